Source: an optimization exercise on an open RTL-to-GDS flow (aim: a short achievable clock period and few clock cycles per item). Production flows keep margins and buffers that such runs may drop. The RTL was checked by simulation tests, not by an equivalence proof against the original design. Runs are listed by start time; runs that overlapped did not see each other's results, and the first one shown may already differ from the original design. The series may have gaps, and a smaller design here may also do less where the tests do not look. The clock cells of runs 8 to 17 come from the design's own scripts or RTL, not from TritonCTS. The clock input has no modelled driver; a real chip could not lean on it and would need a root buffer or a full tree. Power figures rest on the tool's default switching activity, not on a simulated workload.

File: flow/design.v
package alu_issue_ctrl_pkg;
    localparam int DATA_WIDTH_DEF     = 32;
    localparam int ALU_OPRN_WIDTH_DEF = 6;
    localparam int REG_ADDR_WIDTH_DEF = 5;
    localparam int RF_GRP_SIZE_DEF    = 8;
    localparam int RSPQ_DEPTH_DEF     = 5;
endpackage
module alu_issue_ctrl_register_file
#(
    parameter int DATA_WIDTH     = alu_issue_ctrl_pkg::DATA_WIDTH_DEF,
    parameter int REG_ADDR_WIDTH = alu_issue_ctrl_pkg::REG_ADDR_WIDTH_DEF,
    parameter int GRP_SIZE       = alu_issue_ctrl_pkg::RF_GRP_SIZE_DEF,
    localparam int NREG          = 1 << REG_ADDR_WIDTH,
    localparam int NGRP          = NREG / GRP_SIZE
) (
    input  logic                      clk_i,
    input  logic                      rst_i,
    input  logic [NREG-1:0]           rsel1_i,
    input  logic [NREG-1:0]           rsel2_i,
    output logic [NGRP-1:0][DATA_WIDTH-1:0] rpart1_o,
    output logic [NGRP-1:0][DATA_WIDTH-1:0] rpart2_o,
    input  logic [NREG-1:0]           we_i,
    input  logic [DATA_WIDTH-1:0]     wdata_i
);
    logic [DATA_WIDTH-1:0] regs_q [1:NREG-1];
    for (genvar r = 1; r < NREG; r++) begin : g_reg
        always_ff @(posedge clk_i or posedge rst_i) begin
            if (rst_i) begin
                regs_q[r] <= '0;
            end else if (we_i[r]) begin
                regs_q[r] <= wdata_i;
            end
        end
    end
    always_comb begin
        for (int g = 0; g < NGRP; g++) begin
            rpart1_o[g] = '0;
            rpart2_o[g] = '0;
            for (int k = 0; k < GRP_SIZE; k++) begin
                if (g * GRP_SIZE + k != 0) begin
                    rpart1_o[g] = rpart1_o[g] | ({DATA_WIDTH{rsel1_i[g*GRP_SIZE+k]}} & regs_q[g*GRP_SIZE+k]);
                    rpart2_o[g] = rpart2_o[g] | ({DATA_WIDTH{rsel2_i[g*GRP_SIZE+k]}} & regs_q[g*GRP_SIZE+k]);
                end
            end
        end
    end
endmodule
module alu_issue_ctrl
#(
    parameter int DATA_WIDTH     = alu_issue_ctrl_pkg::DATA_WIDTH_DEF,
    parameter int ALU_OPRN_WIDTH = alu_issue_ctrl_pkg::ALU_OPRN_WIDTH_DEF,
    parameter int REG_ADDR_WIDTH = alu_issue_ctrl_pkg::REG_ADDR_WIDTH_DEF
) (
    input  logic                      CLK,
    input  logic                      RST,
    input  logic                      REQ_VALID,
    output logic                      REQ_READY,
    input  logic [ALU_OPRN_WIDTH-1:0] REQ_OPRN,
    input  logic [REG_ADDR_WIDTH-1:0] REQ_RS1,
    input  logic [REG_ADDR_WIDTH-1:0] REQ_RS2,
    input  logic [REG_ADDR_WIDTH-1:0] REQ_RD,
    input  logic                      REQ_IMM_SEL,
    input  logic [DATA_WIDTH-1:0]     REQ_IMM,
    output logic [DATA_WIDTH-1:0]     ALU_OP1,
    output logic [DATA_WIDTH-1:0]     ALU_OP2,
    output logic [ALU_OPRN_WIDTH-1:0] ALU_OPRN,
    input  logic [DATA_WIDTH-1:0]     ALU_RESULT,
    output logic                      RSP_VALID,
    input  logic                      RSP_READY,
    output logic [DATA_WIDTH-1:0]     RSP_DATA,
    output logic [REG_ADDR_WIDTH-1:0] RSP_RD
);
    localparam int NREG     = 1 << REG_ADDR_WIDTH;
    localparam int GRP_SIZE = alu_issue_ctrl_pkg::RF_GRP_SIZE_DEF;
    localparam int NGRP     = NREG / GRP_SIZE;
    localparam int QD       = alu_issue_ctrl_pkg::RSPQ_DEPTH_DEF;
    localparam int QPW      = 3;           
    localparam int CAP      = QD + 1;
    localparam int CW       = 4;           
    localparam int RW       = DATA_WIDTH + REG_ADDR_WIDTH;
    logic accept;
    logic rsp_pop;
    logic                      v_r1;
    logic [ALU_OPRN_WIDTH-1:0] oprn_r1;
    logic [REG_ADDR_WIDTH-1:0] rs1_r1, rs2_r1, rd_r1;
    logic                      imm_sel_r1;
    logic [DATA_WIDTH-1:0]     imm_r1;
    logic [NREG-1:0]           sel1_r1, sel2_r1;
    logic                      v_r2;
    logic [ALU_OPRN_WIDTH-1:0] oprn_r2;
    logic [REG_ADDR_WIDTH-1:0] rd_r2;
    logic [DATA_WIDTH-1:0]     imm_r2;
    logic [NGRP-1:0][DATA_WIDTH-1:0] part1_r2;
    logic [NGRP-1:0][DATA_WIDTH-1:0] part2_r2;
    logic                      f1_ex_r2, f1_wb_r2, f1_wb2_r2, f1_rf_r2;
    logic                      f2_ex_r2, f2_wb_r2, f2_wb2_r2, f2_rf_r2, f2_imm_r2;
    logic                      v_ex;
    logic [REG_ADDR_WIDTH-1:0] rd_ex;
    logic [DATA_WIDTH-1:0]     op1_ex, op2_ex;
    logic [ALU_OPRN_WIDTH-1:0] oprn_ex;
    logic                      v_wb;
    logic [REG_ADDR_WIDTH-1:0] rd_wb;
    logic [DATA_WIDTH-1:0]     res_wb;
    logic [NREG-1:0]           we_wb;
    logic [DATA_WIDTH-1:0]     res_wb2;
    logic [NGRP-1:0][DATA_WIDTH-1:0] rpart1;
    logic [NGRP-1:0][DATA_WIDTH-1:0] rpart2;
    alu_issue_ctrl_register_file #(
        .DATA_WIDTH     (DATA_WIDTH),
        .REG_ADDR_WIDTH (REG_ADDR_WIDTH),
        .GRP_SIZE       (GRP_SIZE)
    ) u_register_file (
        .clk_i    (CLK),
        .rst_i    (RST),
        .rsel1_i  (sel1_r1),
        .rsel2_i  (sel2_r1),
        .rpart1_o (rpart1),
        .rpart2_o (rpart2),
        .we_i     (we_wb),
        .wdata_i  (res_wb)
    );
    logic [NREG-1:0] sel1_d, sel2_d;
    always_comb begin
        for (int k = 0; k < NREG; k++) begin
            sel1_d[k] = (k != 0) && (REQ_RS1 == REG_ADDR_WIDTH'(k));
            sel2_d[k] = (k != 0) && (REQ_RS2 == REG_ADDR_WIDTH'(k));
        end
    end
    always_ff @(posedge CLK) begin
        oprn_r1    <= REQ_OPRN;
        rs1_r1     <= REQ_RS1;
        rs2_r1     <= REQ_RS2;
        rd_r1      <= REQ_RD;
        imm_sel_r1 <= REQ_IMM_SEL;
        imm_r1     <= REQ_IMM;
        sel1_r1    <= sel1_d;
        sel2_r1    <= sel2_d;
    end
    logic h1_ex, h1_wb, h1_wb2;
    logic h2_ex, h2_wb, h2_wb2;
    always_comb begin
        h1_ex  = v_r2 && (rd_r2 != '0) && (rd_r2 == rs1_r1);
        h1_wb  = v_ex && (rd_ex != '0) && (rd_ex == rs1_r1);
        h1_wb2 = v_wb && (rd_wb != '0) && (rd_wb == rs1_r1);
        h2_ex  = v_r2 && (rd_r2 != '0) && (rd_r2 == rs2_r1);
        h2_wb  = v_ex && (rd_ex != '0) && (rd_ex == rs2_r1);
        h2_wb2 = v_wb && (rd_wb != '0) && (rd_wb == rs2_r1);
    end
    always_ff @(posedge CLK) begin
        oprn_r2   <= oprn_r1;
        rd_r2     <= rd_r1;
        imm_r2    <= imm_r1;
        part1_r2  <= rpart1;
        part2_r2  <= rpart2;
        f1_ex_r2  <= h1_ex;
        f1_wb_r2  <= !h1_ex && h1_wb;
        f1_wb2_r2 <= !h1_ex && !h1_wb && h1_wb2;
        f1_rf_r2  <= !h1_ex && !h1_wb && !h1_wb2;
        f2_imm_r2 <= imm_sel_r1;
        f2_ex_r2  <= !imm_sel_r1 && h2_ex;
        f2_wb_r2  <= !imm_sel_r1 && !h2_ex && h2_wb;
        f2_wb2_r2 <= !imm_sel_r1 && !h2_ex && !h2_wb && h2_wb2;
        f2_rf_r2  <= !imm_sel_r1 && !h2_ex && !h2_wb && !h2_wb2;
    end
    logic [DATA_WIDTH-1:0] rf1, rf2, op1_d, op2_d;
    always_comb begin
        rf1 = '0;
        rf2 = '0;
        for (int g = 0; g < NGRP; g++) begin
            rf1 = rf1 | part1_r2[g];
            rf2 = rf2 | part2_r2[g];
        end
        op1_d = ({DATA_WIDTH{f1_ex_r2}}  & ALU_RESULT)
              | ({DATA_WIDTH{f1_wb_r2}}  & res_wb)
              | ({DATA_WIDTH{f1_wb2_r2}} & res_wb2)
              | ({DATA_WIDTH{f1_rf_r2}}  & rf1);
        op2_d = ({DATA_WIDTH{f2_ex_r2}}  & ALU_RESULT)
              | ({DATA_WIDTH{f2_wb_r2}}  & res_wb)
              | ({DATA_WIDTH{f2_wb2_r2}} & res_wb2)
              | ({DATA_WIDTH{f2_rf_r2}}  & rf2)
              | ({DATA_WIDTH{f2_imm_r2}} & imm_r2);
    end
    always_ff @(posedge CLK) begin
        op1_ex  <= op1_d;
        op2_ex  <= op2_d;
        oprn_ex <= oprn_r2;
        rd_ex   <= rd_r2;
    end
    always_ff @(posedge CLK) begin
        res_wb  <= ALU_RESULT;
        rd_wb   <= rd_ex;
        res_wb2 <= res_wb;
    end
    always_ff @(posedge CLK or posedge RST) begin
        if (RST) begin
            we_wb <= '0;
        end else begin
            for (int k = 0; k < NREG; k++) begin
                we_wb[k] <= v_ex && (k != 0) && (rd_ex == REG_ADDR_WIDTH'(k));
            end
        end
    end
    always_ff @(posedge CLK or posedge RST) begin
        if (RST) begin
            v_r1 <= 1'b0;
            v_r2 <= 1'b0;
            v_ex <= 1'b0;
            v_wb <= 1'b0;
        end else begin
            v_r1 <= accept;
            v_r2 <= v_r1;
            v_ex <= v_r2;
            v_wb <= v_ex;
        end
    end
    logic              rsp_v_q;
    logic [RW-1:0]     rsp_q;
    logic [RW-1:0]     q_mem [QD];
    logic [QPW-1:0]    q_rp, q_wp;
    logic [CW-1:0]     q_cnt;
    logic              q_empty, load_out, q_pop, q_push;
    logic [RW-1:0]     wb_ent;
    assign wb_ent   = {res_wb, rd_wb};
    assign q_empty  = (q_cnt == '0);
    assign rsp_pop  = rsp_v_q && RSP_READY;
    assign load_out = !rsp_v_q || RSP_READY;
    assign q_pop    = load_out && !q_empty;
    assign q_push   = v_wb && !(load_out && q_empty);
    always_ff @(posedge CLK) begin
        if (load_out) begin
            rsp_q <= q_empty ? wb_ent : q_mem[q_rp];
        end
        if (q_push) begin
            q_mem[q_wp] <= wb_ent;
        end
    end
    always_ff @(posedge CLK or posedge RST) begin
        if (RST) begin
            rsp_v_q <= 1'b0;
            q_rp    <= '0;
            q_wp    <= '0;
            q_cnt   <= '0;
        end else begin
            if (load_out) begin
                rsp_v_q <= !q_empty || v_wb;
            end
            if (q_pop) begin
                q_rp <= (q_rp == QPW'(QD - 1)) ? '0 : q_rp + 1'b1;
            end
            if (q_push) begin
                q_wp <= (q_wp == QPW'(QD - 1)) ? '0 : q_wp + 1'b1;
            end
            q_cnt <= q_cnt + CW'(q_push) - CW'(q_pop);
        end
    end
    logic [CW-1:0] inflight_q, inflight_d;
    logic          ready_q;
    assign accept     = REQ_VALID && ready_q;
    assign inflight_d = inflight_q + CW'(accept) - CW'(rsp_pop);
    always_ff @(posedge CLK or posedge RST) begin
        if (RST) begin
            inflight_q <= '0;
            ready_q    <= 1'b1;
        end else begin
            inflight_q <= inflight_d;
            ready_q    <= (inflight_d < CW'(CAP));
        end
    end
    assign REQ_READY = ready_q;
    assign RSP_VALID = rsp_v_q;
    assign RSP_DATA  = rsp_q[RW-1:REG_ADDR_WIDTH];
    assign RSP_RD    = rsp_q[REG_ADDR_WIDTH-1:0];
    assign ALU_OP1   = op1_ex;
    assign ALU_OP2   = op2_ex;
    assign ALU_OPRN  = oprn_ex;
endmodule
File: flow/run.sh
#!/bin/bash
# synth_recipe.tcl (not shown) runs the flow's synth.tcl, then flattens the netlist and writes it again
# the make line also repeats each setting of config.mk as NAME=value (left out here)
make -C /OpenROAD-flow-scripts/flow DESIGN_CONFIG=/design/flow/config.mk WORK_HOME=/design/flow/orfs CLKGATE_MAP_FILE= SYNTH_SCRIPT=/design/flow/synth_recipe.tcl finish
File: flow/config.mk
export PLATFORM = sky130hd
export DESIGN_NAME = alu_issue_ctrl
export DESIGN_NICKNAME = alu_issue_ctrl
export VERILOG_FILES = /design/flow/design.v
export SDC_FILE = /design/flow/constraint.sdc
export NUM_CORES = 4
export LEC_CHECK = 0
export ABC_CLOCK_PERIOD_IN_PS = 2000
export CAP_MARGIN = 20
export CORE_MARGIN = 2
export CORE_UTILIZATION = 40
export PLACE_DENSITY = 0.6
export SETUP_SLACK_MARGIN = 2.5
export SLEW_MARGIN = 20
export TNS_END_PERCENT = 100
File: flow/constraint.sdc
create_clock -name core_clock -period 5.0 [get_ports {CLK}]
set_input_delay 1.0000 -clock core_clock [delete_from_list [all_inputs] [get_ports {CLK}]]
set_output_delay 1.0000 -clock core_clock [all_outputs]
set_load 0.01 [all_outputs]
==> PnR_summary.wiki, run 1 <==
{| class="wikitable"
! Metric !! Value
|-
| Outcome || no timing/DRC/antenna violations
|-
| Delay contributed by the slowest stage of the critical path || 570 ps
|-
| Horiz. Die Dim || 425 um
|-
| Worst Path Class, Setup || flop to output port
|-
| Hold-fix buffers, CTS || 0
|-
| Count of vias placed by the detailed router || 48900
|-
| Starting density of the core || 0.403
|-
| Residual overflow from global routing || 0
|-
| Worst Path Required || 4000 ps
|-
| Number of detailed-routing iterations run before antenna repair || 10
|-
| Largest net degree at the start of global routing || 123
|-
| Count of nets after finishing || 5362
|-
| Final non-filler cell total || 7765
|-
| CP Max Fanout || 2
|-
| Fraction of synthesis flops using an asynchronous set or reset pin || 0.569
|-
| Overall fraction of global-route tracks in use || 0.259
|-
| Highest-delay cell along the critical path || sky130_fd_sc_hd__dfstp_2
|-
| Count of final max-slew check failures || 0
|-
| Upper clock frequency limit || 0.399 GHz
|-
| Clock root cell || sky130_fd_sc_hd__clkbuf_16
|-
| Unrepaired setup endpoints after global routing || true
|-
| CP Cell Sequence || buf_6
|-
| Worst-case clock buffer depth || 3
|-
| Count of flip-flops with a built-in enable after synthesis || 222
|-
| Arrival time reported for the critical path endpoint || 1510 ps
|-
| Top cell family by delay on the critical path || flip-flops
|-
| Final cycle utilization of the critical path || 0.501
|-
| Sequential element share of the synthesized area || 0.622
|-
| Area fraction of the dominant cell type after synthesis || 0.368
|-
| Final Hold Viols || 0
|-
| Flop-to-flop setup slack || 2610 ps
|-
| Iter 0 DRT Violations || 6391
|-
| Transition time at the pin with the least slew margin || 1280 ps
|-
| Clock tree from TritonCTS || built
|-
| Die height || 425 um
|-
| Setup TNS || 0 ps
|-
| Synthesized area per cell || 13.8 um2
|-
| Most used flip-flop cell after synthesis || sky130_fd_sc_hd__dfrtp_1
|-
| Synth Register Bits || 1833
|-
| Layout-stage area growth over the synthesis result || 15.7%
|-
| Worst hold path depth || 0
|-
| Shortest clock period the worst path allows after layout || 2510 ps
|-
| Power per standard cell area || 476 nW/um2
|-
| # clock sinks || 1833
|-
| Combined buffer and inverter count along the critical path || 1
|-
| CP Depth || 1
|-
| Count of filler cells inserted in the layout || 15400
|-
| Final routed DRC violation total || 0
|-
| Static power due to leakage || 0.0343 uW
|-
| Average via count per standard cell || 6.30
|-
| Power Total || 39100 uW
|-
| Antenna Violating Nets Remaining || 0
|-
| Clock slew at the register clock pins of the worst setup and hold paths || 60 ps
|-
| Worst Reg-to-Reg Cells || 11
|-
| Number of cells in the design after placement || 7400
|-
| Cell types occupying the most area after synthesis || sky130_fd_sc_hd__dfrtp_1 37%, sky130_fd_sc_hd__dfxtp_1 16%, sky130_fd_sc_hd__mux2_2 16%
|-
| Worst setup slack after placement || 1500 ps
|-
| Final setup violating endpoints || 0
|-
| Vias in the first global route || 48600
|-
| Die Area || 181000 um2
|-
| H-tree depth reported by CTS || 4
|-
| Number of synthesis warnings || 3
|-
| Peak supply drop || 0.384 mV
|-
| Worst slew margin relative to its limit || 0.148
|-
| Wire length of the first global-routing pass || 346000 um
|-
| Finished layout cell area || 82100 um2
|-
| Initial antenna violation count || 15
|-
| Placeable core area || 176000 um2
|-
| Top cell types by occurrence after synthesis || 1042 x sky130_fd_sc_hd__dfrtp_1, 993 x sky130_fd_sc_hd__mux2_2, 960 x sky130_fd_sc_hd__a22oi_1
|-
| Count of max-cap constraint violations || 0
|-
| PortBufs || 198
|-
| Clock buffers created by TritonCTS || 188
|-
| Capturing element type of the critical path || output port
|-
| Post-layout worst setup margin || 2490 ps
|-
| Multi-input gate area in the final layout || 24900 um2
|-
| Placed Area || 75700 um2
|-
| Clock latency reported for the late side of the worst-skew pair || 850 ps
|-
| Post-synthesis cell type with the largest combined area || sky130_fd_sc_hd__dfrtp_1
|-
| Post-Syn Area || 70900 um2
|-
| Class of the worst hold path || flop to flop
|-
| Routability congestion estimate || 0.864
|-
| Row count || 154
|-
| Cell variety after synth || 51
|-
| FF+latch area || 44200 um2
|-
| Fraction of final layout cells with drive strength greater than 1 || 0.301
|-
| Post-Syn Nets || 5259
|-
| Wire length per cell after detailed routing || 30.8 um
|-
| Ports placed on the boundary || 199
|-
| Post-synthesis cell count || 5154
|-
| Final Routed Wirelength || 239000 um
|-
| Total half-perimeter wirelength after legalization and detailed placement || 140000 um
|-
| Crit start category || flop
|-
| Top-count cell post-synth || sky130_fd_sc_hd__dfrtp_1
|-
| Worst clock skew on the final layout || 65.0 ps
|}
## worst paths after layout
kind	from	end
max	ready_q$_DFF_PP1_	REQ_READY
min	imm_r1[23]$_DFF_P_	imm_r2[23]$_DFF_P_
max reg2reg	q_cnt[2]$_DFF_PP0_	q_cnt[1]$_DFF_PP0_
min reg2reg	imm_r1[23]$_DFF_P_	imm_r2[23]$_DFF_P_
max in group asynchronous	RST	q_rp[0]$_DFFE_PP0P_
min in group asynchronous	RST	u_register_file.regs_q[21][8]$_DFFE_PP0P_
## per-layer routing
| metal | GRT usage | part of all wire |
|---|---|---|
| met5 | 0 | 0.00030 |
| met4 | 0.120 | 0.048 |
| met3 | 0.0608 | 0.095 |
| met2 | 0.401 | 0.45 |
| met1 | 0.345 | 0.40 |
## through the flow
step	hold WS (ps)	utilization
after global routing	324	0.466
after CTS	306	0.466
after detailed placement	313	0.430
final	306	0.466
after global placement	312	0.429
after floorplan	310	-
## timing repair
| action | in CTS | in global routing |
|---|---|---|
| setup buffers | 4 | 1 |
| resized for setup | 272 | 8 |
| pin swaps | 1 | 0 |
| cloned | 2 | 0 |
| setup endpoints to repair | 157 | 40 |
## registers in the layout (all words and copies together), names as in the netlist, 31 cells and up
register / flops
sel2_r1: 31
res_wb: 32
we_wb: 31
rsp_q: 37
res_wb2: 32
part1_r2: 128
op2_ex: 32
imm_r1: 32
imm_r2: 32
q_mem: 185
part2_r2: 128
sel1_r1: 31
u_register_file.regs_q: 992
op1_ex: 32
## layout make-up
class,count,share of cell area
flip-flops and latches,1833,0.538
multi-input cells,2827,0.303
clock buffers,283,0.0681
repair buffers,386,0.0432
well taps,2340,0.0357
clock inverters,67,0.00998
inverters,21,0.00105
diodes,8,0.000244
## placed cells by master, fill, tap and decap left out, types with 11 or more instances in the layout
master | Yosys | layout
sky130_fd_sc_hd__nand4_1 | 195 | 195
sky130_fd_sc_hd__nand2b_1 | 11 | 11
sky130_fd_sc_hd__buf_12 | 0 | 17
sky130_fd_sc_hd__xnor2_1 | 26 | 26
sky130_fd_sc_hd__nand2_1 | 48 | 48
sky130_fd_sc_hd__a22oi_1 | 960 | 960
sky130_fd_sc_hd__inv_1 | 21 | 17
sky130_fd_sc_hd__a21oi_1 | 41 | 40
sky130_fd_sc_hd__clkbuf_16 | 0 | 195
sky130_fd_sc_hd__a222oi_1 | 96 | 96
sky130_fd_sc_hd__clkdlybuf4s50_1 | 0 | 89
sky130_fd_sc_hd__buf_4 | 3 | 167
sky130_fd_sc_hd__dfrtp_1 | 1042 | 1008
sky130_fd_sc_hd__dlygate4sd2_1 | 0 | 26
sky130_fd_sc_hd__mux4_2 | 37 | 37
sky130_fd_sc_hd__clkbuf_8 | 0 | 37
sky130_fd_sc_hd__o41ai_1 | 64 | 64
sky130_fd_sc_hd__mux2i_1 | 37 | 37
sky130_fd_sc_hd__clkinv_2 | 0 | 33
sky130_fd_sc_hd__clkbuf_1 | 358 | 48
sky130_fd_sc_hd__edfxtp_1 | 222 | 222
sky130_fd_sc_hd__dfrtp_2 | 0 | 33
sky130_fd_sc_hd__dfxtp_1 | 568 | 562
sky130_fd_sc_hd__ha_1 | 13 | 11
sky130_fd_sc_hd__nand3_1 | 106 | 106
sky130_fd_sc_hd__clkdlybuf4s15_2 | 0 | 20
sky130_fd_sc_hd__buf_2 | 107 | 23
sky130_fd_sc_hd__mux2_2 | 993 | 993
sky130_fd_sc_hd__clkdlybuf4s15_1 | 0 | 37
sky130_fd_sc_hd__nor3_1 | 21 | 21
sky130_fd_sc_hd__nor2_1 | 116 | 116
## cell families after synthesis
logic type,synth area share
flip-flops,0.622
adder cells (fa/ha/maj),0.00286
buffers and inverters,0.0285
XOR/XNOR,0.00432
AO/OA/AOI/OAI,0.127
multiplexers,0.175
AND/OR/NAND/NOR,0.0402
## where the power goes
group / leakage (uW) / internal, uW / total, uW / switching [uW]
logic: 0.0104 / 2710 / 5030 / 2330
clock network: 0.00315 / 8220 / 14300 / 6130
registers: 0.0207 / 17700 / 19700 / 2070
Testbench counts, summed over its fixed seeds: cycles 12,040, items 12,000.
==> run 2, diff against run 1 <==
--- a/flow/config.mk
+++ b/flow/config.mk
@@ -12,3 +12,3 @@
 export PLACE_DENSITY = 0.6
-export SETUP_SLACK_MARGIN = 2.5
+export SETUP_SLACK_MARGIN = 3.0
 export SLEW_MARGIN = 20
==> run 2 against run 1 <==
Against the previous run:
- first-iteration DRC count is 3.4% lower
- flip-flop and latch count unchanged
- largest cell class unchanged
- worst hold slack improved by 19 ps
- still clean
- final area rose by 1.7%
- maximum frequency rose by 1.6%
- power grew 2.0%
- count of clock-buffer cells in the layout unchanged
- largest power group unchanged
- area after synthesis is the same
- highest routed layer unchanged
==> PnR_summary.wiki, run 2 <==
{| class="wikitable"
! Metric !! Value
|-
| Outcome || no timing/DRC/antenna violations
|-
| Top cell family by delay on the critical path || flip-flops
|-
| Worst slew margin relative to its limit || 0.173
|-
| Starting density of the core || 0.403
|-
| WHS || 325 ps
|-
| Class of the worst hold path || flop to flop
|-
| Ports placed on the boundary || 199
|-
| Capturing element type of the critical path || output port
|-
| Post-Syn Nets || 5259
|-
| Highest-count cells in the layout ignoring fill and taps || 1008 x sky130_fd_sc_hd__dfrtp_1, 993 x sky130_fd_sc_hd__mux2_2, 960 x sky130_fd_sc_hd__a22oi_1
|-
| Post-Syn Area || 70900 um2
|-
| Synth Register Bits || 1833
|-
| Crit start category || flop
|-
| Worst-case clock buffer depth || 3
|-
| Wire length of the first global-routing pass || 342000 um
|-
| Power per standard cell area || 478 nW/um2
|-
| Top-count cell post-synth || sky130_fd_sc_hd__dfrtp_1
|-
| CP Depth || 1
|-
| Number of detailed-routing iterations run before antenna repair || 12
|-
| Iter 0 DRT Violations || 6172
|-
| Final routed DRC violation total || 0
|-
| Cell types occupying the most area after synthesis || sky130_fd_sc_hd__dfrtp_1 37%, sky130_fd_sc_hd__dfxtp_1 16%, sky130_fd_sc_hd__mux2_2 16%
|-
| Count of max-cap constraint violations || 0
|-
| Top cell types by occurrence after synthesis || 1042 x sky130_fd_sc_hd__dfrtp_1, 993 x sky130_fd_sc_hd__mux2_2, 960 x sky130_fd_sc_hd__a22oi_1
|-
| CP Max Fanout || 2
|-
| Synthesized area per cell || 13.8 um2
|-
| Delay contributed by the slowest stage of the critical path || 550 ps
|-
| Worst hold path depth || 0
|-
| Count of nets after finishing || 5424
|-
| Final setup violating endpoints || 0
|-
| Largest net degree at the start of global routing || 111
|-
| Post-synthesis cell count || 5154
|-
| Combined buffer and inverter count along the critical path || 1
|-
| Die height || 425 um
|-
| Fraction of final layout cells with drive strength greater than 1 || 0.338
|-
| Final cycle utilization of the critical path || 0.494
|-
| H-tree depth reported by CTS || 4
|-
| Highest-delay cell along the critical path || sky130_fd_sc_hd__dfstp_2
|-
| Largest registers || u_register_file.regs_q x992, q_mem x185
|-
| Final non-filler cell total || 7829
|-
| Clock latency reported for the late side of the worst-skew pair || 840 ps
|-
| Row count || 154
|-
| CP Cell Sequence || buf_6
|-
| Count of filler cells inserted in the layout || 15400
|-
| First element of the critical path || ready_q$_DFF_PP1_
|-
| Antenna Violating Nets Remaining || 0
|-
| Static power due to leakage || 0.0349 uW
|-
| Cell variety after synth || 51
|-
| Average via count per standard cell || 6.27
|-
| Overall fraction of global-route tracks in use || 0.256
|-
| Upper clock frequency limit || 0.405 GHz
|-
| Placeable core area || 176000 um2
|-
| Count of final max-slew check failures || 0
|-
| Final Hold Viols || 0
|-
| Finished layout cell area || 83500 um2
|-
| Register containing the most flip-flops in the final layout || u_register_file.regs_q
|-
| Residual overflow from global routing || 0
|-
| Clock buffers created by TritonCTS || 190
|-
| Worst Path Class, Setup || flop to output port
|-
| R2r endpoint || q_cnt[1]$_DFF_PP0_
|-
| Worst clock skew on the final layout || 59.5 ps
|-
| Worst Path Required || 4000 ps
|-
| Worst Reg-to-Reg Cells || 11
|-
| Initial antenna violation count || 12
|-
| Most used flip-flop cell after synthesis || sky130_fd_sc_hd__dfrtp_1
|-
| Peak supply drop || 0.363 mV
|-
| Placed Area || 75500 um2
|-
| Max reg flops || 992
|-
| Startpoint of the most critical register-to-register path || q_cnt[2]$_DFF_PP0_
|-
| Vias in the first global route || 48800
|-
| Routability congestion estimate || 0.875
|-
| Fraction of synthesis flops using an asynchronous set or reset pin || 0.569
|-
| Number of cells in the design after placement || 7387
|-
| Clock root cell || sky130_fd_sc_hd__clkbuf_16
|-
| Number of synthesis warnings || 3
|-
| Total half-perimeter wirelength after legalization and detailed placement || 139000 um
|-
| Leading cell type in the layout, fill and taps excluded || sky130_fd_sc_hd__dfrtp_1
|-
| # clock sinks || 1833
|-
| Arrival time reported for the critical path endpoint || 1470 ps
|-
| Die Area || 181000 um2
|-
| Transition time at the pin with the least slew margin || 1220 ps
|-
| Flop-to-flop setup slack || 2600 ps
|-
| Clock tree from TritonCTS || built
|-
| Layout-stage area growth over the synthesis result || 17.6%
|-
| Critical Path End || REQ_READY
|-
| PortBufs || 198
|-
| Setup TNS || 0 ps
|-
| Wire length per cell after detailed routing || 30.9 um
|-
| Clock slew at the register clock pins of the worst setup and hold paths || 60 ps
|-
| Post-synthesis cell type with the largest combined area || sky130_fd_sc_hd__dfrtp_1
|-
| Horiz. Die Dim || 425 um
|-
| Shortest clock period the worst path allows after layout || 2470 ps
|-
| Sequential element share of the synthesized area || 0.622
|-
| Count of vias placed by the detailed router || 49100
|-
| Unrepaired setup endpoints after global routing || true
|-
| Area fraction of the dominant cell type after synthesis || 0.368
|-
| Count of flip-flops with a built-in enable after synthesis || 222
|-
| Final Routed Wirelength || 242000 um
|}
-- run 2: worst min path at each step --
| stage | slack [ps] | startpoint | to |
|---|---|---|---|
| after detailed placement | 310 | imm_r1[30]$_DFF_P_ | imm_r2[30]$_DFF_P_ |
| final | 320 | imm_r1[24]$_DFF_P_ | imm_r2[24]$_DFF_P_ |
| after floorplan | 310 | imm_r1[0]$_DFF_P_ | imm_r2[0]$_DFF_P_ |
| after CTS | 330 | oprn_r2[0]$_DFF_P_ | oprn_ex[0]$_DFF_P_ |
| after global routing | 330 | oprn_r2[0]$_DFF_P_ | oprn_ex[0]$_DFF_P_ |
| after global placement | 310 | imm_r1[17]$_DFF_P_ | imm_r2[17]$_DFF_P_ |
-- run 2: per-stage QoR --
step	utilization	total power (uW)	setup WS (ps)
after global routing	0.474	41400	2490
after detailed placement	0.429	25100	1480
after global placement	0.429	24900	1510
final	0.474	39900	2530
after CTS	0.468	39700	2470
after floorplan	-	22900	-10380
-- run 2: metal layers --
metal  routed length [um]  GRT usage
met1                97800      0.343
met5                   41   0.000794
met3                20500     0.0538
met2               111000      0.398
met4                12200      0.121
-- run 2: repair_timing --
item                                    CTS  global route
hold buffers                              0             0
pin swaps                                 7            10
cloned                                    5            30
endpoints found under the setup margin  339           426
setup buffers                            28            16
resized for setup                       591            87
-- run 2: logic make-up (layout without fill, tap and decap cells) --
family,count (synthesis),after routing,synth area share
muxes,1067,1067,0.175
xor gates and xnor gates,35,35,0.00432
buffers and inverters,494,826,0.0285
other,0,3,0
DFF,1833,1833,0.622
and+or+nand+nor,535,535,0.0402
AOI/OAI and AO/OA,1175,1175,0.127
adders and majority gates,15,15,0.00286
-- run 2: where the power goes --
| part | internal [uW] | switching [uW] | leakage, uW |
|---|---|---|---|
| clock | 8350 | 6130 | 0.00324 |
| combinational | 3100 | 2560 | 0.0110 |
| sequential | 17700 | 2090 | 0.0207 |
-- run 2: final cells by class --
| class | count | area (um2) | area share |
|---|---|---|---|
| Tap cell | 2340 | 2930 | 0.0351 |
| Inverter | 21 | 88.8 | 0.00106 |
| Timing Repair Buffer | 445 | 4640 | 0.0556 |
| Sequential cell | 1833 | 44300 | 0.530 |
| Clock inverter | 76 | 767 | 0.00919 |
| Clock buffer | 283 | 5730 | 0.0686 |
| Multi-Input combinational cell | 2827 | 25000 | 0.300 |
| Antenna cell | 3 | 7.51 | 0.0000899 |
| Timing Repair inverter | 1 | 5.00 | 0.0000600 |
==> run 3, diff against run 2 <==
==> flow/design.v (replaced) <==
package alu_issue_ctrl_pkg;
    localparam int DATA_WIDTH_DEF     = 32;
    localparam int ALU_OPRN_WIDTH_DEF = 6;
    localparam int REG_ADDR_WIDTH_DEF = 5;
    localparam int INFLIGHT_CAP_DEF   = 4;
endpackage
module alu_issue_ctrl_register_file
#(
    parameter int DATA_WIDTH     = alu_issue_ctrl_pkg::DATA_WIDTH_DEF,
    parameter int REG_ADDR_WIDTH = alu_issue_ctrl_pkg::REG_ADDR_WIDTH_DEF,
    localparam int NREG          = 1 << REG_ADDR_WIDTH
) (
    input  logic                      clk_i,
    input  logic                      rst_i,
    input  logic [NREG-1:1]           rsel1_i,
    input  logic [NREG-1:1]           rsel2_i,
    output logic [DATA_WIDTH-1:0]     rdata1_o,
    output logic [DATA_WIDTH-1:0]     rdata2_o,
    input  logic [NREG-1:1]           we_i,
    input  logic [DATA_WIDTH-1:0]     wdata_i
);
    logic [DATA_WIDTH-1:0] regs_q [1:NREG-1];
    for (genvar r = 1; r < NREG; r++) begin : g_reg
        always_ff @(posedge clk_i or posedge rst_i) begin
            if (rst_i) begin
                regs_q[r] <= '0;
            end else if (we_i[r]) begin
                regs_q[r] <= wdata_i;
            end
        end
    end
    always_comb begin
        rdata1_o = '0;
        rdata2_o = '0;
        for (int k = 1; k < NREG; k++) begin
            rdata1_o = rdata1_o | ({DATA_WIDTH{rsel1_i[k]}} & regs_q[k]);
            rdata2_o = rdata2_o | ({DATA_WIDTH{rsel2_i[k]}} & regs_q[k]);
        end
    end
endmodule
module alu_issue_ctrl
#(
    parameter int DATA_WIDTH     = alu_issue_ctrl_pkg::DATA_WIDTH_DEF,
    parameter int ALU_OPRN_WIDTH = alu_issue_ctrl_pkg::ALU_OPRN_WIDTH_DEF,
    parameter int REG_ADDR_WIDTH = alu_issue_ctrl_pkg::REG_ADDR_WIDTH_DEF
) (
    input  logic                      CLK,
    input  logic                      RST,
    input  logic                      REQ_VALID,
    output logic                      REQ_READY,
    input  logic [ALU_OPRN_WIDTH-1:0] REQ_OPRN,
    input  logic [REG_ADDR_WIDTH-1:0] REQ_RS1,
    input  logic [REG_ADDR_WIDTH-1:0] REQ_RS2,
    input  logic [REG_ADDR_WIDTH-1:0] REQ_RD,
    input  logic                      REQ_IMM_SEL,
    input  logic [DATA_WIDTH-1:0]     REQ_IMM,
    output logic [DATA_WIDTH-1:0]     ALU_OP1,
    output logic [DATA_WIDTH-1:0]     ALU_OP2,
    output logic [ALU_OPRN_WIDTH-1:0] ALU_OPRN,
    input  logic [DATA_WIDTH-1:0]     ALU_RESULT,
    output logic                      RSP_VALID,
    input  logic                      RSP_READY,
    output logic [DATA_WIDTH-1:0]     RSP_DATA,
    output logic [REG_ADDR_WIDTH-1:0] RSP_RD
);
    localparam int NREG = 1 << REG_ADDR_WIDTH;
    localparam int CAP  = alu_issue_ctrl_pkg::INFLIGHT_CAP_DEF;
    localparam int QN   = 4;
    localparam int QPW  = 2;
    localparam int RW   = DATA_WIDTH + REG_ADDR_WIDTH;
    logic accept;
    logic rsp_pop;
    logic                      v_rd;
    logic [ALU_OPRN_WIDTH-1:0] oprn_rd;
    logic [REG_ADDR_WIDTH-1:0] rd_rd;
    logic [DATA_WIDTH-1:0]     imm_rd;       
    logic [NREG-1:1]           sel1_rd;      
    logic [NREG-1:1]           sel2_rd;      
    logic                      f1_ex_rd, f1_wb_rd, f2_ex_rd, f2_wb_rd;
    logic                      v_ex;
    logic [REG_ADDR_WIDTH-1:0] rd_ex;
    logic [DATA_WIDTH-1:0]     op1_ex, op2_ex;
    logic [ALU_OPRN_WIDTH-1:0] oprn_ex;
    logic [DATA_WIDTH-1:0]     res_wb;
    logic [NREG-1:1]           we_wb;
    logic [DATA_WIDTH-1:0] rdata1, rdata2;
    alu_issue_ctrl_register_file #(
        .DATA_WIDTH     (DATA_WIDTH),
        .REG_ADDR_WIDTH (REG_ADDR_WIDTH)
    ) u_register_file (
        .clk_i    (CLK),
        .rst_i    (RST),
        .rsel1_i  (sel1_rd),
        .rsel2_i  (sel2_rd),
        .rdata1_o (rdata1),
        .rdata2_o (rdata2),
        .we_i     (we_wb),
        .wdata_i  (res_wb)
    );
    logic h1_ex, h1_wb, h2_ex, h2_wb;
    always_comb begin
        h1_ex = v_rd && (rd_rd != '0) && (rd_rd == REQ_RS1);
        h1_wb = v_ex && (rd_ex != '0) && (rd_ex == REQ_RS1);
        h2_ex = v_rd && (rd_rd != '0) && (rd_rd == REQ_RS2);
        h2_wb = v_ex && (rd_ex != '0) && (rd_ex == REQ_RS2);
    end
    always_ff @(posedge CLK) begin
        oprn_rd  <= REQ_OPRN;
        rd_rd    <= REQ_RD;
        imm_rd   <= REQ_IMM_SEL ? REQ_IMM : '0;
        for (int k = 1; k < NREG; k++) begin
            sel1_rd[k] <= (REQ_RS1 == REG_ADDR_WIDTH'(k)) && !h1_ex && !h1_wb;
            sel2_rd[k] <= (REQ_RS2 == REG_ADDR_WIDTH'(k)) && !h2_ex && !h2_wb && !REQ_IMM_SEL;
        end
        f1_ex_rd <= h1_ex;
        f1_wb_rd <= !h1_ex && h1_wb;
        f2_ex_rd <= !REQ_IMM_SEL && h2_ex;
        f2_wb_rd <= !REQ_IMM_SEL && !h2_ex && h2_wb;
    end
    always_ff @(posedge CLK) begin
        op1_ex  <= ({DATA_WIDTH{f1_ex_rd}} & ALU_RESULT)
                 | ({DATA_WIDTH{f1_wb_rd}} & res_wb)
                 | rdata1;
        op2_ex  <= ({DATA_WIDTH{f2_ex_rd}} & ALU_RESULT)
                 | ({DATA_WIDTH{f2_wb_rd}} & res_wb)
                 | imm_rd
                 | rdata2;
        oprn_ex <= oprn_rd;
        rd_ex   <= rd_rd;
    end
    always_ff @(posedge CLK) begin
        res_wb <= ALU_RESULT;
    end
    always_ff @(posedge CLK or posedge RST) begin
        if (RST) begin
            we_wb <= '0;
        end else begin
            for (int k = 1; k < NREG; k++) begin
                we_wb[k] <= v_ex && (rd_ex == REG_ADDR_WIDTH'(k));
            end
        end
    end
    always_ff @(posedge CLK or posedge RST) begin
        if (RST) begin
            v_rd <= 1'b0;
            v_ex <= 1'b0;
        end else begin
            v_rd <= accept;
            v_ex <= v_rd;
        end
    end
    logic              rsp_v_q;
    logic [RW-1:0]     rsp_q;
    logic [RW-1:0]     q_mem [QN];
    logic [QPW-1:0]    q_rp, q_wp;
    logic              q_empty, load_out;
    logic [RW-1:0]     ex_ent;
    assign ex_ent   = {ALU_RESULT, rd_ex};
    assign q_empty  = (q_rp == q_wp);
    assign rsp_pop  = rsp_v_q && RSP_READY;
    assign load_out = !rsp_v_q || RSP_READY;
    always_ff @(posedge CLK) begin
        if (load_out) begin
            rsp_q <= q_empty ? ex_ent : q_mem[q_rp];
        end
        q_mem[q_wp] <= ex_ent;
    end
    always_ff @(posedge CLK or posedge RST) begin
        if (RST) begin
            rsp_v_q <= 1'b0;
            q_rp    <= '0;
            q_wp    <= '0;
        end else begin
            if (load_out) begin
                rsp_v_q <= !q_empty || v_ex;
            end
            if (load_out && !q_empty) begin
                q_rp <= q_rp + 1'b1;
            end
            if (v_ex && !(load_out && q_empty)) begin
                q_wp <= q_wp + 1'b1;
            end
        end
    end
    logic [CAP-1:0] cnt_q, cnt_d;
    logic           ready_q;
    assign accept = REQ_VALID && ready_q;
    always_comb begin
        cnt_d = cnt_q;
        if (accept && !rsp_pop) begin
            cnt_d = {cnt_q[CAP-2:0], 1'b1};
        end else if (!accept && rsp_pop) begin
            cnt_d = {1'b0, cnt_q[CAP-1:1]};
        end
    end
    always_ff @(posedge CLK or posedge RST) begin
        if (RST) begin
            cnt_q <= '0;
        end else begin
            cnt_q <= cnt_d;
        end
    end
    always_ff @(posedge CLK) begin
        ready_q <= !cnt_d[CAP-1];
    end
    assign REQ_READY = ready_q;
    assign RSP_VALID = rsp_v_q;
    assign RSP_DATA  = rsp_q[RW-1:REG_ADDR_WIDTH];
    assign RSP_RD    = rsp_q[REG_ADDR_WIDTH-1:0];
    assign ALU_OP1   = op1_ex;
    assign ALU_OP2   = op2_ex;
    assign ALU_OPRN  = oprn_ex;
endmodule
==> run 3 against run 2 <==
Against the previous run:
- combinational power down 13%
- area after synthesis down 13%
- critical path type unchanged
- still clean on timing, DRC and antenna
- critical endpoint is now ALU_OP1[1]
- flip-flop and latch count is 397 lower
- via count is 1.2% higher
==> PnR_summary.wiki, run 3 <==
{| class="wikitable"
! Metric !! Value
|-
| Outcome || no timing/DRC/antenna violations
|-
| Cell types occupying the most area after synthesis || sky130_fd_sc_hd__dfrtp_1 42%, sky130_fd_sc_hd__mux2_2 19%, sky130_fd_sc_hd__edfxtp_1 9.0%
|-
| Top cell family by delay on the critical path || flip-flops
|-
| Synthesized area per cell || 13.3 um2
|-
| Fraction of synthesis flops using an asynchronous set or reset pin || 0.720
|-
| Wire length per cell after detailed routing || 41.3 um
|-
| Post-synthesis cell count || 4661
|-
| Horiz. Die Dim || 397 um
|-
| Antenna Violating Nets Remaining || 0
|-
| Routability congestion estimate || 0.902
|-
| CP Cell Sequence || buf_6
|-
| Total half-perimeter wirelength after legalization and detailed placement || 144000 um
|-
| Register containing the most flip-flops in the final layout || u_register_file.regs_q
|-
| Count of max-cap constraint violations || 0
|-
| Worst Path Class, Setup || flop to output port
|-
| Worst-case clock buffer depth || 3
|-
| Count of vias placed by the detailed router || 49700
|-
| CP Max Fanout || 1
|-
| Delay contributed by the slowest stage of the critical path || 440 ps
|-
| Transition time at the pin with the least slew margin || 1250 ps
|-
| Clock buffers created by TritonCTS || 157
|-
| Highest-delay cell along the critical path || sky130_fd_sc_hd__dfxtp_4
|-
| Clock root cell || sky130_fd_sc_hd__clkbuf_16
|-
| Final Hold Viols || 0
|-
| Layout-stage area growth over the synthesis result || 18.1%
|-
| Worst slew margin relative to its limit || 0.170
|-
| Clock latency reported for the late side of the worst-skew pair || 830 ps
|-
| Cell variety after synth || 46
|-
| Worst Path Required || 4000 ps
|-
| PortBufs || 198
|-
| Area fraction of the dominant cell type after synthesis || 0.418
|-
| Post-Syn Nets || 4757
|-
| Starting density of the core || 0.402
|-
| Worst clock skew on the final layout || 27.9 ps
|-
| Leading cell type in the layout, fill and taps excluded || sky130_fd_sc_hd__mux2_2
|-
| Synth Register Bits || 1436
|-
| Overall fraction of global-route tracks in use || 0.356
|-
| Die height || 397 um
|-
| Combined buffer and inverter count along the critical path || 1
|-
| Final cycle utilization of the critical path || 0.478
|-
| # clock sinks || 1436
|-
| GR met1 Demand/Resource || 0.438
|-
| Final routed DRC violation total || 0
|-
| Wire length of the first global-routing pass || 392000 um
|-
| Upper clock frequency limit || 0.418 GHz
|-
| Count of flip-flops with a built-in enable after synthesis || 185
|-
| Capturing element type of the critical path || output port
|-
| Row count || 144
|-
| Peak supply drop || 0.378 mV
|-
| Clock tree from TritonCTS || built
|-
| Post-layout worst setup margin || 2610 ps
|-
| Static power due to leakage || 0.0301 uW
|-
| Max reg flops || 992
|-
| Clock slew at the register clock pins of the worst setup and hold paths || 60 ps
|-
| Worst setup slack after placement || 1920 ps
|-
| Fraction of final layout cells with drive strength greater than 1 || 0.380
|-
| Post-Syn Area || 61900 um2
|-
| Die Area || 158000 um2
|-
| Power per standard cell area || 457 nW/um2
|-
| Ports placed on the boundary || 199
|-
| Top-count cell post-synth || sky130_fd_sc_hd__dfrtp_1
|-
| Final Routed Wirelength || 287000 um
|-
| Highest-count cells in the layout ignoring fill and taps || 1029 x sky130_fd_sc_hd__mux2_2, 1001 x sky130_fd_sc_hd__dfrtp_1, 736 x sky130_fd_sc_hd__a22oi_1
|-
| Global-route layer with the greatest usage || met2
|-
| Placeable core area || 154000 um2
|-
| Average via count per standard cell || 7.15
|-
| Count of nets after finishing || 4848
|-
| Hold-fix buffers, CTS || 0
|-
| Unrepaired setup endpoints after global routing || true
|-
| Residual overflow from global routing || 0
|-
| Top cell types by occurrence after synthesis || 1034 x sky130_fd_sc_hd__dfrtp_1, 1029 x sky130_fd_sc_hd__mux2_2, 736 x sky130_fd_sc_hd__a22oi_1
|-
| Final setup violating endpoints || 0
|-
| Arrival time reported for the critical path endpoint || 1390 ps
|-
| Met3 capacity usage during global routing || 0.157
|-
| Largest net degree at the start of global routing || 144
|-
| Count of final max-slew check failures || 0
|-
| Class of the worst hold path || flop to flop
|-
| Largest registers || u_register_file.regs_q x992, q_mem x148, rsp_q x37
|-
| Met2 Use GR || 0.500
|-
| Setup TNS || 0 ps
|-
| Sequential element share of the synthesized area || 0.578
|-
| H-tree depth reported by CTS || 4
|-
| Crit start category || flop
|-
| Post-synthesis cell type with the largest combined area || sky130_fd_sc_hd__dfrtp_1
|-
| Initial antenna violation count || 16
|-
| Iter 0 DRT Violations || 9642
|-
| Shortest clock period the worst path allows after layout || 2390 ps
|-
| Vias in the first global route || 48000
|-
| Number of detailed-routing iterations run before antenna repair || 12
|-
| Most used flip-flop cell after synthesis || sky130_fd_sc_hd__dfrtp_1
|-
| Number of synthesis warnings || 3
|}
-- run 3: worst paths after layout --
kind,endpoint,cells after the start,slack (ps),startpoint
worst max register to register,u_register_file.regs_q[6][14]$_DFFE_PP0P_,2,2890,we_wb[6]$_DFF_PP0_
max in group asynchronous,u_register_file.regs_q[1][14]$_DFFE_PP0P_,5,3330,RST
worst max-delay path,ALU_OP1[1],1,2610,op1_ex[1]$_DFF_P_
worst min-delay path,oprn_ex[3]$_DFF_P_,0,320,oprn_rd[3]$_DFF_P_
min in group asynchronous,we_wb[12]$_DFF_PP0_,3,550,RST
worst min register to register,oprn_ex[3]$_DFF_P_,0,320,oprn_rd[3]$_DFF_P_
-- run 3: cells by family after synthesis --
| family | synth area share |
|---|---|
| buffers and inverters | 0.0296 |
| DFF | 0.578 |
| and+or+nand+nor | 0.0522 |
| xor gates and xnor gates | 0.00354 |
| muxes | 0.201 |
| AOI/OAI and AO/OA | 0.135 |
| adders and majority gates | 0.00121 |
-- run 3: power breakdown --
| group | total, uW | internal [uW] | switching, uW |
|---|---|---|---|
| registers | 16400 | 14400 | 2020 |
| clock network | 12100 | 7010 | 5110 |
| logic | 4910 | 2650 | 2260 |
| total | 33400 | 24000 | 9390 |
-- run 3: cell type report --
class,instances,area [um2]
well taps,2044,2560
flip-flops and latches,1436,36200
clock inverters,57,646
clock buffers,239,4710
repair buffers,396,4300
diodes,8,20.0
inverters,9,41.3
multi-input cells,2752,24600
fillers,13600,80800
-- run 3: stage by stage --
step,power (uW),instances,cell area [um2],hold WS [ps],util
floorplan,19100,4661,62100,310,-
global placement,21200,6572,66100,310,0.430
detailed placement,21300,6573,66100,313,0.430
CTS,33300,6905,72400,327,0.471
global route,34500,6934,73100,334,0.475
finish,33400,6941,73100,323,0.475
-- run 3: repair_timing --
action,4_1_cts,5_1_grt
cloned,8,2
resized for setup,729,81
pin swaps,3,8
setup buffers,28,26
setup endpoints to repair,514,509
-- run 3: per-layer routing --
layer	up-vias	share of wire
met2	4519	0.41
met1	25200	0.35
met4	26	0.085
met5	-	0.0011
met3	1540	0.15
li1	18400	-
Testbench counts for the RTL of run 3, summed over its fixed seeds: cycles 12,024, items 12,000.
==> run 4, diff against run 3 <==
--- a/flow/design.v
+++ b/flow/design.v
@@ -161,6 +161,7 @@
     assign load_out = !rsp_v_q || RSP_READY;
-    always_ff @(posedge CLK) begin
-        if (load_out) begin
-            rsp_q <= q_empty ? ex_ent : q_mem[q_rp];
-        end
+    logic [RW-1:0]     rsp_h, rsp_new;
+    assign rsp_new = q_empty ? ex_ent : q_mem[q_rp];
+    always_ff @(posedge CLK) begin
+        rsp_q <= load_out ? rsp_new : rsp_h;
+        rsp_h <= load_out ? rsp_new : rsp_q;
         q_mem[q_wp] <= ex_ent;
==> flow/flow/run.sh (new file) <==
#!/bin/bash
# Standard ORFS layout, with a hook before clock tree synthesis that places
# the output flip-flops beside their output buffers (flow/pre_cts.tcl).
set -euo pipefail
here=$(pwd)
bash standard.sh PRE_CTS_TCL="$here/flow/pre_cts.tcl" finish > "$here/orfs_make.log" 2>&1
==> flow/flow/pre_cts.tcl (new file) <==
# Before clock tree synthesis: put each flip-flop that drives an output
# port's buffer right beside that buffer, so the flop-to-buffer wire is short,
# then legalise the placement again.
set block [ord::get_db_block]
set moved 0
foreach bt [$block getBTerms] {
  if {[$bt getIoType] ne "OUTPUT"} { continue }
  set net [$bt getNet]
  if {$net eq "NULL"} { continue }
  set buf ""
  foreach it [$net getITerms] {
    if {[$it isOutputSignal]} { set buf [$it getInst] }
  }
  if {$buf eq ""} { continue }
  set in_net ""
  foreach it [$buf getITerms] {
    if {[$it isInputSignal] && [$it getNet] ne "NULL"} { set in_net [$it getNet] }
  }
  if {$in_net eq ""} { continue }
  set ff ""
  foreach it [$in_net getITerms] {
    if {[$it isOutputSignal]} { set ff [$it getInst] }
  }
  if {$ff eq ""} { continue }
  if {![[$ff getMaster] isSequential]} { continue }
  # only when the flop drives nothing but this buffer
  if {[llength [$in_net getITerms]] != 2} { continue }
  set loc [$buf getLocation]
  set w [[$ff getMaster] getWidth]
  set x [expr {[lindex $loc 0] - $w}]
  if {$x < 0} { set x [expr {[lindex $loc 0] + [[$buf getMaster] getWidth]}] }
  $ff setLocation $x [lindex $loc 1]
  incr moved
}
puts "pre_cts: moved $moved output flip-flops beside their buffers"
detailed_placement
check_placement -verbose
==> flow/standard.sh (new file) <==
#!/bin/bash
# synth_recipe.tcl (not shown) runs the flow's synth.tcl, then flattens the netlist and writes it again
# the make line also repeats each setting of config.mk as NAME=value (left out here)
make -C /OpenROAD-flow-scripts/flow DESIGN_CONFIG=/design/flow/config.mk WORK_HOME=/design/flow/orfs CLKGATE_MAP_FILE= SYNTH_SCRIPT=/design/flow/synth_recipe.tcl "${@:-finish}"
--- a/flow/config.mk
+++ b/flow/config.mk
@@ -11,2 +11,4 @@
 export CORE_UTILIZATION = 40
+export CTS_CLUSTER_DIAMETER = 150
+export CTS_CLUSTER_SIZE = 20
 export PLACE_DENSITY = 0.6
removed: flow/run.sh
==> run 4 against run 3 <==
Against the previous run:
- count of clock-buffer cells in the layout is 91 lower
- largest cell class unchanged
- still clean on timing, DRC and antenna
- combinational power rose by 22%
- register-to-register slack got worse by 60 ps
==> PnR_summary.wiki, run 4 <==
{| class="wikitable"
! Metric !! Value
|-
| Outcome || no timing/DRC/antenna violations
|-
| Vias in the first global route || 48700
|-
| PortBufs || 198
|-
| Final Routed Wirelength || 309000 um
|-
| Die Area || 161000 um2
|-
| Unrepaired setup endpoints after global routing || true
|-
| Iter 0 DRT Violations || 10100
|-
| CP Cell Sequence || buf_6
|-
| Worst clock skew on the final layout || 55.6 ps
|-
| Peak supply drop || 0.285 mV
|-
| Sequential cell fraction of total power || 0.549
|-
| Worst Reg-to-Reg Cells || 6
|-
| Total half-perimeter wirelength after legalization and detailed placement || 153000 um
|-
| Count of max-cap constraint violations || 0
|-
| Count of final max-slew check failures || 0
|-
| Worst hold path depth || 0
|-
| Class of the worst hold path || flop to flop
|-
| Worst slew margin relative to its limit || 0.195
|-
| Leading cell type in the layout, fill and taps excluded || sky130_fd_sc_hd__dfrtp_1
|-
| Post-synthesis cell type with the largest combined area || sky130_fd_sc_hd__dfrtp_1
|-
| Highest-delay cell along the critical path || sky130_fd_sc_hd__dfxtp_4
|-
| Final routed DRC violation total || 0
|-
| Clock Power Share || 0.253
|-
| Cell variety after synth || 45
|-
| Final setup violating endpoints || 0
|-
| Power spent charging and discharging nets || 9250 uW
|-
| Initial antenna violation count || 32
|-
| Clock slew at the register clock pins of the worst setup and hold paths || 90 ps
|-
| Ports placed on the boundary || 199
|-
| R2r endpoint || op2_ex[12]$_DFF_P_
|-
| Fraction of power spent switching nets || 0.304
|-
| Capturing element type of the critical path || output port
|-
| Fraction of final layout cells with drive strength greater than 1 || 0.386
|-
| Horiz. Die Dim || 401 um
|-
| Upper clock frequency limit || 0.419 GHz
|-
| Worst Path Required || 4000 ps
|-
| Fraction of synthesis flops using an asynchronous set or reset pin || 0.702
|-
| Cell types occupying the most area after synthesis || sky130_fd_sc_hd__dfrtp_1 41%, sky130_fd_sc_hd__mux2_2 18%, sky130_fd_sc_hd__dfxtp_1 9.2%
|-
| Overall fraction of global-route tracks in use || 0.363
|-
| Post-Syn Area || 63000 um2
|-
| Most used flip-flop cell after synthesis || sky130_fd_sc_hd__dfrtp_1
|-
| Clock tree from TritonCTS || built
|-
| # clock sinks || 1473
|-
| Average via count per standard cell || 7.41
|-
| Wire length per cell after detailed routing || 43.5 um
|-
| Post-Syn Nets || 4874
|-
| Count of vias placed by the detailed router || 52500
|-
| Row count || 145
|-
| Final Hold Viols || 0
|-
| Final cycle utilization of the critical path || 0.477
|-
| Shortest clock period the worst path allows after layout || 2380 ps
|-
| Cell Int Power || 21200 uW
|-
| Count of filler cells inserted in the layout || 14000
|-
| Clock latency reported for the late side of the worst-skew pair || 780 ps
|-
| Destination of the worst hold path || oprn_ex[5]$_DFF_P_
|-
| Crit start category || flop
|-
| Delay contributed by the slowest stage of the critical path || 470 ps
|-
| Layout-stage area growth over the synthesis result || 16.8%
|-
| Die height || 401 um
|-
| Count of flip-flops with a built-in enable after synthesis || 148
|-
| CP Max Fanout || 3
|-
| FF+latch area || 36600 um2
|-
| Placeable core area || 156000 um2
|-
| Power Total || 30400 uW
|-
| Largest net degree at the start of global routing || 115
|-
| Wire length of the first global-routing pass || 408000 um
|-
| Combined buffer and inverter count along the critical path || 1
|-
| Static power due to leakage || 0.0302 uW
|-
| Post-synthesis cell count || 4778
|-
| Arrival time reported for the critical path endpoint || 1380 ps
|-
| Flop-to-flop setup slack || 2830 ps
|-
| Count of nets after finishing || 5029
|-
| Number of detailed-routing iterations run before antenna repair || 12
|-
| Gate power share || 0.197
|-
| Register containing the most flip-flops in the final layout || u_register_file.regs_q
|-
| Starting density of the core || 0.403
|-
| Max reg flops || 992
|-
| Top cell family by delay on the critical path || flip-flops
|-
| Number of synthesis warnings || 3
|-
| Routability congestion estimate || 0.916
|-
| Synth Register Bits || 1473
|-
| Multi-input gate area in the final layout || 25800 um2
|-
| Highest-count cells in the layout ignoring fill and taps || 1001 x sky130_fd_sc_hd__dfrtp_1, 993 x sky130_fd_sc_hd__mux2_2, 732 x sky130_fd_sc_hd__a22oi_1
|-
| Sequential element share of the synthesized area || 0.573
|-
| Clock buffers created by TritonCTS || 84
|-
| Top cell types by occurrence after synthesis || 1034 x sky130_fd_sc_hd__dfrtp_1, 993 x sky130_fd_sc_hd__mux2_2, 736 x sky130_fd_sc_hd__a22oi_1
|-
| Setup TNS || 0 ps
|-
| Startpoint of the most critical register-to-register path || sel2_rd[10]$_DFF_P_
|-
| Transition time at the pin with the least slew margin || 1210 ps
|-
| Power per standard cell area || 413 nW/um2
|-
| Worst Path Class, Setup || flop to output port
|-
| Largest registers || u_register_file.regs_q x992, q_mem x148
|-
| Origin of the worst min-delay path || oprn_rd[5]$_DFF_P_
|-
| Top-count cell post-synth || sky130_fd_sc_hd__dfrtp_1
|-
| Area fraction of the dominant cell type after synthesis || 0.410
|-
| Residual overflow from global routing || 0
|-
| Antenna Violating Nets Remaining || 0
|-
| Synthesized area per cell || 13.2 um2
|}
## run 4: repair_timing
action	CTS	global route
resized for setup	827	151
pin swaps	18	43
endpoints found under the setup margin	723	283
setup buffers	103	69
hold endpoints to repair	0	0
gates cloned	11	7
hold buffers	0	0
## run 4: final cells by class
cell class,instances,area share
Multi-Input combinational cell,2817,0.350
Tap cell,2058,0.0350
Clock buffer,148,0.0327
Timing Repair Buffer,548,0.0820
Sequential cell,1473,0.496
Antenna cell,30,0.00102
Inverter,8,0.000459
Timing Repair inverter,1,0.0000680
Clock inverter,8,0.00190
## run 4: kinds of logic (layout without fill, tap and decap cells)
logic type,Yosys count,in the layout,share of synthesized area
AOI/OAI and AO/OA,1140,1140,0.144
DFF,1473,1473,0.573
xor gates and xnor gates,25,25,0.00347
buffers and inverters,488,713,0.0304
other,0,30,0
adders and majority gates,6,6,0.00119
and+or+nand+nor,616,616,0.0573
muxes,1030,1030,0.191
## run 4: worst max-delay path by stage
stage                                  from                    to  slack [ps]  cells past startpoint
after floorplan                         RST  cnt_q[0]$_DFFE_PP0P_      -10250                      1
after global placement        ALU_RESULT[5]     op2_ex[5]$_DFF_P_        1830                      5
after detailed placement      ALU_RESULT[5]     op2_ex[5]$_DFF_P_        1790                      5
after CTS                 rsp_q[30]$_DFF_P_          RSP_DATA[25]        2640                      1
after global routing      rsp_q[30]$_DFF_P_          RSP_DATA[25]        2630                      1
final                     rsp_q[30]$_DFF_P_          RSP_DATA[25]        2620                      1
## run 4: power groups by stage
| stage | clock, uW | sequential, uW | combinational [uW] |
|---|---|---|---|
| 2_1_floorplan | 0 | 16100 | 3680 |
| 3_3_place_gp | 0 | 16800 | 5200 |
| 3_5_place_dp | 0 | 16900 | 5340 |
| 4_1_cts | 7730 | 16600 | 5830 |
| 5_1_grt | 8150 | 16900 | 6380 |
| 6_report | 7700 | 16700 | 6010 |
## run 4: metrics by stage
stage | area (um2) | utilization | setup slack (ps) | hold slack [ps] | cells
floorplan | 63300 | - | -10250 | 310 | 4778
global placement | 67400 | 0.431 | 1830 | 311 | 6714
detailed placement | 67400 | 0.431 | 1790 | 315 | 6714
CTS | 72000 | 0.460 | 2640 | 324 | 6984
global route | 73600 | 0.470 | 2630 | 334 | 7061
finish | 73600 | 0.471 | 2620 | 318 | 7091
## run 4: metal layers
| metal | share of wire | wire length, um | vias up | track usage |
|---|---|---|---|---|
| met4 | 0.097 | 29900 | 10 | 0.254 |
| met1 | 0.35 | 109000 | 26500 | 0.455 |
| met3 | 0.16 | 48600 | 1726 | 0.150 |
| met2 | 0.39 | 121000 | 5348 | 0.502 |
| li1 | - | - | 18900 | - |
| met5 | 0.00094 | 289 | - | 0.0181 |
Testbench counts for the RTL of run 4, summed over its fixed seeds: cycles 12,024, items 12,000.
==> run 5, diff against run 4 <==
==> flow/run.sh (new file) <==
#!/bin/bash
# synth_recipe.tcl (not shown) runs the flow's synth.tcl, then flattens the netlist and writes it again
# the make line also repeats each setting of config.mk as NAME=value (left out here)
make -C /OpenROAD-flow-scripts/flow DESIGN_CONFIG=/design/flow/config.mk WORK_HOME=/design/flow/orfs CLKGATE_MAP_FILE= SYNTH_SCRIPT=/design/flow/synth_recipe.tcl finish
removed: flow/flow/run.sh
removed: flow/flow/pre_cts.tcl
removed: flow/standard.sh
==> run 5 against run 4 <==
Against the previous run:
- worst hold slack better by 13 ps
- synthesized cell count did not move
- setup slack improved by 13 ps
- combinational power shrank 3.8%
- critical path type unchanged
- largest cell class unchanged
==> PnR_summary.wiki, run 5 <==
{| class="wikitable"
! Metric !! Value
|-
| Max reg flops || 992
|-
| Residual overflow from global routing || 0
|-
| Largest net degree at the start of global routing || 115
|-
| Register containing the most flip-flops in the final layout || u_register_file.regs_q
|-
| Count of final max-slew check failures || 0
|-
| Class of the worst hold path || flop to flop
|-
| Leading cell type in the layout, fill and taps excluded || sky130_fd_sc_hd__dfrtp_1
|-
| CP Max Fanout || 3
|-
| # clock sinks || 1473
|-
| Worst Path Required || 4000 ps
|-
| Layout-stage area growth over the synthesis result || 15.0%
|-
| Power per standard cell area || 416 nW/um2
|-
| Worst Path Class, Setup || flop to output port
|-
| Post-synthesis cell count || 4778
|-
| Most used flip-flop cell after synthesis || sky130_fd_sc_hd__dfrtp_1
|-
| Ports placed on the boundary || 199
|-
| PortBufs || 198
|-
| Horiz. Die Dim || 401 um
|-
| Clock buffers created by TritonCTS || 83
|-
| Count of flip-flops with a built-in enable after synthesis || 148
|-
| Placeable core area || 156000 um2
|-
| Power Total || 30100 uW
|-
| Worst slew margin relative to its limit || 0.165
|-
| Highest-count cells in the layout ignoring fill and taps || 1001 x sky130_fd_sc_hd__dfrtp_1, 993 x sky130_fd_sc_hd__mux2_2, 736 x sky130_fd_sc_hd__a22oi_1
|-
| Peak supply drop || 0.304 mV
|-
| Unrepaired setup endpoints after global routing || true
|-
| Count of filler cells inserted in the layout || 14100
|-
| Cell types occupying the most area after synthesis || sky130_fd_sc_hd__dfrtp_1 41%, sky130_fd_sc_hd__mux2_2 18%, sky130_fd_sc_hd__dfxtp_1 9.2%
|-
| Clock slew at the register clock pins of the worst setup and hold paths || 90 ps
|-
| Wire length of the first global-routing pass || 402000 um
|-
| Count of vias placed by the detailed router || 51100
|-
| Number of synthesis warnings || 3
|-
| CP Cell Sequence || buf_6
|-
| H-tree depth reported by CTS || 3
|-
| Capturing element type of the critical path || output port
|-
| Fraction of final layout cells with drive strength greater than 1 || 0.370
|-
| Antenna Violating Nets Remaining || 0
|-
| Largest registers || u_register_file.regs_q x992, q_mem x148
|-
| Average via count per standard cell || 7.29
|-
| Transition time at the pin with the least slew margin || 1250 ps
|-
| Sequential element share of the synthesized area || 0.573
|-
| Top cell family by delay on the critical path || flip-flops
|-
| Final setup violating endpoints || 0
|-
| Row count || 145
|-
| Total half-perimeter wirelength after legalization and detailed placement || 153000 um
|-
| Static power due to leakage || 0.0296 uW
|-
| Clock latency reported for the late side of the worst-skew pair || 780 ps
|-
| Synthesized area per cell || 13.2 um2
|-
| Routability congestion estimate || 0.916
|-
| Number of detailed-routing iterations run before antenna repair || 7
|-
| Starting density of the core || 0.403
|-
| Count of nets after finishing || 4963
|-
| Final routed DRC violation total || 0
|-
| Outcome || no timing/DRC/antenna violations
|-
| Worst clock skew on the final layout || 42.2 ps
|-
| Synth Register Bits || 1473
|-
| Top cell types by occurrence after synthesis || 1034 x sky130_fd_sc_hd__dfrtp_1, 993 x sky130_fd_sc_hd__mux2_2, 736 x sky130_fd_sc_hd__a22oi_1
|-
| Overall fraction of global-route tracks in use || 0.357
|-
| Wire length per cell after detailed routing || 42.3 um
|-
| Count of max-cap constraint violations || 0
|-
| Top-count cell post-synth || sky130_fd_sc_hd__dfrtp_1
|-
| WHS || 331 ps
|-
| Initial antenna violation count || 27
|-
| Clock tree from TritonCTS || built
|-
| Area fraction of the dominant cell type after synthesis || 0.410
|-
| Upper clock frequency limit || 0.422 GHz
|-
| Die height || 401 um
|-
| Clock root cell || sky130_fd_sc_hd__clkbuf_16
|-
| Vias in the first global route || 48200
|-
| Post-Syn Area || 63000 um2
|-
| Post-synthesis cell type with the largest combined area || sky130_fd_sc_hd__dfrtp_1
|-
| Hold-fix buffers, CTS || 0
|-
| Setup TNS || 0 ps
|-
| Fraction of synthesis flops using an asynchronous set or reset pin || 0.702
|-
| Cell variety after synth || 45
|-
| Number of cells in the design after placement || 6714
|-
| Arrival time reported for the critical path endpoint || 1370 ps
|-
| Final Routed Wirelength || 296000 um
|-
| Highest-delay cell along the critical path || sky130_fd_sc_hd__dfxtp_4
|-
| Crit start category || flop
|-
| Shortest clock period the worst path allows after layout || 2370 ps
|-
| Final non-filler cell total || 7010
|-
| Delay contributed by the slowest stage of the critical path || 460 ps
|-
| Die Area || 161000 um2
|-
| Worst setup slack after placement || 1790 ps
|-
| Post-Syn Nets || 4874
|-
| Worst-case clock buffer depth || 3
|-
| Iter 0 DRT Violations || 10100
|-
| Final Hold Viols || 0
|-
| Final cycle utilization of the critical path || 0.474
|-
| Post-layout worst setup margin || 2630 ps
|-
| Combined buffer and inverter count along the critical path || 1
|}
[run 5: cell types whose count changed in the layout (fill, tap and decap cells not counted), sizes merged]
cell and change:
buf -63, bufbuf +1, bufinv +1, clkbuf -7
clkdlybuf4s15 -1, clkdlybuf4s50 +3, clkinv -4, diode -12
dlygate4sd2 -5, dlymetal6s2s +4, inv +2
[run 5: cells by family (layout without fill, tap and decap cells)]
group,after synthesis,in the layout,share of synthesized area
AO/OA/AOI/OAI,1140,1140,0.144
XOR/XNOR,25,25,0.00347
adder cells (fa/ha/maj),6,6,0.00119
buffers and inverters,488,644,0.0304
flip-flops,1473,1473,0.573
multiplexers,1030,1030,0.191
other,0,18,0
AND/OR/NAND/NOR,616,616,0.0573
[run 5: what timing repair did]
action	4_1_cts	5_1_grt
setup buffers	77	38
pin swaps	2	10
gates resized for setup	865	107
cloned	8	3
setup endpoints to repair	734	313
[run 5: layout make-up]
| class | instances | area [um2] | area share |
|---|---|---|---|
| Tap cell | 2058 | 2570 | 0.0355 |
| Inverter | 8 | 33.8 | 0.000466 |
| Multi-Input combinational cell | 2817 | 25400 | 0.351 |
| Sequential cell | 1473 | 36700 | 0.506 |
| Timing Repair Buffer | 483 | 5350 | 0.0737 |
| Antenna cell | 18 | 45.0 | 0.000621 |
| Clock buffer | 145 | 2310 | 0.0319 |
| Clock inverter | 7 | 105 | 0.00145 |
| Timing Repair inverter | 1 | 5.00 | 0.0000690 |
[run 5: final timing paths]
path / slack, ps / endpoint / cells past startpoint / startpoint
hold reg to reg: 330 / oprn_ex[0]$_DFF_P_ / 0 / oprn_rd[0]$_DFF_P_
setup / recovery: 2630 / RSP_DATA[25] / 1 / rsp_q[30]$_DFF_P_
hold / removal: 330 / oprn_ex[0]$_DFF_P_ / 0 / oprn_rd[0]$_DFF_P_
setup reg to reg: 2890 / op1_ex[7]$_DFF_P_ / 5 / sel1_rd[2]$_DFF_P_
max in group asynchronous: 3250 / we_wb[4]$_DFF_PP0_ / 5 / RST
min in group asynchronous: 980 / u_register_file.regs_q[2][29]$_DFFE_PP0P_ / 2 / RST
[run 5: worst register-to-register path: stages (launching register included)]
cell and delay (ps):
sky130_fd_sc_hd__dfxtp_4 420, sky130_fd_sc_hd__buf_4 350, sky130_fd_sc_hd__a22oi_1 450, sky130_fd_sc_hd__nand4_1 170
sky130_fd_sc_hd__nor4_2 390, sky130_fd_sc_hd__nand2_1 160
[run 5: layer usage]
| layer | part of all wire | track usage | vias up |
|---|---|---|---|
| li1 | - | - | 18800 |
| met1 | 0.36 | 0.447 | 25900 |
| met2 | 0.40 | 0.494 | 4940 |
| met3 | 0.15 | 0.152 | 1506 |
| met4 | 0.089 | 0.243 | 28 |
| met5 | 0.0021 | 0.0119 | - |
[run 5: where the power goes]
group,internal [uW],switching [uW]
combinational,3160,2620
sequential,14700,2180
clock,3240,4260
total,21100,9060
[run 5: per-stage QoR]
stage	cell area [um2]	utilization
after floorplan	63300	-
after global placement	67400	0.431
after detailed placement	67400	0.431
after CTS	71600	0.458
after global routing	72500	0.463
final	72500	0.464
==> run 6, diff against run 5 <==
--- a/flow/design.v
+++ b/flow/design.v
@@ -151,3 +151,4 @@
     end
-    logic              rsp_v_q;
+    logic              rsp_v_q;      
+    logic              rsp_v_h;      
     logic [RW-1:0]     rsp_q;
@@ -159,4 +160,4 @@
     assign q_empty  = (q_rp == q_wp);
-    assign rsp_pop  = rsp_v_q && RSP_READY;
-    assign load_out = !rsp_v_q || RSP_READY;
+    assign rsp_pop  = rsp_v_h && RSP_READY;
+    assign load_out = !rsp_v_h || RSP_READY;
     logic [RW-1:0]     rsp_h, rsp_new;
@@ -171,2 +172,3 @@
             rsp_v_q <= 1'b0;
+            rsp_v_h <= 1'b0;
             q_rp    <= '0;
@@ -174,5 +176,4 @@
         end else begin
-            if (load_out) begin
-                rsp_v_q <= !q_empty || v_ex;
-            end
+            rsp_v_q <= load_out ? (!q_empty || v_ex) : rsp_v_h;
+            rsp_v_h <= load_out ? (!q_empty || v_ex) : rsp_v_q;
             if (load_out && !q_empty) begin
==> flow/flow/run.sh (new file) <==
#!/bin/bash
# Standard ORFS layout, with a hook before clock tree synthesis that places
# the output flip-flops beside their output buffers (flow/pre_cts.tcl).
set -euo pipefail
here=$(pwd)
bash standard.sh PRE_CTS_TCL="$here/flow/pre_cts.tcl" finish > "$here/orfs_make.log" 2>&1
==> flow/flow/pre_cts.tcl (new file) <==
# Before clock tree synthesis: put each flip-flop that drives an output
# port's buffer right beside that buffer, and the few other gates its output
# drives right beside the flip-flop, so the wires on the flop's output are
# short; then legalise the placement again.
set block [ord::get_db_block]
set moved 0
set moved_gates 0
foreach bt [$block getBTerms] {
  if {[$bt getIoType] ne "OUTPUT"} { continue }
  set net [$bt getNet]
  if {$net eq "NULL"} { continue }
  set buf ""
  foreach it [$net getITerms] {
    if {[$it isOutputSignal]} { set buf [$it getInst] }
  }
  if {$buf eq ""} { continue }
  set in_net ""
  foreach it [$buf getITerms] {
    if {[$it isInputSignal] && [$it getNet] ne "NULL"} { set in_net [$it getNet] }
  }
  if {$in_net eq ""} { continue }
  set ff ""
  set others {}
  foreach it [$in_net getITerms] {
    set inst [$it getInst]
    if {[$it isOutputSignal]} {
      set ff $inst
    } elseif {[$inst getName] ne [$buf getName]} {
      lappend others $inst
    }
  }
  if {$ff eq ""} { continue }
  if {![[$ff getMaster] isSequential]} { continue }
  if {[llength $others] > 2} { continue }
  set skip 0
  foreach o $others { if {[[$o getMaster] isSequential]} { set skip 1 } }
  if {$skip} { continue }
  set loc [$buf getLocation]
  set bx [lindex $loc 0]
  set by [lindex $loc 1]
  set w [[$ff getMaster] getWidth]
  set x [expr {$bx - $w}]
  if {$x < 0} { set x [expr {$bx + [[$buf getMaster] getWidth]}] }
  $ff setLocation $x $by
  incr moved
  set ox $x
  foreach o $others {
    set ow [[$o getMaster] getWidth]
    set ox [expr {$ox - $ow}]
    if {$ox < 0} { set ox [expr {$bx + [[$buf getMaster] getWidth]}] }
    $o setLocation $ox $by
    incr moved_gates
  }
}
puts "pre_cts: moved $moved output flip-flops beside their buffers and $moved_gates gates beside them"
detailed_placement
check_placement -verbose
==> flow/standard.sh (new file) <==
#!/bin/bash
# synth_recipe.tcl (not shown) runs the flow's synth.tcl, then flattens the netlist and writes it again
# the make line also repeats each setting of config.mk as NAME=value (left out here)
make -C /OpenROAD-flow-scripts/flow DESIGN_CONFIG=/design/flow/config.mk WORK_HOME=/design/flow/orfs CLKGATE_MAP_FILE= SYNTH_SCRIPT=/design/flow/synth_recipe.tcl "${@:-finish}"
removed: flow/run.sh
==> run 6 against run 5 <==
Against the previous run:
- critical path depth did not move
- die area fell by 0.19%
- global-route usage rose by 0.55 points
- clock skew rose by 2.1 ps
- flip-flop and latch count rose by 1
- sequential share of layout area fell by 0.53 points
- cell count rose by 0.43%
- via count rose by 0.77%
- synthesized cell count barely moved
- first-iteration DRC count rose by 1.7%
- core utilization rose by 0.42 points
- critical path type unchanged
==> PnR_summary.wiki, run 6 <==
{| class="wikitable"
! Metric !! Value
|-
| Outcome || no timing/DRC/antenna violations
|-
| CP Cell Sequence || buf_6
|-
| Fraction of final layout cells with drive strength greater than 1 || 0.382
|-
| Post-synthesis cell type with the largest combined area || sky130_fd_sc_hd__dfrtp_1
|-
| Horiz. Die Dim || 401 um
|-
| Clock latency reported for the late side of the worst-skew pair || 750 ps
|-
| Total half-perimeter wirelength after legalization and detailed placement || 149000 um
|-
| Row count || 145
|-
| Top-count cell post-synth || sky130_fd_sc_hd__dfrtp_1
|-
| Antenna Violating Nets Remaining || 0
|-
| Static power due to leakage || 0.0299 uW
|-
| Top cell family by delay on the critical path || flip-flops
|-
| Hold-fix buffers, CTS || 0
|-
| # clock sinks || 1474
|-
| Clock tree from TritonCTS || built
|-
| Unrepaired setup endpoints after global routing || true
|-
| Max reg flops || 992
|-
| Transition time at the pin with the least slew margin || 1250 ps
|-
| Final Routed Wirelength || 303000 um
|-
| Crit start category || flop
|-
| Vias in the first global route || 48100
|-
| Peak supply drop || 0.390 mV
|-
| Routability congestion estimate || 0.905
|-
| Clock slew at the register clock pins of the worst setup and hold paths || 80 ps
|-
| Post-Syn Nets || 4877
|-
| Final cycle utilization of the critical path || 0.452
|-
| Count of vias placed by the detailed router || 51500
|-
| Post-synthesis cell count || 4781
|-
| Finished layout cell area || 73100 um2
|-
| Count of max-cap constraint violations || 0
|-
| Starting density of the core || 0.403
|-
| Area fraction of the dominant cell type after synthesis || 0.412
|-
| Placeable core area || 156000 um2
|-
| Average via count per standard cell || 7.31
|-
| Cell variety after synth || 50
|-
| Setup TNS || 0 ps
|-
| Clock buffers created by TritonCTS || 84
|-
| Most used flip-flop cell after synthesis || sky130_fd_sc_hd__dfrtp_1
|-
| Upper clock frequency limit || 0.443 GHz
|-
| Worst Path Class, Setup || flop to output port
|-
| Power per standard cell area || 430 nW/um2
|-
| Highest-count cells in the layout ignoring fill and taps || 1002 x sky130_fd_sc_hd__dfrtp_1, 993 x sky130_fd_sc_hd__mux2_2, 732 x sky130_fd_sc_hd__a22oi_1
|-
| Final setup violating endpoints || 0
|-
| Largest net degree at the start of global routing || 118
|-
| Wire length of the first global-routing pass || 406000 um
|-
| Initial antenna violation count || 29
|-
| Register containing the most flip-flops in the final layout || u_register_file.regs_q
|-
| Placed Area || 67100 um2
|-
| Die Area || 160000 um2
|-
| Layout-stage area growth over the synthesis result || 16.2%
|-
| Class of the worst hold path || flop to flop
|-
| Iter 0 DRT Violations || 10300
|-
| Final Hold Viols || 0
|-
| CP Max Fanout || 2
|-
| Delay contributed by the slowest stage of the critical path || 390 ps
|-
| Shortest clock period the worst path allows after layout || 2260 ps
|-
| Highest-delay cell along the critical path || sky130_fd_sc_hd__dfrtp_1
|-
| Number of detailed-routing iterations run before antenna repair || 10
|-
| Leading cell type in the layout, fill and taps excluded || sky130_fd_sc_hd__dfrtp_1
|-
| Worst Path Required || 4000 ps
|-
| Count of final max-slew check failures || 0
|-
| Worst clock skew on the final layout || 44.3 ps
|-
| Combined buffer and inverter count along the critical path || 1
|-
| Ports placed on the boundary || 199
|-
| Overall fraction of global-route tracks in use || 0.362
|-
| Residual overflow from global routing || 0
|-
| Die height || 401 um
|-
| Sequential element share of the synthesized area || 0.575
|-
| Number of synthesis warnings || 3
|-
| Arrival time reported for the critical path endpoint || 1260 ps
|-
| Post-Syn Area || 62900 um2
|-
| Capturing element type of the critical path || output port
|-
| Synthesized area per cell || 13.2 um2
|-
| Final routed DRC violation total || 0
|-
| Cell types occupying the most area after synthesis || sky130_fd_sc_hd__dfrtp_1 41%, sky130_fd_sc_hd__mux2_2 18%, sky130_fd_sc_hd__dfxtp_1 9.3%
|-
| Synth Register Bits || 1474
|-
| Top cell types by occurrence after synthesis || 1035 x sky130_fd_sc_hd__dfrtp_1, 993 x sky130_fd_sc_hd__mux2_2, 736 x sky130_fd_sc_hd__a22oi_1
|-
| Largest registers || u_register_file.regs_q x992, q_mem x148
|-
| Fraction of synthesis flops using an asynchronous set or reset pin || 0.702
|-
| Wire length per cell after detailed routing || 43.1 um
|-
| Count of nets after finishing || 4979
|-
| Count of flip-flops with a built-in enable after synthesis || 148
|-
| Worst slew margin relative to its limit || 0.165
|-
| PortBufs || 198
|}
==> run 6: cell count changes in the layout (fill, tap and decap cells not counted), sizes merged, moves of 5 or more <==
cell	delta
diode	+12
clkbuf	+10
buf	+9
clkdlybuf4s50	-5
nand2	-5
nor2	+5
==> run 6: area by class of cell <==
class / instances / area, um2
Antenna cell: 30 / 75.1
Clock buffer: 147 / 2380
Clock inverter: 8 / 158
Fill cell: 14000 / 83100
Inverter: 10 / 41.3
Multi-Input combinational cell: 2818 / 25700
Sequential cell: 1474 / 36600
Tap cell: 2058 / 2570
Timing Repair Buffer: 494 / 5560
Timing Repair inverter: 1 / 5.00
==> run 6: kinds of logic after synthesis <==
group,share of synthesized area
simple gates,0.0549
xor+xnor,0.00348
buf+inv,0.0302
fa+ha+maj,0.00119
mux,0.191
compound gates,0.144
flops,0.575
==> run 6: per-stage QoR <==
| stage | hold WS (ps) | setup slack (ps) | power, uW | instances | util |
|---|---|---|---|---|---|
| after CTS | 332 | 2700 | 31000 | 6960 | 0.460 |
| after detailed placement | 312 | 1700 | 22500 | 6693 | 0.430 |
| after floorplan | 310 | -10270 | 20100 | 4781 | - |
| after global placement | 311 | 1600 | 22300 | 6693 | 0.430 |
| after global routing | 335 | 2710 | 32500 | 7010 | 0.467 |
| final | 329 | 2740 | 31400 | 7040 | 0.468 |
==> run 6: power breakdown <==
group	switching, uW	internal [uW]	total, uW
Sequential	2090	14700	16800
Combinational	3360	3540	6900
Clock	4360	3350	7710
==> run 6: path summary, 6_finish.rpt <==
path	slack, ps	endpoint	start	cells after the start
hold reg to reg	330	oprn_ex[5]$_DFF_P_	oprn_rd[5]$_DFF_P_	0
setup / recovery	2740	RSP_VALID	rsp_v_q$_DFF_PP0_	1
max in group asynchronous	3080	u_register_file.regs_q[18][24]$_DFFE_PP0P_	RST	5
hold / removal	330	oprn_ex[5]$_DFF_P_	oprn_rd[5]$_DFF_P_	0
min in group asynchronous	930	u_register_file.regs_q[9][3]$_DFFE_PP0P_	RST	2
setup reg to reg	2920	op1_ex[28]$_DFF_P_	sel1_rd[7]$_DFF_P_	4
==> run 6: metal layers <==
layer	vias up	track usage	part of all wire
met3	1487	0.148	0.16
met2	5052	0.496	0.40
met1	26100	0.465	0.36
met5	-	0.00952	0.0012
li1	18800	-	-
met4	29	0.243	0.087
==> run 6: timing repair <==
action,4_1_cts,5_1_grt
pin swaps,25,19
setup buffers,95,45
cloned,17,5
setup endpoints to repair,869,278
resized for setup,846,185
Testbench counts for the RTL of run 6, summed over its fixed seeds: cycles 12,024, items 12,000.
==> run 7, diff against run 6 <==
--- a/flow/config.mk
+++ b/flow/config.mk
@@ -10,6 +10,6 @@
 export CORE_MARGIN = 2
-export CORE_UTILIZATION = 40
+export CORE_UTILIZATION = 50
 export CTS_CLUSTER_DIAMETER = 150
 export CTS_CLUSTER_SIZE = 20
-export PLACE_DENSITY = 0.6
+export PLACE_DENSITY = 0.65
 export SETUP_SLACK_MARGIN = 3.0
==> run 7 against run 6 <==
Against the previous run:
- register-to-register slack worse by 40 ps
- core utilization increased by 11 points
- area after synthesis unchanged
- die area shrank 20%
- via count about the same
- combinational power shrank 8.3%
- sequential share of layout area is 0.55 points higher
- highest routed layer unchanged
- cell count is 6.0% lower
- sequential power hardly changed
==> PnR_summary.wiki, run 7 <==
{| class="wikitable"
! Metric !! Value
|-
| Destination of the worst hold path || oprn_ex[0]$_DFF_P_
|-
| Synth Register Bits || 1474
|-
| PortBufs || 198
|-
| Count of flip-flops with a built-in enable after synthesis || 148
|-
| Final non-filler cell total || 6619
|-
| Clock tree from TritonCTS || built
|-
| WHS || 329 ps
|-
| Fraction of synthesis flops using an asynchronous set or reset pin || 0.702
|-
| Largest net degree at the start of global routing || 114
|-
| Clock buffers created by TritonCTS || 83
|-
| Count of max-cap constraint violations || 0
|-
| Setup TNS || 0 ps
|-
| Initial antenna violation count || 17
|-
| Final setup violating endpoints || 0
|-
| Combined buffer and inverter count along the critical path || 1
|-
| Post-layout worst setup margin || 2730 ps
|-
| Power per standard cell area || 424 nW/um2
|-
| Number of cells in the design after placement || 6283
|-
| Cell variety after synth || 50
|-
| Post-Syn Nets || 4877
|-
| Worst slew margin relative to its limit || 0.200
|-
| Transition time at the pin with the least slew margin || 1200 ps
|-
| Upper clock frequency limit || 0.440 GHz
|-
| Worst Reg-to-Reg Cells || 5
|-
| Origin of the worst min-delay path || oprn_rd[0]$_DFF_P_
|-
| Register containing the most flip-flops in the final layout || u_register_file.regs_q
|-
| Post-Syn Area || 62900 um2
|-
| Horiz. Die Dim || 359 um
|-
| Peak supply drop || 0.261 mV
|-
| Clock slew at the register clock pins of the worst setup and hold paths || 80 ps
|-
| Flop-to-flop setup slack || 2880 ps
|-
| Number of synthesis warnings || 3
|-
| Antenna Violating Nets Remaining || 0
|-
| Routability congestion estimate || 0.938
|-
| Most used flip-flop cell after synthesis || sky130_fd_sc_hd__dfrtp_1
|-
| Number of detailed-routing iterations run before antenna repair || 9
|-
| Clock latency reported for the late side of the worst-skew pair || 750 ps
|-
| Shortest clock period the worst path allows after layout || 2270 ps
|-
| Average via count per standard cell || 7.78
|-
| CP Cell Sequence || buf_6
|-
| Top cell family by delay on the critical path || flip-flops
|-
| Count of nets after finishing || 4967
|-
| Die height || 359 um
|-
| Overall fraction of global-route tracks in use || 0.433
|-
| Unrepaired setup endpoints after global routing || true
|-
| Worst setup slack after placement || 1500 ps
|-
| # clock sinks || 1474
|-
| Residual overflow from global routing || 0
|-
| Final Hold Viols || 0
|-
| Outcome || no timing/DRC/antenna violations
|-
| Final routed DRC violation total || 0
|-
| Ports placed on the boundary || 199
|-
| Layout-stage area growth over the synthesis result || 14.8%
|-
| Wire length of the first global-routing pass || 386000 um
|-
| Placeable core area || 125000 um2
|-
| Cell types occupying the most area after synthesis || sky130_fd_sc_hd__dfrtp_1 41%, sky130_fd_sc_hd__mux2_2 18%, sky130_fd_sc_hd__dfxtp_1 9.3%
|-
| Crit start category || flop
|-
| Leading cell type in the layout, fill and taps excluded || sky130_fd_sc_hd__dfrtp_1
|-
| Top-count cell post-synth || sky130_fd_sc_hd__dfrtp_1
|-
| Die Area || 129000 um2
|-
| Count of filler cells inserted in the layout || 10200
|-
| Post-synthesis cell count || 4781
|-
| Highest-delay cell along the critical path || sky130_fd_sc_hd__dfrtp_1
|-
| Largest registers || u_register_file.regs_q x992, q_mem x148
|-
| R2r endpoint || op1_ex[14]$_DFF_P_
|-
| Class of the worst hold path || flop to flop
|-
| Worst clock skew on the final layout || 33.2 ps
|-
| Hold-fix buffers, CTS || 0
|-
| Vias in the first global route || 48300
|-
| Row count || 130
|-
| Capturing element type of the critical path || output port
|-
| CP Max Fanout || 2
|-
| Wire length per cell after detailed routing || 43.2 um
|-
| Count of vias placed by the detailed router || 51500
|-
| Static power due to leakage || 0.0298 uW
|-
| Sequential element share of the synthesized area || 0.575
|-
| Count of final max-slew check failures || 0
|-
| Delay contributed by the slowest stage of the critical path || 400 ps
|-
| Post-synthesis cell type with the largest combined area || sky130_fd_sc_hd__dfrtp_1
|-
| Top cell types by occurrence after synthesis || 1035 x sky130_fd_sc_hd__dfrtp_1, 993 x sky130_fd_sc_hd__mux2_2, 736 x sky130_fd_sc_hd__a22oi_1
|-
| Fraction of final layout cells with drive strength greater than 1 || 0.373
|-
| Startpoint of the most critical register-to-register path || sel1_rd[3]$_DFF_P_
|-
| Total half-perimeter wirelength after legalization and detailed placement || 142000 um
|-
| Starting density of the core || 0.502
|-
| Max reg flops || 992
|-
| Iter 0 DRT Violations || 10300
|-
| Worst hold path depth || 0
|-
| Final Routed Wirelength || 286000 um
|-
| Area fraction of the dominant cell type after synthesis || 0.412
|-
| Worst Path Class, Setup || flop to output port
|-
| Worst Path Required || 4000 ps
|-
| Synthesized area per cell || 13.2 um2
|-
| Final cycle utilization of the critical path || 0.454
|-
| Highest-count cells in the layout ignoring fill and taps || 1002 x sky130_fd_sc_hd__dfrtp_1, 993 x sky130_fd_sc_hd__mux2_2, 734 x sky130_fd_sc_hd__a22oi_1
|-
| Arrival time reported for the critical path endpoint || 1270 ps
|}
-- run 7: worst max path at each step --
stage,from,end,slack (ps),depth (start not counted)
finish,rsp_v_q$_DFF_PP0_,RSP_VALID,2730,1
global route,rsp_v_q$_DFF_PP0_,RSP_VALID,2700,1
CTS,rsp_v_q$_DFF_PP0_,RSP_VALID,2740,1
detailed placement,RSP_READY,rsp_q[27]$_DFF_P_,1500,6
global placement,RSP_READY,rsp_q[29]$_DFF_P_,1550,6
floorplan,RST,cnt_q[0]$_DFFE_PP0P_,-10270,1
-- run 7: layout make-up --
| class | count | area [um2] | share of cell area |
|---|---|---|---|
| Inverter | 10 | 41.3 | 0.000572 |
| Multi-Input combinational cell | 2821 | 25700 | 0.355 |
| Sequential cell | 1474 | 36600 | 0.506 |
| Tap cell | 1650 | 2060 | 0.0286 |
| Timing Repair Buffer | 480 | 5380 | 0.0744 |
| Clock buffer | 150 | 2390 | 0.0331 |
| Timing Repair inverter | 1 | 5.00 | 0.0000693 |
| Clock inverter | 5 | 66.3 | 0.000918 |
| Antenna cell | 28 | 70.1 | 0.000970 |
-- run 7: through the flow --
step	util	power (uW)	area, um2
after floorplan	-	20100	63200
final	0.577	30600	72200
after global placement	0.531	22000	66600
after global routing	0.576	31700	72200
after CTS	0.567	30200	71000
after detailed placement	0.531	22300	66600
-- run 7: layer usage --
layer | global-route usage | part of all wire
met1 | 0.553 | 0.35
met2 | 0.581 | 0.40
met3 | 0.199 | 0.16
met4 | 0.293 | 0.086
met5 | 0.0185 | 0.0015
-- run 7: kinds of logic (layout without fill, tap and decap cells) --
| family | Yosys count | count (layout) | share of synthesized area |
|---|---|---|---|
| XOR/XNOR | 25 | 25 | 0.00348 |
| adder cells (fa/ha/maj) | 6 | 6 | 0.00119 |
| multiplexers | 1030 | 1030 | 0.191 |
| flip-flops | 1474 | 1474 | 0.575 |
| buffers and inverters | 491 | 646 | 0.0302 |
| AND/OR/NAND/NOR | 612 | 613 | 0.0549 |
| AO/OA/AOI/OAI | 1143 | 1147 | 0.144 |
| other | 0 | 28 | 0 |
-- run 7: power by group --
part / internal [uW] / switching [uW] / total (uW) / leakage, uW
sequential: 14700 / 2120 / 16800 / 0.0171
combinational: 3420 / 2910 / 6330 / 0.0114
clock: 3280 / 4190 / 7470 / 0.00116
-- run 7: what timing repair did --
| action | 4_1_cts | 5_1_grt |
|---|---|---|
| pin swaps | 14 | 27 |
| endpoints found under the setup margin | 737 | 391 |
| setup buffers | 99 | 31 |
| resized for setup | 790 | 156 |
| cloned | 16 | 6 |
==> run 8, diff against run 7 <==
==> flow/flow/run.sh (replaced) <==
#!/bin/bash
# Standard ORFS layout with one hook before clock tree synthesis
# (flow/pre_cts.tcl): it places the output flip-flops beside their output
# buffers and builds a balanced two-level clock tree (flow/clock_tree.tcl) in
# place of the flow's clock_tree_synthesis. All tool output goes to
# orfs_make.log here and to ORFS's own logs under orfs/logs.
set -euo pipefail
here=$(pwd)
bash standard.sh PRE_CTS_TCL="$here/flow/pre_cts.tcl" finish > "$here/orfs_make.log" 2>&1
==> flow/flow/clock_tree.tcl (new file) <==
# Manual two-level clock tree: the clock port drives NROOT root buffers, each
# root buffer drives the leaf buffers of its part of the die, each leaf buffer
# drives one cluster of at most about LEAF_SIZE flip-flop clock pins. Clusters
# come from recursive splits of the clock pins by position, so they are of
# near equal size.
proc mct_center {it} {
  set bb [[$it getInst] getBBox]
  return [list [expr {([$bb xMin] + [$bb xMax]) / 2}] [expr {([$bb yMin] + [$bb yMax]) / 2}]]
}

# items: list of {x y payload}; returns n groups of near equal size, each
# split made across the longer side of the items' bounding box
proc mct_split {items n} {
  if {$n <= 1 || [llength $items] < 2} { return [list $items] }
  set xs [lmap i $items {lindex $i 0}]
  set ys [lmap i $items {lindex $i 1}]
  set dx [expr {[tcl::mathfunc::max {*}$xs] - [tcl::mathfunc::min {*}$xs]}]
  set dy [expr {[tcl::mathfunc::max {*}$ys] - [tcl::mathfunc::min {*}$ys]}]
  set k [expr {$dx >= $dy ? 0 : 1}]
  set sorted [lsort -integer -index $k $items]
  set n1 [expr {$n / 2}]
  set h [expr {([llength $sorted] * $n1 + $n / 2) / $n}]
  set a [lrange $sorted 0 [expr {$h - 1}]]
  set b [lrange $sorted $h end]
  return [concat [mct_split $a $n1] [mct_split $b [expr {$n - $n1}]]]
}

proc mct_centroid {items} {
  set sx 0; set sy 0
  foreach i $items { set sx [expr {$sx + [lindex $i 0]}]; set sy [expr {$sy + [lindex $i 1]}] }
  set n [llength $items]
  return [list [expr {$sx / $n}] [expr {$sy / $n}]]
}

proc mct_place {inst xy} {
  set m [$inst getMaster]
  set x [expr {[lindex $xy 0] - [$m getWidth] / 2}]
  set y [expr {[lindex $xy 1] - [$m getHeight] / 2}]
  if {$x < 0} { set x 0 }
  if {$y < 0} { set y 0 }
  $inst setLocation $x $y
  $inst setPlacementStatus PLACED
}

proc manual_cts {clk_port nroot leaf_size bufname} {
  set block [ord::get_db_block]
  set db [ord::get_db]
  set master [$db findMaster $bufname]
  set bt [$block findBTerm $clk_port]
  set clknet [$bt getNet]
  set sinks {}
  foreach it [$clknet getITerms] {
    lappend sinks [concat [mct_center $it] [list $it]]
  }
  puts "manual_cts: [llength $sinks] clock pins"
  # root groups, then leaf clusters inside each root group
  set nleaf [expr {([llength $sinks] + $leaf_size - 1) / $leaf_size}]
  set nleaf [expr {(($nleaf + $nroot - 1) / $nroot) * $nroot}]
  set roots [mct_split $sinks $nroot]
  set r 0
  set l 0
  foreach rg $roots {
    set rinst [odb::dbInst_create $block $master "mct_root_$r"]
    set rnet [odb::dbNet_create $block "mct_root_net_$r"]
    $rnet setSigType CLOCK
    [$rinst findITerm X] connect $rnet
    set leafpos {}
    foreach cl [mct_split $rg [expr {$nleaf / $nroot}]] {
      set linst [odb::dbInst_create $block $master "mct_leaf_$l"]
      set lnet [odb::dbNet_create $block "mct_leaf_net_$l"]
      $lnet setSigType CLOCK
      [$linst findITerm X] connect $lnet
      foreach s $cl {
        set it [lindex $s 2]
        $it disconnect
        $it connect $lnet
      }
      set c [mct_centroid $cl]
      mct_place $linst $c
      [$linst findITerm A] connect $rnet
      lappend leafpos $c
      incr l
    }
    mct_place $rinst [mct_centroid $leafpos]
    [$rinst findITerm A] connect $clknet
    incr r
  }
  puts "manual_cts: $r root buffers, $l leaf buffers"
}
--- a/flow/flow/pre_cts.tcl
+++ b/flow/flow/pre_cts.tcl
@@ -57 +57,13 @@
 check_placement -verbose
+
+# Clock tree: a balanced two-level tree of clkbuf_16 built here (see
+# clock_tree.tcl) in place of the flow's clock_tree_synthesis.
+source [file join [file dirname [info script]] clock_tree.tcl]
+manual_cts CLK 4 24 sky130_fd_sc_hd__clkbuf_16
+detailed_placement
+check_placement -verbose
+set_propagated_clock [all_clocks]
+rename clock_tree_synthesis flow_clock_tree_synthesis
+proc clock_tree_synthesis {args} {
+  puts "clock tree already built by flow/clock_tree.tcl; skipping clock_tree_synthesis $args"
+}
--- a/flow/config.mk
+++ b/flow/config.mk
@@ -10,6 +10,6 @@
 export CORE_MARGIN = 2
-export CORE_UTILIZATION = 50
+export CORE_UTILIZATION = 40
 export CTS_CLUSTER_DIAMETER = 150
 export CTS_CLUSTER_SIZE = 20
-export PLACE_DENSITY = 0.65
+export PLACE_DENSITY = 0.6
 export SETUP_SLACK_MARGIN = 3.0
==> run 8 against run 7 <==
Against the previous run:
- still clean on timing, DRC and antenna
- first-iteration DRC count fell by 5.3%
- area after synthesis stayed put
- die area grew 25%
- flip-flop and latch count unchanged
- largest cell class unchanged
==> PnR_summary.wiki, run 8 <==
{| class="wikitable"
! Metric !! Value
|-
| Count of final max-slew check failures || 0
|-
| Hold-fix buffers, CTS || 0
|-
| Top-count cell post-synth || sky130_fd_sc_hd__dfrtp_1
|-
| Transition time at the pin with the least slew margin || 1250 ps
|-
| Sequential cell fraction of total power || 0.564
|-
| First element of the critical path || we_wb[14]$_DFF_PP0_
|-
| Crit start category || flop
|-
| Fraction of final layout cells with drive strength greater than 1 || 0.386
|-
| Most used flip-flop cell after synthesis || sky130_fd_sc_hd__dfrtp_1
|-
| Register containing the most flip-flops in the final layout || u_register_file.regs_q
|-
| Count of flip-flops with a built-in enable after synthesis || 148
|-
| Die height || 401 um
|-
| Highest-delay cell along the critical path || sky130_fd_sc_hd__dfrtp_2
|-
| Outcome || no timing/DRC/antenna violations
|-
| Post-Syn Area || 62900 um2
|-
| Max reg flops || 992
|-
| Class of the worst hold path || flop to flop
|-
| Iter 0 DRT Violations || 9728
|-
| Number of synthesis warnings || 3
|-
| Cell Int Power || 20600 uW
|-
| Final cycle utilization of the critical path || 0.422
|-
| Synth Register Bits || 1474
|-
| Power per standard cell area || 414 nW/um2
|-
| Routability congestion estimate || 0.905
|-
| Leading cell type in the layout, fill and taps excluded || sky130_fd_sc_hd__dfrtp_1
|-
| Delay contributed by the slowest stage of the critical path || 810 ps
|-
| Residual overflow from global routing || 0
|-
| Count of filler cells inserted in the layout || 14000
|-
| Count of nets after finishing || 4959
|-
| Origin of the worst min-delay path || oprn_rd[4]$_DFF_P_
|-
| Peak supply drop || 0.381 mV
|-
| Synthesized area per cell || 13.2 um2
|-
| Initial antenna violation count || 28
|-
| Clock slew at the register clock pins of the worst setup and hold paths || 100 ps
|-
| Capturing element type of the critical path || flop
|-
| Die Area || 160000 um2
|-
| Number of cells in the design after placement || 6693
|-
| Cell types occupying the most area after synthesis || sky130_fd_sc_hd__dfrtp_1 41%, sky130_fd_sc_hd__mux2_2 18%, sky130_fd_sc_hd__dfxtp_1 9.3%
|-
| Worst slew margin relative to its limit || 0.165
|-
| Post-Syn Nets || 4877
|-
| Ports placed on the boundary || 199
|-
| Upper clock frequency limit || 0.474 GHz
|-
| Setup TNS || 0 ps
|-
| Startpoint of the most critical register-to-register path || we_wb[14]$_DFF_PP0_
|-
| CP Max Fanout || 23
|-
| Gate power share || 0.228
|-
| Row count || 145
|-
| Worst clock skew on the final layout || 29.3 ps
|-
| Clock latency reported for the late side of the worst-skew pair || 550 ps
|-
| Final setup violating endpoints || 0
|-
| Highest-count cells in the layout ignoring fill and taps || 1002 x sky130_fd_sc_hd__dfrtp_1, 993 x sky130_fd_sc_hd__mux2_2, 734 x sky130_fd_sc_hd__a22oi_1
|-
| Placeable core area || 156000 um2
|-
| Top cell types by occurrence after synthesis || 1035 x sky130_fd_sc_hd__dfrtp_1, 993 x sky130_fd_sc_hd__mux2_2, 736 x sky130_fd_sc_hd__a22oi_1
|-
| PortBufs || 198
|-
| Unrepaired setup endpoints after global routing || true
|-
| Cell variety after synth || 50
|-
| Arrival time reported for the critical path endpoint || 2520 ps
|-
| Count of vias placed by the detailed router || 51300
|-
| Static power due to leakage || 0.0295 uW
|-
| Worst Path Required || 5410 ps
|-
| Layout-stage area growth over the synthesis result || 14.6%
|-
| Final Routed Wirelength || 301000 um
|-
| Post-synthesis cell type with the largest combined area || sky130_fd_sc_hd__dfrtp_1
|-
| Shortest clock period the worst path allows after layout || 2110 ps
|-
| Power spent charging and discharging nets || 9210 uW
|-
| Number of detailed-routing iterations run before antenna repair || 7
|-
| Fraction of power spent switching nets || 0.309
|-
| Largest registers || u_register_file.regs_q x992, q_mem x148
|-
| CP Cell Sequence || buf_4, mux2_2
|-
| Sequential element share of the synthesized area || 0.575
|-
| Final non-filler cell total || 6946
|-
| Total half-perimeter wirelength after legalization and detailed placement || 149000 um
|-
| Fraction of synthesis flops using an asynchronous set or reset pin || 0.702
|-
| Clock Power Share || 0.209
|-
| Area fraction of the dominant cell type after synthesis || 0.412
|-
| Post-synthesis cell count || 4781
|-
| Starting density of the core || 0.403
|-
| Average via count per standard cell || 7.38
|-
| Overall fraction of global-route tracks in use || 0.354
|-
| Count of max-cap constraint violations || 0
|-
| Final Hold Viols || 0
|-
| Horiz. Die Dim || 401 um
|-
| Final routed DRC violation total || 0
|-
| Largest net degree at the start of global routing || 118
|-
| Vias in the first global route || 47800
|-
| Antenna Violating Nets Remaining || 0
|-
| Wire length of the first global-routing pass || 401000 um
|-
| Wire length per cell after detailed routing || 43.4 um
|-
| Worst Path Class, Setup || flop to flop
|}
run 8: cell families after synthesis:
logic type      after synthesis  share of synthesized area
simple gates                612                     0.0549
fa+ha+maj                     6                    0.00119
xor+xnor                     25                    0.00348
compound gates             1143                      0.144
mux                        1030                      0.191
buf+inv                     491                     0.0302
flops                      1474                      0.575
run 8: final timing paths:
kind	endpoint	slack, ps	cells past startpoint
worst min-delay path	oprn_ex[4]$_DFF_P_	330	0
worst min register to register	oprn_ex[4]$_DFF_P_	330	0
min in group asynchronous	u_register_file.regs_q[9][3]$_DFFE_PP0P_	1100	2
worst max register to register	u_register_file.regs_q[14][27]$_DFFE_PP0P_	2890	2
max in group asynchronous	u_register_file.regs_q[27][31]$_DFFE_PP0P_	3070	5
worst max-delay path	u_register_file.regs_q[14][27]$_DFFE_PP0P_	2890	2
run 8: power groups by stage:
stage          registers (uW)  logic, uW  clock network (uW)
2_1_floorplan           16300       3830                   0
3_3_place_gp            16900       5320                   0
3_5_place_dp            17000       5490                   0
4_1_cts                 16600       6460                6310
5_1_grt                 17000       7170                6670
6_report                16800       6790                6220
run 8: per-stage QoR:
| step | setup slack (ps) | utilization | instance area, um2 | hold slack (ps) | power [uW] |
|---|---|---|---|---|---|
| 2_1_floorplan | -10270 | - | 63200 | 310 | 20100 |
| 3_3_place_gp | 1600 | 0.430 | 67100 | 311 | 22300 |
| 3_5_place_dp | 1700 | 0.430 | 67100 | 312 | 22500 |
| 4_1_cts | 2940 | 0.452 | 70500 | 334 | 29400 |
| 5_1_grt | 2920 | 0.461 | 72000 | 337 | 30800 |
| 6_report | 2890 | 0.462 | 72100 | 331 | 29800 |
run 8: metal layers:
metal,routed length (um),up-vias,GRT usage
met1,108000,26000,0.458
met4,26400,18,0.226
met5,103,-,0.00595
met2,120000,5052,0.492
li1,-,18700,-
met3,47100,1496,0.139
run 8: what timing repair did:
| action | 4_1_cts | 5_1_grt |
|---|---|---|
| gates cloned | 14 | 11 |
| resized for setup | 895 | 203 |
| endpoints found under the setup margin | 1172 | 606 |
| setup buffers | 81 | 52 |
| pin swaps | 21 | 36 |
run 8: area by class of cell:
cell class / count / area [um2] / area share
tap: 2058 / 2570 / 0.0357
inverter: 10 / 41.3 / 0.000573
timing repair buffer: 490 / 5410 / 0.0751
sequential: 1474 / 36600 / 0.507
timing repair inverter: 1 / 5.00 / 0.0000694
buffer: 68 / 1700 / 0.0236
multi-input combinational: 2818 / 25700 / 0.357
antenna: 27 / 67.6 / 0.000937
run 8: worst max-delay path, delay by kind of cell (launching register included):
kind     cells  cell delay [ps]
mux          1              410
flops        1              810
buf+inv      1              720
==> run 9, diff against run 8 <==
--- a/flow/flow/pre_cts.tcl
+++ b/flow/flow/pre_cts.tcl
@@ -55,2 +55,22 @@
 puts "pre_cts: moved $moved output flip-flops beside their buffers and $moved_gates gates beside them"
+
+# Input port buffers: use a plain buffer where the flow left a delay cell
+set db [ord::get_db]
+set inbuf [$db findMaster sky130_fd_sc_hd__buf_4]
+set swapped 0
+foreach bt [$block getBTerms] {
+  if {[$bt getIoType] ne "INPUT"} { continue }
+  if {[$bt getName] eq "CLK"} { continue }
+  set net [$bt getNet]
+  if {$net eq "NULL"} { continue }
+  foreach it [$net getITerms] {
+    set inst [$it getInst]
+    set mname [[$inst getMaster] getName]
+    if {[string match "sky130_fd_sc_hd__clkdlybuf*" $mname] || [string match "sky130_fd_sc_hd__dlygate*" $mname] || [string match "sky130_fd_sc_hd__dlymetal*" $mname]} {
+      $inst swapMaster $inbuf
+      incr swapped
+    }
+  }
+}
+puts "pre_cts: $swapped input buffers changed from delay cells to buf_4"
 detailed_placement
--- a/flow/config.mk
+++ b/flow/config.mk
@@ -8,10 +8,8 @@
 export ABC_CLOCK_PERIOD_IN_PS = 2000
-export CAP_MARGIN = 20
+export CAP_MARGIN = 50
 export CORE_MARGIN = 2
 export CORE_UTILIZATION = 40
-export CTS_CLUSTER_DIAMETER = 150
-export CTS_CLUSTER_SIZE = 20
 export PLACE_DENSITY = 0.6
-export SETUP_SLACK_MARGIN = 3.0
-export SLEW_MARGIN = 20
+export SETUP_SLACK_MARGIN = 3.2
+export SLEW_MARGIN = 70
 export TNS_END_PERCENT = 100
==> run 9 against run 8 <==
Against the previous run:
- still clean
- sequential power about the same
- sequential share of layout area down 5.7 points
- die area unchanged
- setup slack worse by 33 ps
- clock power is 1% higher
- via count grew 5.4%
- area after synthesis is the same
- core utilization is 6.0 points higher
- highest routed layer unchanged
==> PnR_summary.wiki, run 9 <==
{| class="wikitable"
! Metric !! Value
|-
| Outcome || no timing/DRC/antenna violations
|-
| Combined buffer and inverter count along the critical path || 2
|-
| Capturing element type of the critical path || flop
|-
| Highest-delay cell along the critical path || sky130_fd_sc_hd__or4_4
|-
| Layout-stage area growth over the synthesis result || 29.5%
|-
| Row count || 145
|-
| Top cell family by delay on the critical path || simple AND/OR/NAND/NOR gates
|-
| Final standard cell utilization of the core || 0.522
|-
| Fraction of synthesized area in multiplexers || 0.191
|-
| Power Total || 31000 uW
|-
| Die Area || 160000 um2
|-
| Initial antenna violation count || 29
|-
| Placeable core area || 156000 um2
|-
| Cell variety after synth || 50
|-
| Transition time at the pin with the least slew margin || 569 ps
|-
| Count of flip-flops with a built-in enable after synthesis || 148
|-
| Clock slew at the register clock pins of the worst setup and hold paths || 100 ps
|-
| Wire length of the first global-routing pass || 426000 um
|-
| Average via count per standard cell || 7.34
|-
| Final Hold Viols || 0
|-
| Fraction of synthesis flops using an asynchronous set or reset pin || 0.702
|-
| Sequential cell fraction of total power || 0.546
|-
| Shortest clock period the worst path allows after layout || 2140 ps
|-
| Routability congestion estimate || 0.924
|-
| Setup TNS || 0 ps
|-
| Post-synthesis cell count || 4781
|-
| Iter 0 DRT Violations || 10900
|-
| Count of vias placed by the detailed router || 54000
|-
| CP Cell Sequence || buf_16, buf_16, a22o_1, a221oi_2, nand4_1, or4_4
|-
| Vias in the first global route || 50800
|-
| Number of synthesis warnings || 3
|-
| Worst slew margin relative to its limit || 0.620
|-
| Class of the worst hold path || flop to flop
|-
| Starting density of the core || 0.403
|-
| Largest net degree at the start of global routing || 74
|-
| Finished layout cell area || 81500 um2
|-
| Synthesized area per cell || 13.2 um2
|-
| Cell occurring most often along the worst timing path || sky130_fd_sc_hd__buf_16
|-
| Residual overflow from global routing || 0
|-
| Cell Int Power || 21300 uW
|-
| Fraction of power spent switching nets || 0.311
|-
| Most used flip-flop cell after synthesis || sky130_fd_sc_hd__dfrtp_1
|-
| Cell types occupying the most area after synthesis || sky130_fd_sc_hd__dfrtp_1 41%, sky130_fd_sc_hd__mux2_2 18%, sky130_fd_sc_hd__dfxtp_1 9.3%
|-
| Worst Path Class, Setup || flop to flop
|-
| Placed Area || 71400 um2
|-
| Upper clock frequency limit || 0.466 GHz
|-
| Clock latency reported for the late side of the worst-skew pair || 550 ps
|-
| Worst Path Required || 5390 ps
|-
| Post-Syn Nets || 4877
|-
| Largest registers || u_register_file.regs_q x992, q_mem x148
|-
| Total half-perimeter wirelength after legalization and detailed placement || 181000 um
|-
| Arrival time reported for the critical path endpoint || 2540 ps
|-
| Wire length per cell after detailed routing || 43.5 um
|-
| Dominant combinational cell family by area after synthesis || multiplexers
|-
| Clock Power Share || 0.203
|-
| Count of max-cap constraint violations || 0
|-
| Count of nets after finishing || 5376
|-
| Horiz. Die Dim || 401 um
|-
| Final routed DRC violation total || 0
|-
| Power spent charging and discharging nets || 9630 uW
|-
| Crit start category || flop
|-
| Final Routed Wirelength || 320000 um
|-
| Max reg flops || 992
|-
| Area share of fa/ha/maj cells after synthesis || 0.00119
|-
| Final setup violating endpoints || 0
|-
| Synth Register Bits || 1474
|-
| Unrepaired setup endpoints after global routing || true
|-
| Fraction of final layout cells with drive strength greater than 1 || 0.499
|-
| Count of final max-slew check failures || 0
|-
| Power per standard cell area || 380 nW/um2
|-
| Count of filler cells inserted in the layout || 12700
|-
| Overall fraction of global-route tracks in use || 0.377
|-
| Top cell types by occurrence after synthesis || 1035 x sky130_fd_sc_hd__dfrtp_1, 993 x sky130_fd_sc_hd__mux2_2, 736 x sky130_fd_sc_hd__a22oi_1
|-
| Final cycle utilization of the critical path || 0.429
|-
| Die height || 401 um
|-
| Highest-count cells in the layout ignoring fill and taps || 999 x sky130_fd_sc_hd__dfrtp_1, 993 x sky130_fd_sc_hd__mux2_2, 624 x sky130_fd_sc_hd__a22oi_1
|-
| Ports placed on the boundary || 199
|-
| Gate power share || 0.251
|-
| Static power due to leakage || 0.0334 uW
|-
| Post-Syn Area || 62900 um2
|-
| Top-count cell post-synth || sky130_fd_sc_hd__dfrtp_1
|-
| Post-synthesis cell type with the largest combined area || sky130_fd_sc_hd__dfrtp_1
|-
| Xor/xnor share of the synthesized area || 0.00348
|-
| Peak supply drop || 0.331 mV
|-
| Number of detailed-routing iterations run before antenna repair || 10
|-
| Sequential element share of the synthesized area || 0.575
|-
| Area fraction of the dominant cell type after synthesis || 0.412
|-
| Share of synthesized cell area in and, or, nand and nor gates || 0.0549
|-
| Register containing the most flip-flops in the final layout || u_register_file.regs_q
|-
| Leading cell type in the layout, fill and taps excluded || sky130_fd_sc_hd__dfrtp_1
|-
| Fraction of the mapped netlist area in compound gates || 0.144
|-
| PortBufs || 198
|-
| Antenna Violating Nets Remaining || 0
|-
| Delay contributed by the slowest stage of the critical path || 570 ps
|-
| CP Max Fanout || 8
|-
| Worst clock skew on the final layout || 29.7 ps
|}
## run 9: final timing paths
check	to	start	depth (start not counted)	slack (ps)
hold / removal	oprn_ex[5]$_DFF_P_	oprn_rd[5]$_DFF_P_	0	340
hold reg to reg	oprn_ex[5]$_DFF_P_	oprn_rd[5]$_DFF_P_	0	340
setup reg to reg	op2_ex[31]$_DFF_P_	sel2_rd[6]$_DFF_P_	6	2860
max in group asynchronous	u_register_file.regs_q[11][14]$_DFFE_PP0P_	RST	8	3240
setup / recovery	op2_ex[31]$_DFF_P_	sel2_rd[6]$_DFF_P_	6	2860
min in group asynchronous	u_register_file.regs_q[31][25]$_DFFE_PP0P_	RST	4	580
## run 9: cell type report
type / instances / area (um2) / share of cell area
flip-flops and latches: 1474 / 36700 / 0.450
multi-input cells: 2816 / 27600 / 0.339
repair buffers: 910 / 12800 / 0.157
well taps: 2058 / 2570 / 0.0316
plain buffers: 68 / 1700 / 0.0209
diodes: 25 / 62.6 / 0.000768
inverters: 10 / 41.3 / 0.000507
## run 9: routing by layer
metal | GRT usage | part of all wire
met2 | 0.514 | 0.39
met5 | 0.00743 | 0.0022
met1 | 0.472 | 0.35
met3 | 0.165 | 0.16
met4 | 0.269 | 0.099
## run 9: logic make-up (layout without fill, tap and decap cells)
kind of cell / count (synthesis) / in the layout
buf+inv: 491 / 988
other cells: 0 / 25
flops: 1474 / 1474
fa+ha+maj: 6 / 6
simple gates: 612 / 612
mux: 1030 / 1030
compound gates: 1143 / 1143
xor+xnor: 25 / 25
## run 9: repair_timing
action,CTS,global route
setup buffers,266,97
resized for setup,1031,298
pin swaps,169,149
setup endpoints to repair,517,542
cloned,34,12
hold buffers,0,0
## run 9: power groups by stage
stage,clock network (uW),logic [uW],registers [uW]
floorplan,0,3850,16300
global placement,0,5290,17000
detailed placement,0,5780,16900
CTS,6300,7280,16600
global route,6720,8160,17100
finish,6290,7780,16900
## run 9: worst reg2reg max path, cell delays in order (launching register included)
cell and delay (ps):
sky130_fd_sc_hd__dfxtp_4 370, sky130_fd_sc_hd__buf_16 180, sky130_fd_sc_hd__buf_16 190, sky130_fd_sc_hd__a22o_1 250
sky130_fd_sc_hd__a221oi_2 220, sky130_fd_sc_hd__nand4_1 220, sky130_fd_sc_hd__or4_4 570
## run 9: through the flow
stage          hold WS (ps)  worst slack (ps)  instances
2_1_floorplan           310            -10270       4781
3_3_place_gp            311              1680       6700
3_5_place_dp            312              1790       6855
4_1_cts                 344              2940       7223
5_1_grt                 349              2880       7336
6_report                336              2860       7361
==> run 10, diff against run 9 <==
--- a/flow/config.mk
+++ b/flow/config.mk
@@ -8,3 +8,3 @@
 export ABC_CLOCK_PERIOD_IN_PS = 2000
-export CAP_MARGIN = 50
+export CAP_MARGIN = 30
 export CORE_MARGIN = 2
@@ -13,3 +13,3 @@
 export SETUP_SLACK_MARGIN = 3.2
-export SLEW_MARGIN = 70
+export SLEW_MARGIN = 50
 export TNS_END_PERCENT = 100
==> run 10 against run 9 <==
Against the previous run:
- still clean
- first-iteration DRC count decreased by 0.74%
- flip-flop and latch count stayed put
- critical path depth grew 4
- worst hold slack worse by 2.7 ps
- maximum frequency decreased by 0.17%
- sequential share of layout area increased by 2.1 points
- die area is the same
- critical endpoint is now sel2_rd[4]$_DFF_P_
- largest cell class unchanged
- highest routed layer unchanged
==> PnR_summary.wiki, run 10 <==
{| class="wikitable"
! Metric !! Value
|-
| Outcome || no timing/DRC/antenna violations
|-
| Transition time at the pin with the least slew margin || 859 ps
|-
| Number of cells in the design after placement || 6723
|-
| Total half-perimeter wirelength after legalization and detailed placement || 156000 um
|-
| Leading cell type in the layout, fill and taps excluded || sky130_fd_sc_hd__dfrtp_1
|-
| Setup TNS || 0 ps
|-
| Largest net degree at the start of global routing || 133
|-
| Static power due to leakage || 0.0320 uW
|-
| Routability congestion estimate || 0.924
|-
| Residual overflow from global routing || 0
|-
| Register containing the most flip-flops in the final layout || u_register_file.regs_q
|-
| Horiz. Die Dim || 401 um
|-
| Final routed DRC violation total || 0
|-
| PortBufs || 198
|-
| Number of detailed-routing iterations run before antenna repair || 12
|-
| Top cell types by occurrence after synthesis || 1035 x sky130_fd_sc_hd__dfrtp_1, 993 x sky130_fd_sc_hd__mux2_2, 736 x sky130_fd_sc_hd__a22oi_1
|-
| Final setup violating endpoints || 0
|-
| Count of vias placed by the detailed router || 53900
|-
| Arrival time reported for the critical path endpoint || 2570 ps
|-
| Dominant combinational cell family by area after synthesis || multiplexers
|-
| Worst Path Class, Setup || flop to flop
|-
| Crit start category || flop
|-
| Ports placed on the boundary || 199
|-
| Delay contributed by the slowest stage of the critical path || 550 ps
|-
| Row count || 145
|-
| Final Hold Viols || 0
|-
| Final cycle utilization of the critical path || 0.430
|-
| Clock latency reported for the late side of the worst-skew pair || 560 ps
|-
| Power per standard cell area || 394 nW/um2
|-
| Initial antenna violation count || 25
|-
| Synth Register Bits || 1474
|-
| Final non-filler cell total || 7243
|-
| Clock slew at the register clock pins of the worst setup and hold paths || 90 ps
|-
| Worst Path Required || 5420 ps
|-
| Starting density of the core || 0.403
|-
| Die height || 401 um
|-
| Final Routed Wirelength || 325000 um
|-
| Capturing element type of the critical path || flop
|-
| Average via count per standard cell || 7.45
|-
| Iter 0 DRT Violations || 10800
|-
| Placeable core area || 156000 um2
|-
| Final standard cell utilization of the core || 0.498
|-
| Vias in the first global route || 49800
|-
| Layout-stage area growth over the synthesis result || 23.6%
|-
| Count of final max-slew check failures || 0
|-
| Post-Syn Area || 62900 um2
|-
| Max reg flops || 992
|-
| Area fraction of the dominant cell type after synthesis || 0.412
|-
| Peak supply drop || 0.379 mV
|-
| Post-Syn Nets || 4877
|-
| Top-count cell post-synth || sky130_fd_sc_hd__dfrtp_1
|-
| Fraction of the mapped netlist area in compound gates || 0.144
|-
| Cell variety after synth || 50
|-
| Wire length of the first global-routing pass || 433000 um
|-
| Fraction of final layout cells with drive strength greater than 1 || 0.468
|-
| Number of synthesis warnings || 3
|-
| Shortest clock period the worst path allows after layout || 2150 ps
|-
| Fraction of synthesized area in multiplexers || 0.191
|-
| Wire length per cell after detailed routing || 44.8 um
|-
| Count of filler cells inserted in the layout || 13200
|-
| Cell types occupying the most area after synthesis || sky130_fd_sc_hd__dfrtp_1 41%, sky130_fd_sc_hd__mux2_2 18%, sky130_fd_sc_hd__dfxtp_1 9.3%
|-
| Xor/xnor share of the synthesized area || 0.00348
|-
| Count of max-cap constraint violations || 0
|-
| Antenna Violating Nets Remaining || 0
|-
| Worst clock skew on the final layout || 42.2 ps
|-
| Post-synthesis cell type with the largest combined area || sky130_fd_sc_hd__dfrtp_1
|-
| CP Max Fanout || 5
|-
| Sequential element share of the synthesized area || 0.575
|-
| Area share of fa/ha/maj cells after synthesis || 0.00119
|-
| Overall fraction of global-route tracks in use || 0.387
|-
| Most used flip-flop cell after synthesis || sky130_fd_sc_hd__dfrtp_1
|-
| Worst slew margin relative to its limit || 0.427
|-
| Die Area || 160000 um2
|-
| Upper clock frequency limit || 0.466 GHz
|-
| Share of synthesized cell area in and, or, nand and nor gates || 0.0549
|-
| Unrepaired setup endpoints after global routing || true
|-
| Highest-count cells in the layout ignoring fill and taps || 1000 x sky130_fd_sc_hd__dfrtp_1, 993 x sky130_fd_sc_hd__mux2_2, 692 x sky130_fd_sc_hd__a22oi_1
|-
| Count of flip-flops with a built-in enable after synthesis || 148
|-
| Fraction of synthesis flops using an asynchronous set or reset pin || 0.702
|-
| Largest registers || u_register_file.regs_q x992, q_mem x148
|-
| Synthesized area per cell || 13.2 um2
|-
| Highest-delay cell along the critical path || sky130_fd_sc_hd__or4_4
|-
| Class of the worst hold path || flop to flop
|-
| Count of nets after finishing || 5245
|-
| Post-synthesis cell count || 4781
|-
| CP Cell Sequence || or4_4, o21ai_4, buf_6, buf_6, o31ai_4, buf_6, buf_4, buf_4, buf_6, nor4_4
|-
| Cell occurring most often along the worst timing path || sky130_fd_sc_hd__buf_6
|}
[run 10: worst max-delay path: cells and delay by family, from the launching register on]
kind / cells / cell delay, ps
AND/OR/NAND/NOR: 2 / 690
flip-flops: 1 / 360
buffers and inverters: 6 / 770
AO/OA/AOI/OAI: 2 / 220
[run 10: cell type report]
cell class / instances / area, um2 / area share
plain buffers: 68 / 1700 / 0.0219
diodes: 38 / 95.1 / 0.00122
inverters: 10 / 41.3 / 0.000531
multi-input cells: 2817 / 27100 / 0.349
flip-flops and latches: 1474 / 36600 / 0.471
repair buffers: 778 / 9620 / 0.124
well taps: 2058 / 2570 / 0.0331
[run 10: cells by family after synthesis]
logic type / after synthesis
flops: 1474
compound gates: 1143
mux: 1030
simple gates: 612
buf+inv: 491
xor+xnor: 25
fa+ha+maj: 6
[run 10: stage by stage]
step	cell area, um2	setup slack (ps)	power (uW)	hold WS (ps)
final	77800	2850	30700	333
after global routing	77700	2810	31600	337
after CTS	75500	2940	30100	341
after detailed placement	67900	1840	22500	314
after global placement	67200	1680	22300	311
after floorplan	63300	-10270	20100	310
[run 10: where the power goes]
| part | internal, uW | switching (uW) |
|---|---|---|
| sequential | 14700 | 2140 |
| combinational | 3990 | 3530 |
| clock | 2410 | 3880 |
| total | 21100 | 9540 |
[run 10: routing by layer]
metal  vias up  track usage  wire [um]
li1      19400            -          -
met1     27000        0.480     112000
met2      5693        0.526     126000
met3      1844        0.180      53600
met4        16        0.278      33000
met5         -      0.00506        200
[run 10: worst paths after layout]
check	from	end	slack (ps)	cells past startpoint
max	rd_rd[1]$_DFF_P_	sel2_rd[4]$_DFF_P_	2850	10
min in group asynchronous	RST	u_register_file.regs_q[24][3]$_DFFE_PP0P_	620	3
max in group asynchronous	RST	u_register_file.regs_q[17][26]$_DFFE_PP0P_	3310	6
min	oprn_rd[1]$_DFF_P_	oprn_ex[1]$_DFF_P_	330	0
max reg2reg	rd_rd[1]$_DFF_P_	sel2_rd[4]$_DFF_P_	2850	10
min reg2reg	oprn_rd[1]$_DFF_P_	oprn_ex[1]$_DFF_P_	330	0
[run 10: what timing repair did]
item | CTS | global route
endpoints found under the setup margin | 796 | 428
hold buffers | 0 | 0
cloned | 44 | 5
setup buffers | 257 | 107
resized for setup | 1088 | 214
pin swaps | 146 | 93
==> run 11, diff against run 10 <==
--- a/flow/design.v
+++ b/flow/design.v
@@ -4,3 +4,3 @@
     localparam int REG_ADDR_WIDTH_DEF = 5;
-    localparam int INFLIGHT_CAP_DEF   = 4;
+    localparam int INFLIGHT_CAP_DEF   = 5;
 endpackage
@@ -16,4 +16,4 @@
     input  logic [NREG-1:1]           rsel2_i,
-    output logic [DATA_WIDTH-1:0]     rdata1_o,
-    output logic [DATA_WIDTH-1:0]     rdata2_o,
+    output logic [1:0][DATA_WIDTH-1:0] rpart1_o,
+    output logic [1:0][DATA_WIDTH-1:0] rpart2_o,
     input  logic [NREG-1:1]           we_i,
@@ -32,7 +32,7 @@
     always_comb begin
-        rdata1_o = '0;
-        rdata2_o = '0;
+        rpart1_o = '0;
+        rpart2_o = '0;
         for (int k = 1; k < NREG; k++) begin
-            rdata1_o = rdata1_o | ({DATA_WIDTH{rsel1_i[k]}} & regs_q[k]);
-            rdata2_o = rdata2_o | ({DATA_WIDTH{rsel2_i[k]}} & regs_q[k]);
+            rpart1_o[k / (NREG / 2)] = rpart1_o[k / (NREG / 2)] | ({DATA_WIDTH{rsel1_i[k]}} & regs_q[k]);
+            rpart2_o[k / (NREG / 2)] = rpart2_o[k / (NREG / 2)] | ({DATA_WIDTH{rsel2_i[k]}} & regs_q[k]);
         end
@@ -67,4 +67,4 @@
     localparam int CAP  = alu_issue_ctrl_pkg::INFLIGHT_CAP_DEF;
-    localparam int QN   = 4;
-    localparam int QPW  = 2;
+    localparam int QN   = CAP;
+    localparam int QPW  = 3;
     localparam int RW   = DATA_WIDTH + REG_ADDR_WIDTH;
@@ -72,9 +72,15 @@
     logic rsp_pop;
-    logic                      v_rd;
-    logic [ALU_OPRN_WIDTH-1:0] oprn_rd;
-    logic [REG_ADDR_WIDTH-1:0] rd_rd;
-    logic [DATA_WIDTH-1:0]     imm_rd;       
-    logic [NREG-1:1]           sel1_rd;      
-    logic [NREG-1:1]           sel2_rd;      
-    logic                      f1_ex_rd, f1_wb_rd, f2_ex_rd, f2_wb_rd;
+    logic                      v_r1;
+    logic [ALU_OPRN_WIDTH-1:0] oprn_r1;
+    logic [REG_ADDR_WIDTH-1:0] rd_r1;
+    logic [DATA_WIDTH-1:0]     imm_r1;       
+    logic [NREG-1:1]           sel1_r1;      
+    logic [NREG-1:1]           sel2_r1;      
+    logic [2:0]                f1_r1, f2_r1;
+    logic                      v_r2;
+    logic [ALU_OPRN_WIDTH-1:0] oprn_r2;
+    logic [REG_ADDR_WIDTH-1:0] rd_r2;
+    logic [DATA_WIDTH-1:0]     imm_r2;
+    logic [1:0][DATA_WIDTH-1:0] part1_r2, part2_r2;
+    logic [2:0]                f1_r2, f2_r2;
     logic                      v_ex;
@@ -85,3 +91,4 @@
     logic [NREG-1:1]           we_wb;
-    logic [DATA_WIDTH-1:0] rdata1, rdata2;
+    logic [DATA_WIDTH-1:0]     res_wb2;
+    logic [1:0][DATA_WIDTH-1:0] rpart1, rpart2;
     alu_issue_ctrl_register_file #(
@@ -92,6 +99,6 @@
         .rst_i    (RST),
-        .rsel1_i  (sel1_rd),
-        .rsel2_i  (sel2_rd),
-        .rdata1_o (rdata1),
-        .rdata2_o (rdata2),
+        .rsel1_i  (sel1_r1),
+        .rsel2_i  (sel2_r1),
+        .rpart1_o (rpart1),
+        .rpart2_o (rpart2),
         .we_i     (we_wb),
@@ -99,35 +106,51 @@
     );
-    logic h1_ex, h1_wb, h2_ex, h2_wb;
+    logic [2:0] h1, h2;      
     always_comb begin
-        h1_ex = v_rd && (rd_rd != '0) && (rd_rd == REQ_RS1);
-        h1_wb = v_ex && (rd_ex != '0) && (rd_ex == REQ_RS1);
-        h2_ex = v_rd && (rd_rd != '0) && (rd_rd == REQ_RS2);
-        h2_wb = v_ex && (rd_ex != '0) && (rd_ex == REQ_RS2);
-    end
-    always_ff @(posedge CLK) begin
-        oprn_rd  <= REQ_OPRN;
-        rd_rd    <= REQ_RD;
-        imm_rd   <= REQ_IMM_SEL ? REQ_IMM : '0;
+        h1[0] = v_r1 && (rd_r1 != '0) && (rd_r1 == REQ_RS1);
+        h1[1] = v_r2 && (rd_r2 != '0) && (rd_r2 == REQ_RS1);
+        h1[2] = v_ex && (rd_ex != '0) && (rd_ex == REQ_RS1);
+        h2[0] = v_r1 && (rd_r1 != '0) && (rd_r1 == REQ_RS2);
+        h2[1] = v_r2 && (rd_r2 != '0) && (rd_r2 == REQ_RS2);
+        h2[2] = v_ex && (rd_ex != '0) && (rd_ex == REQ_RS2);
+    end
+    always_ff @(posedge CLK) begin
+        oprn_r1  <= REQ_OPRN;
+        rd_r1    <= REQ_RD;
+        imm_r1   <= REQ_IMM_SEL ? REQ_IMM : '0;
         for (int k = 1; k < NREG; k++) begin
-            sel1_rd[k] <= (REQ_RS1 == REG_ADDR_WIDTH'(k)) && !h1_ex && !h1_wb;
-            sel2_rd[k] <= (REQ_RS2 == REG_ADDR_WIDTH'(k)) && !h2_ex && !h2_wb && !REQ_IMM_SEL;
-        end
-        f1_ex_rd <= h1_ex;
-        f1_wb_rd <= !h1_ex && h1_wb;
-        f2_ex_rd <= !REQ_IMM_SEL && h2_ex;
-        f2_wb_rd <= !REQ_IMM_SEL && !h2_ex && h2_wb;
-    end
-    always_ff @(posedge CLK) begin
-        op1_ex  <= ({DATA_WIDTH{f1_ex_rd}} & ALU_RESULT)
-                 | ({DATA_WIDTH{f1_wb_rd}} & res_wb)
-                 | rdata1;
-        op2_ex  <= ({DATA_WIDTH{f2_ex_rd}} & ALU_RESULT)
-                 | ({DATA_WIDTH{f2_wb_rd}} & res_wb)
-                 | imm_rd
-                 | rdata2;
-        oprn_ex <= oprn_rd;
-        rd_ex   <= rd_rd;
-    end
-    always_ff @(posedge CLK) begin
-        res_wb <= ALU_RESULT;
+            sel1_r1[k] <= (REQ_RS1 == REG_ADDR_WIDTH'(k)) && (h1 == '0);
+            sel2_r1[k] <= (REQ_RS2 == REG_ADDR_WIDTH'(k)) && (h2 == '0) && !REQ_IMM_SEL;
+        end
+        f1_r1[0] <= h1[0];
+        f1_r1[1] <= !h1[0] && h1[1];
+        f1_r1[2] <= !h1[0] && !h1[1] && h1[2];
+        f2_r1[0] <= !REQ_IMM_SEL && h2[0];
+        f2_r1[1] <= !REQ_IMM_SEL && !h2[0] && h2[1];
+        f2_r1[2] <= !REQ_IMM_SEL && !h2[0] && !h2[1] && h2[2];
+    end
+    always_ff @(posedge CLK) begin
+        oprn_r2  <= oprn_r1;
+        rd_r2    <= rd_r1;
+        imm_r2   <= imm_r1;
+        part1_r2 <= rpart1;
+        part2_r2 <= rpart2;
+        f1_r2    <= f1_r1;
+        f2_r2    <= f2_r1;
+    end
+    always_ff @(posedge CLK) begin
+        op1_ex  <= ({DATA_WIDTH{f1_r2[0]}} & ALU_RESULT)
+                 | ({DATA_WIDTH{f1_r2[1]}} & res_wb)
+                 | ({DATA_WIDTH{f1_r2[2]}} & res_wb2)
+                 | part1_r2[0] | part1_r2[1];
+        op2_ex  <= ({DATA_WIDTH{f2_r2[0]}} & ALU_RESULT)
+                 | ({DATA_WIDTH{f2_r2[1]}} & res_wb)
+                 | ({DATA_WIDTH{f2_r2[2]}} & res_wb2)
+                 | imm_r2
+                 | part2_r2[0] | part2_r2[1];
+        oprn_ex <= oprn_r2;
+        rd_ex   <= rd_r2;
+    end
+    always_ff @(posedge CLK) begin
+        res_wb  <= ALU_RESULT;
+        res_wb2 <= res_wb;
     end
@@ -144,7 +167,9 @@
         if (RST) begin
-            v_rd <= 1'b0;
+            v_r1 <= 1'b0;
+            v_r2 <= 1'b0;
             v_ex <= 1'b0;
         end else begin
-            v_rd <= accept;
-            v_ex <= v_rd;
+            v_r1 <= accept;
+            v_r2 <= v_r1;
+            v_ex <= v_r2;
         end
@@ -179,6 +204,6 @@
             if (load_out && !q_empty) begin
-                q_rp <= q_rp + 1'b1;
+                q_rp <= (q_rp == QPW'(QN - 1)) ? '0 : q_rp + 1'b1;
             end
             if (v_ex && !(load_out && q_empty)) begin
-                q_wp <= q_wp + 1'b1;
+                q_wp <= (q_wp == QPW'(QN - 1)) ? '0 : q_wp + 1'b1;
             end
--- a/flow/config.mk
+++ b/flow/config.mk
@@ -8,3 +8,3 @@
 export ABC_CLOCK_PERIOD_IN_PS = 2000
-export CAP_MARGIN = 30
+export CAP_MARGIN = 50
 export CORE_MARGIN = 2
@@ -13,3 +13,3 @@
 export SETUP_SLACK_MARGIN = 3.2
-export SLEW_MARGIN = 50
+export SLEW_MARGIN = 70
 export TNS_END_PERCENT = 100
==> run 11 against run 10 <==
Against the previous run:
- still clean
- combinational power rose by 24%
- clock skew shrank 8.2 ps
- core utilization fell by 1.3 points
- sequential share of layout area grew 2.7 points
- via count down 2.9%
- flip-flop and latch count is 252 higher
- cell count up 8.0%
- synthesized cell count is 9.3% higher
- power up 14%
- critical path type is now flop to output port
- largest cell class unchanged
==> PnR_summary.wiki, run 11 <==
{| class="wikitable"
! Metric !! Value
|-
| Worst setup slack after placement || 1880 ps
|-
| Unrepaired setup endpoints after global routing || true
|-
| Ports placed on the boundary || 199
|-
| Count of final max-slew check failures || 0
|-
| Setup TNS || 0 ps
|-
| Post-Syn Area || 70100 um2
|-
| Synth Register Bits || 1726
|-
| Highest-count cells in the layout ignoring fill and taps || 1049 x sky130_fd_sc_hd__mux2_2, 1002 x sky130_fd_sc_hd__dfrtp_1, 327 x sky130_fd_sc_hd__dfxtp_1
|-
| Sequential element share of the synthesized area || 0.593
|-
| Clock slew at the register clock pins of the worst setup and hold paths || 90 ps
|-
| Xor/xnor share of the synthesized area || 0.00412
|-
| Shortest clock period the worst path allows after layout || 2070 ps
|-
| Origin of the worst min-delay path || f2_r1[2]$_DFF_P_
|-
| Die height || 423 um
|-
| Destination of the worst hold path || f2_r2[2]$_DFF_P_
|-
| Combined buffer and inverter count along the critical path || 1
|-
| Cell variety after synth || 52
|-
| Area fraction of the dominant cell type after synthesis || 0.371
|-
| Number of synthesis warnings || 3
|-
| CP Cell Sequence || buf_2
|-
| Static power due to leakage || 0.0344 uW
|-
| Power per standard cell area || 415 nW/um2
|-
| Starting density of the core || 0.403
|-
| Fraction of the mapped netlist area in compound gates || 0.143
|-
| Highest-delay cell along the critical path || sky130_fd_sc_hd__dfrtp_1
|-
| Post-synthesis cell type with the largest combined area || sky130_fd_sc_hd__dfrtp_1
|-
| Fraction of final layout cells with drive strength greater than 1 || 0.419
|-
| Vias in the first global route || 50900
|-
| PortBufs || 198
|-
| Final cycle utilization of the critical path || 0.413
|-
| Placeable core area || 174000 um2
|-
| Final Hold Viols || 0
|-
| Arrival time reported for the critical path endpoint || 1070 ps
|-
| Post-layout worst setup margin || 2930 ps
|-
| Worst slew margin relative to its limit || 0.662
|-
| Register containing the most flip-flops in the final layout || u_register_file.regs_q
|-
| Most used flip-flop cell after synthesis || sky130_fd_sc_hd__dfrtp_1
|-
| Worst Path Required || 4000 ps
|-
| Final routed DRC violation total || 0
|-
| Fraction of synthesis flops using an asynchronous set or reset pin || 0.602
|-
| Residual overflow from global routing || 0
|-
| Post-synthesis cell count || 5228
|-
| Wire length of the first global-routing pass || 381000 um
|-
| CP Max Fanout || 2
|-
| Total half-perimeter wirelength after legalization and detailed placement || 158000 um
|-
| Count of nets after finishing || 5588
|-
| Synthesized area per cell || 13.4 um2
|-
| Capturing element type of the critical path || output port
|-
| Count of flip-flops with a built-in enable after synthesis || 185
|-
| Row count || 153
|-
| Startpoint of the most critical register-to-register path || q_rp[1]$_DFFE_PP0P_
|-
| Peak supply drop || 0.312 mV
|-
| Delay contributed by the slowest stage of the critical path || 380 ps
|-
| Number of detailed-routing iterations run before antenna repair || 9
|-
| Antenna Violating Nets Remaining || 0
|-
| Wire length per cell after detailed routing || 34.9 um
|-
| Share of synthesized cell area in and, or, nand and nor gates || 0.0578
|-
| Post-Syn Nets || 5324
|-
| Worst Path Class, Setup || flop to output port
|-
| Largest registers || u_register_file.regs_q x992, q_mem x185
|-
| Hold-fix buffers, CTS || 0
|-
| Crit start category || flop
|-
| Largest net degree at the start of global routing || 79
|-
| Count of vias placed by the detailed router || 52400
|-
| Final Routed Wirelength || 273000 um
|-
| Max reg flops || 992
|-
| Top cell family by delay on the critical path || flip-flops
|-
| Iter 0 DRT Violations || 7705
|-
| Initial antenna violation count || 23
|-
| Leading cell type in the layout, fill and taps excluded || sky130_fd_sc_hd__mux2_2
|-
| Horiz. Die Dim || 423 um
|-
| Top cell types by occurrence after synthesis || 1067 x sky130_fd_sc_hd__mux2_2, 1039 x sky130_fd_sc_hd__dfrtp_1, 502 x sky130_fd_sc_hd__dfxtp_1
|-
| Worst Reg-to-Reg Cells || 8
|-
| Final setup violating endpoints || 0
|-
| Outcome || no timing/DRC/antenna violations
|-
| Routability congestion estimate || 0.850
|-
| Worst hold path depth || 0
|-
| Class of the worst hold path || flop to flop
|-
| Layout-stage area growth over the synthesis result || 20.4%
|-
| Fraction of synthesized area in multiplexers || 0.171
|-
| Cell types occupying the most area after synthesis || sky130_fd_sc_hd__dfrtp_1 37%, sky130_fd_sc_hd__mux2_2 17%, sky130_fd_sc_hd__dfxtp_1 14%
|-
| Flop-to-flop setup slack || 2930 ps
|-
| Area share of fa/ha/maj cells after synthesis || 0.00107
|-
| Count of max-cap constraint violations || 0
|-
| Upper clock frequency limit || 0.484 GHz
|-
| Overall fraction of global-route tracks in use || 0.289
|-
| Transition time at the pin with the least slew margin || 507 ps
|-
| Average via count per standard cell || 6.69
|-
| R2r endpoint || rsp_q[29]$_DFF_P_
|-
| Dominant combinational cell family by area after synthesis || multiplexers
|-
| Top-count cell post-synth || sky130_fd_sc_hd__mux2_2
|-
| Worst clock skew on the final layout || 34.0 ps
|-
| Die Area || 179000 um2
|-
| Clock latency reported for the late side of the worst-skew pair || 570 ps
|}
run 11: changes by cell type after synthesis, moves of 64 or more:
cell                       previous run  this run
sky130_fd_sc_hd__a22oi_1            736       288
sky130_fd_sc_hd__dfxtp_1            291       502
sky130_fd_sc_hd__a221oi_1           128       320
sky130_fd_sc_hd__a22o_1             128       320
sky130_fd_sc_hd__nand3_1            135        16
sky130_fd_sc_hd__and3_1               1       102
sky130_fd_sc_hd__a221o_1             74         0
sky130_fd_sc_hd__mux2_2             993      1067
sky130_fd_sc_hd__a211o_1              1        74
sky130_fd_sc_hd__a222oi_1            32        96
run 11: cells by family (layout without fill, tap and decap cells):
kind of cell | count (synthesis) | after routing
adders and majority gates | 6 | 6
buffers and inverters | 517 | 779
xor gates and xnor gates | 33 | 33
other | 0 | 8
AOI/OAI and AO/OA | 1191 | 1191
and+or+nand+nor | 688 | 688
muxes | 1067 | 1067
DFF | 1726 | 1726
run 11: routing by layer:
metal,GRT usage,share of wire,vias up
li1,-,-,20700
met1,0.377,0.38,27000
met3,0.0470,0.096,1050
met4,0.166,0.069,10
met5,0,0.00026,-
met2,0.458,0.45,3529
run 11: power by group:
group / internal [uW] / total (uW) / leakage, uW / switching [uW]
registers: 16800 / 18800 / 0.0193 / 1950
clock network: 2690 / 6980 / 0.000937 / 4290
logic: 4960 / 9290 / 0.0142 / 4330
total: 24500 / 35000 / 0.0344 / 10600
run 11: how the worst max path moves through the flow:
stage / end / startpoint / slack [ps] / cells past startpoint
after CTS: RSP_VALID / rsp_v_q$_DFF_PP0_ / 2920 / 1
final: RSP_VALID / rsp_v_q$_DFF_PP0_ / 2930 / 1
after floorplan: cnt_q[0]$_DFFE_PP0P_ / RST / -10320 / 1
after global routing: RSP_VALID / rsp_v_q$_DFF_PP0_ / 2910 / 1
after detailed placement: rsp_h[33]$_DFF_P_ / RSP_READY / 1880 / 8
after global placement: sel2_r1[20]$_DFF_P_ / REQ_RS2[3] / 1590 / 5
run 11: metrics by stage:
stage	total power, uW	hold WS (ps)	instance area, um2	cells	util
after detailed placement	25100	312	77100	7501	0.443
final	35000	330	84400	7823	0.485
after floorplan	22300	310	70200	5228	-
after global routing	36200	334	84400	7815	0.485
after CTS	34200	329	82500	7731	0.474
after global placement	24600	310	74600	7402	0.428
run 11: final cells by class:
cell class / count / area (um2)
well taps: 2325 / 2910
multi-input cells: 2985 / 28600
repair buffers: 693 / 8940
diodes: 8 / 20.0
fillers: 14800 / 89600
inverters: 10 / 41.3
flip-flops and latches: 1726 / 42100
plain buffers: 76 / 1900
run 11: timing repair:
action / CTS / global route
pin swaps: 160 / 103
setup buffers: 117 / 65
resized for setup: 904 / 204
cloned: 37 / 9
setup endpoints to repair: 437 / 347
endpoints found under the hold margin: 0 / 0
Testbench counts for the RTL of run 11, summed over its fixed seeds: cycles 12,032, items 12,000.
==> run 12, diff against run 11 <==
--- a/flow/design.v
+++ b/flow/design.v
@@ -68,3 +68,2 @@
     localparam int QN   = CAP;
-    localparam int QPW  = 3;
     localparam int RW   = DATA_WIDTH + REG_ADDR_WIDTH;
@@ -73,2 +72,3 @@
     logic                      v_r1;
+    logic                      w_r1;         
     logic [ALU_OPRN_WIDTH-1:0] oprn_r1;
@@ -77,5 +77,6 @@
     logic [NREG-1:1]           sel1_r1;      
-    logic [NREG-1:1]           sel2_r1;      
-    logic [2:0]                f1_r1, f2_r1;
+    logic [NREG-1:1]           sel2_r1;
+    logic [3:0]                f1_r1, f2_r1;
     logic                      v_r2;
+    logic                      w_r2;
     logic [ALU_OPRN_WIDTH-1:0] oprn_r2;
@@ -84,4 +85,5 @@
     logic [1:0][DATA_WIDTH-1:0] part1_r2, part2_r2;
-    logic [2:0]                f1_r2, f2_r2;
+    logic [3:0]                f1_r2, f2_r2;
     logic                      v_ex;
+    logic                      w_ex;
     logic [REG_ADDR_WIDTH-1:0] rd_ex;
@@ -108,8 +110,8 @@
     always_comb begin
-        h1[0] = v_r1 && (rd_r1 != '0) && (rd_r1 == REQ_RS1);
-        h1[1] = v_r2 && (rd_r2 != '0) && (rd_r2 == REQ_RS1);
-        h1[2] = v_ex && (rd_ex != '0) && (rd_ex == REQ_RS1);
-        h2[0] = v_r1 && (rd_r1 != '0) && (rd_r1 == REQ_RS2);
-        h2[1] = v_r2 && (rd_r2 != '0) && (rd_r2 == REQ_RS2);
-        h2[2] = v_ex && (rd_ex != '0) && (rd_ex == REQ_RS2);
+        h1[0] = w_r1 && (rd_r1 == REQ_RS1);
+        h1[1] = w_r2 && (rd_r2 == REQ_RS1);
+        h1[2] = w_ex && (rd_ex == REQ_RS1);
+        h2[0] = w_r1 && (rd_r1 == REQ_RS2);
+        h2[1] = w_r2 && (rd_r2 == REQ_RS2);
+        h2[2] = w_ex && (rd_ex == REQ_RS2);
     end
@@ -120,4 +122,4 @@
         for (int k = 1; k < NREG; k++) begin
-            sel1_r1[k] <= (REQ_RS1 == REG_ADDR_WIDTH'(k)) && (h1 == '0);
-            sel2_r1[k] <= (REQ_RS2 == REG_ADDR_WIDTH'(k)) && (h2 == '0) && !REQ_IMM_SEL;
+            sel1_r1[k] <= (REQ_RS1 == REG_ADDR_WIDTH'(k));
+            sel2_r1[k] <= (REQ_RS2 == REG_ADDR_WIDTH'(k));
         end
@@ -126,2 +128,3 @@
         f1_r1[2] <= !h1[0] && !h1[1] && h1[2];
+        f1_r1[3] <= (h1 == '0);
         f2_r1[0] <= !REQ_IMM_SEL && h2[0];
@@ -129,2 +132,3 @@
         f2_r1[2] <= !REQ_IMM_SEL && !h2[0] && !h2[1] && h2[2];
+        f2_r1[3] <= !REQ_IMM_SEL && (h2 == '0);
     end
@@ -143,3 +147,3 @@
                  | ({DATA_WIDTH{f1_r2[2]}} & res_wb2)
-                 | part1_r2[0] | part1_r2[1];
+                 | ({DATA_WIDTH{f1_r2[3]}} & (part1_r2[0] | part1_r2[1]));
         op2_ex  <= ({DATA_WIDTH{f2_r2[0]}} & ALU_RESULT)
@@ -147,4 +151,4 @@
                  | ({DATA_WIDTH{f2_r2[2]}} & res_wb2)
-                 | imm_r2
-                 | part2_r2[0] | part2_r2[1];
+                 | ({DATA_WIDTH{f2_r2[3]}} & (part2_r2[0] | part2_r2[1]))
+                 | imm_r2;
         oprn_ex <= oprn_r2;
@@ -161,3 +165,3 @@
             for (int k = 1; k < NREG; k++) begin
-                we_wb[k] <= v_ex && (rd_ex == REG_ADDR_WIDTH'(k));
+                we_wb[k] <= w_ex && (rd_ex == REG_ADDR_WIDTH'(k));
             end
@@ -170,2 +174,5 @@
             v_ex <= 1'b0;
+            w_r1 <= 1'b0;
+            w_r2 <= 1'b0;
+            w_ex <= 1'b0;
         end else begin
@@ -174,2 +181,5 @@
             v_ex <= v_r2;
+            w_r1 <= accept && (REQ_RD != '0);
+            w_r2 <= w_r1;
+            w_ex <= w_r2;
         end
@@ -180,11 +190,20 @@
     logic [RW-1:0]     q_mem [QN];
-    logic [QPW-1:0]    q_rp, q_wp;
-    logic              q_empty, load_out;
-    logic [RW-1:0]     ex_ent;
+    logic [QN-1:0]     q_rp, q_wp;   
+    logic [QN-2:0]     q_cnt;        
+    logic              q_nempty, load_out, q_pop, q_push;
+    logic [RW-1:0]     ex_ent, q_head;
     assign ex_ent   = {ALU_RESULT, rd_ex};
-    assign q_empty  = (q_rp == q_wp);
+    assign q_nempty = q_cnt[0];
     assign rsp_pop  = rsp_v_h && RSP_READY;
     assign load_out = !rsp_v_h || RSP_READY;
+    assign q_pop    = load_out && q_nempty;
+    assign q_push   = v_ex && !(load_out && !q_nempty);
+    always_comb begin
+        q_head = '0;
+        for (int i = 0; i < QN; i++) begin
+            q_head = q_head | ({RW{q_rp[i]}} & q_mem[i]);
+        end
+    end
     logic [RW-1:0]     rsp_h, rsp_new;
-    assign rsp_new = q_empty ? ex_ent : q_mem[q_rp];
+    assign rsp_new = q_nempty ? q_head : ex_ent;
     always_ff @(posedge CLK) begin
@@ -192,3 +211,7 @@
         rsp_h <= load_out ? rsp_new : rsp_q;
-        q_mem[q_wp] <= ex_ent;
+        for (int i = 0; i < QN; i++) begin
+            if (q_wp[i]) begin
+                q_mem[i] <= ex_ent;
+            end
+        end
     end
@@ -198,12 +221,18 @@
             rsp_v_h <= 1'b0;
-            q_rp    <= '0;
-            q_wp    <= '0;
-        end else begin
-            rsp_v_q <= load_out ? (!q_empty || v_ex) : rsp_v_h;
-            rsp_v_h <= load_out ? (!q_empty || v_ex) : rsp_v_q;
-            if (load_out && !q_empty) begin
-                q_rp <= (q_rp == QPW'(QN - 1)) ? '0 : q_rp + 1'b1;
-            end
-            if (v_ex && !(load_out && q_empty)) begin
-                q_wp <= (q_wp == QPW'(QN - 1)) ? '0 : q_wp + 1'b1;
+            q_rp    <= QN'(1);
+            q_wp    <= QN'(1);
+            q_cnt   <= '0;
+        end else begin
+            rsp_v_q <= load_out ? (q_nempty || v_ex) : rsp_v_h;
+            rsp_v_h <= load_out ? (q_nempty || v_ex) : rsp_v_q;
+            if (q_pop) begin
+                q_rp <= {q_rp[QN-2:0], q_rp[QN-1]};
+            end
+            if (q_push) begin
+                q_wp <= {q_wp[QN-2:0], q_wp[QN-1]};
+            end
+            if (q_push && !q_pop) begin
+                q_cnt <= {q_cnt[QN-3:0], 1'b1};
+            end else if (q_pop && !q_push) begin
+                q_cnt <= {1'b0, q_cnt[QN-2:1]};
             end
==> run 12 against run 11 <==
Against the previous run:
- largest power group unchanged
- area after synthesis decreased by 1.4%
- critical endpoint unchanged
- sequential power shrank 4%
- core utilization fell by 2.6 points
- highest routed layer is now met4
==> PnR_summary.wiki, run 12 <==
{| class="wikitable"
! Metric !! Value
|-
| Outcome || no timing/DRC/antenna violations
|-
| Number of synthesis warnings || 4
|-
| Area fraction of the dominant cell type after synthesis || 0.379
|-
| Synthesized area per cell || 13.5 um2
|-
| CP Cell Sequence || buf_2
|-
| Leading cell type in the layout, fill and taps excluded || sky130_fd_sc_hd__dfrtp_1
|-
| Capturing element type of the critical path || output port
|-
| Static power due to leakage || 0.0323 uW
|-
| Clock latency reported for the late side of the worst-skew pair || 570 ps
|-
| Worst Path Required || 4000 ps
|-
| Crit start category || flop
|-
| Count of filler cells inserted in the layout || 15100
|-
| Clock Power Share || 0.241
|-
| Initial antenna violation count || 13
|-
| Cell Int Power || 21500 uW
|-
| Post-Syn Nets || 5205
|-
| Power spent charging and discharging nets || 8080 uW
|-
| Die Area || 176000 um2
|-
| Arrival time reported for the critical path endpoint || 1080 ps
|-
| Cell types occupying the most area after synthesis || sky130_fd_sc_hd__dfrtp_1 38%, sky130_fd_sc_hd__mux2_2 16%, sky130_fd_sc_hd__dfxtp_1 15%
|-
| Shortest clock period the worst path allows after layout || 2080 ps
|-
| Count of nets after finishing || 5305
|-
| Residual overflow from global routing || 0
|-
| WHS || 330 ps
|-
| Area share of fa/ha/maj cells after synthesis || 0.000543
|-
| Row count || 152
|-
| Register containing the most flip-flops in the final layout || u_register_file.regs_q
|-
| Max reg flops || 992
|-
| Worst slew margin relative to its limit || 0.658
|-
| Delay contributed by the slowest stage of the critical path || 390 ps
|-
| Top-count cell post-synth || sky130_fd_sc_hd__dfrtp_1
|-
| Number of detailed-routing iterations run before antenna repair || 9
|-
| Overall fraction of global-route tracks in use || 0.282
|-
| Final Hold Viols || 0
|-
| Post-Syn Area || 69100 um2
|-
| Unrepaired setup endpoints after global routing || true
|-
| Post-layout worst setup margin || 2920 ps
|-
| Die height || 420 um
|-
| Upper clock frequency limit || 0.480 GHz
|-
| Starting density of the core || 0.403
|-
| Wire length per cell after detailed routing || 34.3 um
|-
| Count of flip-flops with a built-in enable after synthesis || 185
|-
| Fraction of the mapped netlist area in compound gates || 0.158
|-
| Gate power share || 0.146
|-
| Highest-count cells in the layout ignoring fill and taps || 1009 x sky130_fd_sc_hd__dfrtp_1, 974 x sky130_fd_sc_hd__mux2_2, 346 x sky130_fd_sc_hd__dfxtp_1
|-
| Setup TNS || 0 ps
|-
| Dominant combinational cell family by area after synthesis || multiplexers
|-
| Final setup violating endpoints || 0
|-
| Antenna Violating Nets Remaining || 0
|-
| Class of the worst hold path || flop to flop
|-
| Highest-delay cell along the critical path || sky130_fd_sc_hd__dfrtp_1
|-
| Share of synthesized cell area in and, or, nand and nor gates || 0.0366
|-
| Placeable core area || 172000 um2
|-
| Worst Path Class, Setup || flop to output port
|-
| Count of max-cap constraint violations || 0
|-
| Layout-stage area growth over the synthesis result || 14.0%
|-
| Vias in the first global route || 48500
|-
| Count of vias placed by the detailed router || 49800
|-
| PortBufs || 198
|-
| Most used flip-flop cell after synthesis || sky130_fd_sc_hd__dfrtp_1
|-
| Final Routed Wirelength || 258000 um
|-
| Worst setup slack after placement || 2340 ps
|-
| Total half-perimeter wirelength after legalization and detailed placement || 154000 um
|-
| Final routed DRC violation total || 0
|-
| Routability congestion estimate || 0.870
|-
| Fraction of power spent switching nets || 0.273
|-
| Fraction of synthesis flops using an asynchronous set or reset pin || 0.603
|-
| Post-synthesis cell count || 5112
|-
| Average via count per standard cell || 6.61
|-
| Sequential cell fraction of total power || 0.613
|-
| Fraction of final layout cells with drive strength greater than 1 || 0.348
|-
| Final standard cell utilization of the core || 0.459
|-
| Iter 0 DRT Violations || 7285
|-
| Hold-fix buffers, CTS || 0
|-
| Cell variety after synth || 44
|-
| Peak supply drop || 0.334 mV
|-
| Count of final max-slew check failures || 0
|-
| Combined buffer and inverter count along the critical path || 1
|-
| CP Max Fanout || 2
|-
| Horiz. Die Dim || 420 um
|-
| Fraction of synthesized area in multiplexers || 0.164
|-
| Largest net degree at the start of global routing || 78
|-
| Xor/xnor share of the synthesized area || 0.00380
|-
| Synth Register Bits || 1741
|-
| Largest registers || u_register_file.regs_q x992, q_mem x185
|-
| Sequential element share of the synthesized area || 0.607
|-
| Clock slew at the register clock pins of the worst setup and hold paths || 90 ps
|-
| Transition time at the pin with the least slew margin || 514 ps
|-
| Ports placed on the boundary || 199
|-
| Wire length of the first global-routing pass || 363000 um
|-
| Final cycle utilization of the critical path || 0.417
|-
| Post-synthesis cell type with the largest combined area || sky130_fd_sc_hd__dfrtp_1
|-
| Worst clock skew on the final layout || 24.3 ps
|-
| Top cell types by occurrence after synthesis || 1048 x sky130_fd_sc_hd__dfrtp_1, 974 x sky130_fd_sc_hd__mux2_2, 506 x sky130_fd_sc_hd__dfxtp_1
|-
| Top cell family by delay on the critical path || flip-flops
|-
| Power per standard cell area || 375 nW/um2
|}
==> run 12: cell types whose count changed after synthesis, moves of 58 or more <==
cell,change
sky130_fd_sc_hd__mux2_2,-93
sky130_fd_sc_hd__nor3_1,-58
sky130_fd_sc_hd__a21o_1,+72
sky130_fd_sc_hd__buf_1,-94
sky130_fd_sc_hd__o21ai_0,+90
sky130_fd_sc_hd__buf_2,+131
sky130_fd_sc_hd__a211o_1,-74
==> run 12: logic make-up (layout without fill, tap and decap cells) <==
| logic type | Yosys count | after routing |
|---|---|---|
| xor+xnor | 30 | 30 |
| buf+inv | 502 | 600 |
| fa+ha+maj | 3 | 3 |
| compound gates | 1359 | 1359 |
| flops | 1741 | 1741 |
| simple gates | 473 | 473 |
| other cells | 0 | 12 |
| mux | 1004 | 1004 |
==> run 12: layout make-up <==
cell class | count | area (um2) | share of cell area
sequential | 1741 | 42400 | 0.538
multi-input combinational | 2869 | 25300 | 0.321
timing repair buffer | 515 | 6170 | 0.0783
tap | 2310 | 2890 | 0.0367
buffer | 80 | 2000 | 0.0254
antenna | 12 | 30.0 | 0.000381
inverter | 5 | 22.5 | 0.000286
==> run 12: what timing repair did <==
item                       4_1_cts  5_1_grt
setup endpoints to repair      141      136
gates cloned                     0        1
pin swaps                        9       18
setup buffers                   48       33
resized for setup              587       55
==> run 12: power groups by stage <==
stage	clock network (uW)	logic, uW	registers (uW)
floorplan	0	2480	17800
global placement	0	3670	18300
detailed placement	0	3900	18400
CTS	7210	4200	18000
global route	7690	4600	18300
finish	7130	4300	18100
==> run 12: metrics by stage <==
stage          std cells  power [uW]  cell area (um2)
2_1_floorplan       5112       20300            69200
3_3_place_gp        7270       22000            73300
3_5_place_dp        7345       22300            75700
4_1_cts             7473       29400            77900
5_1_grt             7520       30600            78800
6_report            7532       29600            78800
==> run 12: worst paths after layout <==
| kind | slack [ps] | from | depth (start not counted) | end |
|---|---|---|---|---|
| max | 2920 | rsp_v_q$_DFF_PP0_ | 1 | RSP_VALID |
| min | 330 | f2_r1[0]$_DFF_P_ | 0 | f2_r2[0]$_DFF_P_ |
| max reg2reg | 3140 | sel2_r1[28]$_DFF_P_ | 4 | part2_r2[39]$_DFF_P_ |
| min reg2reg | 330 | f2_r1[0]$_DFF_P_ | 0 | f2_r2[0]$_DFF_P_ |
| max in group asynchronous | 3350 | RST | 6 | u_register_file.regs_q[7][21]$_DFFE_PP0P_ |
| min in group asynchronous | 650 | RST | 3 | u_register_file.regs_q[31][9]$_DFFE_PP0P_ |
==> run 12: per-layer routing <==
| metal | vias to the layer above | GRT usage | share of wire |
|---|---|---|---|
| li1 | 19900 | - | - |
| met1 | 25800 | 0.376 | 0.39 |
| met2 | 3243 | 0.446 | 0.45 |
| met3 | 793 | 0.0531 | 0.10 |
| met4 | 0 | 0.130 | 0.053 |
| met5 | - | 0 | 0 |
Testbench counts for the RTL of run 12, summed over its fixed seeds: cycles 12,032, items 12,000.
==> run 13, diff against run 12 <==
--- a/flow/flow/pre_cts.tcl
+++ b/flow/flow/pre_cts.tcl
@@ -81,3 +81,3 @@
 source [file join [file dirname [info script]] clock_tree.tcl]
-manual_cts CLK 4 24 sky130_fd_sc_hd__clkbuf_16
+manual_cts CLK 4 28 sky130_fd_sc_hd__clkbuf_16
 detailed_placement
==> run 13 against run 12 <==
Against the previous run:
- still clean on timing, DRC and antenna
- combinational power is essentially flat
- critical path type unchanged
- sequential share of layout area rose by 0.31 points
- worst hold slack gained 1.6 ps
- synthesized cell count stayed put
==> PnR_summary.wiki, run 13 <==
{| class="wikitable"
! Metric !! Value
|-
| Top cell types by occurrence after synthesis || 1048 x sky130_fd_sc_hd__dfrtp_1, 974 x sky130_fd_sc_hd__mux2_2, 506 x sky130_fd_sc_hd__dfxtp_1
|-
| Largest registers || u_register_file.regs_q x992, q_mem x185
|-
| Flop-to-flop setup slack || 3120 ps
|-
| Ports placed on the boundary || 199
|-
| Fraction of synthesis flops using an asynchronous set or reset pin || 0.603
|-
| Sequential cell fraction of total power || 0.624
|-
| Largest net degree at the start of global routing || 78
|-
| Outcome || no timing/DRC/antenna violations
|-
| Wire length of the first global-routing pass || 363000 um
|-
| Placeable core area || 172000 um2
|-
| Cell types occupying the most area after synthesis || sky130_fd_sc_hd__dfrtp_1 38%, sky130_fd_sc_hd__mux2_2 16%, sky130_fd_sc_hd__dfxtp_1 15%
|-
| Synth Register Bits || 1741
|-
| Power per standard cell area || 371 nW/um2
|-
| Number of synthesis warnings || 4
|-
| Area fraction of the dominant cell type after synthesis || 0.379
|-
| Cell variety after synth || 44
|-
| Post-layout worst setup margin || 2940 ps
|-
| Peak supply drop || 0.309 mV
|-
| Worst Path Class, Setup || flop to output port
|-
| Synthesized area per cell || 13.5 um2
|-
| Post-Syn Nets || 5205
|-
| Cell Int Power || 21100 uW
|-
| Count of vias placed by the detailed router || 50000
|-
| Register containing the most flip-flops in the final layout || u_register_file.regs_q
|-
| WHS || 332 ps
|-
| Residual overflow from global routing || 0
|-
| Number of cells in the design after placement || 7345
|-
| Count of filler cells inserted in the layout || 15200
|-
| Most used flip-flop cell after synthesis || sky130_fd_sc_hd__dfrtp_1
|-
| Clock slew at the register clock pins of the worst setup and hold paths || 100 ps
|-
| Wire length per cell after detailed routing || 34.4 um
|-
| CP Cell Sequence || buf_2
|-
| Upper clock frequency limit || 0.485 GHz
|-
| Layout-stage area growth over the synthesis result || 13.3%
|-
| Iter 0 DRT Violations || 7642
|-
| Horiz. Die Dim || 420 um
|-
| Routability congestion estimate || 0.870
|-
| Number of detailed-routing iterations run before antenna repair || 9
|-
| CP Max Fanout || 2
|-
| Static power due to leakage || 0.0321 uW
|-
| Post-synthesis cell count || 5112
|-
| Arrival time reported for the critical path endpoint || 1060 ps
|-
| Post-synthesis cell type with the largest combined area || sky130_fd_sc_hd__dfrtp_1
|-
| Final non-filler cell total || 7512
|-
| Highest-count cells in the layout ignoring fill and taps || 1009 x sky130_fd_sc_hd__dfrtp_1, 974 x sky130_fd_sc_hd__mux2_2, 345 x sky130_fd_sc_hd__dfxtp_1
|-
| Worst slew margin relative to its limit || 0.651
|-
| Crit start category || flop
|-
| Die height || 420 um
|-
| Final Routed Wirelength || 258000 um
|-
| Final cycle utilization of the critical path || 0.412
|-
| Combined buffer and inverter count along the critical path || 1
|-
| Top-count cell post-synth || sky130_fd_sc_hd__dfrtp_1
|-
| Die Area || 176000 um2
|-
| Highest-delay cell along the critical path || sky130_fd_sc_hd__dfrtp_1
|-
| PortBufs || 198
|-
| Worst Path Required || 4000 ps
|-
| Sequential element share of the synthesized area || 0.607
|-
| Leading cell type in the layout, fill and taps excluded || sky130_fd_sc_hd__dfrtp_1
|-
| Overall fraction of global-route tracks in use || 0.282
|-
| Count of max-cap constraint violations || 0
|-
| Final Hold Viols || 0
|-
| Setup TNS || 0 ps
|-
| Final standard cell utilization of the core || 0.456
|-
| First element of the critical path || rsp_v_q$_DFF_PP0_
|-
| Gate power share || 0.148
|-
| Row count || 152
|-
| Startpoint of the most critical register-to-register path || sel1_r1[22]$_DFF_P_
|-
| Average via count per standard cell || 6.66
|-
| Antenna Violating Nets Remaining || 0
|-
| Top cell family by delay on the critical path || flip-flops
|-
| Hold-fix buffers, CTS || 0
|-
| Delay contributed by the slowest stage of the critical path || 390 ps
|-
| Transition time at the pin with the least slew margin || 524 ps
|-
| Unrepaired setup endpoints after global routing || true
|-
| Shortest clock period the worst path allows after layout || 2060 ps
|-
| Count of flip-flops with a built-in enable after synthesis || 185
|-
| Post-Syn Area || 69100 um2
|-
| Initial antenna violation count || 15
|-
| Final setup violating endpoints || 0
|-
| Fraction of power spent switching nets || 0.275
|-
| Origin of the worst min-delay path || f2_r1[1]$_DFF_P_
|-
| Total half-perimeter wirelength after legalization and detailed placement || 154000 um
|-
| Count of final max-slew check failures || 0
|-
| Count of nets after finishing || 5288
|-
| Power spent charging and discharging nets || 7980 uW
|-
| Fraction of final layout cells with drive strength greater than 1 || 0.345
|-
| Clock latency reported for the late side of the worst-skew pair || 550 ps
|-
| Class of the worst hold path || flop to flop
|-
| Clock Power Share || 0.228
|-
| Worst clock skew on the final layout || 24.3 ps
|-
| Starting density of the core || 0.403
|-
| Capturing element type of the critical path || output port
|-
| Max reg flops || 992
|-
| Vias in the first global route || 48500
|-
| Worst setup slack after placement || 2340 ps
|-
| Final routed DRC violation total || 0
|}
## run 13: cell counts after synthesis
Identical to the previous run, type by type.
## run 13: what timing repair did
action                     in CTS  in global routing
setup buffers                  48                 32
gates resized for setup       589                 42
pin swaps                       8                 15
gates cloned                    0                  1
setup endpoints to repair     141                131
## run 13: area by class of cell
type                            count  area, um2  area share
Antenna cell                        9       22.5    0.000288
Buffer                             68       1700      0.0217
Sequential cell                  1741      42400       0.541
Multi-Input combinational cell   2869      25300       0.323
Tap cell                         2310       2890      0.0369
Inverter                            5       22.5    0.000288
Timing Repair Buffer              510       6040      0.0771
## run 13: logic make-up after synthesis
group / count (synthesis) / synth area share
flops: 1741 / 0.607
compound gates: 1359 / 0.158
mux: 1004 / 0.164
buf+inv: 502 / 0.0304
simple gates: 473 / 0.0366
xor+xnor: 30 / 0.00380
fa+ha+maj: 3 / 0.000543
## run 13: layer usage
metal	vias to the layer above	wire length (um)	global-route usage
met4	2	14300	0.130
met5	-	13	0
met2	3297	117000	0.447
met3	809	26600	0.0515
li1	19900	-	-
met1	26000	101000	0.376
## run 13: worst paths after layout
check	cells after the start	end
setup / recovery	1	RSP_VALID
hold / removal	0	f2_r2[1]$_DFF_P_
setup reg to reg	4	part1_r2[39]$_DFF_P_
hold reg to reg	0	f2_r2[1]$_DFF_P_
max in group asynchronous	6	u_register_file.regs_q[9][19]$_DFFE_PP0P_
min in group asynchronous	3	u_register_file.regs_q[19][9]$_DFFE_PP0P_
## run 13: power by group through the flow
| stage | registers [uW] | clock network (uW) | logic [uW] |
|---|---|---|---|
| floorplan | 17800 | 0 | 2480 |
| global placement | 18300 | 0 | 3670 |
| detailed placement | 18400 | 0 | 3900 |
| CTS | 18000 | 6710 | 4230 |
| global route | 18300 | 7190 | 4610 |
| finish | 18100 | 6630 | 4310 |
## run 13: per-stage QoR
step	instance area (um2)	total power (uW)
floorplan	69200	20300
global placement	73300	22000
detailed placement	75700	22300
CTS	77600	28900
global route	78300	30100
finish	78300	29100
==> run 14, diff against run 13 <==
--- a/flow/design.v
+++ b/flow/design.v
@@ -187,3 +187,4 @@
     logic              rsp_v_q;      
-    logic              rsp_v_h;      
+    logic              rsp_vn_h;     
+    logic              rsp_v_h;
     logic [RW-1:0]     rsp_q;
@@ -196,2 +197,3 @@
     assign q_nempty = q_cnt[0];
+    assign rsp_v_h  = !rsp_vn_h;
     assign rsp_pop  = rsp_v_h && RSP_READY;
@@ -206,7 +208,9 @@
     end
-    logic [RW-1:0]     rsp_h, rsp_new;
+    logic [RW-1:0]     rsp_hn, rsp_new;
     assign rsp_new = q_nempty ? q_head : ex_ent;
     always_ff @(posedge CLK) begin
-        rsp_q <= load_out ? rsp_new : rsp_h;
-        rsp_h <= load_out ? rsp_new : rsp_q;
+        rsp_q <= load_out ? rsp_new : ~rsp_hn;
+        if (load_out) begin
+            rsp_hn <= ~rsp_new;
+        end
         for (int i = 0; i < QN; i++) begin
@@ -219,4 +223,4 @@
         if (RST) begin
-            rsp_v_q <= 1'b0;
-            rsp_v_h <= 1'b0;
+            rsp_v_q  <= 1'b0;
+            rsp_vn_h <= 1'b1;
             q_rp    <= QN'(1);
@@ -226,3 +230,5 @@
             rsp_v_q <= load_out ? (q_nempty || v_ex) : rsp_v_h;
-            rsp_v_h <= load_out ? (q_nempty || v_ex) : rsp_v_q;
+            if (load_out) begin
+                rsp_vn_h <= !(q_nempty || v_ex);
+            end
             if (q_pop) begin
==> run 14 against run 13 <==
Against the previous run:
- still clean
- power is 2.1% lower
- via count decreased by 2.0%
- critical path depth is the same
- flip-flop and latch count unchanged
- combinational power decreased by 12%
- sequential share of layout area is 0.53 points higher
- global-route usage down 0.65 points
- register-to-register slack better by 40 ps
- critical path type unchanged
==> PnR_summary.wiki, run 14 <==
{| class="wikitable"
! Metric !! Value
|-
| Ports placed on the boundary || 199
|-
| Count of max-cap constraint violations || 0
|-
| Setup TNS || 0 ps
|-
| Transition time at the pin with the least slew margin || 498 ps
|-
| Shortest clock period the worst path allows after layout || 2030 ps
|-
| Count of flip-flops with a built-in enable after synthesis || 222
|-
| Final Routed Wirelength || 253000 um
|-
| PortBufs || 198
|-
| Fraction of synthesis flops using an asynchronous set or reset pin || 0.603
|-
| Number of detailed-routing iterations run before antenna repair || 11
|-
| Flop-to-flop setup slack || 3160 ps
|-
| Wire length of the first global-routing pass || 356000 um
|-
| Die height || 420 um
|-
| Iter 0 DRT Violations || 7729
|-
| Placed Area || 75700 um2
|-
| Class of the worst hold path || flop to flop
|-
| Wire length per cell after detailed routing || 33.9 um
|-
| Max reg flops || 992
|-
| Fraction of final layout cells with drive strength greater than 1 || 0.338
|-
| Worst Path Class, Setup || flop to output port
|-
| Largest registers || u_register_file.regs_q x992, q_mem x185
|-
| CP Cell Sequence || buf_2
|-
| R2r endpoint || part1_r2[52]$_DFF_P_
|-
| Row count || 152
|-
| Synth Register Bits || 1741
|-
| Post-Syn Area || 69300 um2
|-
| FF+latch area || 42700 um2
|-
| Layout-stage area growth over the synthesis result || 12.8%
|-
| Average via count per standard cell || 6.58
|-
| Antenna Violating Nets Remaining || 0
|-
| Arrival time reported for the critical path endpoint || 1030 ps
|-
| Top cell family by delay on the critical path || flip-flops
|-
| Final non-filler cell total || 7446
|-
| Largest net degree at the start of global routing || 61
|-
| Power Total || 28400 uW
|-
| Finished layout cell area || 78100 um2
|-
| Highest-count cells in the layout ignoring fill and taps || 1007 x sky130_fd_sc_hd__dfrtp_1, 972 x sky130_fd_sc_hd__mux2_2, 333 x sky130_fd_sc_hd__dfxtp_1
|-
| Origin of the worst min-delay path || imm_r1[23]$_SDFF_PN0_
|-
| Final setup violating endpoints || 0
|-
| Count of filler cells inserted in the layout || 15300
|-
| Static power due to leakage || 0.0316 uW
|-
| Number of cells in the design after placement || 7312
|-
| Post-synthesis cell count || 5067
|-
| Number of synthesis warnings || 4
|-
| Worst clock skew on the final layout || 44.2 ps
|-
| Most used flip-flop cell after synthesis || sky130_fd_sc_hd__dfrtp_1
|-
| Destination of the worst hold path || imm_r2[23]$_DFF_P_
|-
| Horiz. Die Dim || 420 um
|-
| Final cycle utilization of the critical path || 0.405
|-
| Area fraction of the dominant cell type after synthesis || 0.378
|-
| First element of the critical path || rsp_v_q$_DFF_PP0_
|-
| Total half-perimeter wirelength after legalization and detailed placement || 150000 um
|-
| Routability congestion estimate || 0.863
|-
| Cell variety after synth || 43
|-
| Unrepaired setup endpoints after global routing || true
|-
| Crit start category || flop
|-
| Highest-delay cell along the critical path || sky130_fd_sc_hd__dfrtp_1
|-
| CP Max Fanout || 1
|-
| Overall fraction of global-route tracks in use || 0.276
|-
| Upper clock frequency limit || 0.494 GHz
|-
| Post-Syn Nets || 5160
|-
| Register containing the most flip-flops in the final layout || u_register_file.regs_q
|-
| Final routed DRC violation total || 0
|-
| Clock slew at the register clock pins of the worst setup and hold paths || 100 ps
|-
| Vias in the first global route || 48100
|-
| Leading cell type in the layout, fill and taps excluded || sky130_fd_sc_hd__dfrtp_1
|-
| Top cell types by occurrence after synthesis || 1047 x sky130_fd_sc_hd__dfrtp_1, 972 x sky130_fd_sc_hd__mux2_2, 469 x sky130_fd_sc_hd__dfxtp_1
|-
| Count of vias placed by the detailed router || 49000
|-
| Clock latency reported for the late side of the worst-skew pair || 560 ps
|-
| Delay contributed by the slowest stage of the critical path || 370 ps
|-
| Peak supply drop || 0.352 mV
|-
| Starting density of the core || 0.403
|-
| Outcome || no timing/DRC/antenna violations
|-
| Count of nets after finishing || 5221
|-
| Die Area || 177000 um2
|-
| Worst slew margin relative to its limit || 0.664
|-
| Synthesized area per cell || 13.7 um2
|-
| Multi-input gate area in the final layout || 25000 um2
|-
| Power per standard cell area || 364 nW/um2
|-
| Placeable core area || 172000 um2
|-
| Worst Reg-to-Reg Cells || 5
|-
| Worst Path Required || 4000 ps
|-
| Initial antenna violation count || 17
|-
| Top-count cell post-synth || sky130_fd_sc_hd__dfrtp_1
|-
| Capturing element type of the critical path || output port
|-
| Cell types occupying the most area after synthesis || sky130_fd_sc_hd__dfrtp_1 38%, sky130_fd_sc_hd__mux2_2 16%, sky130_fd_sc_hd__dfxtp_1 14%
|-
| Final Hold Viols || 0
|-
| Combined buffer and inverter count along the critical path || 1
|-
| Post-synthesis cell type with the largest combined area || sky130_fd_sc_hd__dfrtp_1
|-
| Worst hold path depth || 0
|-
| Startpoint of the most critical register-to-register path || sel1_r1[19]$_DFF_P_
|-
| Sequential element share of the synthesized area || 0.611
|-
| Residual overflow from global routing || 0
|-
| Count of final max-slew check failures || 0
|}
-- run 14: cell types whose count changed after synthesis, moves of 7 or more --
cell	change
sky130_fd_sc_hd__a21o_1	-74
sky130_fd_sc_hd__a31oi_1	-37
sky130_fd_sc_hd__dfxtp_1	-37
sky130_fd_sc_hd__edfxtp_1	+37
sky130_fd_sc_hd__mux2i_1	+37
sky130_fd_sc_hd__nand3_1	+37
sky130_fd_sc_hd__o21ai_1	-10
sky130_fd_sc_hd__o21ai_2	+7
-- run 14: report_power, final --
part | internal, uW | total (uW) | switching, uW | leakage (uW)
Sequential | 16300 | 18000 | 1680 | 0.0195
Combinational | 1960 | 3800 | 1840 | 0.0113
Clock | 2430 | 6630 | 4200 | 0.000838
Total | 20700 | 28400 | 7720 | 0.0316
-- run 14: repair_timing --
| action | in CTS | in global routing |
|---|---|---|
| setup buffers | 23 | 12 |
| resized for setup | 529 | 79 |
| gates cloned | 4 | 4 |
| pin swaps | 7 | 7 |
| hold buffers | 0 | 0 |
| setup endpoints to repair | 189 | 301 |
-- run 14: how the worst max path moves through the flow --
stage / end / slack [ps] / cells after the start
finish: RSP_VALID / 2970 / 1
global placement: q_cnt[1]$_DFFE_PP0P_ / 1810 / 7
global route: RSP_VALID / 2940 / 1
detailed placement: u_register_file.regs_q[2][20]$_DFFE_PP0P_ / 2100 / 8
CTS: RSP_VALID / 2950 / 1
floorplan: cnt_q[0]$_DFFE_PP0P_ / -10480 / 1
-- run 14: cell families after synthesis --
group / Yosys count / share of synthesized area
and+or+nand+nor: 509 / 0.0391
buffers and inverters: 496 / 0.0303
DFF: 1741 / 0.611
adders and majority gates: 3 / 0.000542
AOI/OAI and AO/OA: 1247 / 0.147
muxes: 1041 / 0.169
xor gates and xnor gates: 30 / 0.00379
-- run 14: per-stage QoR --
step	hold WS (ps)	utilization	worst slack, ps
2_1_floorplan	310	-	-10480
3_3_place_gp	311	0.428	1810
3_5_place_dp	312	0.440	2100
4_1_cts	336	0.450	2950
5_1_grt	338	0.454	2940
6_report	333	0.454	2970
-- run 14: layout make-up --
class / count / share of cell area
multi-input cells: 2830 / 0.320
diodes: 10 / 0.000320
well taps: 2310 / 0.0370
repair inverters: 1 / 0.000112
flip-flops and latches: 1741 / 0.546
repair buffers: 479 / 0.0740
inverters: 7 / 0.000545
plain buffers: 68 / 0.0218
-- run 14: per-layer routing --
layer | wire (um) | up-vias | global-route usage | part of all wire
li1 | - | 19700 | - | -
met1 | 97300 | 25300 | 0.364 | 0.38
met2 | 114000 | 3179 | 0.433 | 0.45
met3 | 27900 | 797 | 0.0607 | 0.11
met4 | 13700 | 10 | 0.127 | 0.054
met5 | 70 | - | 0 | 0.00028
Testbench counts for the RTL of run 14, summed over its fixed seeds: cycles 12,032, items 12,000.
==> run 15, diff against run 14 <==
--- a/flow/flow/run.sh
+++ b/flow/flow/run.sh
@@ -3,3 +3,3 @@
 # (flow/pre_cts.tcl): it places the output flip-flops beside their output
-# buffers and builds a balanced two-level clock tree (flow/clock_tree.tcl) in
+# buffers and builds a balanced three-level clock tree (flow/clock_tree.tcl) in
 # place of the flow's clock_tree_synthesis. All tool output goes to
--- a/flow/flow/clock_tree.tcl
+++ b/flow/flow/clock_tree.tcl
@@ -1,6 +1,9 @@
-# Manual two-level clock tree: the clock port drives NROOT root buffers, each
-# root buffer drives the leaf buffers of its part of the die, each leaf buffer
-# drives one cluster of at most about LEAF_SIZE flip-flop clock pins. Clusters
-# come from recursive splits of the clock pins by position, so they are of
-# near equal size.
+# Manual clock trees built in place of the flow's clock_tree_synthesis.
+# manual_cts: the clock port drives NROOT root buffers, each root buffer the
+# leaf buffers of its part of the die, each leaf buffer one cluster of at most
+# about LEAF_SIZE flip-flop clock pins.
+# manual_cts3: three levels, root, mid and leaf cells given separately (two
+# inverting levels and one buffer keep the clock's polarity).
+# Clusters come from recursive splits of the clock pins by position across
+# the longer side, so they are of near equal size and the tree is balanced.
 proc mct_center {it} {
@@ -27,2 +30,23 @@
 
+proc mct_out {inst} {
+  foreach it [$inst getITerms] {
+    if {[$it isOutputSignal]} { return $it }
+  }
+}
+
+# Keep later repair steps from resizing, cloning or removing the tree's cells
+# and from rebuffering its nets
+proc mct_dont_touch {block} {
+  # power and ground pins first: the flow's later global connection skips
+  # cells marked don't-touch
+  global_connect
+  foreach inst [$block getInsts] {
+    if {[string match "mct_*" [$inst getName]]} { $inst setDoNotTouch 1 }
+  }
+  foreach net [$block getNets] {
+    if {[string match "mct_*" [$net getName]]} { $net setDoNotTouch 1 }
+  }
+  [[$block findBTerm CLK] getNet] setDoNotTouch 1
+}
+
 proc mct_centroid {items} {
@@ -44,6 +68,7 @@
 
-proc manual_cts {clk_port nroot leaf_size bufname} {
+proc manual_cts {clk_port nroot leaf_size root_buf leaf_buf} {
   set block [ord::get_db_block]
   set db [ord::get_db]
-  set master [$db findMaster $bufname]
+  set rmaster [$db findMaster $root_buf]
+  set lmaster [$db findMaster $leaf_buf]
   set bt [$block findBTerm $clk_port]
@@ -62,12 +87,12 @@
   foreach rg $roots {
-    set rinst [odb::dbInst_create $block $master "mct_root_$r"]
+    set rinst [odb::dbInst_create $block $rmaster "mct_root_$r"]
     set rnet [odb::dbNet_create $block "mct_root_net_$r"]
     $rnet setSigType CLOCK
-    [$rinst findITerm X] connect $rnet
+    [mct_out $rinst] connect $rnet
     set leafpos {}
     foreach cl [mct_split $rg [expr {$nleaf / $nroot}]] {
-      set linst [odb::dbInst_create $block $master "mct_leaf_$l"]
+      set linst [odb::dbInst_create $block $lmaster "mct_leaf_$l"]
       set lnet [odb::dbNet_create $block "mct_leaf_net_$l"]
       $lnet setSigType CLOCK
-      [$linst findITerm X] connect $lnet
+      [mct_out $linst] connect $lnet
       foreach s $cl {
@@ -88,2 +113,63 @@
   puts "manual_cts: $r root buffers, $l leaf buffers"
+  mct_dont_touch $block
 }
+
+# Three levels: nroot roots, each driving nmid mid buffers, each driving its
+# share of leaf buffers.
+proc manual_cts3 {clk_port nroot nmid leaf_size root_buf mid_buf leaf_buf} {
+  set block [ord::get_db_block]
+  set db [ord::get_db]
+  set rmaster [$db findMaster $root_buf]
+  set mmaster [$db findMaster $mid_buf]
+  set lmaster [$db findMaster $leaf_buf]
+  set bt [$block findBTerm $clk_port]
+  set clknet [$bt getNet]
+  set sinks {}
+  foreach it [$clknet getITerms] {
+    lappend sinks [concat [mct_center $it] [list $it]]
+  }
+  set nleaf [expr {([llength $sinks] + $leaf_size - 1) / $leaf_size}]
+  set per [expr {$nroot * $nmid}]
+  set nleaf [expr {(($nleaf + $per - 1) / $per) * $per}]
+  set r 0; set m 0; set l 0
+  foreach rg [mct_split $sinks $nroot] {
+    set rinst [odb::dbInst_create $block $rmaster "mct_root_$r"]
+    set rnet [odb::dbNet_create $block "mct_root_net_$r"]
+    $rnet setSigType CLOCK
+    [mct_out $rinst] connect $rnet
+    set midpos {}
+    foreach mg [mct_split $rg $nmid] {
+      set minst [odb::dbInst_create $block $mmaster "mct_mid_$m"]
+      set mnet [odb::dbNet_create $block "mct_mid_net_$m"]
+      $mnet setSigType CLOCK
+      [mct_out $minst] connect $mnet
+      set leafpos {}
+      foreach cl [mct_split $mg [expr {$nleaf / $per}]] {
+        set linst [odb::dbInst_create $block $lmaster "mct_leaf_$l"]
+        set lnet [odb::dbNet_create $block "mct_leaf_net_$l"]
+        $lnet setSigType CLOCK
+        [mct_out $linst] connect $lnet
+        foreach s $cl {
+          set it [lindex $s 2]
+          $it disconnect
+          $it connect $lnet
+        }
+        set c [mct_centroid $cl]
+        mct_place $linst $c
+        [$linst findITerm A] connect $mnet
+        lappend leafpos $c
+        incr l
+      }
+      set c [mct_centroid $leafpos]
+      mct_place $minst $c
+      [$minst findITerm A] connect $rnet
+      lappend midpos $c
+      incr m
+    }
+    mct_place $rinst [mct_centroid $midpos]
+    [$rinst findITerm A] connect $clknet
+    incr r
+  }
+  puts "manual_cts3: $r root, $m mid, $l leaf buffers"
+  mct_dont_touch $block
+}
--- a/flow/flow/pre_cts.tcl
+++ b/flow/flow/pre_cts.tcl
@@ -78,6 +78,8 @@
 
-# Clock tree: a balanced two-level tree of clkbuf_16 built here (see
-# clock_tree.tcl) in place of the flow's clock_tree_synthesis.
+# Clock tree: a balanced three-level tree built here (see clock_tree.tcl) in
+# place of the flow's clock_tree_synthesis: the clock port drives four
+# clkinv_16, each drives clkinv_16 mids, each drives clkbuf_16 leaves, each
+# leaf about 24 flip-flops.
 source [file join [file dirname [info script]] clock_tree.tcl]
-manual_cts CLK 4 28 sky130_fd_sc_hd__clkbuf_16
+manual_cts3 CLK 4 3 24 sky130_fd_sc_hd__clkinv_16 sky130_fd_sc_hd__clkinv_16 sky130_fd_sc_hd__clkbuf_16
 detailed_placement
==> run 15 against run 14 <==
Against the previous run:
- first-iteration DRC count grew 1.7%
- clock skew shrank 9.2 ps
- wire length grew 0.38%
- critical endpoint unchanged
==> PnR_summary.wiki, run 15 <==
{| class="wikitable"
! Metric !! Value
|-
| Outcome || no timing/DRC/antenna violations
|-
| Peak supply drop || 0.253 mV
|-
| Area fraction of the dominant cell type after synthesis || 0.378
|-
| Layout-stage area growth over the synthesis result || 14.3%
|-
| Arrival time reported for the critical path endpoint || 930 ps
|-
| Upper clock frequency limit || 0.517 GHz
|-
| Fraction of synthesis flops using an asynchronous set or reset pin || 0.603
|-
| Count of max-cap constraint violations || 0
|-
| Row count || 152
|-
| Worst Path Class, Setup || flop to output port
|-
| Worst clock skew on the final layout || 35.0 ps
|-
| Final setup violating endpoints || 0
|-
| Fraction of final layout cells with drive strength greater than 1 || 0.345
|-
| Sequential element share of the synthesized area || 0.611
|-
| Class of the worst hold path || flop to flop
|-
| Capturing element type of the critical path || output port
|-
| Post-synthesis cell count || 5067
|-
| Count of vias placed by the detailed router || 49400
|-
| Post-synthesis cell type with the largest combined area || sky130_fd_sc_hd__dfrtp_1
|-
| Largest registers || u_register_file.regs_q x992, q_mem x185
|-
| Number of synthesis warnings || 4
|-
| Number of detailed-routing iterations run before antenna repair || 9
|-
| Combined buffer and inverter count along the critical path || 1
|-
| Crit start category || flop
|-
| Delay contributed by the slowest stage of the critical path || 380 ps
|-
| Shortest clock period the worst path allows after layout || 1930 ps
|-
| Residual overflow from global routing || 0
|-
| Power Total || 29800 uW
|-
| Clock slew at the register clock pins of the worst setup and hold paths || 90 ps
|-
| Final Routed Wirelength || 254000 um
|-
| CP Max Fanout || 1
|-
| Synth Register Bits || 1741
|-
| Wire length of the first global-routing pass || 358000 um
|-
| Initial antenna violation count || 13
|-
| Count of final max-slew check failures || 0
|-
| Iter 0 DRT Violations || 7863
|-
| Die Area || 177000 um2
|-
| Synthesized area per cell || 13.7 um2
|-
| Worst slew margin relative to its limit || 0.666
|-
| Top cell family by delay on the critical path || flip-flops
|-
| Placeable core area || 172000 um2
|-
| Top cell types by occurrence after synthesis || 1047 x sky130_fd_sc_hd__dfrtp_1, 972 x sky130_fd_sc_hd__mux2_2, 469 x sky130_fd_sc_hd__dfxtp_1
|-
| Final cycle utilization of the critical path || 0.387
|-
| Unrepaired setup endpoints after global routing || true
|-
| Cell types occupying the most area after synthesis || sky130_fd_sc_hd__dfrtp_1 38%, sky130_fd_sc_hd__mux2_2 16%, sky130_fd_sc_hd__dfxtp_1 14%
|-
| Max reg flops || 992
|-
| Top-count cell post-synth || sky130_fd_sc_hd__dfrtp_1
|-
| Die height || 420 um
|-
| PortBufs || 198
|-
| Clock latency reported for the late side of the worst-skew pair || 440 ps
|-
| Most used flip-flop cell after synthesis || sky130_fd_sc_hd__dfrtp_1
|-
| Total half-perimeter wirelength after legalization and detailed placement || 150000 um
|-
| Final routed DRC violation total || 0
|-
| Horiz. Die Dim || 420 um
|-
| Largest net degree at the start of global routing || 61
|-
| Routability congestion estimate || 0.863
|-
| Post-Syn Nets || 5160
|-
| Register containing the most flip-flops in the final layout || u_register_file.regs_q
|-
| Vias in the first global route || 48600
|-
| Worst Path Required || 4000 ps
|-
| Average via count per standard cell || 6.61
|-
| FF+latch area || 42700 um2
|-
| Flop-to-flop setup slack || 3170 ps
|-
| Post-layout worst setup margin || 3070 ps
|-
| Worst setup slack after placement || 2100 ps
|-
| Ports placed on the boundary || 199
|-
| Wire length per cell after detailed routing || 34.0 um
|-
| Post-Syn Area || 69300 um2
|-
| Highest-count cells in the layout ignoring fill and taps || 1007 x sky130_fd_sc_hd__dfrtp_1, 972 x sky130_fd_sc_hd__mux2_2, 332 x sky130_fd_sc_hd__dfxtp_1
|-
| Antenna Violating Nets Remaining || 0
|-
| Final Hold Viols || 0
|-
| Leading cell type in the layout, fill and taps excluded || sky130_fd_sc_hd__dfrtp_1
|-
| Overall fraction of global-route tracks in use || 0.277
|-
| Transition time at the pin with the least slew margin || 501 ps
|-
| Count of flip-flops with a built-in enable after synthesis || 222
|-
| Count of filler cells inserted in the layout || 15200
|-
| Highest-delay cell along the critical path || sky130_fd_sc_hd__dfrtp_1
|-
| Multi-input gate area in the final layout || 25000 um2
|-
| Setup TNS || 0 ps
|-
| Cell variety after synth || 43
|-
| CP Cell Sequence || buf_2
|-
| Static power due to leakage || 0.0321 uW
|-
| Power per standard cell area || 377 nW/um2
|-
| Count of nets after finishing || 5253
|-
| Starting density of the core || 0.403
|}
==> run 15: metrics by stage <==
| step | instances | instance area, um2 | util | hold WS [ps] |
|---|---|---|---|---|
| after CTS | 7442 | 78400 | 0.456 | 323 |
| after global routing | 7468 | 79200 | 0.460 | 331 |
| after floorplan | 5067 | 69400 | - | 310 |
| after detailed placement | 7312 | 75700 | 0.440 | 312 |
| after global placement | 7246 | 73600 | 0.428 | 311 |
| final | 7471 | 79200 | 0.460 | 319 |
==> run 15: cell type report <==
type / instances / area share
Sequential cell: 1741 / 0.539
Multi-Input combinational cell: 2830 / 0.316
Timing Repair Buffer: 479 / 0.0745
Tap cell: 2310 / 0.0365
Buffer: 84 / 0.0266
Inverter: 23 / 0.00661
Timing Repair inverter: 1 / 0.000111
Antenna cell: 3 / 0.0000948
==> run 15: worst paths after layout <==
kind | from | endpoint | depth (start not counted)
min in group asynchronous | RST | u_register_file.regs_q[20][6]$_DFFE_PP0P_ | 3
setup reg to reg | sel1_r1[27]$_DFF_P_ | part1_r2[53]$_DFF_P_ | 4
hold reg to reg | imm_r1[11]$_SDFF_PN0_ | imm_r2[11]$_DFF_P_ | 0
setup / recovery | rsp_v_q$_DFF_PP0_ | RSP_VALID | 1
hold / removal | imm_r1[11]$_SDFF_PN0_ | imm_r2[11]$_DFF_P_ | 0
max in group asynchronous | RST | u_register_file.regs_q[5][30]$_DFFE_PP0P_ | 8
==> run 15: power by group <==
part | switching, uW | internal [uW]
Sequential | 1680 | 16300
Combinational | 1850 | 1990
Clock | 4700 | 3260
Total | 8230 | 21600
==> run 15: repair_timing <==
| item | CTS | global route |
|---|---|---|
| setup buffers | 23 | 10 |
| hold buffers | 0 | 0 |
| resized for setup | 547 | 92 |
| cloned | 7 | 5 |
| setup endpoints to repair | 451 | 259 |
| pin swaps | 6 | 8 |
==> run 15: metal layers <==
| layer | vias up | GRT usage | routed length [um] |
|---|---|---|---|
| li1 | 19800 | - | - |
| met1 | 25500 | 0.366 | 99000 |
| met2 | 3215 | 0.435 | 114000 |
| met3 | 869 | 0.0590 | 26400 |
| met4 | 8 | 0.133 | 14200 |
| met5 | - | 0 | 55 |
==> run 15: worst reg2reg max path: stages, from the launching register on <==
cell and delay, ps:
sky130_fd_sc_hd__dfxtp_4 460, sky130_fd_sc_hd__buf_6 260, sky130_fd_sc_hd__a22o_1 260, sky130_fd_sc_hd__a221oi_1 240
sky130_fd_sc_hd__nand4_1 340
==> run 15: cell families after synthesis <==
group,share of synthesized area
adder cells (fa/ha/maj),0.000542
flip-flops,0.611
AND/OR/NAND/NOR,0.0391
buffers and inverters,0.0303
multiplexers,0.169
AO/OA/AOI/OAI,0.147
XOR/XNOR,0.00379
==> run 16, diff against run 15 <==
--- a/flow/flow/pre_cts.tcl
+++ b/flow/flow/pre_cts.tcl
@@ -83,3 +83,3 @@
 source [file join [file dirname [info script]] clock_tree.tcl]
-manual_cts3 CLK 4 3 24 sky130_fd_sc_hd__clkinv_16 sky130_fd_sc_hd__clkinv_16 sky130_fd_sc_hd__clkbuf_16
+manual_cts3 CLK 4 2 24 sky130_fd_sc_hd__clkinv_16 sky130_fd_sc_hd__clkinv_16 sky130_fd_sc_hd__clkbuf_16
 detailed_placement
==> run 16 against run 15 <==
Against the previous run:
- still clean on timing, DRC and antenna
- combinational power about the same
- area after synthesis unchanged
- power decreased by 1.1%
- maximum frequency increased by 3.5%
- critical path type unchanged
- largest power group unchanged
==> PnR_summary.wiki, run 16 <==
{| class="wikitable"
! Metric !! Value
|-
| Outcome || no timing/DRC/antenna violations
|-
| Layout-stage area growth over the synthesis result || 14.0%
|-
| Worst slew margin relative to its limit || 0.652
|-
| Area fraction of the dominant cell type after synthesis || 0.378
|-
| Worst Path Class, Setup || flop to output port
|-
| Peak supply drop || 0.220 mV
|-
| Overall fraction of global-route tracks in use || 0.277
|-
| Horiz. Die Dim || 420 um
|-
| Clock slew at the register clock pins of the worst setup and hold paths || 90 ps
|-
| Iter 0 DRT Violations || 7911
|-
| Largest net degree at the start of global routing || 61
|-
| Class of the worst hold path || flop to flop
|-
| Top cell types by occurrence after synthesis || 1047 x sky130_fd_sc_hd__dfrtp_1, 972 x sky130_fd_sc_hd__mux2_2, 469 x sky130_fd_sc_hd__dfxtp_1
|-
| Cell types occupying the most area after synthesis || sky130_fd_sc_hd__dfrtp_1 38%, sky130_fd_sc_hd__mux2_2 16%, sky130_fd_sc_hd__dfxtp_1 14%
|-
| Origin of the worst min-delay path || f2_r1[0]$_DFF_P_
|-
| Initial antenna violation count || 17
|-
| Highest-delay cell along the critical path || sky130_fd_sc_hd__dfrtp_1
|-
| Post-Syn Area || 69300 um2
|-
| Ports placed on the boundary || 199
|-
| Delay contributed by the slowest stage of the critical path || 360 ps
|-
| Clock Power Share || 0.259
|-
| Crit start category || flop
|-
| Row count || 152
|-
| Cell Int Power || 21400 uW
|-
| Fraction of final layout cells with drive strength greater than 1 || 0.344
|-
| Sequential element share of the synthesized area || 0.611
|-
| Final routed DRC violation total || 0
|-
| Hold-fix buffers, CTS || 0
|-
| Max reg flops || 992
|-
| Average via count per standard cell || 6.62
|-
| Placed Area || 75700 um2
|-
| Residual overflow from global routing || 0
|-
| First element of the critical path || rsp_v_q$_DFF_PP0_
|-
| Worst setup slack after placement || 2100 ps
|-
| Post-synthesis cell type with the largest combined area || sky130_fd_sc_hd__dfrtp_1
|-
| Count of final max-slew check failures || 0
|-
| Setup TNS || 0 ps
|-
| Count of flip-flops with a built-in enable after synthesis || 222
|-
| Wire length per cell after detailed routing || 34.0 um
|-
| Transition time at the pin with the least slew margin || 522 ps
|-
| Upper clock frequency limit || 0.535 GHz
|-
| Final cycle utilization of the critical path || 0.374
|-
| Combined buffer and inverter count along the critical path || 1
|-
| Count of vias placed by the detailed router || 49500
|-
| Register containing the most flip-flops in the final layout || u_register_file.regs_q
|-
| Worst Path Required || 4000 ps
|-
| Top-count cell post-synth || sky130_fd_sc_hd__dfrtp_1
|-
| Leading cell type in the layout, fill and taps excluded || sky130_fd_sc_hd__dfrtp_1
|-
| Routability congestion estimate || 0.863
|-
| Count of max-cap constraint violations || 0
|-
| Final Hold Viols || 0
|-
| Shortest clock period the worst path allows after layout || 1870 ps
|-
| Synth Register Bits || 1741
|-
| Antenna Violating Nets Remaining || 0
|-
| Fraction of power spent switching nets || 0.274
|-
| Final standard cell utilization of the core || 0.459
|-
| Highest-count cells in the layout ignoring fill and taps || 1007 x sky130_fd_sc_hd__dfrtp_1, 972 x sky130_fd_sc_hd__mux2_2, 333 x sky130_fd_sc_hd__dfxtp_1
|-
| Power spent charging and discharging nets || 8100 uW
|-
| Capturing element type of the critical path || output port
|-
| Most used flip-flop cell after synthesis || sky130_fd_sc_hd__dfrtp_1
|-
| Count of nets after finishing || 5250
|-
| Cell variety after synth || 43
|-
| Worst clock skew on the final layout || 24.5 ps
|-
| Number of synthesis warnings || 4
|-
| Gate power share || 0.131
|-
| Unrepaired setup endpoints after global routing || true
|-
| Clock latency reported for the late side of the worst-skew pair || 390 ps
|-
| Vias in the first global route || 48500
|-
| Power per standard cell area || 374 nW/um2
|-
| Starting density of the core || 0.403
|-
| Flop-to-flop setup slack || 3170 ps
|-
| Largest registers || u_register_file.regs_q x992, q_mem x185
|-
| Die Area || 177000 um2
|-
| Die height || 420 um
|-
| Sequential cell fraction of total power || 0.611
|-
| Startpoint of the most critical register-to-register path || sel1_r1[19]$_DFF_P_
|-
| Arrival time reported for the critical path endpoint || 870 ps
|-
| Placeable core area || 172000 um2
|-
| Final Routed Wirelength || 254000 um
|-
| Number of detailed-routing iterations run before antenna repair || 10
|-
| Wire length of the first global-routing pass || 358000 um
|-
| Finished layout cell area || 79000 um2
|-
| Post-synthesis cell count || 5067
|-
| Total half-perimeter wirelength after legalization and detailed placement || 150000 um
|-
| Static power due to leakage || 0.0320 uW
|-
| Synthesized area per cell || 13.7 um2
|-
| CP Cell Sequence || buf_2
|-
| Fraction of synthesis flops using an asynchronous set or reset pin || 0.603
|-
| Final setup violating endpoints || 0
|-
| CP Max Fanout || 1
|-
| Top cell family by delay on the critical path || flip-flops
|-
| Post-layout worst setup margin || 3130 ps
|-
| WHS || 317 ps
|-
| Post-Syn Nets || 5160
|-
| PortBufs || 198
|}
[run 16: path summary, 6_finish.rpt]
kind                                                        endpoint  cells past startpoint
hold / removal                                      f2_r2[0]$_DFF_P_                      0
min in group asynchronous  u_register_file.regs_q[25][6]$_DFFE_PP0P_                      3
setup / recovery                                           RSP_VALID                      1
setup reg to reg                                part1_r2[52]$_DFF_P_                      5
hold reg to reg                                     f2_r2[0]$_DFF_P_                      0
max in group asynchronous  u_register_file.regs_q[9][22]$_DFFE_PP0P_                      7
[run 16: metal layers]
| metal | global-route usage | up-vias | wire, um |
|---|---|---|---|
| met5 | 0 | - | 41 |
| met4 | 0.132 | 6 | 13700 |
| met3 | 0.0575 | 833 | 26500 |
| met2 | 0.434 | 3347 | 115000 |
| met1 | 0.366 | 25500 | 99200 |
| li1 | - | 19800 | - |
[run 16: kinds of logic after synthesis]
family,Yosys count,share of synthesized area
DFF,1741,0.611
AOI/OAI and AO/OA,1247,0.147
muxes,1041,0.169
and+or+nand+nor,509,0.0391
buffers and inverters,496,0.0303
xor gates and xnor gates,30,0.00379
adders and majority gates,3,0.000542
[run 16: cell type report]
class,count,area [um2]
multi-input cells,2830,25000
inverters,19,403
flip-flops and latches,1741,42700
plain buffers,80,2000
fillers,15200,92900
well taps,2310,2890
repair inverters,1,8.76
repair buffers,484,5950
diodes,6,15.0
[run 16: power by group through the flow]
stage                     logic (uW)  registers [uW]  clock network, uW
after floorplan                 2340           17700                  0
after global placement          3570           18200                  0
after detailed placement        3750           18300                  0
after CTS                       3750           17900               7740
after global routing            4140           18200               8240
final                           3850           18000               7630
[run 16: repair_timing]
item / CTS / global route
pin swaps: 6 / 7
setup buffers: 20 / 15
endpoints found under the setup margin: 453 / 323
endpoints found under the hold margin: 0 / 0
cloned: 7 / 9
gates resized for setup: 543 / 82
[run 16: metrics by stage]
stage                     cells  power, uW
after floorplan            5067      20100
after global placement     7246      21800
after detailed placement   7312      22000
after CTS                  7431      29400
after global routing       7465      30600
final                      7471      29500
==> run 17, diff against run 16 <==
--- a/flow/design.v
+++ b/flow/design.v
@@ -4,2 +4,3 @@
     localparam int REG_ADDR_WIDTH_DEF = 5;
+    localparam int RF_NPART_DEF       = 4;
     localparam int INFLIGHT_CAP_DEF   = 5;
@@ -10,2 +11,3 @@
     parameter int REG_ADDR_WIDTH = alu_issue_ctrl_pkg::REG_ADDR_WIDTH_DEF,
+    parameter int NPART          = alu_issue_ctrl_pkg::RF_NPART_DEF,
     localparam int NREG          = 1 << REG_ADDR_WIDTH
@@ -16,4 +18,4 @@
     input  logic [NREG-1:1]           rsel2_i,
-    output logic [1:0][DATA_WIDTH-1:0] rpart1_o,
-    output logic [1:0][DATA_WIDTH-1:0] rpart2_o,
+    output logic [NPART-1:0][DATA_WIDTH-1:0] rpart1_o,
+    output logic [NPART-1:0][DATA_WIDTH-1:0] rpart2_o,
     input  logic [NREG-1:1]           we_i,
@@ -35,4 +37,4 @@
         for (int k = 1; k < NREG; k++) begin
-            rpart1_o[k / (NREG / 2)] = rpart1_o[k / (NREG / 2)] | ({DATA_WIDTH{rsel1_i[k]}} & regs_q[k]);
-            rpart2_o[k / (NREG / 2)] = rpart2_o[k / (NREG / 2)] | ({DATA_WIDTH{rsel2_i[k]}} & regs_q[k]);
+            rpart1_o[k / (NREG / NPART)] = rpart1_o[k / (NREG / NPART)] | ({DATA_WIDTH{rsel1_i[k]}} & regs_q[k]);
+            rpart2_o[k / (NREG / NPART)] = rpart2_o[k / (NREG / NPART)] | ({DATA_WIDTH{rsel2_i[k]}} & regs_q[k]);
         end
@@ -66,2 +68,3 @@
     localparam int NREG = 1 << REG_ADDR_WIDTH;
+    localparam int NPART = alu_issue_ctrl_pkg::RF_NPART_DEF;
     localparam int CAP  = alu_issue_ctrl_pkg::INFLIGHT_CAP_DEF;
@@ -84,3 +87,3 @@
     logic [DATA_WIDTH-1:0]     imm_r2;
-    logic [1:0][DATA_WIDTH-1:0] part1_r2, part2_r2;
+    logic [NPART-1:0][DATA_WIDTH-1:0] part1_r2, part2_r2;
     logic [3:0]                f1_r2, f2_r2;
@@ -94,6 +97,7 @@
     logic [DATA_WIDTH-1:0]     res_wb2;
-    logic [1:0][DATA_WIDTH-1:0] rpart1, rpart2;
+    logic [NPART-1:0][DATA_WIDTH-1:0] rpart1, rpart2;
     alu_issue_ctrl_register_file #(
         .DATA_WIDTH     (DATA_WIDTH),
-        .REG_ADDR_WIDTH (REG_ADDR_WIDTH)
+        .REG_ADDR_WIDTH (REG_ADDR_WIDTH),
+        .NPART          (NPART)
     ) u_register_file (
@@ -143,2 +147,11 @@
     end
+    logic [DATA_WIDTH-1:0] rf1, rf2;
+    always_comb begin
+        rf1 = '0;
+        rf2 = '0;
+        for (int g = 0; g < NPART; g++) begin
+            rf1 = rf1 | part1_r2[g];
+            rf2 = rf2 | part2_r2[g];
+        end
+    end
     always_ff @(posedge CLK) begin
@@ -147,3 +160,3 @@
                  | ({DATA_WIDTH{f1_r2[2]}} & res_wb2)
-                 | ({DATA_WIDTH{f1_r2[3]}} & (part1_r2[0] | part1_r2[1]));
+                 | ({DATA_WIDTH{f1_r2[3]}} & rf1);
         op2_ex  <= ({DATA_WIDTH{f2_r2[0]}} & ALU_RESULT)
@@ -151,3 +164,3 @@
                  | ({DATA_WIDTH{f2_r2[2]}} & res_wb2)
-                 | ({DATA_WIDTH{f2_r2[3]}} & (part2_r2[0] | part2_r2[1]))
+                 | ({DATA_WIDTH{f2_r2[3]}} & rf2)
                  | imm_r2;
==> run 17 against run 16 <==
Against the previous run:
- via count decreased by 0.90%
- power increased by 3.9%
- setup slack got worse by 16 ps
- first-iteration DRC count decreased by 24%
- sequential share of layout area increased by 2.2 points
- core utilization decreased by 0.90 points
- synthesized cell count increased by 3.8%
- critical endpoint unchanged
- largest power group unchanged
==> PnR_summary.wiki, run 17 <==
{| class="wikitable"
! Metric !! Value
|-
| Largest registers || u_register_file.regs_q x992, q_mem x185
|-
| Clock latency reported for the late side of the worst-skew pair || 400 ps
|-
| Register containing the most flip-flops in the final layout || u_register_file.regs_q
|-
| Setup TNS || 0 ps
|-
| Arrival time reported for the critical path endpoint || 890 ps
|-
| Sequential element share of the synthesized area || 0.628
|-
| Placeable core area || 178000 um2
|-
| Overall fraction of global-route tracks in use || 0.252
|-
| Total half-perimeter wirelength after legalization and detailed placement || 146000 um
|-
| Fraction of synthesis flops using an asynchronous set or reset pin || 0.562
|-
| Post-Syn Nets || 5352
|-
| Die height || 427 um
|-
| Worst setup slack after placement || 2120 ps
|-
| Worst slew margin relative to its limit || 0.676
|-
| Final cycle utilization of the critical path || 0.377
|-
| Top cell family by delay on the critical path || flip-flops
|-
| Count of vias placed by the detailed router || 49000
|-
| Top cell types by occurrence after synthesis || 1047 x sky130_fd_sc_hd__dfrtp_1, 988 x sky130_fd_sc_hd__mux2_2, 965 x sky130_fd_sc_hd__a22oi_1
|-
| Highest-delay cell along the critical path || sky130_fd_sc_hd__dfrtp_1
|-
| Number of synthesis warnings || 4
|-
| Wire length per cell after detailed routing || 31.2 um
|-
| Final Hold Viols || 0
|-
| Horiz. Die Dim || 427 um
|-
| Residual overflow from global routing || 0
|-
| Ports placed on the boundary || 199
|-
| Cell variety after synth || 41
|-
| Initial antenna violation count || 9
|-
| Delay contributed by the slowest stage of the critical path || 370 ps
|-
| Routed length on met1 || 98400 um
|-
| Post-Syn Area || 71500 um2
|-
| Routed wl met2 || 107000 um
|-
| Fraction of power spent switching nets || 0.269
|-
| Final Routed Wirelength || 239000 um
|-
| Combined buffer and inverter count along the critical path || 1
|-
| Number of detailed-routing iterations run before antenna repair || 9
|-
| Top layer reached by signal wires || met4
|-
| CP Cell Sequence || buf_2
|-
| Worst Reg-to-Reg Cells || 5
|-
| Startpoint of the most critical register-to-register path || q_rp[2]$_DFFE_PP0P_
|-
| Sum of met3 wire segment lengths after detailed routing || 20900 um
|-
| Static power due to leakage || 0.0323 uW
|-
| Post-synthesis cell count || 5259
|-
| Die Area || 182000 um2
|-
| Post-synthesis cell type with the largest combined area || sky130_fd_sc_hd__dfrtp_1
|-
| Class of the worst hold path || flop to flop
|-
| Highest-count cells in the layout ignoring fill and taps || 1009 x sky130_fd_sc_hd__dfrtp_1, 988 x sky130_fd_sc_hd__mux2_2, 965 x sky130_fd_sc_hd__a22oi_1
|-
| Clock Power Share || 0.257
|-
| R2r endpoint || rsp_q[18]$_DFF_P_
|-
| Clock slew at the register clock pins of the worst setup and hold paths || 90 ps
|-
| Capturing element type of the critical path || output port
|-
| Peak supply drop || 0.209 mV
|-
| Max reg flops || 992
|-
| Largest net degree at the start of global routing || 76
|-
| Worst Path Class, Setup || flop to output port
|-
| Worst clock skew on the final layout || 18.9 ps
|-
| Count of max-cap constraint violations || 0
|-
| Average via count per standard cell || 6.41
|-
| Post-layout worst setup margin || 3110 ps
|-
| Row count || 155
|-
| Unrepaired setup endpoints after global routing || true
|-
| Iter 0 DRT Violations || 6031
|-
| Worst Path Required || 4000 ps
|-
| PortBufs || 198
|-
| Count of flip-flops with a built-in enable after synthesis || 222
|-
| Origin of the worst min-delay path || imm_r1[4]$_SDFF_PN0_
|-
| Flop-to-flop setup slack || 3300 ps
|-
| Most used flip-flop cell after synthesis || sky130_fd_sc_hd__dfrtp_1
|-
| Leading cell type in the layout, fill and taps excluded || sky130_fd_sc_hd__dfrtp_1
|-
| Starting density of the core || 0.402
|-
| CP Max Fanout || 1
|-
| Count of final max-slew check failures || 0
|-
| Outcome || no timing/DRC/antenna violations
|-
| Layout-stage area growth over the synthesis result || 12.1%
|-
| Wire length of the first global-routing pass || 342000 um
|-
| Transition time at the pin with the least slew margin || 486 ps
|-
| Power per standard cell area || 382 nW/um2
|-
| Area fraction of the dominant cell type after synthesis || 0.366
|-
| Final standard cell utilization of the core || 0.450
|-
| Cell Int Power || 22400 uW
|-
| First element of the critical path || rsp_v_q$_DFF_PP0_
|-
| CP Depth || 1
|-
| Cell types occupying the most area after synthesis || sky130_fd_sc_hd__dfrtp_1 37%, sky130_fd_sc_hd__dfxtp_1 17%, sky130_fd_sc_hd__mux2_2 16%
|-
| Synth Register Bits || 1869
|-
| Destination of the worst hold path || imm_r2[4]$_DFF_P_
|-
| Top-count cell post-synth || sky130_fd_sc_hd__dfrtp_1
|-
| Sequential cell fraction of total power || 0.619
|-
| Upper clock frequency limit || 0.530 GHz
|-
| WHS || 325 ps
|-
| Shortest clock period the worst path allows after layout || 1890 ps
|-
| Final setup violating endpoints || 0
|-
| Routability congestion estimate || 0.909
|-
| Count of nets after finishing || 5378
|-
| Power spent charging and discharging nets || 8250 uW
|-
| Vias in the first global route || 48600
|-
| Antenna Violating Nets Remaining || 0
|-
| Gate power share || 0.124
|-
| Crit start category || flop
|-
| Final routed DRC violation total || 0
|-
| Worst hold path depth || 0
|-
| Synthesized area per cell || 13.6 um2
|-
| Fraction of final layout cells with drive strength greater than 1 || 0.314
|}
==> run 17: changes by cell type in the layout (fill, tap and decap cells not counted), sizes merged, moves of 3 or more <==
cell / delta
and3: -64
a221oi: -320
buf: -61
dfxtp: +128
nand3: +64
nand4: +64
o21ai: -64
a22oi: +640
a22o: -320
o41ai: +64
clkbuf: -3
==> run 17: worst reg2reg max path, delay by kind of cell (launching register included) <==
kind,cells,cell delay (ps)
AND/OR/NAND/NOR,1,120
flip-flops,1,530
AO/OA/AOI/OAI,2,570
buffers and inverters,1,220
multiplexers,1,130
==> run 17: worst max-delay path by stage <==
stage	end	slack, ps
after floorplan	cnt_q[0]$_DFFE_PP0P_	-10480
after CTS	RSP_VALID	3100
after detailed placement	u_register_file.regs_q[2][15]$_DFFE_PP0P_	2120
after global routing	RSP_VALID	3090
final	RSP_VALID	3110
after global placement	rsp_hn[19]$_DFFE_PN_	1920
==> run 17: layout make-up <==
class | instances | area [um2]
fillers | 15800 | 97900
flip-flops and latches | 1869 | 45100
multi-input cells | 2894 | 24800
repair buffers | 421 | 4920
well taps | 2355 | 2950
plain buffers | 80 | 2000
inverters | 19 | 403
diodes | 6 | 15.0
==> run 17: logic make-up (layout without fill, tap and decap cells) <==
| group | Yosys count | count (layout) | synth area share |
|---|---|---|---|
| multiplexers | 1041 | 1041 | 0.163 |
| other | 0 | 6 | 0 |
| XOR/XNOR | 30 | 30 | 0.00367 |
| adder cells (fa/ha/maj) | 3 | 3 | 0.000525 |
| AND/OR/NAND/NOR | 573 | 573 | 0.0423 |
| AO/OA/AOI/OAI | 1247 | 1247 | 0.134 |
| buffers and inverters | 496 | 520 | 0.0286 |
| flip-flops | 1869 | 1869 | 0.628 |
==> run 17: what timing repair did <==
item,CTS,global route
setup buffers,3,6
resized for setup,528,65
setup endpoints to repair,483,254
gates cloned,6,3
hold buffers,0,0
pin swaps,1,4
==> run 17: power groups by stage <==
stage,clock (uW),sequential (uW),combinational (uW)
after floorplan,0,18800,2300
after global placement,0,19300,3510
after detailed placement,0,19300,3660
after CTS,8000,18900,3720
after global routing,8510,19200,4090
final,7870,19000,3810
==> run 17: stage by stage <==
step | area [um2] | power, uW | cells
2_1_floorplan | 71600 | 21100 | 5259
4_1_cts | 79600 | 30600 | 7620
6_report | 80200 | 30700 | 7644
5_1_grt | 80200 | 31800 | 7638
3_5_place_dp | 77400 | 23000 | 7519
3_3_place_gp | 75900 | 22800 | 7477
==> run 17: layer usage <==
metal	vias to the layer above	track usage
met5	-	0
met4	0	0.119
met3	658	0.0426
met2	2885	0.391
met1	25300	0.344
li1	20100	-
Testbench counts for the RTL of run 17, summed over its fixed seeds: cycles 12,032, items 12,000.

==> port drivers added, routing unchanged <==
How much do the figures lean on ideal ports? The routed layouts below were timed once more, with nothing changed but the port constraints. Step 1, drivers: a clkbuf_16 drives CLK and a buf_2 each remaining input, both assumed. Step 2 moves the port delays by t, midway between the first and last clock arrival at a register: inputs arrive t later, outputs are due t later. That takes back most of the time a late clock gives input paths. a / b / c = no drivers / after step 1 / after step 2; a / b = the first two.
run | t (ns) | setup WS [ns] | worst hold slack (ns) | worst register clock-pin slew, ns
run 1 | 0.899 | 2.494 / 2.410 / 1.805 | 0.306 / 0.306 / 0.306 | 0.07 / 0.07
run 2 | 0.887 | 2.532 / 2.454 / 1.948 | 0.325 / 0.325 / 0.325 | 0.07 / 0.07
run 3 | 0.895 | 2.609 / 2.537 / 2.177 | 0.323 / 0.323 / 0.323 | 0.07 / 0.07
run 4 | 0.828 | 2.616 / 2.540 / 2.186 | 0.318 / 0.318 / 0.318 | 0.10 / 0.10
run 5 | 0.837 | 2.629 / 2.551 / 2.255 | 0.331 / 0.331 / 0.331 | 0.10 / 0.10
run 6 | 0.817 | 2.741 / 2.663 / 2.094 | 0.329 / 0.329 / 0.329 | 0.10 / 0.10
run 7 | 0.820 | 2.729 / 2.646 / 2.238 | 0.329 / 0.329 / 0.329 | 0.09 / 0.09
run 8 | 0.724 | 2.889 / 2.764 / 2.423 | 0.331 / 0.331 / 0.331 | 0.10 / 0.10
run 9 | 0.729 | 2.856 / 2.749 / 2.387 | 0.336 / 0.336 / 0.336 | 0.11 / 0.11
run 10 | 0.735 | 2.852 / 2.747 / 2.361 | 0.333 / 0.333 / 0.333 | 0.11 / 0.11
run 11 | 0.738 | 2.933 / 2.751 / 2.486 | 0.330 / 0.330 / 0.330 | 0.11 / 0.11
run 12 | 0.741 | 2.917 / 2.734 / 2.684 | 0.330 / 0.330 / 0.330 | 0.10 / 0.10
run 13 | 0.720 | 2.939 / 2.758 / 2.684 | 0.332 / 0.332 / 0.332 | 0.12 / 0.12
run 14 | 0.724 | 2.974 / 2.788 / 2.665 | 0.333 / 0.264 / 0.333 | 0.11 / 0.11
run 15 | 0.714 | 3.066 / 2.776 / 2.656 | 0.319 / 0.287 / 0.319 | 0.09 / 0.09
run 16 | 0.674 | 3.131 / 2.836 / 2.693 | 0.317 / 0.315 / 0.315 | 0.09 / 0.09
run 17 | 0.689 | 3.114 / 2.813 / 2.783 | 0.325 / 0.324 / 0.324 | 0.10 / 0.10
After both steps setup and hold are still met in every run listed. The setup slack of run 1, which loses most, moves by -0.084 ns with the drivers and by -0.689 ns with both steps.
